Context: an optimization exercise on an open-source flow, tuned for small area, a short achievable clock period and few clock cycles per item. The choices shown serve that exercise and are no tape-out recipe. Only simulation tests tie the RTL to the original design; equivalence was not proved. Order is by start time. A run may have started before the one above it ended, and the first run may already hold edits. Some runs may be left out. An edit can pass the tests and still lose a function that they never use. No driver is modelled on the clock port, so clocking that relies on it looks cheaper here than on a real chip.

$ cat flow/run.sh
#!/bin/bash
# synth_recipe.tcl (not shown) runs the flow's synth.tcl, then flattens the netlist and writes it again
# the make line also repeats each setting of config.mk as NAME=value (left out here)
make -C /OpenROAD-flow-scripts/flow DESIGN_CONFIG=/design/flow/config.mk WORK_HOME=/design/flow/orfs CLKGATE_MAP_FILE= SYNTH_SCRIPT=/design/flow/synth_recipe.tcl finish
$ cat flow/config.mk
export PLATFORM = sky130hd
export DESIGN_NAME = char_waiter_matching_queue_unit
export DESIGN_NICKNAME = char_waiter_matching_queue_unit
export VERILOG_FILES = /design/flow/design.v
export SDC_FILE = /design/flow/constraint.sdc
export NUM_CORES = 4
export LEC_CHECK = 0
export CAP_MARGIN = 20
export CORE_MARGIN = 2
export CORE_UTILIZATION = 40
export SLEW_MARGIN = 20
$ cat flow/constraint.sdc
create_clock -name core_clock -period 8.0 [get_ports {i_clk}]
set_input_delay 1.6000 -clock core_clock [delete_from_list [all_inputs] [get_ports {i_clk}]]
set_output_delay 1.6000 -clock core_clock [all_outputs]
set_load 0.01 [all_outputs]
$ cat flow/design.v
`timescale 1ns / 1ps
package cwmq_pkg;
    localparam int RING_DEPTH_DEF  = 64;
    localparam int MAX_WAITERS_DEF = 8;
    localparam int CHAR_W    = 8;
    localparam int ID_W      = 32;
    localparam int STATUS_W  = 3;
    localparam int CHARS_W   = 6;
    localparam int WAITERS_W = 4;
    typedef enum logic [STATUS_W-1:0] {
        ST_DELIVERED = 3'd0,
        ST_QUEUED    = 3'd1,
        ST_DROPPED   = 3'd2,
        ST_WAITER    = 3'd3,
        ST_DUPLICATE = 3'd4,
        ST_FULL      = 3'd5,
        ST_IGNORED   = 3'd6
    } t_status;
    localparam logic MODE_CHAR = 1'b0;
    localparam logic MODE_WAIT = 1'b1;
    typedef enum logic [1:0] {
        S_IDLE,
        S_EXEC,
        S_SRCH
    } t_state;
    typedef struct packed {
        logic              put;
        logic              take;
        logic [CHAR_W-1:0] data;
    } t_ring_cmd;
    typedef struct packed {
        logic               empty;
        logic               full;
        logic [CHARS_W-1:0] count;
        logic [CHAR_W-1:0]  head_char;
    } t_ring_stat;
endpackage
`timescale 1ns / 1ps
import cwmq_pkg::*;
module cwmq_ring
#(
    parameter int RING_DEPTH = RING_DEPTH_DEF
) (
    input  logic       i_clk,
    input  logic       i_rst_n,
    input  cwmq_pkg::t_ring_cmd  i_cmd,
    output cwmq_pkg::t_ring_stat o_stat
);
    localparam int RI = (RING_DEPTH > 1) ? $clog2(RING_DEPTH) : 1;
    localparam logic [RI-1:0] LAST = RI'(RING_DEPTH - 1);
    logic [CHAR_W-1:0] r_mem [RING_DEPTH];
    logic [RI-1:0]     r_rp, r_wp;
    logic [RI-1:0]     n_rp, n_wp;
    logic [CHAR_W-1:0] r_head_char;
    logic [RI-1:0]     w_wp_next;
    logic [RI:0]       w_count;
    assign w_wp_next = (r_wp == LAST) ? '0 : r_wp + 1'b1;
    always_comb begin
        n_wp = r_wp;
        n_rp = r_rp;
        if (i_cmd.put) begin
            n_wp = w_wp_next;
        end
        if (i_cmd.take) begin
            n_rp = (r_rp == LAST) ? '0 : r_rp + 1'b1;
        end
    end
    always_ff @(posedge i_clk) begin
        if (!i_rst_n) begin
            r_rp <= '0;
            r_wp <= '0;
        end else begin
            r_rp <= n_rp;
            r_wp <= n_wp;
        end
    end
    always_ff @(posedge i_clk) begin
        if (i_cmd.put) begin
            r_mem[r_wp] <= i_cmd.data;
        end
        r_head_char <= r_mem[r_rp];
    end
    assign w_count = (r_wp >= r_rp) ? ({1'b0, r_wp} - {1'b0, r_rp})
                                    : ({1'b0, r_wp} + (RI+1)'(RING_DEPTH) - {1'b0, r_rp});
    assign o_stat.empty     = (r_rp == r_wp);
    assign o_stat.full      = (w_wp_next == r_rp);
    assign o_stat.count     = CHARS_W'(w_count);
    assign o_stat.head_char = r_head_char;
endmodule
`timescale 1ns / 1ps
import cwmq_pkg::*;
module char_waiter_matching_queue_unit
#(
    parameter int RING_DEPTH  = RING_DEPTH_DEF,
    parameter int MAX_WAITERS = MAX_WAITERS_DEF
) (
    input  logic                 i_clk,
    input  logic                 i_rst_n,
    input  logic                 i_req_valid,
    output logic                 o_req_ready,
    input  logic                 i_req_mode,
    input  logic [CHAR_W-1:0]    i_req_char_value,
    input  logic [ID_W-1:0]      i_req_waiter_id,
    output logic                 o_rsp_valid,
    input  logic                 i_rsp_ready,
    output logic                 o_rsp_delivered,
    output logic [ID_W-1:0]      o_rsp_dest_client,
    output logic [CHAR_W-1:0]    o_rsp_char_out,
    output logic [STATUS_W-1:0]  o_rsp_status,
    output logic [CHARS_W-1:0]   o_rsp_chars_held,
    output logic [WAITERS_W-1:0] o_rsp_waiters_held
);
    localparam int WI = (MAX_WAITERS > 1) ? $clog2(MAX_WAITERS) : 1;
    localparam int WT = $clog2(MAX_WAITERS + 1);
    localparam logic [WI-1:0] W_LAST = WI'(MAX_WAITERS - 1);
    localparam logic [WT-1:0] W_MAX  = WT'(MAX_WAITERS);
    cwmq_pkg::t_state r_state, n_state;
    logic              r_mode;
    logic [CHAR_W-1:0] r_cv;
    logic [ID_W-1:0]   r_id;
    logic [ID_W-1:0] r_wmem [MAX_WAITERS];
    logic [ID_W-1:0] r_wrd;
    logic [WI-1:0]   r_head, n_head;
    logic [WI-1:0]   r_tail, n_tail;
    logic [WT-1:0]   r_total, n_total;
    logic [WI-1:0]   w_raddr;
    logic            w_we;
    logic [WI-1:0] r_sptr, n_sptr;
    logic [WT-1:0] r_iss, n_iss;
    logic          r_pend, n_pend;
    logic          w_match;
    cwmq_pkg::t_ring_cmd  w_ring_cmd;
    cwmq_pkg::t_ring_stat w_ring_stat;
    logic                 r_ovalid;
    logic                 r_delivered, n_delivered;
    logic [ID_W-1:0]      r_dest, n_dest;
    logic [CHAR_W-1:0]    r_cout, n_cout;
    cwmq_pkg::t_status              r_status, n_status;
    logic [CHARS_W-1:0]   r_chars, n_chars;
    logic [WAITERS_W-1:0] r_waiters, n_waiters;
    logic                 w_load;
    logic                 w_accept;
    cwmq_ring #(
        .RING_DEPTH(RING_DEPTH)
    ) u_ring (
        .i_clk  (i_clk),
        .i_rst_n(i_rst_n),
        .i_cmd  (w_ring_cmd),
        .o_stat (w_ring_stat)
    );
    assign o_req_ready = (r_state == S_IDLE) && (!r_ovalid || i_rsp_ready);
    assign w_accept    = i_req_valid && o_req_ready;
    assign w_match = r_pend && (r_wrd == r_id);
    always_comb begin
        n_state     = r_state;
        n_head      = r_head;
        n_tail      = r_tail;
        n_total     = r_total;
        n_sptr      = r_sptr;
        n_iss       = r_iss;
        n_pend      = r_pend;
        w_raddr     = r_head;
        w_we        = 1'b0;
        w_ring_cmd  = '0;
        w_load      = 1'b0;
        n_delivered = 1'b0;
        n_dest      = '0;
        n_cout      = '0;
        n_status    = ST_IGNORED;
        n_chars     = w_ring_stat.count;
        n_waiters   = WAITERS_W'(r_total);
        unique case (r_state)
            S_IDLE: begin
                if (w_accept) begin
                    n_state = S_EXEC;
                end
            end
            S_EXEC: begin
                n_state = S_IDLE;
                w_load  = 1'b1;
                if (r_mode == MODE_CHAR) begin
                    if (r_cv == '0) begin
                        n_status = ST_IGNORED;
                    end else if (r_total != '0) begin
                        n_delivered = 1'b1;
                        n_dest      = r_wrd;
                        n_cout      = r_cv;
                        n_status    = ST_DELIVERED;
                        n_head      = (r_head == W_LAST) ? '0 : r_head + 1'b1;
                        n_total     = r_total - 1'b1;
                        n_waiters   = WAITERS_W'(r_total - 1'b1);
                    end else if (w_ring_stat.full) begin
                        n_status = ST_DROPPED;
                    end else begin
                        w_ring_cmd.put  = 1'b1;
                        w_ring_cmd.data = r_cv;
                        n_status        = ST_QUEUED;
                        n_chars         = w_ring_stat.count + 1'b1;
                    end
                end else if (r_id == '0) begin
                    n_status = ST_IGNORED;
                end else if (!w_ring_stat.empty) begin
                    w_ring_cmd.take = 1'b1;
                    n_delivered     = 1'b1;
                    n_dest          = r_id;
                    n_cout          = w_ring_stat.head_char;
                    n_status        = ST_DELIVERED;
                    n_chars         = w_ring_stat.count - 1'b1;
                end else begin
                    w_load  = 1'b0;
                    n_state = S_SRCH;
                    n_pend  = (r_total != '0);
                    n_iss   = (r_total != '0) ? WT'(1) : '0;
                    n_sptr  = (r_head == W_LAST) ? '0 : r_head + 1'b1;
                end
            end
            S_SRCH: begin
                w_raddr = r_sptr;
                if (w_match) begin
                    n_state  = S_IDLE;
                    w_load   = 1'b1;
                    n_status = ST_DUPLICATE;
                end else if ((r_iss == r_total) && !r_pend) begin
                    n_state = S_IDLE;
                    w_load  = 1'b1;
                    if (r_total == W_MAX) begin
                        n_status = ST_FULL;
                    end else begin
                        w_we      = 1'b1;
                        n_tail    = (r_tail == W_LAST) ? '0 : r_tail + 1'b1;
                        n_total   = r_total + 1'b1;
                        n_status  = ST_WAITER;
                        n_waiters = WAITERS_W'(r_total + 1'b1);
                    end
                end else begin
                    n_pend = (r_iss != r_total);
                    if (r_iss != r_total) begin
                        n_iss  = r_iss + 1'b1;
                        n_sptr = (r_sptr == W_LAST) ? '0 : r_sptr + 1'b1;
                    end
                end
            end
            default: begin
                n_state = S_IDLE;
            end
        endcase
    end
    always_ff @(posedge i_clk) begin
        if (!i_rst_n) begin
            r_state  <= S_IDLE;
            r_head   <= '0;
            r_tail   <= '0;
            r_total  <= '0;
            r_sptr   <= '0;
            r_iss    <= '0;
            r_pend   <= 1'b0;
            r_ovalid <= 1'b0;
        end else begin
            r_state <= n_state;
            r_head  <= n_head;
            r_tail  <= n_tail;
            r_total <= n_total;
            r_sptr  <= n_sptr;
            r_iss   <= n_iss;
            r_pend  <= n_pend;
            if (w_load) begin
                r_ovalid <= 1'b1;
            end else if (i_rsp_ready) begin
                r_ovalid <= 1'b0;
            end
        end
    end
    always_ff @(posedge i_clk) begin
        if (w_accept) begin
            r_mode <= i_req_mode;
            r_cv   <= i_req_char_value;
            r_id   <= i_req_waiter_id;
        end
    end
    always_ff @(posedge i_clk) begin
        if (w_we) begin
            r_wmem[r_tail] <= r_id;
        end
        r_wrd <= r_wmem[w_raddr];
    end
    always_ff @(posedge i_clk) begin
        if (w_load) begin
            r_delivered <= n_delivered;
            r_dest      <= n_dest;
            r_cout      <= n_cout;
            r_status    <= n_status;
            r_chars     <= n_chars;
            r_waiters   <= n_waiters;
        end
    end
    assign o_rsp_valid        = r_ovalid;
    assign o_rsp_delivered    = r_delivered;
    assign o_rsp_dest_client  = r_dest;
    assign o_rsp_char_out     = r_cout;
    assign o_rsp_status       = r_status;
    assign o_rsp_chars_held   = r_chars;
    assign o_rsp_waiters_held = r_waiters;
endmodule
==> results of run 1 <==
==> per-layer routing <==
metal	vias to the layer above	track usage (%)	routed length, um
met4	2	5.14	1940
met5	-	0	13
met2	638	30.2	42200
met1	9534	24.0	34900
li1	7761	-	-
met3	123	2.94	4770
==> state kept, by name (all words and copies together), names as in the netlist, 6 cells and up <==
register / flops
r_chars: 6
r_cout: 8
r_cv: 8
r_dest: 32
r_id: 32
r_wmem: 256
r_wrd: 32
u_ring.r_head_char: 8
u_ring.r_mem: 512
u_ring.r_rp: 6
u_ring.r_wp: 6
==> synthesized netlist by cell type (3+ instances only) <==
library cell    n
nand4_1         8
mux4_2        232
or3_1           9
nor2_1         54
ha_1           21
a21o_1          4
inv_1          21
mux2_2         33
a22o_1         42
buf_6          10
edfxtp_1      863
nor4_1         45
clkbuf_1       47
nand3_1        17
o211ai_1        3
mux2i_1        13
and2_1         14
nand2_1        38
xor2_1         28
buf_1          12
a21oi_1        31
buf_2          28
xnor2_1        27
or2_2           3
o21ai_0        21
nand2b_1        5
nor3_1         38
o31ai_1         4
dfxtp_1        73
nor2b_1         9
==> worst min-delay path, stage by stage, from the launching register on <==
cell and delay (ns):
dfxtp_1 0.33, nand2_1 0.06, mux2i_1 0.05
==> through the flow <==
stage | cells | area, um2
6_report | 3221 | 42600
4_1_cts | 3219 | 42500
3_3_place_gp | 3046 | 39300
3_5_place_dp | 3048 | 39300
5_1_grt | 3221 | 42600
2_1_floorplan | 1794 | 36700
==> final cells by class <==
type | count | area [um2] | share of cell area, %
Tap cell | 1186 | 1480 | 3.48
Inverter | 22 | 82.6 | 0.194
Clock inverter | 53 | 674 | 1.58
Multi-Input combinational cell | 739 | 8950 | 21.0
Clock buffer | 118 | 2520 | 5.93
Timing Repair Buffer | 167 | 1490 | 3.51
Sequential cell | 936 | 27400 | 64.3
==> final timing paths <==
| path | from | to | depth (start not counted) |
|---|---|---|---|
| max reg2reg | u_ring.r_rp[1] | u_ring.r_mem[12][6] | 8 |
| min reg2reg | r_state[1] | r_state[1] | 2 |
| max | u_ring.r_rp[1] | u_ring.r_mem[12][6] | 8 |
| min | r_state[1] | r_state[1] | 2 |
==> cell usage in the layout, fill, tap and decap left out, drive strengths merged, types with 3 or more instances in the layout <==
cell type | synthesis | routed
edfxtp | 863 | 863
mux4 | 232 | 232
clkbuf | 47 | 119
clkdlybuf4s50 | 0 | 100
dfxtp | 73 | 73
buf | 50 | 66
nor2 | 54 | 54
nor4 | 45 | 45
a22o | 42 | 42
nand2 | 38 | 38
nor3 | 38 | 38
mux2 | 33 | 33
a21oi | 31 | 31
xor2 | 28 | 28
xnor2 | 27 | 27
clkinv | 0 | 27
inv | 22 | 26
o21ai | 23 | 23
ha | 21 | 21
nand3 | 17 | 17
bufinv | 0 | 15
and2 | 14 | 14
mux2i | 13 | 13
or3 | 9 | 9
nor2b | 9 | 9
nand4 | 8 | 8
clkinvlp | 0 | 7
nand2b | 5 | 5
o31ai | 5 | 5
a21o | 4 | 4
o211ai | 4 | 4
or2 | 3 | 3
==> kinds of logic (layout without fill, tap and decap cells) <==
group                      count (synthesis)  in the layout  share of synthesized area (%)
DFF                                      936            936                           74.6
buffers and inverters                    119            360                           1.52
muxes                                    278            278                           15.6
adders and majority gates                 22             22                          0.771
xor gates and xnor gates                  55             55                           1.31
and+or+nand+nor                          249            249                           3.49
AOI/OAI and AO/OA                        135            135                           2.65
==> impl_metrics.toml, run 1 <==
[clocking]
htree_levels = 3
tritoncts = "built"
postCtsHoldBufs = 0
cts.clk_slew.worst_paths_ns = 0.06
cts-root-buf = "clkbuf_16"
numCtsBuffers = 92
cts-resized-gates = 0
clock_latency_ns = 0.65
cts_buffer_depth = 3
post_cts_buffers = 0
clock-sinks = 936

[sta]
period_share_pct = 58.8
rsz0062_at_grt = "false"
fmax_mhz = 213
worst_hold_slack_ns = 0.486
maxSlewViolCount = 0
tns_ns = 0
finalClockSkew_ns = 0.0155
tightest_slew_ns = 1.08
relSlewSlack_pct = 27.6
setup_violations = 0
period_minus_slack_ns = 4.70
worst_slack_ns = 3.30
hold_viol_final = 0

[run_status]
status = "finished clean"

[setup_path]
crit_top_cell = "nand2_1"
crit_buf_inv = 1
rrSetupSlack_ns = 3.30
crit_type = "reg2reg"
crit_path_max_incr_delay_ns = 1.08
arrival_ns = 4.97
endpoint_kind = "flip-flop"
critPathTopFamily = "simple AND/OR/NAND/NOR gates"
crit_fanout = 45
setup.worst_path.start_class = "flip-flop"
slowest_stage = "nor3_1"
worstPathRequired_ns = 8.27
crit_chain = "buf_4 > xnor2_1 > nand2_1 > a31oi_1 > nand4b_1 > o211a_1 > nand2_1 > nor3_1"

[final_layout]
antenna_cells = 0
fill_cells = 7457
finalNetCount = 2025
area_growth_pct = 16.1
fin_util_pct = 46.7
drive_gt1_share_pct = 25.8

[yosys]
synth_cell_type_count = 59
yosysTopAreaCellShare_pct = 70.7
synth_area_um2 = 36700
synth_edf_count = 863
syn_inst = 1794
synth_ff_type = "edfxtp_1"
yosys_register_bits = 936
ys_seq_area_share_pct = 74.6
synth_area_leader_cell = "edfxtp_1"
syn-num-nets = 1861
avgSynthCellArea_um2 = 20.4
async_flop_share_pct = 0
synth_warnings = 2
synthTopCellsByArea = "edfxtp_1 71%, mux4_2 14%, dfxtp_1 4.0%, mux2_2 1.0%, a22o_1 1.0%"

[global_route]
antenna_found_initial = 1
grt_max_degree = 65
grt_pass1_vias = 18700
grt_use_total_pct = 17.9
gr-total-overflow = 0
grt_pass1_wl_mm = 125

[detailed_routing]
antenna_left = 0
dr.pass1.iters = 6
vias = 18100
wl_per_cell_um = 26.0
drt_iter0_markers = 1968
drc = 0
viasPerCell = 5.61
routed_wl_mm = 83.8

[worst_hold_path]
worstHoldPathType = "reg2reg"

[die]
dieHeight_um = 307
initial_core_util_pct = 40.2
rows = 111
io_pins = 101
dieArea_um2 = 94100
die_w_um = 307
design.core.area_um2 = 91200

[placement]
io_buffers = 100
pre_cts_slack_ns = 3.37
place_congestion = 0.860
hpwl_mm = 51.6

[run]
max-cap-violations = 0
Testbench counts, summed over its fixed seeds: cycles 17,129, items 4,800.
Power of run 1 is not shown: the default activity estimate is doubtful for this run.
==> run 2: changes to the inputs <==
==> flow/design.v (replaced) <==
`timescale 1ns / 1ps
package cwmq_pkg;
    localparam int RING_DEPTH_DEF  = 64;
    localparam int MAX_WAITERS_DEF = 8;
    localparam int CHAR_W    = 8;
    localparam int ID_W      = 32;
    localparam int STATUS_W  = 3;
    localparam int CHARS_W   = 6;
    localparam int WAITERS_W = 4;
    localparam logic [STATUS_W-1:0] ST_DELIVERED = 3'd0;
    localparam logic [STATUS_W-1:0] ST_QUEUED    = 3'd1;
    localparam logic [STATUS_W-1:0] ST_DROPPED   = 3'd2;
    localparam logic [STATUS_W-1:0] ST_WAITER    = 3'd3;
    localparam logic [STATUS_W-1:0] ST_DUPLICATE = 3'd4;
    localparam logic [STATUS_W-1:0] ST_FULL      = 3'd5;
    localparam logic [STATUS_W-1:0] ST_IGNORED   = 3'd6;
    localparam logic MODE_CHAR = 1'b0;
    localparam logic MODE_WAIT = 1'b1;
endpackage
`timescale 1ns / 1ps
import cwmq_pkg::*;
module cwmq_ring (
    input  logic               i_clk,
    input  logic               i_rst_n,
    input  logic               i_put,
    input  logic               i_take,
    input  logic [CHAR_W-1:0]  i_data,
    output logic               o_empty,
    output logic               o_full,
    output logic [CHARS_W-1:0] o_count,
    output logic [CHARS_W-1:0] o_count_inc,
    output logic [CHARS_W-1:0] o_count_dec,
    output logic [CHAR_W-1:0]  o_head
);
    logic [CHAR_W-1:0]  r_mem [64];
    logic [5:0]         r_rp, r_wp;
    logic [CHARS_W-1:0] r_count;
    always_ff @(posedge i_clk) begin
        if (!i_rst_n) begin
            r_rp    <= '0;
            r_wp    <= '0;
            r_count <= '0;
        end else begin
            if (i_put) r_wp <= r_wp + 1'b1;
            if (i_take) r_rp <= r_rp + 1'b1;
            if (i_put) r_count <= o_count_inc;
            else if (i_take) r_count <= o_count_dec;
        end
    end
    always_ff @(posedge i_clk) begin
        r_mem[r_wp] <= i_data;
    end
    assign o_empty     = (r_count == '0);
    assign o_full      = (r_count == 6'd63);
    assign o_count     = r_count;
    assign o_count_inc = r_count + 1'b1;
    assign o_count_dec = r_count - 1'b1;
    assign o_head      = r_mem[r_rp];
endmodule
`timescale 1ns / 1ps
import cwmq_pkg::*;
module char_waiter_matching_queue_unit (
    input  logic                 i_clk,
    input  logic                 i_rst_n,
    input  logic                 i_req_valid,
    output logic                 o_req_ready,
    input  logic                 i_req_mode,
    input  logic [CHAR_W-1:0]    i_req_char_value,
    input  logic [ID_W-1:0]      i_req_waiter_id,
    output logic                 o_rsp_valid,
    input  logic                 i_rsp_ready,
    output logic                 o_rsp_delivered,
    output logic [ID_W-1:0]      o_rsp_dest_client,
    output logic [CHAR_W-1:0]    o_rsp_char_out,
    output logic [STATUS_W-1:0]  o_rsp_status,
    output logic [CHARS_W-1:0]   o_rsp_chars_held,
    output logic [WAITERS_W-1:0] o_rsp_waiters_held
);
    localparam int NW = MAX_WAITERS_DEF;
    localparam int RW = ID_W + CHAR_W + STATUS_W + CHARS_W + WAITERS_W;
    logic              r_v1;
    logic              r_mode;
    logic [CHAR_W-1:0] r_cv;
    logic [ID_W-1:0]   r_id;
    logic          r_q0v, r_q1v;
    logic [RW-1:0] r_q0, r_q1;
    logic [ID_W-1:0] r_wmem [NW];
    logic [2:0]      r_whead, r_wtail;
    logic [3:0]      r_wcnt;
    logic w_go, w_ld;
    logic               w_put, w_take;
    logic               w_rempty, w_rfull;
    logic [CHARS_W-1:0] w_rcnt, w_rcnt_inc, w_rcnt_dec;
    logic [CHAR_W-1:0]  w_rhead;
    cwmq_ring u_ring (
        .i_clk      (i_clk),
        .i_rst_n    (i_rst_n),
        .i_put      (w_put),
        .i_take     (w_take),
        .i_data     (r_cv),
        .o_empty    (w_rempty),
        .o_full     (w_rfull),
        .o_count    (w_rcnt),
        .o_count_inc(w_rcnt_inc),
        .o_count_dec(w_rcnt_dec),
        .o_head     (w_rhead)
    );
    assign w_go        = r_v1 && !(r_q0v && r_q1v);
    assign w_ld        = !r_v1 || !(r_q0v && r_q1v);
    assign o_req_ready = w_ld;
    logic [NW-1:0] w_wvalid, w_hit;
    logic          w_dup, w_cnz, w_inz, w_wempty, w_wfull;
    always_comb begin
        for (int k = 0; k < NW; k++) begin
            w_wvalid[k] = (4'(3'(k - r_whead)) < r_wcnt);
            w_hit[k]    = w_wvalid[k] && (r_wmem[k] == r_id);
        end
    end
    assign w_dup    = |w_hit;
    assign w_cnz    = |r_cv;
    assign w_inz    = |r_id;
    assign w_wempty = (r_wcnt == 4'd0);
    assign w_wfull  = r_wcnt[3];
    logic [ID_W-1:0]      n_dest;
    logic [CHAR_W-1:0]    n_cout;
    logic [STATUS_W-1:0]  n_status;
    logic [CHARS_W-1:0]   n_chars;
    logic [WAITERS_W-1:0] n_waiters;
    logic                 w_wpop, w_wpush;
    always_comb begin
        w_put     = 1'b0;
        w_take    = 1'b0;
        w_wpop    = 1'b0;
        w_wpush   = 1'b0;
        n_dest    = '0;
        n_cout    = '0;
        n_status  = ST_IGNORED;
        n_chars   = w_rcnt;
        n_waiters = r_wcnt;
        if (r_mode == MODE_CHAR) begin
            if (!w_cnz) begin
                n_status = ST_IGNORED;
            end else if (!w_wempty) begin
                w_wpop    = w_go;
                n_dest    = r_wmem[r_whead];
                n_cout    = r_cv;
                n_status  = ST_DELIVERED;
                n_waiters = r_wcnt - 1'b1;
            end else if (w_rfull) begin
                n_status = ST_DROPPED;
            end else begin
                w_put    = w_go;
                n_status = ST_QUEUED;
                n_chars  = w_rcnt_inc;
            end
        end else if (!w_inz) begin
            n_status = ST_IGNORED;
        end else if (!w_rempty) begin
            w_take   = w_go;
            n_dest   = r_id;
            n_cout   = w_rhead;
            n_status = ST_DELIVERED;
            n_chars  = w_rcnt_dec;
        end else if (w_dup) begin
            n_status = ST_DUPLICATE;
        end else if (w_wfull) begin
            n_status = ST_FULL;
        end else begin
            w_wpush   = w_go;
            n_status  = ST_WAITER;
            n_waiters = r_wcnt + 1'b1;
        end
    end
    logic [RW-1:0] w_res;
    assign w_res = {n_dest, n_cout, n_status, n_chars, n_waiters};
    logic w_pop;
    assign w_pop = r_q0v && i_rsp_ready;
    always_ff @(posedge i_clk) begin
        if (!i_rst_n) begin
            r_v1    <= 1'b0;
            r_q0v   <= 1'b0;
            r_q1v   <= 1'b0;
            r_whead <= '0;
            r_wtail <= '0;
            r_wcnt  <= '0;
        end else begin
            if (w_ld) r_v1 <= i_req_valid;
            if (w_wpop) begin
                r_whead <= r_whead + 1'b1;
                r_wcnt  <= r_wcnt - 1'b1;
            end
            if (w_wpush) begin
                r_wtail <= r_wtail + 1'b1;
                r_wcnt  <= r_wcnt + 1'b1;
            end
            r_q0v <= r_q1v || w_go || (r_q0v && !i_rsp_ready);
            r_q1v <= (r_q1v && !i_rsp_ready) || (w_go && r_q0v && !(w_pop && !r_q1v));
        end
    end
    always_ff @(posedge i_clk) begin
        if (w_ld) begin
            r_mode <= i_req_mode;
            r_cv   <= i_req_char_value;
            r_id   <= i_req_waiter_id;
        end
    end
    always_ff @(posedge i_clk) begin
        if (!w_wfull) begin
            r_wmem[r_wtail] <= r_id;
        end
    end
    always_ff @(posedge i_clk) begin
        if (!r_q0v || i_rsp_ready) begin
            r_q0 <= r_q1v ? r_q1 : w_res;
        end
        if (!r_q1v || i_rsp_ready) begin
            r_q1 <= w_res;
        end
    end
    assign o_rsp_valid = r_q0v;
    assign {o_rsp_dest_client, o_rsp_char_out, o_rsp_status, o_rsp_chars_held,
            o_rsp_waiters_held} = r_q0;
    assign o_rsp_delivered = (r_q0[CHARS_W+WAITERS_W +: STATUS_W] == ST_DELIVERED);
endmodule
==> impl_metrics.toml, run 2 <==
[yosys]
synthMuxAreaShare_pct = 15.3
synth-simple-area-share_pct = 4.48
synth_comb_area_leader = "multiplexers"
synth_warnings = 2
synth_edf_count = 915
syn_inst = 2215
netlist_top_cells_count = "915 x edfxtp_1, 270 x xnor2_1, 232 x mux4_2, 120 x nor2_1, 100 x clkbuf_1"
avgSynthCellArea_um2 = 18.2
synth_area_um2 = 40300
synth_cell_type_count = 55
synth_compound_area_share_pct = 1.81
yosys.area_share.xor_xnor_pct = 6.08
syn-num-nets = 2283
yosysTopAreaCellShare_pct = 68.1
synth_area_leader_cell = "edfxtp_1"
async_flop_share_pct = 0
ys_seq_area_share_pct = 70.1
synthTopCellsByArea = "edfxtp_1 68%, mux4_2 13%, xnor2_1 5.9%, dfxtp_1 2.0%, mux2_2 1.4%"
yosys.area_share.adder_pct = 0.714
yosys_register_bits = 955
synth_ff_type = "edfxtp_1"
yosysMostFrequentCell = "edfxtp_1"

[setup_path]
crit_path_max_incr_delay_ns = 0.72
rrSetupSlack_ns = 3.55
worstReg2RegStart = "r_id[17]"
crit_type = "reg2reg"
slowest_stage = "edfxtp_1"
crit_fanout = 40
setup.worst_path.start_class = "flip-flop"
endpoint_kind = "flip-flop"
worstRegToRegCells = 8
worstPathRequired_ns = 8.43
rr_endpoint = "r_q0[21]"
crit_chain = "nor4_1 > nand4_1 > o21ai_1 > nor2_4 > buf_4 > nand2_1 > o21ai_0 > mux2_2"
arrival_ns = 4.88

[detailed_routing]
dr.pass1.iters = 6
routed_wl_mm = 110
drc = 0
dr_wl_met2_mm = 55.9
viasPerCell = 5.76
vias = 21300
highest_layer = "met5"
antenna_left = 0
drt-met1-wl_mm = 43.5
route.met3.wl_mm = 6.14
drt_iter0_markers = 2461
wl_per_cell_um = 29.8

[global_route]
antenna_found_initial = 1
grt_pass1_vias = 21700
grt_use_total_pct = 21.4
gr-total-overflow = 0
grt_max_degree = 96
grt_pass1_wl_mm = 158

[sta]
tightest_slew_ns = 1.19
period_share_pct = 55.6
fmax_mhz = 225
setup_violations = 0
maxSlewViolCount = 0
rsz0062_at_grt = "false"
period_minus_slack_ns = 4.45
tns_ns = 0
worst_slack_ns = 3.55
hold_viol_final = 0
relSlewSlack_pct = 19.9
finalClockSkew_ns = 0.0232

[die]
die_w_um = 321
design.core.area_um2 = 100000
dieHeight_um = 321
initial_core_util_pct = 40.3
rows = 116
io_pins = 101
dieArea_um2 = 103000

[placement]
place_congestion = 0.917
hpwl_mm = 71.0
pre_cts_slack_ns = 3.67
io_buffers = 100

[final_layout]
final-seq-area_um2 = 28300
fill_cells = 8398
top_register = "u_ring.r_mem"
layout_common_cells = "915 x edfxtp_1, 270 x xnor2_1, 232 x mux4_2"
mostFrequentLayoutCell = "edfxtp_1"
antenna_cells = 0
largest_register_ffs = 512
finalNetCount = 2395
area_growth_pct = 14.5
multi_input_area_um2 = 11500
top_regs = "u_ring.r_mem x512, r_wmem x256"
drive_gt1_share_pct = 20.6

[run_status]
status = "finished clean"

[worst_hold_path]
worstHoldPathType = "reg2reg"
whs_path_depth = 2
hp-start = "r_q1[4]"
holdPathEnd = "r_q0[4]"

[clocking]
post_cts_buffers = 0
cts.clk_slew.worst_paths_ns = 0.06
cts-root-buf = "clkbuf_16"
cts_buffer_depth = 3
numCtsBuffers = 101
postCtsHoldBufs = 0
cts-resized-gates = 0
clock-sinks = 955
clock_latency_ns = 0.69
htree_levels = 3
tritoncts = "built"

[run]
max-cap-violations = 0
## run 2: cell types whose count changed in the layout (fill, tap and decap cells not counted), moves of 31 or more
cell | before | now
nand4_1 | 8 | 75
edfxtp_1 | 863 | 915
a22o_1 | 42 | 7
nand2_1 | 38 | 69
nor2_1 | 47 | 112
xnor2_1 | 27 | 270
dfxtp_1 | 71 | 34
## run 2: final cells by class
cell class	count	area share, %
flip-flops and latches	955	61.3
multi-input cells	1110	25.0
clock buffers	116	5.64
well taps	1298	3.52
repair buffers	139	2.87
clock inverters	70	1.47
inverters	20	0.163
## run 2: through the flow
stage / std cells / cell area, um2 / hold slack [ns] / utilization [%]
floorplan: 2215 / 40300 / 0.485 / -
global placement: 3517 / 42800 / 0.513 / 42.8
detailed placement: 3521 / 42800 / 0.514 / 42.8
CTS: 3707 / 46100 / 0.530 / 46.1
global route: 3708 / 46100 / 0.552 / 46.1
finish: 3708 / 46100 / 0.522 / 46.1
## run 2: routing by layer
layer,GRT usage [%],vias to the layer above
met5,0,-
met4,9.02,2
met3,3.48,201
met2,36.4,783
met1,27.3,11300
li1,-,9041
## run 2: worst max-delay path, delay by kind of cell (launching register included)
kind	cells	cell delay, ns
AOI/OAI and AO/OA	2	1.15
muxes	1	0.46
DFF	1	0.72
and+or+nand+nor	4	1.44
buffers and inverters	1	0.35
## run 2: kinds of logic (layout without fill, tap and decap cells)
group	Yosys count	count (layout)
mux	321	321
xor+xnor	280	280
flops	955	955
simple gates	367	367
buf+inv	150	345
compound gates	119	119
fa+ha+maj	23	23
## run 2: how the worst max path moves through the flow
stage | depth (start not counted) | slack [ns] | startpoint | endpoint
after global placement | 8 | 3.75 | r_id[1] | r_q0[34]
after global routing | 8 | 3.50 | r_id[20] | r_q0[34]
after CTS | 8 | 3.68 | r_id[17] | r_q0[21]
after floorplan | 3 | 3.73 | r_wcnt[3] | r_wmem[0][0]
after detailed placement | 8 | 3.67 | r_id[17] | r_q0[21]
final | 8 | 3.55 | r_id[17] | r_q0[21]
Testbench counts for the RTL of run 2, summed over its fixed seeds: cycles 4,816, items 4,800.
Power of run 2 is not shown: the default activity estimate is doubtful for this run.
==> run 3: changes to the inputs <==
--- a/flow/design.v
+++ b/flow/design.v
@@ -83,4 +83,7 @@
     logic [CHAR_W-1:0] r_cv;
     logic [ID_W-1:0]   r_id;
+    logic              r_cnz, r_inz;
+    logic [MAX_WAITERS_DEF-1:0] r_match;
+    logic              r_ready;
     logic          r_q0v, r_q1v;
     logic [RW-1:0] r_q0, r_q1;
@@ -107,6 +110,14 @@
     );
     assign w_go        = r_v1 && !(r_q0v && r_q1v);
-    assign w_ld        = !r_v1 || !(r_q0v && r_q1v);
-    assign o_req_ready = w_ld;
+    assign w_ld        = r_ready;
+    assign o_req_ready = r_ready;
+    logic [NW-1:0] w_cmatch;
+    logic          w_same;
+    assign w_same = (i_req_waiter_id == r_id);
+    always_comb begin
+        for (int k = 0; k < NW; k++) begin
+            w_cmatch[k] = ((3'(k) == r_wtail) && !w_wfull) ? w_same : (r_wmem[k] == i_req_waiter_id);
+        end
+    end
     logic [NW-1:0] w_wvalid, w_hit;
     logic          w_dup, w_cnz, w_inz, w_wempty, w_wfull;
@@ -114,10 +125,10 @@
         for (int k = 0; k < NW; k++) begin
             w_wvalid[k] = (4'(3'(k - r_whead)) < r_wcnt);
-            w_hit[k]    = w_wvalid[k] && (r_wmem[k] == r_id);
+            w_hit[k]    = w_wvalid[k] && r_match[k];
         end
     end
     assign w_dup    = |w_hit;
-    assign w_cnz    = |r_cv;
-    assign w_inz    = |r_id;
+    assign w_cnz    = r_cnz;
+    assign w_inz    = r_inz;
     assign w_wempty = (r_wcnt == 4'd0);
     assign w_wfull  = r_wcnt[3];
@@ -174,6 +185,9 @@
     logic [RW-1:0] w_res;
     assign w_res = {n_dest, n_cout, n_status, n_chars, n_waiters};
-    logic w_pop;
-    assign w_pop = r_q0v && i_rsp_ready;
+    logic w_pop, w_q0v_n, w_q1v_n, w_v1_n;
+    assign w_pop   = r_q0v && i_rsp_ready;
+    assign w_q0v_n = r_q1v || w_go || (r_q0v && !i_rsp_ready);
+    assign w_q1v_n = (r_q1v && !i_rsp_ready) || (w_go && r_q0v && !(w_pop && !r_q1v));
+    assign w_v1_n  = w_ld ? i_req_valid : r_v1;
     always_ff @(posedge i_clk) begin
         if (!i_rst_n) begin
@@ -181,4 +195,5 @@
             r_q0v   <= 1'b0;
             r_q1v   <= 1'b0;
+            r_ready <= 1'b1;
             r_whead <= '0;
             r_wtail <= '0;
@@ -194,6 +209,7 @@
                 r_wcnt  <= r_wcnt + 1'b1;
             end
-            r_q0v <= r_q1v || w_go || (r_q0v && !i_rsp_ready);
-            r_q1v <= (r_q1v && !i_rsp_ready) || (w_go && r_q0v && !(w_pop && !r_q1v));
+            r_q0v   <= w_q0v_n;
+            r_q1v   <= w_q1v_n;
+            r_ready <= !w_v1_n || !(w_q0v_n && w_q1v_n);
         end
     end
@@ -203,4 +219,7 @@
             r_cv   <= i_req_char_value;
             r_id   <= i_req_waiter_id;
+            r_cnz  <= |i_req_char_value;
+            r_inz  <= |i_req_waiter_id;
+            r_match <= w_cmatch;
         end
     end
@@ -210,7 +229,10 @@
         end
     end
+    logic r_q0d;
     always_ff @(posedge i_clk) begin
         if (!r_q0v || i_rsp_ready) begin
-            r_q0 <= r_q1v ? r_q1 : w_res;
+            r_q0  <= r_q1v ? r_q1 : w_res;
+            r_q0d <= r_q1v ? (r_q1[CHARS_W+WAITERS_W +: STATUS_W] == ST_DELIVERED)
+                           : (n_status == ST_DELIVERED);
         end
         if (!r_q1v || i_rsp_ready) begin
@@ -221,4 +243,4 @@
     assign {o_rsp_dest_client, o_rsp_char_out, o_rsp_status, o_rsp_chars_held,
             o_rsp_waiters_held} = r_q0;
-    assign o_rsp_delivered = (r_q0[CHARS_W+WAITERS_W +: STATUS_W] == ST_DELIVERED);
+    assign o_rsp_delivered = r_q0d;
 endmodule
--- a/flow/config.mk
+++ b/flow/config.mk
@@ -9,3 +9,4 @@
 export CORE_MARGIN = 2
 export CORE_UTILIZATION = 40
+export SETUP_SLACK_MARGIN = 5
 export SLEW_MARGIN = 20
==> impl_metrics.toml, run 3 <==
[run_status]
status = "finished clean"

[setup_path]
crit_fanout = 11
crit_type = "in2reg"
crit_path_max_incr_delay_ns = 0.47
slowest_stage = "nor4_2"
crit_chain = "clkdlybuf4s15_2 > xor2_1 > nor4_2 > nand4_1 > nor2_1 > nand3_1 > o21ai_0"
setup.worst_path.start_class = "primary input"
worstPathRequired_ns = 8.50
worstRegToRegCells = 7
rr_endpoint = "r_q0[13]"
arrival_ns = 3.51
rrSetupSlack_ns = 5.09
endpoint_kind = "flip-flop"

[final_layout]
drive_gt1_share_pct = 21.3
fill_cells = 8718
finalNetCount = 2589
mostFrequentLayoutCell = "edfxtp_1"
largest_register_ffs = 512
top_regs = "u_ring.r_mem x512, r_wmem x256"
layout_common_cells = "926 x edfxtp_1, 194 x mux4_2, 169 x xnor2_1"
area_growth_pct = 15.8
top_register = "u_ring.r_mem"

[yosys]
async_flop_share_pct = 0
synth_cell_type_count = 62
ys_seq_area_share_pct = 69.5
synth_edf_count = 926
synth_warnings = 2
synth_area_leader_cell = "edfxtp_1"
yosysMostFrequentCell = "edfxtp_1"
yosysTopAreaCellShare_pct = 67.5
syn-num-nets = 2455
synth_area_um2 = 41200
netlist_top_cells_count = "926 x edfxtp_1, 194 x mux4_2, 175 x xnor2_1, 137 x xor2_1, 116 x nor2_1"
yosys_register_bits = 967
synth_ff_type = "edfxtp_1"
avgSynthCellArea_um2 = 17.3
synthTopCellsByArea = "edfxtp_1 68%, mux4_2 11%, xnor2_1 3.7%, xor2_1 2.9%, dfxtp_1 2.0%"
syn_inst = 2382

[detailed_routing]
wl_per_cell_um = 29.6
drt-met1-wl_mm = 50.9
route.met3.wl_mm = 8.80
dr.pass1.iters = 6
antenna_left = 0
drc = 0
drt_iter0_markers = 2522
routed_wl_mm = 118
vias = 22800
viasPerCell = 5.75
dr_wl_met2_mm = 54.9
highest_layer = "met5"

[run]
max-cap-violations = 0

[global_route]
grt_pass1_wl_mm = 168
grt_max_degree = 66
antenna_found_initial = 4
gr-total-overflow = 0
grt_use_total_pct = 21.9
grt_pass1_vias = 22700

[placement]
io_buffers = 100
hpwl_mm = 75.5
place_congestion = 0.966

[sta]
setup_violations = 0
fmax_mhz = 332
relSlewSlack_pct = 30.2
period_minus_slack_ns = 3.01
period_share_pct = 37.6
maxSlewViolCount = 0
tns_ns = 0
finalClockSkew_ns = 0.0367
hold_viol_final = 0
rsz0062_at_grt = "true"
tightest_slew_ns = 1.05

[clocking]
cts-root-buf = "clkbuf_16"
clock-sinks = 967
numCtsBuffers = 103
clock_latency_ns = 0.70
tritoncts = "built"
htree_levels = 3
cts_buffer_depth = 3
cts.clk_slew.worst_paths_ns = 0.06

[worst_hold_path]
hp-start = "u_ring.r_rp[1]"
whs_path_depth = 2
worstHoldPathType = "reg2reg"

[die]
die_w_um = 325
initial_core_util_pct = 40.4
design.core.area_um2 = 102000
dieArea_um2 = 106000
rows = 117
io_pins = 101
dieHeight_um = 325
run 3: cell count changes after synthesis, sizes merged, moves of 21 or more:
| cell | previous run | this run |
|---|---|---|
| xor2 | 10 | 137 |
| a22oi | 1 | 58 |
| a21oi | 23 | 57 |
| mux4 | 232 | 194 |
| xnor2 | 270 | 175 |
| nor4 | 27 | 55 |
| nand4 | 75 | 54 |
run 3: cell type report:
| class | instances | area, um2 | area share [%] |
|---|---|---|---|
| inverters | 26 | 97.6 | 0.205 |
| repair buffers | 162 | 1650 | 3.45 |
| diodes | 1 | 2.50 | 0.00525 |
| multi-input cells | 1256 | 12200 | 25.6 |
| well taps | 1368 | 1710 | 3.59 |
| flip-flops and latches | 967 | 28700 | 60.1 |
| clock buffers | 123 | 2720 | 5.69 |
| clock inverters | 71 | 666 | 1.40 |
run 3: per-layer routing:
layer	GRT usage [%]	vias up
met5	0	-
met4	5.92	8
met3	4.12	164
met2	34.2	934
met1	31.5	12100
li1	-	9683
run 3: cells by family after synthesis:
family	after synthesis	synth area share [%]
flip-flops	967	69.5
AND/OR/NAND/NOR	406	4.89
XOR/XNOR	312	6.64
multiplexers	287	13.0
AO/OA/AOI/OAI	223	3.45
buffers and inverters	159	1.64
adder cells (fa/ha/maj)	28	0.851
run 3: worst max-delay path: cells and delay by family:
family	cells	cell delay [ns]
compound gates	1	0.11
xor+xnor	1	0.24
buf+inv	1	0.36
simple gates	4	1.20
run 3: how the worst max path moves through the flow:
| stage | start | endpoint | slack, ns | depth (start not counted) |
|---|---|---|---|---|
| floorplan | r_wcnt[3] | r_wmem[2][0] | 4.60 | 3 |
| global placement | i_req_waiter_id[23] | r_match[2] | 3.55 | 6 |
| detailed placement | i_req_waiter_id[23] | r_match[0] | 3.53 | 6 |
| CTS | r_q0[50] | o_rsp_dest_client[29] | 5.00 | 1 |
| global route | i_req_waiter_id[19] | r_match[7] | 4.93 | 9 |
| finish | i_req_waiter_id[26] | r_match[7] | 4.99 | 7 |
run 3: what timing repair did:
item	in CTS	in global routing
setup buffers	9	16
pin swaps	1	5
cloned	1	2
setup endpoints to repair	175	58
hold buffers	0	0
resized for setup	194	52
run 3: stage by stage:
stage          area, um2  cells  hold WS, ns  setup WS [ns]  utilization (%)
6_report           47700   3974        0.522           4.99             46.8
5_1_grt            47700   3973        0.550           4.93             46.8
4_1_cts            47400   3954        0.523           5.00             46.5
3_5_place_dp       43700   3750        0.515           3.53             42.9
3_3_place_gp       43700   3750        0.490           3.55             42.9
2_1_floorplan      41200   2382        0.480           4.60                -
Testbench counts for the RTL of run 3, summed over its fixed seeds: cycles 4,816, items 4,800.
Power of run 3 is not shown: the default activity estimate is doubtful for this run.
==> run 4: changes to the inputs <==
--- a/flow/config.mk
+++ b/flow/config.mk
@@ -6,7 +6,8 @@
 export NUM_CORES = 4
 export LEC_CHECK = 0
+export ABC_CLOCK_PERIOD_IN_PS = 2000
 export CAP_MARGIN = 20
 export CORE_MARGIN = 2
-export CORE_UTILIZATION = 40
+export CORE_UTILIZATION = 50
 export SETUP_SLACK_MARGIN = 5
 export SLEW_MARGIN = 20
==> impl_metrics.toml, run 4 <==
[yosys]
yosysTopAreaCellShare_pct = 67.5
synth_ff_type = "edfxtp_1"
syn-num-nets = 2455
avgSynthCellArea_um2 = 17.3
synth_edf_count = 926
synth_warnings = 2
ys_seq_area_share_pct = 69.5
synthTopCellsByArea = "edfxtp_1 68%, mux4_2 11%, xnor2_1 3.7%, xor2_1 2.9%, dfxtp_1 2.0%"
netlist_top_cells_count = "926 x edfxtp_1, 194 x mux4_2, 175 x xnor2_1, 137 x xor2_1, 116 x nor2_1"
synth_area_um2 = 41200
syn_inst = 2382
yosysMostFrequentCell = "edfxtp_1"
async_flop_share_pct = 0
synth_cell_type_count = 62
yosys_register_bits = 967
synth_area_leader_cell = "edfxtp_1"

[clocking]
clock_latency_ns = 0.69
cts_buffer_depth = 3
htree_levels = 3
cts-root-buf = "clkbuf_16"
postCtsHoldBufs = 0
clock-sinks = 967
tritoncts = "built"
cts.clk_slew.worst_paths_ns = 0.06
numCtsBuffers = 101

[sta]
hold_viol_final = 0
period_share_pct = 38.2
period_minus_slack_ns = 3.06
tightest_slew_ns = 1.15
tns_ns = 0
finalClockSkew_ns = 0.0450
rsz0062_at_grt = "true"
fmax_mhz = 327
setup_violations = 0
maxSlewViolCount = 0
relSlewSlack_pct = 23.1

[setup_path]
worstPathRequired_ns = 8.53
endpoint_kind = "flip-flop"
crit_path_max_incr_delay_ns = 0.52
slowest_stage = "clkdlybuf4s15_2"
crit_fanout = 11
crit_chain = "clkdlybuf4s15_2 > xor2_1 > nor4_1 > nand4_1 > nor4_1 > a22o_1"
crit_type = "in2reg"
crit_top_cell = "nor4_1"
arrival_ns = 3.58
critPathTopFamily = "simple AND/OR/NAND/NOR gates"
setup.worst_path.start_class = "primary input"
crit_buf_inv = 1

[detailed_routing]
vias = 23100
antenna_left = 0
dr.pass1.iters = 5
routed_wl_mm = 119
drt_iter0_markers = 2611
viasPerCell = 6.28
drc = 0
wl_per_cell_um = 32.3

[final_layout]
finalNetCount = 2591
area_growth_pct = 15.4
mostFrequentLayoutCell = "edfxtp_1"
top_register = "u_ring.r_mem"
fill_cells = 6186
largest_register_ffs = 512
layout_common_cells = "926 x edfxtp_1, 194 x mux4_2, 172 x xnor2_1"
drive_gt1_share_pct = 22.3
top_regs = "u_ring.r_mem x512, r_wmem x256"

[die]
dieHeight_um = 291
initial_core_util_pct = 50.3
design.core.area_um2 = 81800
rows = 105
dieArea_um2 = 84700
io_pins = 101
die_w_um = 291

[global_route]
grt_pass1_wl_mm = 168
grt_use_total_pct = 28.0
grt_max_degree = 66
gr-total-overflow = 0
grt_pass1_vias = 22800
antenna_found_initial = 6

[run]
max-cap-violations = 0

[placement]
io_buffers = 100
hpwl_mm = 76.1
place_congestion = 1.02

[worst_hold_path]
worstHoldPathType = "reg2reg"

[run_status]
status = "finished clean"
## run 4: final timing paths
path	start	end	slack (ns)	cells past startpoint
min	u_ring.r_rp[1]	flip-flop	0.51	2
min reg2reg	u_ring.r_rp[1]	flip-flop	0.51	2
max reg2reg	flip-flop	r_q0[13]	5.06	8
max	i_req_waiter_id[1]	r_match[3]	4.94	6
## run 4: timing repair
| action | 4_1_cts | 5_1_grt |
|---|---|---|
| gates resized for setup | 209 | 55 |
| setup endpoints to repair | 135 | 43 |
| gates cloned | 3 | 3 |
| pin swaps | 3 | 12 |
| setup buffers | 12 | 14 |
## run 4: area by class of cell
cell class	count	area, um2	area share [%]
sequential	967	28700	60.3
inverter	26	101	0.213
multi-input combinational	1257	12300	25.9
clock buffer	128	2780	5.84
timing repair buffer	165	1680	3.54
clock inverter	62	642	1.35
tap	1070	1340	2.82
antenna	2	5.00	0.0105
## run 4: logic make-up after synthesis
family,count (synthesis),synth area share [%]
buffers and inverters,159,1.64
multiplexers,287,13.0
AND/OR/NAND/NOR,406,4.89
AO/OA/AOI/OAI,223,3.45
XOR/XNOR,312,6.64
adder cells (fa/ha/maj),28,0.851
flip-flops,967,69.5
## run 4: through the flow
stage                     hold slack, ns  instances  util [%]  worst slack (ns)  instance area, um2
after detailed placement           0.496       3453      52.9              3.45               43300
after global routing               0.545       3675      58.0              4.91               47500
after floorplan                    0.480       2382         -              4.60               41200
after CTS                          0.508       3658      57.6              4.94               47100
after global placement             0.492       3453      52.9              3.32               43300
final                              0.515       3677      58.1              4.94               47500
## run 4: worst reg2reg max path: stages (launching register included)
cell       delay, ns
dfxtp_4         0.42
buf_4           0.21
clkbuf_16       0.23
mux4_2          0.55
a22oi_1         0.32
a21oi_1         0.19
nor4_4          0.33
o21ai_0         0.16
mux2_2          0.29
## run 4: per-layer routing
metal  vias up  share of wire (%)  GRT usage [%]
met5         -               0.14           1.08
met1     12100                 44           42.0
met4        10                1.7           5.60
met3       149                 12           9.86
li1       9682                  -              -
met2      1157                 43           39.6
Power of run 4 is not shown: the default activity estimate is doubtful for this run.
==> run 5: changes to the inputs <==
--- a/flow/design.v
+++ b/flow/design.v
@@ -79,17 +79,12 @@
     localparam int NW = MAX_WAITERS_DEF;
     localparam int RW = ID_W + CHAR_W + STATUS_W + CHARS_W + WAITERS_W;
-    logic              r_v1;
-    logic              r_mode;
-    logic [CHAR_W-1:0] r_cv;
-    logic [ID_W-1:0]   r_id;
-    logic              r_cnz, r_inz;
-    logic [MAX_WAITERS_DEF-1:0] r_match;
-    logic              r_ready;
+    logic r_ready;
+    logic w_go;
     logic          r_q0v, r_q1v;
     logic [RW-1:0] r_q0, r_q1;
+    logic          r_q0d;
     logic [ID_W-1:0] r_wmem [NW];
     logic [2:0]      r_whead, r_wtail;
     logic [3:0]      r_wcnt;
-    logic w_go, w_ld;
     logic               w_put, w_take;
     logic               w_rempty, w_rfull;
@@ -101,5 +96,5 @@
         .i_put      (w_put),
         .i_take     (w_take),
-        .i_data     (r_cv),
+        .i_data     (i_req_char_value),
         .o_empty    (w_rempty),
         .o_full     (w_rfull),
@@ -109,15 +104,6 @@
         .o_head     (w_rhead)
     );
-    assign w_go        = r_v1 && !(r_q0v && r_q1v);
-    assign w_ld        = r_ready;
     assign o_req_ready = r_ready;
-    logic [NW-1:0] w_cmatch;
-    logic          w_same;
-    assign w_same = (i_req_waiter_id == r_id);
-    always_comb begin
-        for (int k = 0; k < NW; k++) begin
-            w_cmatch[k] = ((3'(k) == r_wtail) && !w_wfull) ? w_same : (r_wmem[k] == i_req_waiter_id);
-        end
-    end
+    assign w_go        = i_req_valid && r_ready;
     logic [NW-1:0] w_wvalid, w_hit;
     logic          w_dup, w_cnz, w_inz, w_wempty, w_wfull;
@@ -125,10 +111,10 @@
         for (int k = 0; k < NW; k++) begin
             w_wvalid[k] = (4'(3'(k - r_whead)) < r_wcnt);
-            w_hit[k]    = w_wvalid[k] && r_match[k];
+            w_hit[k]    = w_wvalid[k] && (r_wmem[k] == i_req_waiter_id);
         end
     end
     assign w_dup    = |w_hit;
-    assign w_cnz    = r_cnz;
-    assign w_inz    = r_inz;
+    assign w_cnz    = |i_req_char_value;
+    assign w_inz    = |i_req_waiter_id;
     assign w_wempty = (r_wcnt == 4'd0);
     assign w_wfull  = r_wcnt[3];
@@ -149,5 +135,5 @@
         n_chars   = w_rcnt;
         n_waiters = r_wcnt;
-        if (r_mode == MODE_CHAR) begin
+        if (i_req_mode == MODE_CHAR) begin
             if (!w_cnz) begin
                 n_status = ST_IGNORED;
@@ -155,5 +141,5 @@
                 w_wpop    = w_go;
                 n_dest    = r_wmem[r_whead];
-                n_cout    = r_cv;
+                n_cout    = i_req_char_value;
                 n_status  = ST_DELIVERED;
                 n_waiters = r_wcnt - 1'b1;
@@ -169,5 +155,5 @@
         end else if (!w_rempty) begin
             w_take   = w_go;
-            n_dest   = r_id;
+            n_dest   = i_req_waiter_id;
             n_cout   = w_rhead;
             n_status = ST_DELIVERED;
@@ -185,20 +171,17 @@
     logic [RW-1:0] w_res;
     assign w_res = {n_dest, n_cout, n_status, n_chars, n_waiters};
-    logic w_pop, w_q0v_n, w_q1v_n, w_v1_n;
+    logic w_pop, w_q0v_n, w_q1v_n;
     assign w_pop   = r_q0v && i_rsp_ready;
     assign w_q0v_n = r_q1v || w_go || (r_q0v && !i_rsp_ready);
-    assign w_q1v_n = (r_q1v && !i_rsp_ready) || (w_go && r_q0v && !(w_pop && !r_q1v));
-    assign w_v1_n  = w_ld ? i_req_valid : r_v1;
+    assign w_q1v_n = (r_q1v && !i_rsp_ready) || (w_go && r_q0v && !w_pop);
     always_ff @(posedge i_clk) begin
         if (!i_rst_n) begin
-            r_v1    <= 1'b0;
+            r_ready <= 1'b1;
             r_q0v   <= 1'b0;
             r_q1v   <= 1'b0;
-            r_ready <= 1'b1;
             r_whead <= '0;
             r_wtail <= '0;
             r_wcnt  <= '0;
         end else begin
-            if (w_ld) r_v1 <= i_req_valid;
             if (w_wpop) begin
                 r_whead <= r_whead + 1'b1;
@@ -211,23 +194,12 @@
             r_q0v   <= w_q0v_n;
             r_q1v   <= w_q1v_n;
-            r_ready <= !w_v1_n || !(w_q0v_n && w_q1v_n);
-        end
-    end
-    always_ff @(posedge i_clk) begin
-        if (w_ld) begin
-            r_mode <= i_req_mode;
-            r_cv   <= i_req_char_value;
-            r_id   <= i_req_waiter_id;
-            r_cnz  <= |i_req_char_value;
-            r_inz  <= |i_req_waiter_id;
-            r_match <= w_cmatch;
+            r_ready <= !(w_q0v_n && w_q1v_n);
         end
     end
     always_ff @(posedge i_clk) begin
         if (!w_wfull) begin
-            r_wmem[r_wtail] <= r_id;
-        end
-    end
-    logic r_q0d;
+            r_wmem[r_wtail] <= i_req_waiter_id;
+        end
+    end
     always_ff @(posedge i_clk) begin
         if (!r_q0v || i_rsp_ready) begin
--- a/flow/config.mk
+++ b/flow/config.mk
@@ -6,8 +6,7 @@
 export NUM_CORES = 4
 export LEC_CHECK = 0
-export ABC_CLOCK_PERIOD_IN_PS = 2000
 export CAP_MARGIN = 20
 export CORE_MARGIN = 2
-export CORE_UTILIZATION = 50
+export CORE_UTILIZATION = 40
 export SETUP_SLACK_MARGIN = 5
 export SLEW_MARGIN = 20
==> impl_metrics.toml, run 5 <==
[run_status]
status = "finished clean"

[yosys]
synth_cell_type_count = 55
synth_edf_count = 875
synth_warnings = 2
synthTopCellsByArea = "edfxtp_1 67%, mux4_2 13%, xnor2_1 3.8%, xor2_1 2.5%, dfxtp_1 2.1%"
ys_seq_area_share_pct = 69.5
yosys_register_bits = 915
yosysTopAreaCellShare_pct = 67.4
synth_area_leader_cell = "edfxtp_1"
syn_inst = 2143
avgSynthCellArea_um2 = 18.2
netlist_top_cells_count = "875 x edfxtp_1, 232 x mux4_2, 171 x xnor2_1, 116 x nor2_1, 110 x xor2_1"
yosysMostFrequentCell = "edfxtp_1"
yosys.area_share.adder_pct = 0.738
syn-num-nets = 2211
async_flop_share_pct = 0
synth_compound_area_share_pct = 1.85
synth-simple-area-share_pct = 4.32
synth_ff_type = "edfxtp_1"
synth_comb_area_leader = "multiplexers"
synthMuxAreaShare_pct = 15.7
yosys.area_share.xor_xnor_pct = 6.31
synth_area_um2 = 39000

[setup_path]
slowest_stage = "nor4_4"
crit_chain = "buf_8 > buf_12 > xnor2_4 > nand4_1 > nor4_4 > o211ai_1 > nor4b_4 > buf_6 > and3_4 > a32oi_2 > o311ai_1"
rrSetupSlack_ns = 4.73
crit_path_max_incr_delay_ns = 0.48
cp-startpoint = "i_req_waiter_id[10]"
worstRegToRegCells = 8
arrival_ns = 3.79
rr_endpoint = "r_q0[13]"
crit_end = "r_q0[2]"
crit_type = "in2reg"
worstPathRequired_ns = 8.42
crit_fanout = 6
endpoint_kind = "flip-flop"
setup.worst_path.start_class = "primary input"

[sta]
relSlewSlack_pct = 26.2
finalClockSkew_ns = 0.0492
period_minus_slack_ns = 3.37
hold_viol_final = 0
tightest_slew_ns = 1.11
maxSlewViolCount = 0
period_share_pct = 42.1
rsz0062_at_grt = "true"
setup_violations = 0
tns_ns = 0
fmax_mhz = 297

[detailed_routing]
drt-met1-wl_mm = 49.1
antenna_left = 0
drc = 0
route.met3.wl_mm = 10.3
vias = 21900
dr.pass1.iters = 8
dr_wl_met2_mm = 50.6
drt_iter0_markers = 2982
viasPerCell = 5.84
wl_per_cell_um = 30.2
highest_layer = "met5"
routed_wl_mm = 113

[final_layout]
antenna_cells = 0
layout_common_cells = "875 x edfxtp_1, 232 x mux4_2, 138 x xnor2_1"
largest_register_ffs = 512
finalNetCount = 2464
top_regs = "u_ring.r_mem x512, r_wmem x256"
area_growth_pct = 24.2
mostFrequentLayoutCell = "edfxtp_1"
fin_area_um2 = 48400
drive_gt1_share_pct = 35.4
top_register = "u_ring.r_mem"

[die]
die_w_um = 316
rows = 114
design.core.area_um2 = 96700
dieHeight_um = 316
initial_core_util_pct = 40.3
io_pins = 101
dieArea_um2 = 100000

[clocking]
htree_levels = 3
cts-root-buf = "clkbuf_16"
clock-sinks = 915
tritoncts = "built"
cts_buffer_depth = 3
numCtsBuffers = 97
clock_latency_ns = 0.70
cts.clk_slew.worst_paths_ns = 0.07

[global_route]
grt_pass1_wl_mm = 161
gr-total-overflow = 0
antenna_found_initial = 4
grt_max_degree = 66
grt_use_total_pct = 22.6
grt_pass1_vias = 21500

[run]
max-cap-violations = 0

[placement]
hpwl_mm = 67.1
io_buffers = 100
place_congestion = 0.904
dpl_cell_area_um2 = 41800

[worst_hold_path]
worstHoldPathType = "reg2reg"
run 5: changes by cell type in the layout (fill, tap and decap cells not counted), sizes merged, moves of 15 or more:
cell	delta
a21oi	-34
clkdlybuf4s15	-24
dlygate4sd2	-18
edfxtp	-51
nand2	-19
mux4	+38
o21ai	-15
a22oi	-58
buf	+163
xor2	-27
run 5: cell type report:
class / instances / area (um2)
clock inverter: 54 / 480
timing repair buffer: 282 / 3370
fill: 7783 / 48300
tap: 1276 / 1600
clock buffer: 125 / 2610
sequential: 915 / 27100
inverter: 21 / 82.6
multi-input combinational: 1079 / 13200
run 5: worst min-delay path by stage:
stage / from / end / slack, ns / depth (start not counted)
floorplan: u_ring.r_rp[1] / flip-flop / 0.48 / 2
global placement: u_ring.r_rp[1] / flip-flop / 0.49 / 2
detailed placement: u_ring.r_rp[1] / flip-flop / 0.50 / 2
CTS: u_ring.r_rp[1] / flip-flop / 0.52 / 2
global route: r_q1[29] / r_q0[29] / 0.55 / 1
finish: r_q1[29] / r_q0[29] / 0.51 / 1
run 5: cell families (layout without fill, tap and decap cells):
logic type	count (synthesis)	in the layout
flip-flops	915	915
AND/OR/NAND/NOR	345	345
multiplexers	316	316
XOR/XNOR	281	281
buffers and inverters	149	482
AO/OA/AOI/OAI	114	114
adder cells (fa/ha/maj)	23	23
run 5: repair_timing:
action,in CTS,in global routing
pin swaps,56,39
hold buffers,0,0
gates resized for setup,558,159
setup buffers,83,25
setup endpoints to repair,200,126
cloned,23,5
run 5: worst max-delay path: cells and delay by family:
family                 cells  cell delay (ns)
AO/OA/AOI/OAI              3             0.50
XOR/XNOR                   1             0.15
buffers and inverters      3             0.39
AND/OR/NAND/NOR            4             1.12
run 5: metrics by stage:
stage | cells | setup WS [ns] | hold WS (ns) | util [%]
detailed placement | 3437 | 2.21 | 0.502 | 43.2
global route | 3752 | 4.64 | 0.555 | 50.1
global placement | 3437 | 2.32 | 0.485 | 43.2
floorplan | 2143 | 4.46 | 0.480 | -
finish | 3752 | 4.63 | 0.512 | 50.1
CTS | 3722 | 4.74 | 0.516 | 49.1
run 5: metal layers:
layer / global-route usage (%) / vias up
li1: - / 9061
met1: 34.1 / 11600
met2: 33.0 / 1078
met3: 4.74 / 182
met4: 6.51 / 2
met5: 0 / -
Testbench counts for the RTL of run 5, summed over its fixed seeds: cycles 4,808, items 4,800.
Power of run 5 is not shown: the default activity estimate is doubtful for this run.
==> run 6: changes to the inputs <==
==> flow/design.v: back to that of run 3 <==
--- a/flow/config.mk
+++ b/flow/config.mk
@@ -9,4 +9,6 @@
 export CORE_MARGIN = 2
 export CORE_UTILIZATION = 40
+export CTS_BUF_LIST = sky130_fd_sc_hd__clkbuf_4 sky130_fd_sc_hd__clkbuf_8
+export CTS_CLUSTER_SIZE = 30
 export SETUP_SLACK_MARGIN = 5
 export SLEW_MARGIN = 20
==> impl_metrics.toml, run 6 <==
[run_status]
status = "finished clean"

[sta]
worst_hold_slack_ns = 0.529
tightest_slew_ns = 1.05
setup_violations = 0
period_minus_slack_ns = 3.04
maxSlewViolCount = 0
tns_ns = 0
fmax_mhz = 329
rsz0062_at_grt = "true"
finalClockSkew_ns = 0.0447
relSlewSlack_pct = 29.8
period_share_pct = 38.0
hold_viol_final = 0

[die]
die_w_um = 325
io_pins = 101
dieArea_um2 = 106000
design.core.area_um2 = 102000
dieHeight_um = 325
initial_core_util_pct = 40.4
rows = 117

[setup_path]
crit_path_max_incr_delay_ns = 0.46
crit_fanout = 11
arrival_ns = 3.70
crit_cells = 9
rr_endpoint = "r_q0[13]"
crit_chain = "clkdlybuf4s50_1 > buf_4 > xor2_1 > nor4_1 > nand4_1 > buf_4 > nor2_1 > nand3_1 > o21ai_0"
crit_buf_inv = 3
crit_top_cell = "buf_4"
crit_type = "in2reg"
worstRegToRegCells = 8
critPathTopFamily = "buffers and inverters"
worstPathRequired_ns = 8.66
endpoint_kind = "flip-flop"
slowest_stage = "clkdlybuf4s50_1"
setup.worst_path.start_class = "primary input"
rrSetupSlack_ns = 5.05

[yosys]
netlist_top_cells_count = "926 x edfxtp_1, 194 x mux4_2, 175 x xnor2_1, 137 x xor2_1, 116 x nor2_1"
synthTopCellsByArea = "edfxtp_1 68%, mux4_2 11%, xnor2_1 3.7%, xor2_1 2.9%, dfxtp_1 2.0%"
synth_ff_type = "edfxtp_1"
yosysMostFrequentCell = "edfxtp_1"
synth_warnings = 2
ys_seq_area_share_pct = 69.5
yosys_register_bits = 967
synth_edf_count = 926
async_flop_share_pct = 0
synth_cell_type_count = 62
synth_area_leader_cell = "edfxtp_1"
avgSynthCellArea_um2 = 17.3
synth_area_um2 = 41200
syn_inst = 2382
syn-num-nets = 2455
yosysTopAreaCellShare_pct = 67.5

[detailed_routing]
vias = 23300
antenna_left = 0
drc = 0
viasPerCell = 5.73
dr.pass1.iters = 5
drt_iter0_markers = 2595
wl_per_cell_um = 29.3
routed_wl_mm = 119

[global_route]
antenna_found_initial = 3
grt_pass1_wl_mm = 170
gr-total-overflow = 0
grt_use_total_pct = 22.3
grt_pass1_vias = 23100
grt_max_degree = 66

[final_layout]
top_regs = "u_ring.r_mem x512, r_wmem x256"
finalNetCount = 2642
layout_common_cells = "926 x edfxtp_1, 194 x mux4_2, 171 x xnor2_1, 171 x clkbuf_8, 136 x xor2_1"
largest_register_ffs = 512
mostFrequentLayoutCell = "edfxtp_1"
drive_gt1_share_pct = 25.2
final_cell_count_no_fill = 4065
top_register = "u_ring.r_mem"
area_growth_pct = 14.3
fill_cells = 8799

[placement]
place_congestion = 0.966
dp_cells = 3750
hpwl_mm = 75.5
io_buffers = 100

[clocking]
cts_buffer_depth = 3
numCtsBuffers = 161
clock_latency_ns = 0.84
htree_levels = 4
tritoncts = "built"
cts-root-buf = "clkbuf_8"
cts.clk_slew.worst_paths_ns = 0.07
clock-sinks = 967
postCtsHoldBufs = 0

[worst_hold_path]
worstHoldPathType = "reg2reg"
whs_path_depth = 2
holdPathEnd = "u_ring.r_rp[1]"
hp-start = "u_ring.r_rp[1]"

[run]
max-cap-violations = 0
## run 6: cell count changes after synthesis, moves of 7 or more
cell and delta:
o21ai_0 +13, xor2_1 +27, nor3_1 +11, mux4_2 -38, a21oi_1 +34, mux2i_1 +7, a22oi_1 +58, nor4_1 +9
nand2_1 +19, clkbuf_1 +26, buf_2 -21, nor2b_1 +7, edfxtp_1 +51
## run 6: cells by family (layout without fill, tap and decap cells)
family	Yosys count	in the layout	share of synthesized area, %
mux	287	287	13.0
xor+xnor	312	312	6.64
flops	967	967	69.5
compound gates	223	223	3.45
buf+inv	159	473	1.64
simple gates	406	406	4.89
other cells	0	1	0
fa+ha+maj	28	28	0.851
## run 6: layout make-up
type / count / area (um2) / area share (%)
flip-flops and latches: 967 / 28700 / 60.9
multi-input cells: 1256 / 12100 / 25.8
clock buffers: 215 / 2680 / 5.70
well taps: 1368 / 1710 / 3.64
repair buffers: 157 / 1360 / 2.89
clock inverters: 75 / 429 / 0.912
inverters: 26 / 97.6 / 0.207
diodes: 1 / 2.50 / 0.00531
## run 6: timing repair
item	4_1_cts	5_1_grt
setup buffers	7	13
endpoints found under the setup margin	147	82
gates resized for setup	315	48
pin swaps	2	2
gates cloned	2	1
## run 6: through the flow
stage               worst slack, ns  area, um2  util, %
floorplan                      4.60      41200        -
global placement               3.55      43700     42.9
detailed placement             3.53      43700     42.9
CTS                            4.91      46900     46.0
global route                   4.90      47100     46.2
finish                         4.96      47100     46.2
## run 6: routing by layer
metal	routed length (um)	share of wire, %	vias up	global-route usage [%]
met1	51800	44	12300	32.1
met4	2460	2.1	4	6.15
li1	-	-	9796	-
met2	55700	47	1059	34.6
met3	8900	7.5	163	4.40
met5	28	0.024	-	0
## run 6: worst min-delay path, cell delays in order (launching register included)
cell and delay (ns):
dfxtp_1 0.32, o21ai_0 0.07, a21oi_1 0.08
## run 6: worst max-delay path by stage
stage                   startpoint               endpoint
3_5_place_dp   i_req_waiter_id[23]             r_match[0]
4_1_cts                   r_q0[33]  o_rsp_dest_client[12]
5_1_grt                  flip-flop               r_q0[16]
3_3_place_gp   i_req_waiter_id[23]             r_match[2]
6_report       i_req_waiter_id[14]             r_match[7]
2_1_floorplan            r_wcnt[3]           r_wmem[2][0]
Testbench counts for the RTL of run 6, summed over its fixed seeds: cycles 4,816, items 4,800.
Power of run 6 is not shown: the default activity estimate is doubtful for this run.
==> run 7: changes to the inputs <==
==> flow/flow/run.sh (new file) <==
#!/bin/bash
# Standard layout, with timing repair aiming for a setup slack of 5.5 ns
# at the design's 8 ns clock. All make and tool output goes to flow_make.log;
# ORFS keeps each step's own log under orfs/logs/.
set -euo pipefail
bash standard.sh SETUP_SLACK_MARGIN=5.5 finish > flow_make.log 2>&1
==> flow/standard.sh (new file) <==
#!/bin/bash
# synth_recipe.tcl (not shown) runs the flow's synth.tcl, then flattens the netlist and writes it again
# the make line also repeats each setting of config.mk as NAME=value (left out here)
make -C /OpenROAD-flow-scripts/flow DESIGN_CONFIG=/design/flow/config.mk WORK_HOME=/design/flow/orfs CLKGATE_MAP_FILE= SYNTH_SCRIPT=/design/flow/synth_recipe.tcl "${@:-finish}"
--- a/flow/config.mk
+++ b/flow/config.mk
@@ -11,4 +11,3 @@
 export CTS_BUF_LIST = sky130_fd_sc_hd__clkbuf_4 sky130_fd_sc_hd__clkbuf_8
 export CTS_CLUSTER_SIZE = 30
-export SETUP_SLACK_MARGIN = 5
 export SLEW_MARGIN = 20
removed: flow/run.sh
==> impl_metrics.toml, run 7 <==
[run_status]
status = "finished clean"

[global_route]
grt_pass1_wl_mm = 177
grt_pass1_vias = 24300
gr-total-overflow = 0
grt_use_total_pct = 23.2
grt_max_degree = 66
antenna_found_initial = 5

[yosys]
synthTopCellsByArea = "edfxtp_1 68%, mux4_2 11%, xnor2_1 3.7%, xor2_1 2.9%, dfxtp_1 2.0%"
syn-num-nets = 2455
avgSynthCellArea_um2 = 17.3
async_flop_share_pct = 0
synth_area_um2 = 41200
syn_inst = 2382
ys_seq_area_share_pct = 69.5
yosys_register_bits = 967
synth_area_leader_cell = "edfxtp_1"
yosysTopAreaCellShare_pct = 67.5
synth_edf_count = 926
netlist_top_cells_count = "926 x edfxtp_1, 194 x mux4_2, 175 x xnor2_1, 137 x xor2_1, 116 x nor2_1"
synth_cell_type_count = 62
yosysMostFrequentCell = "edfxtp_1"
synth_warnings = 2
synth_ff_type = "edfxtp_1"

[worst_hold_path]
whs_path_depth = 2
worstHoldPathType = "reg2reg"

[sta]
period_minus_slack_ns = 2.99
fmax_mhz = 335
hold_viol_final = 0
period_share_pct = 37.3
rsz0062_at_grt = "true"
finalClockSkew_ns = 0.0451
maxSlewViolCount = 0
setup_violations = 0
tightest_slew_ns = 0.987
tns_ns = 0
relSlewSlack_pct = 33.9
worst_hold_slack_ns = 0.546

[setup_path]
setup.worst_path.start_class = "flip-flop"
arrival_ns = 1.39
crit_buf_inv = 1
slowest_stage = "dfxtp_4"
rrSetupSlack_ns = 5.10
worstRegToRegCells = 9
rr_endpoint = "r_q0[20]"
crit_type = "reg2out"
crit_chain = "buf_6"
cp-startpoint = "r_ready"
critPathTopFamily = "flip-flops"
endpoint_kind = "output port"
crit_fanout = 2
crit_path_max_incr_delay_ns = 0.43
worstPathRequired_ns = 6.40
crit_cells = 1
crit_end = "o_req_ready"

[clocking]
numCtsBuffers = 161
cts_buffer_depth = 3
tritoncts = "built"
cts-root-buf = "clkbuf_8"
clock_latency_ns = 0.85
cts.clk_slew.worst_paths_ns = 0.06
htree_levels = 4
clock-sinks = 967

[placement]
place_congestion = 0.955
io_buffers = 100
hpwl_mm = 75.4

[detailed_routing]
route.met3.wl_mm = 9.83
vias = 24000
wl_per_cell_um = 29.9
drt-met1-wl_mm = 53.1
routed_wl_mm = 125
drt_iter0_markers = 2724
dr_wl_met2_mm = 58.1
drc = 0
antenna_left = 0
dr.pass1.iters = 7
highest_layer = "met5"
viasPerCell = 5.73

[final_layout]
layout_common_cells = "926 x edfxtp_1, 194 x mux4_2, 171 x xnor2_1"
top_register = "u_ring.r_mem"
mostFrequentLayoutCell = "edfxtp_1"
largest_register_ffs = 512
area_growth_pct = 20.6
top_regs = "u_ring.r_mem x512, r_wmem x256"
drive_gt1_share_pct = 34.9
finalNetCount = 2760

[die]
rows = 117
dieHeight_um = 325
dieArea_um2 = 106000
io_pins = 101
die_w_um = 325
initial_core_util_pct = 40.4
design.core.area_um2 = 102000

[run]
max-cap-violations = 0
## run 7: cell counts after synthesis
Identical to the previous run, type by type.
## run 7: cells by family after synthesis
kind of cell / synth area share, %
compound gates: 3.45
xor+xnor: 6.64
fa+ha+maj: 0.851
buf+inv: 1.64
flops: 69.5
mux: 13.0
simple gates: 4.89
## run 7: layer usage
metal | global-route usage, % | vias to the layer above
met5 | 0 | -
met4 | 7.47 | 4
met3 | 4.90 | 206
met2 | 36.0 | 1138
met1 | 32.9 | 12600
li1 | - | 10000
## run 7: worst min-delay path by stage
stage / start / end / slack [ns]
finish: r_q1[11] / r_q0[11] / 0.55
global route: r_q1[20] / r_q0[20] / 0.56
CTS: u_ring.r_rp[1] / flip-flop / 0.55
detailed placement: u_ring.r_rp[1] / flip-flop / 0.53
global placement: u_ring.r_rp[1] / flip-flop / 0.50
floorplan: u_ring.r_rp[1] / flip-flop / 0.48
## run 7: stage by stage
stage	area [um2]	worst slack (ns)	utilization, %	std cells
floorplan	41600	4.60	-	2382
CTS	48800	4.92	47.9	4134
detailed placement	43700	3.43	42.9	3751
global route	49700	4.91	48.7	4179
global placement	43700	3.45	42.9	3751
finish	49700	5.01	48.7	4179
## run 7: final cells by class
cell class                      count  area [um2]
Fill cell                        8617       52200
Sequential cell                   967       28700
Multi-Input combinational cell   1260       13200
Timing Repair Buffer              271        2760
Clock buffer                      211        2620
Tap cell                         1368        1710
Clock inverter                     73         598
Inverter                           26         114
Antenna cell                        3        7.51
## run 7: what timing repair did
action | 4_1_cts | 5_1_grt
resized for setup | 586 | 160
setup buffers | 80 | 40
cloned | 19 | 2
hold buffers | 0 | 0
pin swaps | 53 | 53
setup endpoints to repair | 310 | 252
## run 7: worst register-to-register path: cells and delay by family (launching register included)
| family | cells | cell delay, ns |
|---|---|---|
| AOI/OAI and AO/OA | 3 | 0.67 |
| DFF | 1 | 0.45 |
| muxes | 3 | 1.10 |
| buffers and inverters | 3 | 0.42 |
Power of run 7 is not shown: the default activity estimate is doubtful for this run.
==> run 8: changes to the inputs <==
--- a/flow/design.v
+++ b/flow/design.v
@@ -34,14 +34,19 @@
 );
     logic [CHAR_W-1:0]  r_mem [64];
-    logic [5:0]         r_rp, r_wp;
+    logic [5:0]         r_rp, r_wp, r_rp1;
+    logic [CHAR_W-1:0]  r_head;
     logic [CHARS_W-1:0] r_count;
     always_ff @(posedge i_clk) begin
         if (!i_rst_n) begin
             r_rp    <= '0;
+            r_rp1   <= 6'd1;
             r_wp    <= '0;
             r_count <= '0;
         end else begin
             if (i_put) r_wp <= r_wp + 1'b1;
-            if (i_take) r_rp <= r_rp + 1'b1;
+            if (i_take) begin
+                r_rp  <= r_rp1;
+                r_rp1 <= r_rp1 + 1'b1;
+            end
             if (i_put) r_count <= o_count_inc;
             else if (i_take) r_count <= o_count_dec;
@@ -50,4 +55,11 @@
     always_ff @(posedge i_clk) begin
         r_mem[r_wp] <= i_data;
+    end
+    always_ff @(posedge i_clk) begin
+        if (i_take) begin
+            r_head <= r_mem[r_rp1];
+        end else if (o_empty) begin
+            r_head <= i_data;
+        end
     end
     assign o_empty     = (r_count == '0);
@@ -56,5 +68,5 @@
     assign o_count_inc = r_count + 1'b1;
     assign o_count_dec = r_count - 1'b1;
-    assign o_head      = r_mem[r_rp];
+    assign o_head      = r_head;
 endmodule
 `timescale 1ns / 1ps
@@ -91,4 +103,5 @@
     logic [2:0]      r_whead, r_wtail;
     logic [3:0]      r_wcnt;
+    logic [NW-1:0]   r_wvalid;
     logic w_go, w_ld;
     logic               w_put, w_take;
@@ -122,10 +135,6 @@
     logic [NW-1:0] w_wvalid, w_hit;
     logic          w_dup, w_cnz, w_inz, w_wempty, w_wfull;
-    always_comb begin
-        for (int k = 0; k < NW; k++) begin
-            w_wvalid[k] = (4'(3'(k - r_whead)) < r_wcnt);
-            w_hit[k]    = w_wvalid[k] && r_match[k];
-        end
-    end
+    assign w_wvalid = r_wvalid;
+    assign w_hit    = w_wvalid & r_match;
     assign w_dup    = |w_hit;
     assign w_cnz    = r_cnz;
@@ -199,4 +208,5 @@
             r_wtail <= '0;
             r_wcnt  <= '0;
+            r_wvalid <= '0;
         end else begin
             if (w_ld) r_v1 <= i_req_valid;
@@ -204,8 +214,10 @@
                 r_whead <= r_whead + 1'b1;
                 r_wcnt  <= r_wcnt - 1'b1;
+                r_wvalid[r_whead] <= 1'b0;
             end
             if (w_wpush) begin
                 r_wtail <= r_wtail + 1'b1;
                 r_wcnt  <= r_wcnt + 1'b1;
+                r_wvalid[r_wtail] <= 1'b1;
             end
             r_q0v   <= w_q0v_n;
@@ -231,5 +243,8 @@
     logic r_q0d;
     always_ff @(posedge i_clk) begin
-        if (!r_q0v || i_rsp_ready) begin
+        if (!i_rst_n) begin
+            r_q0  <= '0;
+            r_q0d <= 1'b0;
+        end else if (!r_q0v || i_rsp_ready) begin
             r_q0  <= r_q1v ? r_q1 : w_res;
             r_q0d <= r_q1v ? (r_q1[CHARS_W+WAITERS_W +: STATUS_W] == ST_DELIVERED)
==> flow/run.sh (new file) <==
#!/bin/bash
# synth_recipe.tcl (not shown) runs the flow's synth.tcl, then flattens the netlist and writes it again
# the make line also repeats each setting of config.mk as NAME=value (left out here)
make -C /OpenROAD-flow-scripts/flow DESIGN_CONFIG=/design/flow/config.mk WORK_HOME=/design/flow/orfs CLKGATE_MAP_FILE= SYNTH_SCRIPT=/design/flow/synth_recipe.tcl finish
--- a/flow/config.mk
+++ b/flow/config.mk
@@ -9,5 +9,6 @@
 export CORE_MARGIN = 2
 export CORE_UTILIZATION = 40
-export CTS_BUF_LIST = sky130_fd_sc_hd__clkbuf_4 sky130_fd_sc_hd__clkbuf_8
-export CTS_CLUSTER_SIZE = 30
+export CTS_CLUSTER_DIAMETER = 100
+export CTS_CLUSTER_SIZE = 24
+export SETUP_SLACK_MARGIN = 5
 export SLEW_MARGIN = 20
removed: flow/flow/run.sh
removed: flow/standard.sh
==> impl_metrics.toml, run 8 <==
[run_status]
status = "finished clean"

[sta]
tns_ns = 0
finalClockSkew_ns = 0.0509
fmax_mhz = 327
tightest_slew_ns = 1.02
maxSlewViolCount = 0
rsz0062_at_grt = "true"
relSlewSlack_pct = 31.7
hold_viol_final = 0
period_share_pct = 38.2
period_minus_slack_ns = 3.06
setup_violations = 0

[die]
initial_core_util_pct = 40.2
dieHeight_um = 329
die_w_um = 329
dieArea_um2 = 108000
io_pins = 101
rows = 119
design.core.area_um2 = 105000

[yosys]
syn_inst = 2602
yosys_register_bits = 983
synth_edf_count = 880
avgSynthCellArea_um2 = 16.2
yosysMostFrequentCell = "edfxtp_1"
synth_warnings = 2
synthTopCellsByArea = "edfxtp_1 63%, mux4_2 10%, dfxtp_1 4.9%, xnor2_1 3.5%, xor2_1 3.0%"
syn-num-nets = 2668
synth_cell_type_count = 73
ys_seq_area_share_pct = 67.5
yosysTopAreaCellShare_pct = 62.7
netlist_top_cells_count = "880 x edfxtp_1, 189 x mux4_2, 167 x xnor2_1, 151 x nand2_1, 145 x xor2_1"
synth_area_leader_cell = "edfxtp_1"
async_flop_share_pct = 0
synth_area_um2 = 42200
synth_ff_type = "edfxtp_1"

[clocking]
clock-sinks = 983
htree_levels = 2
postCtsHoldBufs = 0
cts.clk_slew.worst_paths_ns = 0.10
numCtsBuffers = 47
cts-root-buf = "clkbuf_16"
cts_buffer_depth = 3
clock_latency_ns = 0.67
tritoncts = "built"

[global_route]
gr-total-overflow = 0
antenna_found_initial = 7
grt_pass1_wl_mm = 172
grt_use_total_pct = 22.1
grt_max_degree = 93
grt_pass1_vias = 23000

[detailed_routing]
vias = 23900
dr.pass1.iters = 5
viasPerCell = 5.88
drt_iter0_markers = 2882
routed_wl_mm = 120
wl_per_cell_um = 29.7
antenna_left = 0
drc = 0

[final_layout]
largest_register_ffs = 512
fin_area_um2 = 46400
area_growth_pct = 10.1
top_register = "u_ring.r_mem"
mostFrequentLayoutCell = "edfxtp_1"
layout_common_cells = "880 x edfxtp_1, 189 x mux4_2, 160 x xnor2_1"
top_regs = "u_ring.r_mem x512, r_wmem x256"
finalNetCount = 2711
drive_gt1_share_pct = 14.7

[placement]
hpwl_mm = 79.2
dpl_cell_area_um2 = 44600
place_congestion = 0.960
io_buffers = 100

[run]
max-cap-violations = 0

[setup_path]
crit_type = "in2reg"
endpoint_kind = "flip-flop"
setup.worst_path.start_class = "primary input"
worstPathRequired_ns = 8.48
crit_fanout = 11
arrival_ns = 3.54

[worst_hold_path]
worstHoldPathType = "reg2reg"
-- run 8: changes by cell type after synthesis, moves of 27 or more --
cell | before | now
a21oi_1 | 57 | 28
a22oi_1 | 58 | 19
dfxtp_1 | 41 | 103
edfxtp_1 | 926 | 880
mux2_2 | 50 | 4
mux2i_1 | 43 | 99
nand2_1 | 88 | 151
nand2b_1 | 12 | 39
nand3_1 | 15 | 69
o2111ai_1 | 1 | 33
o21ai_0 | 58 | 21
o21ai_1 | 2 | 43
-- run 8: cells by family (layout without fill, tap and decap cells) --
logic type / count (synthesis) / after routing / synth area share, %
AND/OR/NAND/NOR: 578 / 578 / 6.95
XOR/XNOR: 312 / 312 / 6.48
AO/OA/AOI/OAI: 240 / 240 / 4.01
buffers and inverters: 176 / 243 / 1.85
other: 0 / 2 / 0
flip-flops: 983 / 983 / 67.5
multiplexers: 292 / 292 / 12.5
adder cells (fa/ha/maj): 21 / 21 / 0.623
-- run 8: stage by stage --
step	worst slack [ns]	std cells	hold WS, ns	util [%]
finish	4.94	4062	0.453	44.3
global route	4.86	4060	0.481	44.2
CTS	4.93	4056	0.459	44.1
detailed placement	3.48	3967	0.446	42.5
global placement	3.41	3967	0.443	42.5
floorplan	5.00	2602	0.431	-
-- run 8: critical path, stage by stage --
cell,delay [ns]
clkdlybuf4s15_2,0.44
xor2_1,0.30
nor4_4,0.38
nand4_1,0.24
nor4_1,0.21
nand4_1,0.19
o22ai_1,0.18
-- run 8: worst paths after layout --
kind,startpoint,to,slack (ns),depth (start not counted)
worst max-delay path,i_req_waiter_id[8],r_match[1],4.94,7
worst min-delay path,r_q0[38],r_q0[38],0.45,2
worst max register to register,flip-flop,u_ring.r_head[3],5.05,5
worst min register to register,r_q0[38],r_q0[38],0.45,2
-- run 8: routing by layer --
metal / up-vias / part of all wire, % / track usage, %
met5: - / 0.031 / 0
met3: 147 / 8.2 / 3.68
met2: 1060 / 45 / 33.6
met4: 6 / 2.3 / 4.75
met1: 12500 / 45 / 33.4
li1: 10200 / - / -
-- run 8: cell type report --
| cell class | count | area, um2 |
|---|---|---|
| Antenna cell | 2 | 5.00 |
| Clock buffer | 67 | 1250 |
| Clock inverter | 6 | 100 |
| Fill cell | 9145 | 58500 |
| Inverter | 14 | 52.6 |
| Multi-Input combinational cell | 1443 | 13200 |
| Sequential cell | 983 | 28500 |
| Tap cell | 1391 | 1740 |
| Timing Repair Buffer | 156 | 1560 |
-- run 8: what timing repair did --
item	CTS	global route
setup buffers	12	4
cloned	4	0
gates resized for setup	177	26
pin swaps	1	5
setup endpoints to repair	90	27
Testbench counts for the RTL of run 8, summed over its fixed seeds: cycles 4,816, items 4,800.
Power of run 8 is not shown: the default activity estimate is doubtful for this run.
==> run 9: changes to the inputs <==
==> flow/flow/run.sh (new file) <==
#!/bin/bash
# Standard layout, with timing repair aiming for a setup slack of 5.5 ns
# at the design's 8 ns clock. All make and tool output goes to flow_make.log;
# ORFS keeps each step's own log under orfs/logs/.
set -euo pipefail
bash standard.sh SETUP_SLACK_MARGIN=5.5 finish > flow_make.log 2>&1
==> flow/standard.sh (new file) <==
#!/bin/bash
# synth_recipe.tcl (not shown) runs the flow's synth.tcl, then flattens the netlist and writes it again
# the make line also repeats each setting of config.mk as NAME=value (left out here)
make -C /OpenROAD-flow-scripts/flow DESIGN_CONFIG=/design/flow/config.mk WORK_HOME=/design/flow/orfs CLKGATE_MAP_FILE= SYNTH_SCRIPT=/design/flow/synth_recipe.tcl "${@:-finish}"
--- a/flow/config.mk
+++ b/flow/config.mk
@@ -11,4 +11,3 @@
 export CTS_CLUSTER_DIAMETER = 100
 export CTS_CLUSTER_SIZE = 24
-export SETUP_SLACK_MARGIN = 5
 export SLEW_MARGIN = 20
removed: flow/run.sh
==> impl_metrics.toml, run 9 <==
[detailed_routing]
routed_wl_mm = 128
wl_per_cell_um = 30.8
viasPerCell = 5.94
vias = 24600
antenna_left = 0
drt_iter0_markers = 3314
dr.pass1.iters = 5
drc = 0

[yosys]
yosys_register_bits = 983
synth_warnings = 2
synth_cell_type_count = 73
ys_seq_area_share_pct = 67.5
avgSynthCellArea_um2 = 16.2
netlist_top_cells_count = "880 x edfxtp_1, 189 x mux4_2, 167 x xnor2_1, 151 x nand2_1, 145 x xor2_1"
synth_area_leader_cell = "edfxtp_1"
syn_inst = 2602
async_flop_share_pct = 0
yosysMostFrequentCell = "edfxtp_1"
synthTopCellsByArea = "edfxtp_1 63%, mux4_2 10%, dfxtp_1 4.9%, xnor2_1 3.5%, xor2_1 3.0%"
syn-num-nets = 2668
synth_edf_count = 880
synth_area_um2 = 42200
synth_ff_type = "edfxtp_1"
yosysTopAreaCellShare_pct = 62.7

[die]
dieHeight_um = 329
dieArea_um2 = 108000
initial_core_util_pct = 40.2
rows = 119
die_w_um = 329
io_pins = 101
design.core.area_um2 = 105000

[clocking]
postCtsHoldBufs = 0
clock_latency_ns = 0.67
cts-root-buf = "clkbuf_16"
htree_levels = 2
cts.clk_slew.worst_paths_ns = 0.10
numCtsBuffers = 49
clock-sinks = 983
tritoncts = "built"
cts_buffer_depth = 3

[setup_path]
crit_path_max_incr_delay_ns = 0.38
crit_fanout = 2
arrival_ns = 1.17
critPathTopFamily = "flip-flops"
crit_chain = "buf_6"
setup.worst_path.start_class = "flip-flop"
crit_type = "reg2out"
worstPathRequired_ns = 6.40
slowest_stage = "dfxtp_4"
crit_buf_inv = 1
endpoint_kind = "output port"

[placement]
place_congestion = 0.958
dpl_cell_area_um2 = 44800
io_buffers = 100
hpwl_mm = 81.1

[final_layout]
fill_cells = 8852
fin_area_um2 = 48800
layout_common_cells = "880 x edfxtp_1, 189 x mux4_2, 142 x nand2_1"
top_regs = "u_ring.r_mem x512, r_wmem x256"
finalNetCount = 2791
area_growth_pct = 15.8
fin_util_pct = 46.5
drive_gt1_share_pct = 26.7
mostFrequentLayoutCell = "edfxtp_1"
top_register = "u_ring.r_mem"
largest_register_ffs = 512

[sta]
finalClockSkew_ns = 0.0324
setup_violations = 0
rsz0062_at_grt = "true"
hold_viol_final = 0
fmax_mhz = 361
relSlewSlack_pct = 29.1
maxSlewViolCount = 0
period_share_pct = 34.6
period_minus_slack_ns = 2.77
tightest_slew_ns = 1.06
tns_ns = 0
worst_hold_slack_ns = 0.466

[global_route]
gr-total-overflow = 0
grt_max_degree = 113
grt_pass1_wl_mm = 181
grt_pass1_vias = 23800
grt_use_total_pct = 23.4
antenna_found_initial = 8

[run_status]
status = "finished clean"

[run]
max-cap-violations = 0

[worst_hold_path]
worstHoldPathType = "reg2reg"
==> run 9: cell counts after synthesis <==
No cell type changed its count.
==> run 9: final timing paths <==
check,start,to,slack (ns),cells after the start
worst max register to register,flip-flop,u_ring.r_head[0],5.26,9
worst max-delay path,r_q0[18],o_rsp_char_out[5],5.23,1
worst min-delay path,r_q0[5],r_q0[5],0.47,2
worst min register to register,r_q0[5],r_q0[5],0.47,2
==> run 9: metrics by stage <==
step	instances	setup WS (ns)
2_1_floorplan	2602	5.09
3_3_place_gp	3969	3.43
3_5_place_dp	3969	3.40
4_1_cts	4114	5.19
5_1_grt	4141	5.19
6_report	4142	5.23
==> run 9: area by class of cell <==
| class | count | area [um2] | share of cell area (%) |
|---|---|---|---|
| inverter | 14 | 52.6 | 0.108 |
| timing repair buffer | 232 | 2680 | 5.49 |
| multi-input combinational | 1445 | 14300 | 29.3 |
| clock inverter | 9 | 134 | 0.274 |
| sequential | 983 | 28600 | 58.6 |
| antenna | 1 | 2.50 | 0.00512 |
| clock buffer | 67 | 1290 | 2.65 |
| tap | 1391 | 1740 | 3.56 |
==> run 9: what timing repair did <==
item / 4_1_cts / 5_1_grt
endpoints found under the hold margin: 0 / 0
pin swaps: 42 / 45
setup endpoints to repair: 240 / 287
gates cloned: 11 / 1
setup buffers: 58 / 26
gates resized for setup: 713 / 99
==> run 9: logic make-up after synthesis <==
family,Yosys count,share of synthesized area (%)
flip-flops,983,67.5
AND/OR/NAND/NOR,578,6.95
XOR/XNOR,312,6.48
multiplexers,292,12.5
AO/OA/AOI/OAI,240,4.01
buffers and inverters,176,1.85
adder cells (fa/ha/maj),21,0.623
==> run 9: layer usage <==
metal	part of all wire [%]	global-route usage, %	up-vias
li1	-	-	10300
met1	45	35.3	13000
met2	45	35.4	1097
met3	7.9	4.14	154
met4	2.3	5.34	12
met5	0.052	0	-
Power of run 9 is not shown: the default activity estimate is doubtful for this run.
==> run 10: changes to the inputs <==
--- a/flow/design.v
+++ b/flow/design.v
@@ -33,5 +33,5 @@
     output logic [CHAR_W-1:0]  o_head
 );
-    logic [CHAR_W-1:0]  r_mem [64];
+    logic [CHAR_W-1:0]  r_mem [63];
     logic [5:0]         r_rp, r_wp, r_rp1;
     logic [CHAR_W-1:0]  r_head;
@@ -44,8 +44,8 @@
             r_count <= '0;
         end else begin
-            if (i_put) r_wp <= r_wp + 1'b1;
+            if (i_put) r_wp <= (r_wp == 6'd62) ? 6'd0 : r_wp + 1'b1;
             if (i_take) begin
                 r_rp  <= r_rp1;
-                r_rp1 <= r_rp1 + 1'b1;
+                r_rp1 <= (r_rp1 == 6'd62) ? 6'd0 : r_rp1 + 1'b1;
             end
             if (i_put) r_count <= o_count_inc;
@@ -54,5 +54,7 @@
     end
     always_ff @(posedge i_clk) begin
-        r_mem[r_wp] <= i_data;
+        if (!o_full) begin
+            r_mem[r_wp] <= i_data;
+        end
     end
     always_ff @(posedge i_clk) begin
@@ -126,9 +128,7 @@
     assign o_req_ready = r_ready;
     logic [NW-1:0] w_cmatch;
-    logic          w_same;
-    assign w_same = (i_req_waiter_id == r_id);
     always_comb begin
         for (int k = 0; k < NW; k++) begin
-            w_cmatch[k] = ((3'(k) == r_wtail) && !w_wfull) ? w_same : (r_wmem[k] == i_req_waiter_id);
+            w_cmatch[k] = (r_wmem[k] == i_req_waiter_id);
         end
     end
@@ -236,7 +236,11 @@
         end
     end
-    always_ff @(posedge i_clk) begin
-        if (!w_wfull) begin
-            r_wmem[r_wtail] <= r_id;
+    logic [2:0] w_wtail_n;
+    logic       w_wfull_n;
+    assign w_wtail_n = w_wpush ? r_wtail + 1'b1 : r_wtail;
+    assign w_wfull_n = w_wpush ? (r_wcnt == 4'd7) : (w_wfull && !w_wpop);
+    always_ff @(posedge i_clk) begin
+        if (w_ld && !w_wfull_n) begin
+            r_wmem[w_wtail_n] <= i_req_waiter_id;
         end
     end
==> flow/run.sh (new file) <==
#!/bin/bash
# synth_recipe.tcl (not shown) runs the flow's synth.tcl, then flattens the netlist and writes it again
# the make line also repeats each setting of config.mk as NAME=value (left out here)
make -C /OpenROAD-flow-scripts/flow DESIGN_CONFIG=/design/flow/config.mk WORK_HOME=/design/flow/orfs CLKGATE_MAP_FILE= SYNTH_SCRIPT=/design/flow/synth_recipe.tcl finish
--- a/flow/config.mk
+++ b/flow/config.mk
@@ -11,3 +11,4 @@
 export CTS_CLUSTER_DIAMETER = 100
 export CTS_CLUSTER_SIZE = 24
+export SETUP_SLACK_MARGIN = 5
 export SLEW_MARGIN = 20
removed: flow/flow/run.sh
removed: flow/standard.sh
==> impl_metrics.toml, run 10 <==
[clocking]
numCtsBuffers = 46
cts-root-buf = "clkbuf_16"
cts_buffer_depth = 3
cts.clk_slew.worst_paths_ns = 0.10
postCtsHoldBufs = 0
clock_latency_ns = 0.67
tritoncts = "built"
htree_levels = 2
clock-sinks = 975

[setup_path]
endpoint_kind = "flip-flop"
setup.worst_path.start_class = "flip-flop"
arrival_ns = 3.35
rr_endpoint = "u_ring.r_mem[6][5]"
crit_fanout = 8
worstRegToRegCells = 6
crit_type = "reg2reg"
worstPathRequired_ns = 8.29
rrSetupSlack_ns = 4.94
worstReg2RegStart = "u_ring.r_count[0]"

[die]
die_w_um = 326
dieArea_um2 = 106000
initial_core_util_pct = 40.2
design.core.area_um2 = 103000
io_pins = 101
rows = 118
dieHeight_um = 326

[yosys]
yosysMostFrequentCell = "edfxtp_1"
yosysTopAreaCellShare_pct = 63.0
netlist_top_cells_count = "872 x edfxtp_1, 268 x xor2_1, 179 x mux4_2, 161 x nor2_1, 108 x clkbuf_1"
synth_ff_type = "edfxtp_1"
async_flop_share_pct = 0
synthMuxAreaShare_pct = 12.0
synth_edf_count = 872
synth_comb_area_leader = "multiplexers"
synth_area_um2 = 41500
synth-simple-area-share_pct = 6.27
yosys_register_bits = 975
synth_cell_type_count = 82
yosys.area_share.adder_pct = 0.542
synth_area_leader_cell = "edfxtp_1"
avgSynthCellArea_um2 = 16.3
yosys.area_share.xor_xnor_pct = 5.90
syn_inst = 2550
ys_seq_area_share_pct = 68.0
syn-num-nets = 2613
synth_warnings = 2
synthTopCellsByArea = "edfxtp_1 63%, mux4_2 9.7%, xor2_1 5.7%, dfxtp_1 5.0%, mux2i_1 1.7%"
synth_compound_area_share_pct = 5.43

[sta]
hold_viol_final = 0
tightest_slew_ns = 1.17
maxSlewViolCount = 0
fmax_mhz = 327
period_minus_slack_ns = 3.06
tns_ns = 0
relSlewSlack_pct = 22.3
finalClockSkew_ns = 0.0265
setup_violations = 0
period_share_pct = 38.2
rsz0062_at_grt = "true"

[final_layout]
mostFrequentLayoutCell = "edfxtp_1"
fill_cells = 8912
finalNetCount = 2654
top_register = "u_ring.r_mem"
top_regs = "u_ring.r_mem x504, r_wmem x256"
layout_common_cells = "872 x edfxtp_1, 268 x xor2_1, 179 x mux4_2"
area_growth_pct = 10.6
drive_gt1_share_pct = 17.5
largest_register_ffs = 504

[detailed_routing]
wl_per_cell_um = 27.9
drt_iter0_markers = 2769
viasPerCell = 5.88
antenna_left = 0
vias = 23500
dr.pass1.iters = 5
routed_wl_mm = 112
drc = 0

[global_route]
gr-total-overflow = 0
grt_pass1_vias = 23000
antenna_found_initial = 4
grt_pass1_wl_mm = 162
grt_max_degree = 74
grt_use_total_pct = 20.6

[worst_hold_path]
worstHoldPathType = "reg2reg"
holdPathEnd = "r_q0[15]"
whs_path_depth = 2
hp-start = "r_q0[15]"

[run_status]
status = "finished clean"

[run]
max-cap-violations = 0

[placement]
place_congestion = 0.938
io_buffers = 100
hpwl_mm = 71.0
run 10: how the worst max path moves through the flow:
stage,from,endpoint,slack (ns),depth (start not counted)
after floorplan,u_ring.r_count[1],r_wmem[2][0],4.69,7
after global placement,i_req_waiter_id[5],r_match[7],3.65,5
after detailed placement,i_req_waiter_id[30],r_match[2],3.71,5
after CTS,u_ring.r_count[0],u_ring.r_mem[25][2],4.89,5
after global routing,u_ring.r_count[0],u_ring.r_mem[6][1],4.79,6
final,u_ring.r_count[0],u_ring.r_mem[6][5],4.94,6
run 10: per-stage QoR:
stage                     hold slack [ns]  area, um2  instances  setup slack, ns  utilization (%)
after global routing                0.483      45900       3998             4.79             44.5
after floorplan                     0.438      41600       2550             4.69                -
after CTS                           0.457      45600       3989             4.89             44.2
final                               0.451      45900       3999             4.94             44.5
after detailed placement            0.448      44000       3909             3.71             42.6
after global placement              0.443      44000       3909             3.65             42.6
run 10: cells by family (layout without fill, tap and decap cells):
logic type,Yosys count,after routing
AOI/OAI and AO/OA,317,317
and+or+nand+nor,505,505
muxes,273,273
DFF,975,975
adders and majority gates,18,18
xor gates and xnor gates,280,280
other,0,1
buffers and inverters,182,250
run 10: what timing repair did:
action | CTS | global route
setup buffers | 5 | 6
gates cloned | 0 | 3
gates resized for setup | 172 | 89
pin swaps | 1 | 4
endpoints found under the setup margin | 475 | 671
run 10: area by class of cell:
type                            count  area, um2  area share, %
Tap cell                         1380       1730           3.76
Inverter                           21       78.8          0.172
Clock buffer                       71       1240           2.71
Multi-Input combinational cell   1393      13000           28.3
Antenna cell                        1       2.50        0.00545
Clock inverter                      4       67.6          0.147
Sequential cell                   975      28300           61.6
Timing Repair Buffer              154       1550           3.38
run 10: critical path, stage by stage, from the launching register on:
cell	delay [ns]
dfxtp_1	0.40
ha_1	0.30
nand3_1	0.17
nor2_1	0.12
nor2_1	0.28
nand3_1	0.55
nor2_1	0.88
run 10: layer usage:
layer / share of wire [%] / global-route usage, % / vias to the layer above
li1: - / - / 10100
met1: 43 / 30.2 / 12200
met2: 45 / 31.3 / 1086
met3: 9.5 / 5.24 / 145
met4: 2.1 / 3.86 / 8
met5: 0.036 / 0 / -
Testbench counts for the RTL of run 10, summed over its fixed seeds: cycles 4,816, items 4,800.
Power of run 10 is not shown: the default activity estimate is doubtful for this run.
==> run 11: changes to the inputs <==
==> flow/flow/run.sh (new file) <==
#!/bin/bash
# Standard layout, with timing repair aiming for a setup slack of 5.8 ns
# at the design's 8 ns clock. All make and tool output goes to flow_make.log;
# ORFS keeps each step's own log under orfs/logs/.
set -euo pipefail
bash standard.sh SETUP_SLACK_MARGIN=5.8 finish > flow_make.log 2>&1
==> flow/standard.sh (new file) <==
#!/bin/bash
# synth_recipe.tcl (not shown) runs the flow's synth.tcl, then flattens the netlist and writes it again
# the make line also repeats each setting of config.mk as NAME=value (left out here)
make -C /OpenROAD-flow-scripts/flow DESIGN_CONFIG=/design/flow/config.mk WORK_HOME=/design/flow/orfs CLKGATE_MAP_FILE= SYNTH_SCRIPT=/design/flow/synth_recipe.tcl "${@:-finish}"
--- a/flow/config.mk
+++ b/flow/config.mk
@@ -11,4 +11,3 @@
 export CTS_CLUSTER_DIAMETER = 100
 export CTS_CLUSTER_SIZE = 24
-export SETUP_SLACK_MARGIN = 5
 export SLEW_MARGIN = 20
removed: flow/run.sh
==> impl_metrics.toml, run 11 <==
[final_layout]
layout_common_cells = "872 x edfxtp_1, 239 x xor2_1, 179 x mux4_2"
top_register = "u_ring.r_mem"
mostFrequentLayoutCell = "edfxtp_1"
largest_register_ffs = 504
area_growth_pct = 27.4
drive_gt1_share_pct = 39.5
top_regs = "u_ring.r_mem x504, r_wmem x256"
finalNetCount = 2929
final_cell_count_no_fill = 4279

[setup_path]
crit_fanout = 16
rr_endpoint = "r_wmem[0][28]"
crit_type = "reg2reg"
endpoint_kind = "flip-flop"
worstPathRequired_ns = 8.33
setup.worst_path.start_class = "flip-flop"
worstRegToRegCells = 8
worstReg2RegStart = "r_match[6]"
arrival_ns = 3.23
rrSetupSlack_ns = 5.09

[yosys]
synth_cell_type_count = 82
synth_area_um2 = 41500
yosysTopAreaCellShare_pct = 63.0
ys_seq_area_share_pct = 68.0
syn_inst = 2550
synthTopCellsByArea = "edfxtp_1 63%, mux4_2 9.7%, xor2_1 5.7%, dfxtp_1 5.0%, mux2i_1 1.7%"
synth_area_leader_cell = "edfxtp_1"
yosysMostFrequentCell = "edfxtp_1"
syn-num-nets = 2613
synth_warnings = 2
synth_ff_type = "edfxtp_1"
async_flop_share_pct = 0
netlist_top_cells_count = "872 x edfxtp_1, 268 x xor2_1, 179 x mux4_2, 161 x nor2_1, 108 x clkbuf_1"
synth_edf_count = 872
yosys_register_bits = 975
avgSynthCellArea_um2 = 16.3

[global_route]
met1_usage_pct = 34.7
use_met2_pct = 36.3
met3_usage_pct = 5.37
antenna_found_initial = 2
grt_pass1_vias = 24600
gr-total-overflow = 0
grt_pass1_wl_mm = 183
grt_use_total_pct = 23.8
grt_max_degree = 75
busiest_layer = "met2"

[sta]
hold_viol_final = 0
setup_violations = 0
fmax_mhz = 344
period_share_pct = 36.3
tns_ns = 0
rsz0062_at_grt = "true"
worst_hold_slack_ns = 0.468
relSlewSlack_pct = 38.3
tightest_slew_ns = 0.925
period_minus_slack_ns = 2.91
maxSlewViolCount = 0
finalClockSkew_ns = 0.0548

[worst_hold_path]
hp-start = "r_q0[14]"
whs_path_depth = 2
holdPathEnd = "r_q0[14]"
worstHoldPathType = "reg2reg"

[clocking]
cts_buffer_depth = 3
htree_levels = 2
cts.clk_slew.worst_paths_ns = 0.12
postCtsHoldBufs = 0
cts-root-buf = "clkbuf_16"
clock_latency_ns = 0.68
clock-sinks = 975
numCtsBuffers = 46
tritoncts = "built"

[detailed_routing]
vias = 25700
wl_per_cell_um = 31.3
antenna_left = 0
drc = 0
routed_wl_mm = 134
dr.pass1.iters = 5
drt_iter0_markers = 3401
viasPerCell = 6.01

[die]
dieArea_um2 = 106000
design.core.area_um2 = 103000
rows = 118
io_pins = 101
dieHeight_um = 326
initial_core_util_pct = 40.2
die_w_um = 326

[placement]
io_buffers = 100
dp_cells = 3915
place_congestion = 0.955
hpwl_mm = 75.5

[run]
max-cap-violations = 0

[run_status]
status = "finished clean"
[run 11: logic make-up (layout without fill, tap and decap cells)]
group           count (synthesis)  after routing  share of synthesized area (%)
compound gates                317            317                           5.43
flops                         975            975                           68.0
fa+ha+maj                      18             18                          0.542
other cells                     0              1                              0
xor+xnor                      280            280                           5.90
simple gates                  505            511                           6.27
mux                           273            273                           12.0
buf+inv                       182            524                           1.81
[run 11: stage by stage]
stage / util (%) / area [um2] / worst slack [ns]
floorplan: - / 42700 / 5.11
CTS: 49.1 / 50600 / 5.15
finish: 51.3 / 52900 / 5.09
global route: 51.3 / 52900 / 5.07
global placement: 43.0 / 44300 / 3.54
detailed placement: 43.0 / 44300 / 3.61
[run 11: worst max-delay path by stage]
stage / startpoint / end / slack [ns] / cells past startpoint
global placement: i_req_waiter_id[20] / r_match[5] / 3.54 / 5
CTS: r_ready / o_req_ready / 5.15 / 1
detailed placement: i_req_waiter_id[20] / r_match[5] / 3.61 / 5
finish: r_match[6] / r_wmem[0][28] / 5.09 / 8
floorplan: u_ring.r_count[1] / r_wmem[6][0] / 5.11 / 7
global route: r_wcnt[3] / r_wmem[0][28] / 5.07 / 8
[run 11: layout make-up]
cell class | count | area (um2)
Antenna cell | 1 | 2.50
Clock buffer | 75 | 1260
Clock inverter | 5 | 90.1
Fill cell | 8226 | 50300
Inverter | 21 | 110
Multi-Input combinational cell | 1399 | 15700
Sequential cell | 975 | 28400
Tap cell | 1380 | 1730
Timing Repair Buffer | 423 | 5640
[run 11: timing repair]
action / CTS / global route
endpoints found under the hold margin: 0 / 0
setup buffers: 181 / 56
setup endpoints to repair: 1241 / 932
gates cloned: 29 / 17
pin swaps: 93 / 160
gates resized for setup: 1017 / 233
[run 11: critical path, stage by stage, from the launching register on]
cell and delay, ns:
edfxtp_1 0.53, a221oi_2 0.29, nand4_1 0.15, or4_1 0.53
a221o_2 0.44, buf_12 0.16, nor2_4 0.10, buf_12 0.14
buf_12 0.18
[run 11: metal layers]
metal  vias up  wire (um)
met3       227      14500
met5         -          8
li1      10600          -
met1     13500      54300
met2      1383      60900
met4         2       4330
Power of run 11 is not shown: the default activity estimate is doubtful for this run.
==> run 12: changes to the inputs <==
--- a/flow/design.v
+++ b/flow/design.v
@@ -37,4 +37,5 @@
     logic [CHAR_W-1:0]  r_head;
     logic [CHARS_W-1:0] r_count;
+    logic               r_full;
     always_ff @(posedge i_clk) begin
         if (!i_rst_n) begin
@@ -43,4 +44,5 @@
             r_wp    <= '0;
             r_count <= '0;
+            r_full  <= 1'b0;
         end else begin
             if (i_put) r_wp <= (r_wp == 6'd62) ? 6'd0 : r_wp + 1'b1;
@@ -49,6 +51,11 @@
                 r_rp1 <= (r_rp1 == 6'd62) ? 6'd0 : r_rp1 + 1'b1;
             end
-            if (i_put) r_count <= o_count_inc;
-            else if (i_take) r_count <= o_count_dec;
+            if (i_put) begin
+                r_count <= o_count_inc;
+                r_full  <= (r_count == 6'd62);
+            end else if (i_take) begin
+                r_count <= o_count_dec;
+                r_full  <= 1'b0;
+            end
         end
     end
@@ -66,5 +73,5 @@
     end
     assign o_empty     = (r_count == '0);
-    assign o_full      = (r_count == 6'd63);
+    assign o_full      = r_full;
     assign o_count     = r_count;
     assign o_count_inc = r_count + 1'b1;
@@ -128,7 +135,9 @@
     assign o_req_ready = r_ready;
     logic [NW-1:0] w_cmatch;
+    logic          w_same;
+    assign w_same = (i_req_waiter_id == r_id);
     always_comb begin
         for (int k = 0; k < NW; k++) begin
-            w_cmatch[k] = (r_wmem[k] == i_req_waiter_id);
+            w_cmatch[k] = ((3'(k) == r_wtail) && !w_wfull) ? w_same : (r_wmem[k] == i_req_waiter_id);
         end
     end
@@ -236,11 +245,7 @@
         end
     end
-    logic [2:0] w_wtail_n;
-    logic       w_wfull_n;
-    assign w_wtail_n = w_wpush ? r_wtail + 1'b1 : r_wtail;
-    assign w_wfull_n = w_wpush ? (r_wcnt == 4'd7) : (w_wfull && !w_wpop);
-    always_ff @(posedge i_clk) begin
-        if (w_ld && !w_wfull_n) begin
-            r_wmem[w_wtail_n] <= i_req_waiter_id;
+    always_ff @(posedge i_clk) begin
+        if (!w_wfull) begin
+            r_wmem[r_wtail] <= r_id;
         end
     end
==> flow/flow/run.sh (replaced) <==
#!/bin/bash
set -euo pipefail
export CLOCK_PORT_NET=i_clk
export PRE_CTS_TCL="$PWD/flow/cts_root.tcl"
bash standard.sh SETUP_SLACK_MARGIN=5.5 finish > flow_make.log 2>&1
==> flow/flow/cts_root.tcl (new file) <==
rename clock_tree_synthesis my_tritoncts
proc clock_tree_synthesis { args } {
  my_tritoncts {*}$args
  set block [ord::get_db_block]
  set port_net [$block findNet $::env(CLOCK_PORT_NET)]
  set drivers {}
  foreach it [$port_net getITerms] { lappend drivers [$it getInst] }
  if { [llength $drivers] != 1 } {
    puts "cts_root: clock port drives [llength $drivers] cells, tree left as built"
    return
  }
  set root [lindex $drivers 0]
  set out_net ""
  foreach it [$root getITerms] {
    if { [$it isOutputSignal] } { set out_net [$it getNet] }
  }
  set loads {}
  foreach it [$out_net getITerms] {
    if { [$it isInputSignal] } { lappend loads $it }
  }
  if { [llength $loads] > 4 || [llength [$out_net getBTerms]] > 0 } {
    puts "cts_root: root buffer drives [llength $loads] pins, tree left as built"
    return
  }
  puts "cts_root: removing [$root getName], port now drives [llength $loads] buffers"
  foreach it $loads {
    $it disconnect
    $it connect $port_net
  }
  odb::dbInst_destroy $root
  odb::dbNet_destroy $out_net
}
==> impl_metrics.toml, run 12 <==
[final_layout]
area_growth_pct = 17.7
drive_gt1_share_pct = 27.9
finalNetCount = 2841
fill_cells = 8711
antenna_cells = 0
top_register = "u_ring.r_mem"
largest_register_ffs = 504
mostFrequentLayoutCell = "edfxtp_1"
layout_common_cells = "872 x edfxtp_1, 187 x mux4_2, 161 x xor2_1"
top_regs = "u_ring.r_mem x504, r_wmem x256"

[clocking]
tritoncts = "built"
clock_latency_ns = 0.48
numCtsBuffers = 46
cts.clk_slew.worst_paths_ns = 0.10
clock-sinks = 976

[setup_path]
arrival_ns = 3.06
crit_type = "in2reg"
setup.worst_path.start_class = "primary input"
worstRegToRegCells = 6
endpoint_kind = "flip-flop"
rrSetupSlack_ns = 5.40
rr_endpoint = "u_ring.r_head[3]"
worstPathRequired_ns = 8.27
cp-startpoint = "i_req_waiter_id[31]"
crit_fanout = 5

[yosys]
avgSynthCellArea_um2 = 16.0
netlist_top_cells_count = "872 x edfxtp_1, 187 x mux4_2, 181 x xor2_1, 126 x xnor2_1, 122 x nor2_1"
synth_ff_type = "edfxtp_1"
ys_seq_area_share_pct = 67.2
synth_warnings = 2
synthTopCellsByArea = "edfxtp_1 62%, mux4_2 10%, dfxtp_1 5.0%, xor2_1 3.8%, xnor2_1 2.6%"
syn-num-nets = 2706
yosysTopAreaCellShare_pct = 62.3
synth_area_leader_cell = "edfxtp_1"
synth_area_um2 = 42000
yosys_register_bits = 976
async_flop_share_pct = 0
synth_edf_count = 872
synth_cell_type_count = 78
yosysMostFrequentCell = "edfxtp_1"
syn_inst = 2636

[global_route]
grt_pass1_wl_mm = 175
grt_max_degree = 73
gr-total-overflow = 0
grt_pass1_vias = 24000
antenna_found_initial = 3
grt_use_total_pct = 22.1

[placement]
place_congestion = 0.963
io_buffers = 100
hpwl_mm = 76.7

[detailed_routing]
antenna_left = 0
vias = 24800
wl_per_cell_um = 29.4
dr.pass1.iters = 5
routed_wl_mm = 123
drt_iter0_markers = 2899
viasPerCell = 5.92
drc = 0

[sta]
hold_viol_final = 0
tns_ns = 0
tightest_slew_ns = 1.07
relSlewSlack_pct = 28.7
fmax_mhz = 359
period_share_pct = 34.8
setup_violations = 0
finalClockSkew_ns = 0.0560
period_minus_slack_ns = 2.79
rsz0062_at_grt = "true"
maxSlewViolCount = 0
worst_hold_slack_ns = 0.467

[run_status]
status = "finished clean"

[worst_hold_path]
whs_path_depth = 2
worstHoldPathType = "reg2reg"
holdPathEnd = "r_q0[22]"
hp-start = "r_q0[22]"

[die]
dieArea_um2 = 108000
io_pins = 101
die_w_um = 328
dieHeight_um = 328
initial_core_util_pct = 40.5
design.core.area_um2 = 104000
rows = 118

[run]
max-cap-violations = 0
==> run 12: kinds of logic (layout without fill, tap and decap cells) <==
kind of cell	Yosys count	in the layout	share of synthesized area, %
DFF	976	976	67.2
xor gates and xnor gates	307	307	6.39
muxes	257	257	11.7
AOI/OAI and AO/OA	339	339	5.34
adders and majority gates	25	25	0.744
and+or+nand+nor	513	516	6.20
buffers and inverters	219	383	2.38
==> run 12: area by class of cell <==
| class | instances | area, um2 | share of cell area, % |
|---|---|---|---|
| sequential | 976 | 28400 | 57.3 |
| clock inverter | 4 | 85.1 | 0.172 |
| inverter | 52 | 221 | 0.447 |
| multi-input combinational | 1444 | 14700 | 29.7 |
| tap | 1380 | 1730 | 3.49 |
| clock buffer | 75 | 1240 | 2.50 |
| timing repair buffer | 252 | 3150 | 6.37 |
==> run 12: worst max-delay path by stage <==
stage,cells after the start,endpoint
2_1_floorplan,3,r_wmem[4][0]
3_3_place_gp,6,r_match[5]
3_5_place_dp,6,r_match[5]
4_1_cts,6,r_match[5]
5_1_grt,7,r_match[1]
6_report,7,r_match[3]
==> run 12: metrics by stage <==
step           worst slack, ns  util (%)  instance area (um2)  std cells
6_report                  5.21      47.6                49500       4183
5_1_grt                   5.16      47.6                49500       4183
4_1_cts                   5.22      46.2                48000       4124
3_5_place_dp              3.50      42.9                44500       3990
3_3_place_gp              3.53      42.9                44500       3990
2_1_floorplan             4.58         -                42700       2636
==> run 12: repair_timing <==
item,in CTS,in global routing
hold buffers,0,0
endpoints found under the setup margin,332,301
setup buffers,43,48
gates resized for setup,765,134
cloned,12,11
pin swaps,39,35
==> run 12: critical path, cell delays in order <==
cell	delay (ns)
buf_16	0.13
buf_12	0.15
xnor2_4	0.17
nand4_1	0.26
nor4_2	0.43
nand4_1	0.17
o22ai_1	0.15
==> run 12: per-layer routing <==
metal  vias up  share of wire [%]  track usage, %
li1      10500                  -               -
met1     13000                 43            32.7
met2      1207                 46            34.2
met3       139                9.0            4.31
met4         6                2.0            3.98
met5         -              0.030               0
Testbench counts for the RTL of run 12, summed over its fixed seeds: cycles 4,816, items 4,800.
Power of run 12 is not shown: the default activity estimate is doubtful for this run.
==> run 13: changes to the inputs <==
==> flow/flow/run.sh (replaced) <==
#!/bin/bash
# Standard layout, with timing repair aiming for a setup slack of 5.5 ns
# at the design's 8 ns clock. All make and tool output goes to flow_make.log;
# ORFS keeps each step's own log under orfs/logs/.
set -euo pipefail
bash standard.sh SETUP_SLACK_MARGIN=5.5 finish > flow_make.log 2>&1
removed: flow/flow/cts_root.tcl
==> impl_metrics.toml, run 13 <==
[final_layout]
mostFrequentLayoutCell = "edfxtp_1"
fill_cells = 8773
largest_register_ffs = 504
drive_gt1_share_pct = 26.5
layout_common_cells = "872 x edfxtp_1, 187 x mux4_2, 165 x xor2_1"
top_register = "u_ring.r_mem"
finalNetCount = 2811
area_growth_pct = 16.0
top_regs = "u_ring.r_mem x504, r_wmem x256"
final-seq-area_um2 = 28400
multi_input_area_um2 = 14500

[global_route]
gr-total-overflow = 0
grt_pass1_vias = 23900
grt_use_total_pct = 21.9
busiest_layer = "met2"
met1_usage_pct = 32.5
met3_usage_pct = 4.37
antenna_found_initial = 4
grt_pass1_wl_mm = 173
grt_max_degree = 87
use_met2_pct = 33.5

[worst_hold_path]
worstHoldPathType = "reg2reg"
hp-start = "r_q0[22]"
whs_path_depth = 2
holdPathEnd = "r_q0[22]"

[setup_path]
crit_cells = 1
worstPathRequired_ns = 6.40
worstRegToRegCells = 6
crit_buf_inv = 1
crit_path_max_incr_delay_ns = 0.41
setup.worst_path.start_class = "flip-flop"
crit_fanout = 2
rrSetupSlack_ns = 5.39
arrival_ns = 1.18
crit_chain = "buf_6"
crit_type = "reg2out"
endpoint_kind = "output port"
critPathTopFamily = "flip-flops"
rr_endpoint = "u_ring.r_head[3]"
slowest_stage = "dfxtp_4"

[sta]
setup_violations = 0
fmax_mhz = 360
relSlewSlack_pct = 29.6
maxSlewViolCount = 0
period_share_pct = 34.7
tightest_slew_ns = 1.05
finalClockSkew_ns = 0.0517
worst_hold_slack_ns = 0.466
tns_ns = 0
hold_viol_final = 0
rsz0062_at_grt = "true"
period_minus_slack_ns = 2.78

[die]
die_w_um = 328
rows = 118
initial_core_util_pct = 40.5
io_pins = 101
design.core.area_um2 = 104000
dieHeight_um = 328
dieArea_um2 = 108000

[clocking]
htree_levels = 2
postCtsHoldBufs = 0
numCtsBuffers = 46
cts_buffer_depth = 3
clock_latency_ns = 0.68
clock-sinks = 976
tritoncts = "built"
cts.clk_slew.worst_paths_ns = 0.10
cts-root-buf = "clkbuf_16"

[detailed_routing]
vias = 24400
routed_wl_mm = 120
drc = 0
antenna_left = 0
wl_per_cell_um = 29.0
drt_iter0_markers = 2981
dr.pass1.iters = 6
viasPerCell = 5.87

[yosys]
yosysMostFrequentCell = "edfxtp_1"
synth_ff_type = "edfxtp_1"
synth_warnings = 2
synthTopCellsByArea = "edfxtp_1 62%, mux4_2 10%, dfxtp_1 5.0%, xor2_1 3.8%, xnor2_1 2.6%"
syn-num-nets = 2706
synth_edf_count = 872
async_flop_share_pct = 0
synth_area_um2 = 42000
yosysTopAreaCellShare_pct = 62.3
avgSynthCellArea_um2 = 16.0
syn_inst = 2636
synth_area_leader_cell = "edfxtp_1"
yosys_register_bits = 976
synth_cell_type_count = 78
ys_seq_area_share_pct = 67.2
netlist_top_cells_count = "872 x edfxtp_1, 187 x mux4_2, 181 x xor2_1, 126 x xnor2_1, 122 x nor2_1"

[run_status]
status = "finished clean"

[placement]
hpwl_mm = 76.7
place_congestion = 0.963
io_buffers = 100

[run]
max-cap-violations = 0
-- run 13: metal layers --
layer / routed length [um] / part of all wire (%)
met1: 53500 / 44
met2: 54400 / 45
met3: 10100 / 8.4
met4: 2330 / 1.9
met5: 13 / 0.011
-- run 13: how the worst max path moves through the flow --
| stage | start | end | slack [ns] |
|---|---|---|---|
| final | r_ready | o_req_ready | 5.22 |
| after global placement | i_req_waiter_id[30] | r_match[5] | 3.53 |
| after CTS | r_ready | o_req_ready | 5.17 |
| after global routing | r_ready | o_req_ready | 5.18 |
| after floorplan | r_wtail[2] | r_wmem[4][0] | 4.58 |
| after detailed placement | i_req_waiter_id[30] | r_match[5] | 3.50 |
-- run 13: logic make-up (layout without fill, tap and decap cells) --
| kind of cell | after synthesis | count (layout) | share of synthesized area (%) |
|---|---|---|---|
| muxes | 257 | 257 | 11.7 |
| adders and majority gates | 25 | 25 | 0.744 |
| buffers and inverters | 219 | 355 | 2.38 |
| xor gates and xnor gates | 307 | 307 | 6.39 |
| and+or+nand+nor | 513 | 514 | 6.20 |
| other | 0 | 2 | 0 |
| AOI/OAI and AO/OA | 339 | 339 | 5.34 |
| DFF | 976 | 976 | 67.2 |
-- run 13: cell type report --
class | instances | area share (%)
clock buffers | 76 | 2.59
clock inverters | 4 | 0.174
well taps | 1380 | 3.54
flip-flops and latches | 976 | 58.1
inverters | 52 | 0.415
diodes | 2 | 0.0103
repair buffers | 223 | 5.50
multi-input cells | 1442 | 29.6
-- run 13: repair_timing --
item	in CTS	in global routing
pin swaps	32	30
endpoints found under the setup margin	325	314
hold endpoints to repair	0	0
resized for setup	729	129
setup buffers	37	35
gates cloned	9	2
-- run 13: per-stage QoR --
step | worst slack, ns | util [%] | cells | instance area, um2
2_1_floorplan | 4.58 | - | 2636 | 42700
3_3_place_gp | 3.53 | 42.9 | 3990 | 44500
3_5_place_dp | 3.50 | 42.9 | 3990 | 44500
4_1_cts | 5.17 | 45.9 | 4116 | 47700
5_1_grt | 5.18 | 46.9 | 4153 | 48800
6_report | 5.22 | 46.9 | 4155 | 48800
Power of run 13 is not shown: the default activity estimate is doubtful for this run.
==> run 14: changes to the inputs <==
--- a/flow/design.v
+++ b/flow/design.v
@@ -34,5 +34,5 @@
 );
     logic [CHAR_W-1:0]  r_mem [63];
-    logic [5:0]         r_rp, r_wp, r_rp1;
+    logic [5:0]         r_wp, r_rp1;
     logic [CHAR_W-1:0]  r_head;
     logic [CHARS_W-1:0] r_count;
@@ -40,5 +40,4 @@
     always_ff @(posedge i_clk) begin
         if (!i_rst_n) begin
-            r_rp    <= '0;
             r_rp1   <= 6'd1;
             r_wp    <= '0;
@@ -48,5 +47,4 @@
             if (i_put) r_wp <= (r_wp == 6'd62) ? 6'd0 : r_wp + 1'b1;
             if (i_take) begin
-                r_rp  <= r_rp1;
                 r_rp1 <= (r_rp1 == 6'd62) ? 6'd0 : r_rp1 + 1'b1;
             end
@@ -105,5 +103,5 @@
     logic [ID_W-1:0]   r_id;
     logic              r_cnz, r_inz;
-    logic [MAX_WAITERS_DEF-1:0] r_match;
+    logic [MAX_WAITERS_DEF-1:0] r_match_lo, r_match_hi;
     logic              r_ready;
     logic          r_q0v, r_q1v;
@@ -134,16 +132,24 @@
     assign w_ld        = r_ready;
     assign o_req_ready = r_ready;
-    logic [NW-1:0] w_cmatch;
-    logic          w_same;
-    assign w_same = (i_req_waiter_id == r_id);
+    localparam int HW = ID_W / 2;
+    logic          w_dup, w_cnz, w_inz, w_wempty, w_wfull;
+    logic [NW-1:0] w_cmatch_lo, w_cmatch_hi;
+    logic          w_same_lo, w_same_hi;
+    assign w_same_lo = (i_req_waiter_id[HW-1:0] == r_id[HW-1:0]);
+    assign w_same_hi = (i_req_waiter_id[ID_W-1:HW] == r_id[ID_W-1:HW]);
     always_comb begin
         for (int k = 0; k < NW; k++) begin
-            w_cmatch[k] = ((3'(k) == r_wtail) && !w_wfull) ? w_same : (r_wmem[k] == i_req_waiter_id);
+            if ((3'(k) == r_wtail) && !w_wfull) begin
+                w_cmatch_lo[k] = w_same_lo;
+                w_cmatch_hi[k] = w_same_hi;
+            end else begin
+                w_cmatch_lo[k] = (r_wmem[k][HW-1:0] == i_req_waiter_id[HW-1:0]);
+                w_cmatch_hi[k] = (r_wmem[k][ID_W-1:HW] == i_req_waiter_id[ID_W-1:HW]);
+            end
         end
     end
     logic [NW-1:0] w_wvalid, w_hit;
-    logic          w_dup, w_cnz, w_inz, w_wempty, w_wfull;
     assign w_wvalid = r_wvalid;
-    assign w_hit    = w_wvalid & r_match;
+    assign w_hit    = w_wvalid & r_match_lo & r_match_hi;
     assign w_dup    = |w_hit;
     assign w_cnz    = r_cnz;
@@ -242,5 +248,6 @@
             r_cnz  <= |i_req_char_value;
             r_inz  <= |i_req_waiter_id;
-            r_match <= w_cmatch;
+            r_match_lo <= w_cmatch_lo;
+            r_match_hi <= w_cmatch_hi;
         end
     end
==> flow/flow/run.sh (replaced) <==
#!/bin/bash
set -euo pipefail
export CLOCK_PORT_NET=i_clk
export PRE_CTS_TCL="$PWD/flow/cts_root.tcl"
bash standard.sh SETUP_SLACK_MARGIN=5.5 finish > flow_make.log 2>&1
==> flow/flow/cts_root.tcl (new file) <==
rename clock_tree_synthesis my_tritoncts
proc clock_tree_synthesis { args } {
  my_tritoncts {*}$args
  set block [ord::get_db_block]
  set port_net [$block findNet $::env(CLOCK_PORT_NET)]
  set drivers {}
  foreach it [$port_net getITerms] { lappend drivers [$it getInst] }
  if { [llength $drivers] != 1 } {
    puts "cts_root: clock port drives [llength $drivers] cells, tree left as built"
    return
  }
  set root [lindex $drivers 0]
  set out_net ""
  foreach it [$root getITerms] {
    if { [$it isOutputSignal] } { set out_net [$it getNet] }
  }
  set loads {}
  foreach it [$out_net getITerms] {
    if { [$it isInputSignal] } { lappend loads $it }
  }
  if { [llength $loads] > 4 || [llength [$out_net getBTerms]] > 0 } {
    puts "cts_root: root buffer drives [llength $loads] pins, tree left as built"
    return
  }
  puts "cts_root: removing [$root getName], port now drives [llength $loads] buffers"
  foreach it $loads {
    $it disconnect
    $it connect $port_net
  }
  odb::dbInst_destroy $root
  odb::dbNet_destroy $out_net
}
==> impl_metrics.toml, run 14 <==
[run_status]
status = "finished clean"

[yosys]
synth_ff_type = "edfxtp_1"
avgSynthCellArea_um2 = 15.7
netlist_top_cells_count = "880 x edfxtp_1, 266 x xnor2_1, 188 x mux4_2, 165 x nand2_1, 119 x a21oi_1"
yosys_register_bits = 984
synthTopCellsByArea = "edfxtp_1 63%, mux4_2 10%, xnor2_1 5.5%, dfxtp_1 4.9%, mux2i_1 1.6%"
yosysTopAreaCellShare_pct = 62.5
synth_area_leader_cell = "edfxtp_1"
synth_cell_type_count = 72
syn_inst = 2686
syn-num-nets = 2757
yosysMostFrequentCell = "edfxtp_1"
async_flop_share_pct = 0
synth_area_um2 = 42300
synth_warnings = 2
ys_seq_area_share_pct = 67.4
synth_edf_count = 880

[die]
dieArea_um2 = 108000
initial_core_util_pct = 40.2
dieHeight_um = 329
io_pins = 101
rows = 119
design.core.area_um2 = 105000
die_w_um = 329

[clocking]
numCtsBuffers = 48
cts.clk_slew.worst_paths_ns = 0.10
tritoncts = "built"
clock-sinks = 984
clock_latency_ns = 0.46

[final_layout]
top_register = "u_ring.r_mem"
finalNetCount = 2833
fill_cells = 9125
area_growth_pct = 13.4
drive_gt1_share_pct = 23.7
largest_register_ffs = 504
layout_common_cells = "880 x edfxtp_1, 227 x xnor2_1, 188 x mux4_2"
antenna_cells = 0
mostFrequentLayoutCell = "edfxtp_1"
top_regs = "u_ring.r_mem x504, r_wmem x256"

[sta]
relSlewSlack_pct = 25.9
tightest_slew_ns = 1.11
period_share_pct = 32.9
setup_violations = 0
rsz0062_at_grt = "true"
hold_viol_final = 0
finalClockSkew_ns = 0.0312
tns_ns = 0
fmax_mhz = 380
maxSlewViolCount = 0
period_minus_slack_ns = 2.63

[detailed_routing]
dr.pass1.iters = 6
antenna_left = 0
drt_iter0_markers = 2521
drc = 0
highest_layer = "met4"
route.met3.wl_mm = 7.58
wl_per_cell_um = 27.2
vias = 24300
viasPerCell = 5.79
routed_wl_mm = 114
dr_wl_met2_mm = 56.1
drt-met1-wl_mm = 47.3

[placement]
hpwl_mm = 71.4
place_congestion = 0.935
io_buffers = 100

[setup_path]
rr_endpoint = "u_ring.r_head[1]"
slowest_stage = "dfxtp_4"
crit_type = "reg2out"
worstPathRequired_ns = 6.40
worstRegToRegCells = 7
critPathTopFamily = "flip-flops"
crit_fanout = 2
endpoint_kind = "output port"
crit_buf_inv = 1
setup.worst_path.start_class = "flip-flop"
arrival_ns = 1.03
crit_path_max_incr_delay_ns = 0.43
crit_chain = "buf_6"
rrSetupSlack_ns = 5.39

[global_route]
grt_pass1_vias = 24200
antenna_found_initial = 0
gr-total-overflow = 0
grt_pass1_wl_mm = 167
grt_max_degree = 80
grt_use_total_pct = 20.8

[worst_hold_path]
worstHoldPathType = "reg2reg"
holdPathEnd = "r_q0[51]"
hp-start = "r_q0[51]"
whs_path_depth = 2

[run]
max-cap-violations = 0
run 14: metrics by stage:
stage          setup WS (ns)  hold slack, ns  std cells  area [um2]  util (%)
2_1_floorplan           5.13           0.445       2686       42700         -
3_3_place_gp            3.51           0.443       4052       44800      42.6
3_5_place_dp            3.55           0.448       4053       44800      42.6
4_1_cts                 5.32           0.466       4179       47500      45.1
5_1_grt                 5.31           0.484       4193       47900      45.6
6_report                5.37           0.464       4193       47900      45.6
run 14: cell families (layout without fill, tap and decap cells):
family / Yosys count / after routing / synth area share [%]
DFF: 984 / 984 / 67.4
AOI/OAI and AO/OA: 356 / 357 / 4.98
and+or+nand+nor: 522 / 525 / 6.23
adders and majority gates: 26 / 26 / 0.770
xor gates and xnor gates: 306 / 306 / 6.34
buffers and inverters: 222 / 334 / 2.23
muxes: 270 / 270 / 12.0
run 14: final cells by class:
type / instances / area [um2] / share of cell area [%]
clock buffers: 83 / 1340 / 2.80
multi-input cells: 1484 / 13700 / 28.7
repair buffers: 192 / 2180 / 4.56
clock inverters: 6 / 96.3 / 0.201
flip-flops and latches: 984 / 28600 / 59.7
inverters: 53 / 199 / 0.415
well taps: 1391 / 1740 / 3.63
run 14: how the worst max path moves through the flow:
stage / cells after the start / start / end / slack, ns
4_1_cts: 1 / r_ready / o_req_ready / 5.32
3_5_place_dp: 5 / i_req_waiter_id[11] / r_match_lo[0] / 3.55
3_3_place_gp: 5 / i_req_waiter_id[11] / r_match_lo[2] / 3.51
2_1_floorplan: 2 / r_wtail[0] / r_wmem[0][0] / 5.13
6_report: 1 / r_ready / o_req_ready / 5.37
5_1_grt: 1 / r_ready / o_req_ready / 5.31
run 14: metal layers:
layer / GRT usage [%] / vias to the layer above
met4: 5.65 / 0
met2: 34.7 / 971
met1: 28.7 / 12700
met3: 2.91 / 153
li1: - / 10500
met5: 0 / -
run 14: what timing repair did:
action                                  CTS  global route
setup buffers                            29            12
endpoints found under the hold margin     0             0
endpoints found under the setup margin  460           283
hold buffers                              0             0
pin swaps                                21            18
cloned                                    8             2
resized for setup                       688            87
Testbench counts for the RTL of run 14, summed over its fixed seeds: cycles 4,816, items 4,800.
Power of run 14 is not shown: the default activity estimate is doubtful for this run.
==> run 15: changes to the inputs <==
==> flow/flow/run.sh (replaced) <==
#!/bin/bash
# Standard layout, with timing repair aiming for a setup slack of 5.5 ns
# at the design's 8 ns clock. All make and tool output goes to flow_make.log;
# ORFS keeps each step's own log under orfs/logs/.
set -euo pipefail
bash standard.sh SETUP_SLACK_MARGIN=5.5 finish > flow_make.log 2>&1
removed: flow/flow/cts_root.tcl
==> impl_metrics.toml, run 15 <==
[detailed_routing]
viasPerCell = 5.77
routed_wl_mm = 114
dr.pass1.iters = 7
antenna_left = 0
drt_iter0_markers = 2791
vias = 24300
wl_per_cell_um = 27.1
drc = 0

[run_status]
status = "finished clean"

[sta]
relSlewSlack_pct = 22.2
worst_slack_ns = 5.16
period_minus_slack_ns = 2.84
tightest_slew_ns = 1.17
setup_violations = 0
maxSlewViolCount = 0
rsz0062_at_grt = "true"
fmax_mhz = 352
worst_hold_slack_ns = 0.464
tns_ns = 0
finalClockSkew_ns = 0.0355
period_share_pct = 35.5
hold_viol_final = 0

[yosys]
netlist_top_cells_count = "880 x edfxtp_1, 266 x xnor2_1, 188 x mux4_2, 165 x nand2_1, 119 x a21oi_1"
synthTopCellsByArea = "edfxtp_1 63%, mux4_2 10%, xnor2_1 5.5%, dfxtp_1 4.9%, mux2i_1 1.6%"
yosys.area_share.adder_pct = 0.770
async_flop_share_pct = 0
synth-simple-area-share_pct = 6.23
synthMuxAreaShare_pct = 12.0
synth_edf_count = 880
synth_area_leader_cell = "edfxtp_1"
synth_comb_area_leader = "multiplexers"
avgSynthCellArea_um2 = 15.7
yosysMostFrequentCell = "edfxtp_1"
yosysTopAreaCellShare_pct = 62.5
yosys_register_bits = 984
synth_cell_type_count = 72
synth_warnings = 2
synth_ff_type = "edfxtp_1"
synth_compound_area_share_pct = 4.98
synth_area_um2 = 42300
yosys.area_share.xor_xnor_pct = 6.34
syn-num-nets = 2757
ys_seq_area_share_pct = 67.4
syn_inst = 2686

[setup_path]
arrival_ns = 1.24
crit_chain = "buf_6"
rr_endpoint = "u_ring.r_head[1]"
critPathTopFamily = "flip-flops"
endpoint_kind = "output port"
crit_type = "reg2out"
crit_buf_inv = 1
crit_fanout = 2
setup.worst_path.start_class = "flip-flop"
rrSetupSlack_ns = 5.23
worstPathRequired_ns = 6.40
slowest_stage = "dfxtp_4"
worstRegToRegCells = 9
crit_path_max_incr_delay_ns = 0.43

[clocking]
numCtsBuffers = 48
htree_levels = 2
clock-sinks = 984
tritoncts = "built"
cts_buffer_depth = 3
cts-root-buf = "clkbuf_16"
cts.clk_slew.worst_paths_ns = 0.10
clock_latency_ns = 0.67

[worst_hold_path]
whs_path_depth = 2
worstHoldPathType = "reg2reg"
hp-start = "r_q0[51]"
holdPathEnd = "r_q0[51]"

[die]
design.core.area_um2 = 105000
dieHeight_um = 329
initial_core_util_pct = 40.2
io_pins = 101
dieArea_um2 = 108000
rows = 119
die_w_um = 329

[final_layout]
antenna_cells = 0
top_register = "u_ring.r_mem"
largest_register_ffs = 504
area_growth_pct = 13.6
finalNetCount = 2858
layout_common_cells = "880 x edfxtp_1, 240 x xnor2_1, 188 x mux4_2"
mostFrequentLayoutCell = "edfxtp_1"
top_regs = "u_ring.r_mem x504, r_wmem x256"
fill_cells = 9144
drive_gt1_share_pct = 23.6

[run]
max-cap-violations = 0

[global_route]
grt_pass1_wl_mm = 167
grt_pass1_vias = 24200
grt_use_total_pct = 20.8
antenna_found_initial = 0
gr-total-overflow = 0
grt_max_degree = 80

[placement]
io_buffers = 100
place_congestion = 0.935
pre_cts_slack_ns = 3.55
hpwl_mm = 71.4
==> run 15: cell counts after synthesis <==
No cell type changed its count.
==> run 15: metal layers <==
metal / wire length [um] / vias up / GRT usage (%)
met2: 55900 / 990 / 34.5
met1: 47700 / 12600 / 28.8
li1: - / 10500 / -
met5: 0 / - / 0
met3: 7640 / 156 / 3.04
met4: 3250 / 0 / 5.82
==> run 15: tightest hold or removal path: stages (launching register included) <==
cell and delay (ns):
dfxtp_2 0.33, nand2_1 0.05, a21oi_1 0.05
==> run 15: cell families after synthesis <==
kind of cell	after synthesis
buffers and inverters	222
adder cells (fa/ha/maj)	26
multiplexers	270
AO/OA/AOI/OAI	356
AND/OR/NAND/NOR	522
flip-flops	984
XOR/XNOR	306
==> run 15: layout make-up <==
cell class | instances | area, um2 | share of cell area, %
well taps | 1391 | 1740 | 3.63
clock buffers | 84 | 1370 | 2.85
repair buffers | 217 | 2380 | 4.95
multi-input cells | 1483 | 13600 | 28.3
flip-flops and latches | 984 | 28600 | 59.7
clock inverters | 6 | 96.3 | 0.201
inverters | 53 | 203 | 0.422
==> run 15: what timing repair did <==
item                       in CTS  in global routing
setup buffers                  33                 33
setup endpoints to repair     460                284
gates cloned                    7                  2
pin swaps                      18                 17
gates resized for setup       602                102
hold buffers                    0                  0
==> run 15: metrics by stage <==
stage | area (um2) | utilization (%) | cells
6_report | 48000 | 45.7 | 4218
5_1_grt | 48000 | 45.7 | 4218
4_1_cts | 47500 | 45.2 | 4183
3_5_place_dp | 44800 | 42.6 | 4053
3_3_place_gp | 44800 | 42.6 | 4052
2_1_floorplan | 42700 | - | 2686
==> run 15: worst max-delay path by stage <==
stage	cells past startpoint	to	slack, ns	from
final	1	o_req_ready	5.16	r_ready
after global routing	1	o_req_ready	5.11	r_ready
after CTS	1	o_req_ready	5.11	r_ready
after detailed placement	5	r_match_lo[0]	3.55	i_req_waiter_id[11]
after global placement	5	r_match_lo[2]	3.51	i_req_waiter_id[11]
after floorplan	2	r_wmem[0][0]	5.13	r_wtail[0]
Power of run 15 is not shown: the default activity estimate is doubtful for this run.
==> run 16: changes to the inputs <==
==> flow/flow/run.sh (replaced) <==
#!/bin/bash
set -euo pipefail
export CLOCK_PORT_NET=i_clk
export PRE_CTS_TCL="$PWD/flow/cts_root.tcl"
bash standard.sh SETUP_SLACK_MARGIN=5.5 finish > flow_make.log 2>&1
==> flow/flow/cts_root.tcl (new file) <==
rename clock_tree_synthesis my_tritoncts
proc clock_tree_synthesis { args } {
  my_tritoncts {*}$args
  set block [ord::get_db_block]
  set port_net [$block findNet $::env(CLOCK_PORT_NET)]
  set drivers {}
  foreach it [$port_net getITerms] { lappend drivers [$it getInst] }
  if { [llength $drivers] != 1 } {
    puts "cts_root: clock port drives [llength $drivers] cells, tree left as built"
    return
  }
  set root [lindex $drivers 0]
  set out_net ""
  foreach it [$root getITerms] {
    if { [$it isOutputSignal] } { set out_net [$it getNet] }
  }
  set loads {}
  foreach it [$out_net getITerms] {
    if { [$it isInputSignal] } { lappend loads $it }
  }
  if { [llength $loads] > 4 || [llength [$out_net getBTerms]] > 0 } {
    puts "cts_root: root buffer drives [llength $loads] pins, tree left as built"
    return
  }
  puts "cts_root: removing [$root getName], port now drives [llength $loads] buffers"
  foreach it $loads {
    $it disconnect
    $it connect $port_net
  }
  odb::dbInst_destroy $root
  odb::dbNet_destroy $out_net
}
--- a/flow/config.mk
+++ b/flow/config.mk
@@ -8,5 +8,5 @@
 export CAP_MARGIN = 20
 export CORE_MARGIN = 2
-export CORE_UTILIZATION = 40
+export CORE_UTILIZATION = 55
 export CTS_CLUSTER_DIAMETER = 100
 export CTS_CLUSTER_SIZE = 24
==> impl_metrics.toml, run 16 <==
[yosys]
avgSynthCellArea_um2 = 15.7
async_flop_share_pct = 0
yosysMostFrequentCell = "edfxtp_1"
synth_cell_type_count = 72
syn-num-nets = 2757
synthTopCellsByArea = "edfxtp_1 63%, mux4_2 10%, xnor2_1 5.5%, dfxtp_1 4.9%, mux2i_1 1.6%"
synth_area_um2 = 42300
synth_area_leader_cell = "edfxtp_1"
ys_seq_area_share_pct = 67.4
yosys_register_bits = 984
netlist_top_cells_count = "880 x edfxtp_1, 266 x xnor2_1, 188 x mux4_2, 165 x nand2_1, 119 x a21oi_1"
synth_edf_count = 880
synth_ff_type = "edfxtp_1"
yosysTopAreaCellShare_pct = 62.5
synth_warnings = 2
syn_inst = 2686

[final_layout]
drive_gt1_share_pct = 24.1
largest_register_ffs = 504
fill_cells = 5631
multi_input_area_um2 = 13700
mostFrequentLayoutCell = "edfxtp_1"
area_growth_pct = 12.6
finalNetCount = 2852
antenna_cells = 0
top_register = "u_ring.r_mem"
layout_common_cells = "880 x edfxtp_1, 223 x xnor2_1, 188 x mux4_2"
final-seq-area_um2 = 28700
top_regs = "u_ring.r_mem x504, r_wmem x256"

[global_route]
grt_max_degree = 73
grt_pass1_wl_mm = 166
grt_use_total_pct = 28.9
gr-total-overflow = 0
antenna_found_initial = 1
grt_pass1_vias = 23900

[clocking]
cts.clk_slew.worst_paths_ns = 0.10
postCtsHoldBufs = 0
numCtsBuffers = 46
clock_latency_ns = 0.45
tritoncts = "built"
clock-sinks = 984

[worst_hold_path]
worstHoldPathType = "reg2reg"

[sta]
rsz0062_at_grt = "true"
tightest_slew_ns = 1.02
finalClockSkew_ns = 0.0211
relSlewSlack_pct = 31.6
maxSlewViolCount = 0
tns_ns = 0
setup_violations = 0
fmax_mhz = 374
period_minus_slack_ns = 2.68
worst_hold_slack_ns = 0.463
period_share_pct = 33.5
hold_viol_final = 0

[placement]
io_buffers = 100
place_congestion = 0.963
hpwl_mm = 70.7

[setup_path]
crit_type = "reg2reg"
worstPathRequired_ns = 8.19
setup.worst_path.start_class = "flip-flop"
arrival_ns = 2.87
endpoint_kind = "flip-flop"
crit_fanout = 6

[detailed_routing]
viasPerCell = 6.30
routed_wl_mm = 114
antenna_left = 0
drt_iter0_markers = 2412
wl_per_cell_um = 29.5
dr.pass1.iters = 5
vias = 24200
drc = 0

[die]
rows = 101
design.core.area_um2 = 75900
dieArea_um2 = 79100
dieHeight_um = 281
initial_core_util_pct = 55.6
io_pins = 101
die_w_um = 281

[run_status]
status = "finished clean"

[run]
max-cap-violations = 0
[run 16: path summary, 6_finish.rpt]
| check | startpoint | to | slack (ns) | cells after the start |
|---|---|---|---|---|
| worst max-delay path | flip-flop | u_ring.r_head[0] | 5.32 | 8 |
| worst min-delay path | r_q0[50] | r_q0[50] | 0.46 | 2 |
| worst max register to register | flip-flop | u_ring.r_head[0] | 5.32 | 8 |
| worst min register to register | r_q0[50] | r_q0[50] | 0.46 | 2 |
[run 16: final cells by class]
class                   instances  share of cell area [%]
clock buffers                  83                    2.71
clock inverters                 2                  0.0605
inverters                      53                   0.431
multi-input cells            1482                    28.9
flip-flops and latches        984                    60.2
well taps                    1030                    2.71
repair buffers                215                    5.04
[run 16: layer usage]
metal  GRT usage, %  wire (um)  part of all wire (%)  vias to the layer above
met5              0          0                     0                        -
met4           8.37       3610                   3.2                        0
met3           3.53       7130                   6.3                      172
met2           47.4      55600                    49                      946
met1           41.1      47300                    42                    12600
li1               -          -                     -                    10500
[run 16: repair_timing]
item | CTS | global route
gates resized for setup | 699 | 66
pin swaps | 25 | 16
cloned | 12 | 0
setup endpoints to repair | 554 | 218
setup buffers | 45 | 10
[run 16: worst max-delay path: stages (launching register included)]
cell	delay [ns]
dfxtp_4	0.39
buf_8	0.13
buf_16	0.13
buf_6	0.09
mux4_2	0.51
mux4_2	0.51
a22oi_2	0.32
nand2_2	0.16
o211a_1	0.17
[run 16: kinds of logic (layout without fill, tap and decap cells)]
logic type      count (synthesis)  in the layout  share of synthesized area [%]
fa+ha+maj                      26             26                          0.770
buf+inv                       222            353                           2.23
flops                         984            984                           67.4
mux                           270            270                           12.0
simple gates                  522            524                           6.23
xor+xnor                      306            306                           6.34
compound gates                356            356                           4.98
[run 16: per-stage QoR]
| step | util (%) | setup WS [ns] | instance area, um2 | cells |
|---|---|---|---|---|
| final | 62.7 | 5.32 | 47600 | 3849 |
| after global routing | 62.7 | 5.33 | 47600 | 3849 |
| after CTS | 62.2 | 5.35 | 47200 | 3839 |
| after detailed placement | 58.4 | 3.80 | 44400 | 3697 |
| after global placement | 58.4 | 3.87 | 44300 | 3695 |
| after floorplan | - | 5.13 | 42700 | 2686 |
Power of run 16 is not shown: the default activity estimate is doubtful for this run.
==> run 17: changes to the inputs <==
==> flow/flow/run.sh (replaced) <==
#!/bin/bash
set -euo pipefail
export CLOCK_PORT_NET=i_clk
export PRE_CTS_TCL="$PWD/flow/cts_root.tcl"
bash standard.sh SETUP_SLACK_MARGIN=5.4 finish > flow_make.log 2>&1
--- a/flow/config.mk
+++ b/flow/config.mk
@@ -8,5 +8,5 @@
 export CAP_MARGIN = 20
 export CORE_MARGIN = 2
-export CORE_UTILIZATION = 55
+export CORE_UTILIZATION = 40
 export CTS_CLUSTER_DIAMETER = 100
 export CTS_CLUSTER_SIZE = 24
==> impl_metrics.toml, run 17 <==
[global_route]
grt_max_degree = 86
grt_use_total_pct = 20.5
antenna_found_initial = 2
grt_pass1_wl_mm = 165
gr-total-overflow = 0
grt_pass1_vias = 24100

[clocking]
cts.clk_slew.worst_paths_ns = 0.10
clock-sinks = 984
postCtsHoldBufs = 0
tritoncts = "built"
numCtsBuffers = 47
clock_latency_ns = 0.47

[detailed_routing]
wl_per_cell_um = 26.9
drt_iter0_markers = 2652
dr.pass1.iters = 6
vias = 23900
viasPerCell = 5.70
drc = 0
antenna_left = 0
routed_wl_mm = 112

[sta]
finalClockSkew_ns = 0.0373
period_share_pct = 33.2
fmax_mhz = 377
tightest_slew_ns = 1.01
maxSlewViolCount = 0
setup_violations = 0
relSlewSlack_pct = 32.6
tns_ns = 0
period_minus_slack_ns = 2.65
rsz0062_at_grt = "true"
hold_viol_final = 0
worst_hold_slack_ns = 0.454

[final_layout]
fin_util_pct = 45.1
area_growth_pct = 12.2
fill_cells = 9165
top_regs = "u_ring.r_mem x504, r_wmem x256"
top_register = "u_ring.r_mem"
fin_area_um2 = 47400
mostFrequentLayoutCell = "edfxtp_1"
finalNetCount = 2827
antenna_cells = 0
largest_register_ffs = 504
drive_gt1_share_pct = 22.6
layout_common_cells = "880 x edfxtp_1, 231 x xnor2_1, 188 x mux4_2"

[setup_path]
endpoint_kind = "flip-flop"
crit_fanout = 7
critPathTopFamily = "multiplexers"
setup.worst_path.start_class = "flip-flop"
slowest_stage = "mux4_2"
arrival_ns = 2.88
crit_path_max_incr_delay_ns = 0.53
crit_top_cell = "mux4_2"
worstPathRequired_ns = 8.22
crit_type = "reg2reg"
crit_buf_inv = 2
crit_chain = "buf_6 > buf_16 > mux4_2 > mux4_2 > a22oi_2 > nand2_2 > o211a_1"

[die]
design.core.area_um2 = 105000
rows = 119
die_w_um = 329
io_pins = 101
dieHeight_um = 329
initial_core_util_pct = 40.2
dieArea_um2 = 108000

[worst_hold_path]
worstHoldPathType = "reg2reg"
hp-start = "r_q0[44]"

[yosys]
yosysMostFrequentCell = "edfxtp_1"
yosysTopAreaCellShare_pct = 62.5
synth-simple-area-share_pct = 6.23
synth_cell_type_count = 72
async_flop_share_pct = 0
synth_ff_type = "edfxtp_1"
synth_compound_area_share_pct = 4.98
yosys_register_bits = 984
yosys.area_share.adder_pct = 0.770
yosys.area_share.xor_xnor_pct = 6.34
synthTopCellsByArea = "edfxtp_1 63%, mux4_2 10%, xnor2_1 5.5%, dfxtp_1 4.9%, mux2i_1 1.6%"
avgSynthCellArea_um2 = 15.7
ys_seq_area_share_pct = 67.4
netlist_top_cells_count = "880 x edfxtp_1, 266 x xnor2_1, 188 x mux4_2, 165 x nand2_1, 119 x a21oi_1"
synth_area_leader_cell = "edfxtp_1"
synthMuxAreaShare_pct = 12.0
synth_comb_area_leader = "multiplexers"
synth_edf_count = 880
syn_inst = 2686
synth_warnings = 2
syn-num-nets = 2757
synth_area_um2 = 42300

[placement]
io_buffers = 100
hpwl_mm = 71.1
place_congestion = 0.928
dpl_cell_area_um2 = 44800

[run]
max-cap-violations = 0

[run_status]
status = "finished clean"
run 17: tightest hold or removal path: cells and delay by family (launching register included):
kind,cells,cell delay [ns]
compound gates,1,0.05
flops,1,0.33
simple gates,1,0.05
run 17: metrics by stage:
| stage | worst slack, ns | std cells |
|---|---|---|
| after floorplan | 5.13 | 2686 |
| after global placement | 3.80 | 4048 |
| after detailed placement | 3.75 | 4048 |
| after CTS | 5.31 | 4172 |
| after global routing | 5.25 | 4186 |
| final | 5.35 | 4186 |
run 17: cell families (layout without fill, tap and decap cells):
| logic type | count (synthesis) | after routing |
|---|---|---|
| muxes | 270 | 270 |
| DFF | 984 | 984 |
| xor gates and xnor gates | 306 | 306 |
| AOI/OAI and AO/OA | 356 | 356 |
| adders and majority gates | 26 | 26 |
| and+or+nand+nor | 522 | 524 |
| buffers and inverters | 222 | 329 |
run 17: final timing paths:
check | slack [ns] | depth (start not counted) | endpoint
hold reg to reg | 0.45 | 2 | r_q0[44]
setup / recovery | 5.35 | 7 | u_ring.r_head[5]
hold / removal | 0.45 | 2 | r_q0[44]
setup reg to reg | 5.35 | 7 | u_ring.r_head[5]
run 17: final cells by class:
class                           instances  area, um2  area share, %
Tap cell                             1391       1740           3.67
Multi-Input combinational cell       1482      13600           28.7
Sequential cell                       984      28600           60.4
Timing Repair Buffer                  189       1820           3.84
Clock inverter                          7       98.8          0.209
Clock buffer                           80       1300           2.74
Inverter                               53        205          0.433
run 17: what timing repair did:
item                       CTS  global route
setup endpoints to repair  411           172
pin swaps                   16            16
cloned                       5             3
setup buffers               32            11
gates resized for setup    593            76
run 17: per-layer routing:
layer  wire length (um)  track usage [%]  vias up  part of all wire [%]
met2              54200             34.0      887                    48
met1              47700             28.2    12300                    42
met3               7020             2.63      164                   6.2
met5                  0                0        -                     0
li1                   -                -    10500                     -
met4               3490             6.10        0                   3.1
Power of run 17 is not shown: the default activity estimate is doubtful for this run.
==> run 18: changes to the inputs <==
--- a/flow/design.v
+++ b/flow/design.v
@@ -102,6 +102,4 @@
     logic [CHAR_W-1:0] r_cv;
     logic [ID_W-1:0]   r_id;
-    logic              r_cnz, r_inz;
-    logic [MAX_WAITERS_DEF-1:0] r_match_lo, r_match_hi;
     logic              r_ready;
     logic          r_q0v, r_q1v;
@@ -132,27 +130,17 @@
     assign w_ld        = r_ready;
     assign o_req_ready = r_ready;
-    localparam int HW = ID_W / 2;
     logic          w_dup, w_cnz, w_inz, w_wempty, w_wfull;
-    logic [NW-1:0] w_cmatch_lo, w_cmatch_hi;
-    logic          w_same_lo, w_same_hi;
-    assign w_same_lo = (i_req_waiter_id[HW-1:0] == r_id[HW-1:0]);
-    assign w_same_hi = (i_req_waiter_id[ID_W-1:HW] == r_id[ID_W-1:HW]);
+    logic [NW-1:0] w_match;
     always_comb begin
         for (int k = 0; k < NW; k++) begin
-            if ((3'(k) == r_wtail) && !w_wfull) begin
-                w_cmatch_lo[k] = w_same_lo;
-                w_cmatch_hi[k] = w_same_hi;
-            end else begin
-                w_cmatch_lo[k] = (r_wmem[k][HW-1:0] == i_req_waiter_id[HW-1:0]);
-                w_cmatch_hi[k] = (r_wmem[k][ID_W-1:HW] == i_req_waiter_id[ID_W-1:HW]);
-            end
+            w_match[k] = (r_wmem[k] == r_id);
         end
     end
     logic [NW-1:0] w_wvalid, w_hit;
     assign w_wvalid = r_wvalid;
-    assign w_hit    = w_wvalid & r_match_lo & r_match_hi;
+    assign w_hit    = w_wvalid & w_match;
     assign w_dup    = |w_hit;
-    assign w_cnz    = r_cnz;
-    assign w_inz    = r_inz;
+    assign w_cnz    = |r_cv;
+    assign w_inz    = |r_id;
     assign w_wempty = (r_wcnt == 4'd0);
     assign w_wfull  = r_wcnt[3];
@@ -246,8 +234,4 @@
             r_cv   <= i_req_char_value;
             r_id   <= i_req_waiter_id;
-            r_cnz  <= |i_req_char_value;
-            r_inz  <= |i_req_waiter_id;
-            r_match_lo <= w_cmatch_lo;
-            r_match_hi <= w_cmatch_hi;
         end
     end
==> impl_metrics.toml, run 18 <==
[run_status]
status = "finished clean"

[placement]
io_buffers = 100
place_congestion = 0.997
dp_cells = 3968
hpwl_mm = 88.5
dpl_cell_area_um2 = 44600

[sta]
rsz0062_at_grt = "true"
finalClockSkew_ns = 0.0401
period_minus_slack_ns = 2.94
fmax_mhz = 340
relSlewSlack_pct = 29.1
period_share_pct = 36.8
setup_violations = 0
maxSlewViolCount = 0
hold_viol_final = 0
tightest_slew_ns = 1.06
tns_ns = 0

[detailed_routing]
drc = 0
routed_wl_mm = 140
dr_wl_met2_mm = 67.2
highest_layer = "met4"
route.met3.wl_mm = 9.81
dr.pass1.iters = 5
drt_iter0_markers = 3137
drt-met1-wl_mm = 55.7
viasPerCell = 5.98
antenna_left = 0
vias = 25900
wl_per_cell_um = 32.4

[yosys]
synth_cell_type_count = 73
yosysTopAreaCellShare_pct = 61.7
syn_inst = 2592
synthTopCellsByArea = "edfxtp_1 62%, mux4_2 12%, dfxtp_1 5.0%, xnor2_1 3.4%, xor2_1 2.1%"
synth_warnings = 2
synth_edf_count = 862
ys_seq_area_share_pct = 66.7
yosysMostFrequentCell = "edfxtp_1"
netlist_top_cells_count = "862 x edfxtp_1, 224 x mux4_2, 165 x xnor2_1, 155 x nand2_1, 109 x nor2_1"
synth_area_leader_cell = "edfxtp_1"
synth_ff_type = "edfxtp_1"
avgSynthCellArea_um2 = 16.2
async_flop_share_pct = 0
syn-num-nets = 2656
yosys_register_bits = 966
synth_area_um2 = 42000

[die]
rows = 118
design.core.area_um2 = 104000
dieHeight_um = 328
dieArea_um2 = 108000
die_w_um = 328
io_pins = 101
initial_core_util_pct = 40.4

[final_layout]
fin_area_um2 = 52300
final_cell_count_no_fill = 4328
drive_gt1_share_pct = 38.3
layout_common_cells = "862 x edfxtp_1, 224 x mux4_2, 197 x buf_4"
largest_register_ffs = 504
fill_cells = 8388
fin_util_pct = 50.4
top_register = "u_ring.r_mem"
area_growth_pct = 24.7
mostFrequentLayoutCell = "edfxtp_1"
finalNetCount = 2973
top_regs = "u_ring.r_mem x504, r_wmem x256"

[clocking]
cts.clk_slew.worst_paths_ns = 0.11
numCtsBuffers = 48
clock-sinks = 966
clock_latency_ns = 0.47
tritoncts = "built"

[worst_hold_path]
worstHoldPathType = "reg2reg"

[global_route]
grt_pass1_wl_mm = 195
grt_use_total_pct = 25.6
grt_pass1_vias = 25200
antenna_found_initial = 2
gr-total-overflow = 0
grt_max_degree = 67

[setup_path]
endpoint_kind = "flip-flop"
setup.worst_path.start_class = "flip-flop"
worstPathRequired_ns = 8.38
arrival_ns = 3.33
crit_fanout = 6
crit_type = "reg2reg"

[run]
max-cap-violations = 0
## run 18: metrics by stage
step	setup WS, ns	hold slack [ns]
after floorplan	4.70	0.454
after global placement	4.17	0.441
after detailed placement	4.11	0.444
after CTS	5.09	0.452
after global routing	4.99	0.470
final	5.06	0.451
## run 18: layer usage
metal | GRT usage, % | vias up
li1 | - | 10800
met1 | 34.4 | 13700
met2 | 41.9 | 1214
met3 | 3.03 | 254
met4 | 11.4 | 0
met5 | 0 | -
## run 18: final cells by class
class                           instances  area (um2)  share of cell area [%]
Antenna cell                            1        2.50                 0.00478
Inverter                               22        87.6                   0.167
Tap cell                             1380        1730                    3.30
Clock buffer                           78        1320                    2.53
Sequential cell                       966       28100                    53.7
Multi-Input combinational cell       1452       16400                    31.4
Timing Repair Buffer                  420        4500                    8.61
Clock inverter                          9         169                   0.323
## run 18: timing repair
item                                    in CTS  in global routing
resized for setup                          711                229
hold buffers                                 0                  0
setup buffers                              209                 38
endpoints found under the hold margin        0                  0
gates cloned                                17                  8
endpoints found under the setup margin     298                372
pin swaps                                  112                 76
## run 18: worst max-delay path, stage by stage (launching register included)
cell and delay [ns]:
edfxtp_1 0.53, buf_6 0.18, buf_8 0.13, buf_6 0.12, xnor2_1 0.11, nand4_1 0.15, nor4_2 0.05, nand3_1 0.13
nand4_1 0.13, buf_6 0.16, or4_4 0.58, or4_4 0.45, a21oi_2 0.14
## run 18: final timing paths
check | from | endpoint | slack, ns | cells after the start
worst min-delay path | r_q0[18] | r_q0[18] | 0.45 | 2
worst max register to register | r_id[7] | r_wvalid[0] | 5.06 | 12
worst max-delay path | r_id[7] | r_wvalid[0] | 5.06 | 12
worst min register to register | r_q0[18] | r_q0[18] | 0.45 | 2
## run 18: cell families after synthesis
family / synth area share, %
compound gates: 4.03
xor+xnor: 5.59
fa+ha+maj: 0.567
buf+inv: 1.92
flops: 66.7
mux: 13.3
simple gates: 7.90
Testbench counts for the RTL of run 18, summed over its fixed seeds: cycles 4,816, items 4,800.
Power of run 18 is not shown: the default activity estimate is doubtful for this run.
==> run 19: changes to the inputs <==
--- a/flow/design.v
+++ b/flow/design.v
@@ -102,4 +102,6 @@
     logic [CHAR_W-1:0] r_cv;
     logic [ID_W-1:0]   r_id;
+    logic              r_cnz, r_inz;
+    logic [MAX_WAITERS_DEF-1:0] r_match_lo, r_match_hi;
     logic              r_ready;
     logic          r_q0v, r_q1v;
@@ -130,17 +132,27 @@
     assign w_ld        = r_ready;
     assign o_req_ready = r_ready;
+    localparam int HW = ID_W / 2;
     logic          w_dup, w_cnz, w_inz, w_wempty, w_wfull;
-    logic [NW-1:0] w_match;
+    logic [NW-1:0] w_cmatch_lo, w_cmatch_hi;
+    logic          w_same_lo, w_same_hi;
+    assign w_same_lo = (i_req_waiter_id[HW-1:0] == r_id[HW-1:0]);
+    assign w_same_hi = (i_req_waiter_id[ID_W-1:HW] == r_id[ID_W-1:HW]);
     always_comb begin
         for (int k = 0; k < NW; k++) begin
-            w_match[k] = (r_wmem[k] == r_id);
+            if ((3'(k) == r_wtail) && !w_wfull) begin
+                w_cmatch_lo[k] = w_same_lo;
+                w_cmatch_hi[k] = w_same_hi;
+            end else begin
+                w_cmatch_lo[k] = (r_wmem[k][HW-1:0] == i_req_waiter_id[HW-1:0]);
+                w_cmatch_hi[k] = (r_wmem[k][ID_W-1:HW] == i_req_waiter_id[ID_W-1:HW]);
+            end
         end
     end
     logic [NW-1:0] w_wvalid, w_hit;
     assign w_wvalid = r_wvalid;
-    assign w_hit    = w_wvalid & w_match;
+    assign w_hit    = w_wvalid & r_match_lo & r_match_hi;
     assign w_dup    = |w_hit;
-    assign w_cnz    = |r_cv;
-    assign w_inz    = |r_id;
+    assign w_cnz    = r_cnz;
+    assign w_inz    = r_inz;
     assign w_wempty = (r_wcnt == 4'd0);
     assign w_wfull  = r_wcnt[3];
@@ -234,4 +246,8 @@
             r_cv   <= i_req_char_value;
             r_id   <= i_req_waiter_id;
+            r_cnz  <= |i_req_char_value;
+            r_inz  <= |i_req_waiter_id;
+            r_match_lo <= w_cmatch_lo;
+            r_match_hi <= w_cmatch_hi;
         end
     end
--- a/flow/config.mk
+++ b/flow/config.mk
@@ -11,3 +11,4 @@
 export CTS_CLUSTER_DIAMETER = 100
 export CTS_CLUSTER_SIZE = 24
+export PLACE_DENSITY = 0.75
 export SLEW_MARGIN = 20
==> impl_metrics.toml, run 19 <==
[run_status]
status = "finished clean"

[yosys]
async_flop_share_pct = 0
synth_edf_count = 880
avgSynthCellArea_um2 = 15.7
ys_seq_area_share_pct = 67.4
yosysMostFrequentCell = "edfxtp_1"
synth_ff_type = "edfxtp_1"
synth_warnings = 2
synth_area_um2 = 42300
syn-num-nets = 2757
syn_inst = 2686
yosysTopAreaCellShare_pct = 62.5
yosys_register_bits = 984
netlist_top_cells_count = "880 x edfxtp_1, 266 x xnor2_1, 188 x mux4_2, 165 x nand2_1, 119 x a21oi_1"
synth_cell_type_count = 72
synthTopCellsByArea = "edfxtp_1 63%, mux4_2 10%, xnor2_1 5.5%, dfxtp_1 4.9%, mux2i_1 1.6%"
synth_area_leader_cell = "edfxtp_1"

[placement]
hpwl_mm = 65.7
pre_cts_slack_ns = 3.84
io_buffers = 100
place_congestion = 0.947
dp_cells = 4050

[final_layout]
antenna_cells = 0
multi_input_area_um2 = 13600
area_growth_pct = 11.5
finalNetCount = 2818
fill_cells = 9058
layout_common_cells = "880 x edfxtp_1, 231 x xnor2_1, 188 x mux4_2"
top_register = "u_ring.r_mem"
mostFrequentLayoutCell = "edfxtp_1"
final_cell_count_no_fill = 4176
drive_gt1_share_pct = 21.5
largest_register_ffs = 504
final-seq-area_um2 = 28600
top_regs = "u_ring.r_mem x504, r_wmem x256"

[clocking]
clock_latency_ns = 0.45
postCtsHoldBufs = 0
cts.clk_slew.worst_paths_ns = 0.10
clock-sinks = 984
tritoncts = "built"
numCtsBuffers = 47

[setup_path]
rrSetupSlack_ns = 5.36
arrival_ns = 2.72
crit_fanout = 18
worstPathRequired_ns = 8.08
setup.worst_path.start_class = "flip-flop"
endpoint_kind = "flip-flop"
crit_type = "reg2reg"

[global_route]
antenna_found_initial = 2
gr-total-overflow = 0
grt_use_total_pct = 19.4
grt_max_degree = 71
grt_pass1_wl_mm = 158
grt_pass1_vias = 23600

[die]
rows = 119
die_w_um = 329
dieHeight_um = 329
dieArea_um2 = 108000
initial_core_util_pct = 40.2
io_pins = 101
design.core.area_um2 = 105000

[sta]
setup_violations = 0
fmax_mhz = 379
relSlewSlack_pct = 27.3
period_share_pct = 33.0
rsz0062_at_grt = "true"
finalClockSkew_ns = 0.0211
period_minus_slack_ns = 2.64
worst_slack_ns = 5.36
maxSlewViolCount = 0
tightest_slew_ns = 1.09
hold_viol_final = 0
tns_ns = 0

[detailed_routing]
drc = 0
routed_wl_mm = 108
vias = 24300
dr.pass1.iters = 8
wl_per_cell_um = 25.9
drt_iter0_markers = 3172
antenna_left = 0
viasPerCell = 5.82

[worst_hold_path]
worstHoldPathType = "reg2reg"

[run]
max-cap-violations = 0
-- run 19: layout make-up --
type                    instances  area share [%]
inverters                      53           0.427
flip-flops and latches        984            60.7
clock buffers                  81            2.72
repair buffers                176            3.36
clock inverters                 5           0.180
well taps                    1391            3.69
multi-input cells            1486            28.9
-- run 19: path summary, 6_finish.rpt --
| check | end | cells past startpoint | from |
|---|---|---|---|
| setup / recovery | u_ring.r_mem[47][4] | 3 | u_ring.r_wp[2] |
| hold / removal | r_q0[34] | 2 | r_q0[34] |
| setup reg to reg | u_ring.r_mem[47][4] | 3 | u_ring.r_wp[2] |
| hold reg to reg | r_q0[34] | 2 | r_q0[34] |
-- run 19: what timing repair did --
item / in CTS / in global routing
hold endpoints to repair: 0 / 0
setup buffers: 19 / 9
endpoints found under the setup margin: 242 / 169
pin swaps: 6 / 12
gates resized for setup: 565 / 71
cloned: 9 / 3
-- run 19: cell families (layout without fill, tap and decap cells) --
kind of cell               count (synthesis)  after routing  share of synthesized area (%)
DFF                                      984            984                           67.4
adders and majority gates                 26             26                          0.770
xor gates and xnor gates                 306            306                           6.34
buffers and inverters                    222            315                           2.23
muxes                                    270            270                           12.0
and+or+nand+nor                          522            528                           6.23
AOI/OAI and AO/OA                        356            356                           4.98
-- run 19: stage by stage --
stage | utilization [%] | hold WS (ns) | area (um2)
after floorplan | - | 0.445 | 42700
after global routing | 44.9 | 0.475 | 47100
final | 44.9 | 0.457 | 47100
after CTS | 44.6 | 0.455 | 46900
after detailed placement | 42.6 | 0.445 | 44800
after global placement | 42.6 | 0.439 | 44800
-- run 19: worst max-delay path, stage by stage (launching register included) --
cell and delay (ns):
dfxtp_1 0.77, nand3_1 0.35, or2_1 0.43, nor2_1 0.72
-- run 19: per-layer routing --
layer | GRT usage (%) | part of all wire [%] | up-vias
li1 | - | - | 10400
met1 | 28.2 | 41 | 12300
met2 | 30.5 | 46 | 1280
met3 | 2.46 | 8.6 | 227
met4 | 6.51 | 4.0 | 0
met5 | 0 | 0 | -
Testbench counts for the RTL of run 19, summed over its fixed seeds: cycles 4,816, items 4,800.
Power of run 19 is not shown: the default activity estimate is doubtful for this run.
==> run 20: changes to the inputs <==
--- a/flow/config.mk
+++ b/flow/config.mk
@@ -11,4 +11,4 @@
 export CTS_CLUSTER_DIAMETER = 100
 export CTS_CLUSTER_SIZE = 24
-export PLACE_DENSITY = 0.75
+export PLACE_DENSITY = 0.45
 export SLEW_MARGIN = 20
==> impl_metrics.toml, run 20 <==
[worst_hold_path]
holdPathEnd = "r_q0[33]"
worstHoldPathType = "reg2reg"
whs_path_depth = 2
hp-start = "r_q0[33]"

[sta]
period_minus_slack_ns = 2.62
tightest_slew_ns = 1.05
period_share_pct = 32.7
maxSlewViolCount = 0
rsz0062_at_grt = "true"
finalClockSkew_ns = 0.0198
tns_ns = 0
fmax_mhz = 382
relSlewSlack_pct = 29.4
hold_viol_final = 0
setup_violations = 0

[final_layout]
finalNetCount = 2836
fill_cells = 9302
drive_gt1_share_pct = 23.4
layout_common_cells = "880 x edfxtp_1, 229 x xnor2_1, 188 x mux4_2"
top_register = "u_ring.r_mem"
area_growth_pct = 12.6
largest_register_ffs = 504
top_regs = "u_ring.r_mem x504, r_wmem x256"
mostFrequentLayoutCell = "edfxtp_1"

[yosys]
synthMuxAreaShare_pct = 12.0
yosys_register_bits = 984
syn_inst = 2686
synthTopCellsByArea = "edfxtp_1 63%, mux4_2 10%, xnor2_1 5.5%, dfxtp_1 4.9%, mux2i_1 1.6%"
async_flop_share_pct = 0
synth_ff_type = "edfxtp_1"
synth_comb_area_leader = "multiplexers"
yosys.area_share.xor_xnor_pct = 6.34
ys_seq_area_share_pct = 67.4
yosys.area_share.adder_pct = 0.770
syn-num-nets = 2757
synth_warnings = 2
synth_area_um2 = 42300
synth-simple-area-share_pct = 6.23
yosysTopAreaCellShare_pct = 62.5
netlist_top_cells_count = "880 x edfxtp_1, 266 x xnor2_1, 188 x mux4_2, 165 x nand2_1, 119 x a21oi_1"
synth_cell_type_count = 72
yosysMostFrequentCell = "edfxtp_1"
synth_edf_count = 880
synth_compound_area_share_pct = 4.98
synth_area_leader_cell = "edfxtp_1"
avgSynthCellArea_um2 = 15.7

[clocking]
postCtsHoldBufs = 0
clock_latency_ns = 0.46
numCtsBuffers = 48
cts.clk_slew.worst_paths_ns = 0.10
tritoncts = "built"
clock-sinks = 984

[placement]
io_buffers = 100
place_congestion = 0.874
hpwl_mm = 78.1

[setup_path]
arrival_ns = 2.93
rr_endpoint = "u_ring.r_head[6]"
worstPathRequired_ns = 8.31
rrSetupSlack_ns = 5.39
endpoint_kind = "flip-flop"
setup.worst_path.start_class = "primary input"
crit_type = "in2reg"
crit_fanout = 11
cp-startpoint = "i_req_waiter_id[29]"
worstRegToRegCells = 7

[die]
dieHeight_um = 329
die_w_um = 329
rows = 119
design.core.area_um2 = 105000
initial_core_util_pct = 40.2
dieArea_um2 = 108000
io_pins = 101

[detailed_routing]
drc = 0
vias = 23700
antenna_left = 0
viasPerCell = 5.65
wl_per_cell_um = 29.7
drt_iter0_markers = 1815
routed_wl_mm = 125
dr.pass1.iters = 5

[global_route]
grt_pass1_wl_mm = 179
gr-total-overflow = 0
antenna_found_initial = 0
grt_pass1_vias = 24100
grt_max_degree = 69
grt_use_total_pct = 22.9

[run_status]
status = "finished clean"

[run]
max-cap-violations = 0
## run 20: cell type report
| class | instances | area (um2) | area share (%) |
|---|---|---|---|
| inverter | 53 | 203 | 0.426 |
| multi-input combinational | 1482 | 13700 | 28.8 |
| clock buffer | 80 | 1320 | 2.78 |
| sequential | 984 | 28600 | 60.2 |
| tap | 1391 | 1740 | 3.66 |
| timing repair buffer | 197 | 1920 | 4.02 |
| clock inverter | 8 | 78.8 | 0.166 |
| antenna | 1 | 2.50 | 0.00526 |
## run 20: worst max path at each step
stage | end | slack [ns] | cells past startpoint
CTS | u_ring.r_mem[47][3] | 5.30 | 3
global route | u_ring.r_head[6] | 5.36 | 7
detailed placement | r_match_hi[1] | 3.62 | 6
global placement | r_match_hi[1] | 3.59 | 6
finish | r_match_hi[1] | 5.38 | 6
floorplan | r_wmem[0][0] | 5.13 | 2
## run 20: metal layers
layer	GRT usage (%)	routed length [um]	vias up
met1	32.2	55500	12600
met5	0	0	-
met4	4.01	2410	0
met2	39.1	62000	521
met3	2.31	4700	106
li1	-	-	10500
## run 20: worst max-delay path, stage by stage
cell and delay [ns]:
buf_4 0.26, xnor2_4 0.19, nand4_1 0.27, nor4_4 0.40
nand2_1 0.08, o21ai_1 0.09
## run 20: logic make-up (layout without fill, tap and decap cells)
| logic type | after synthesis | count (layout) |
|---|---|---|
| AO/OA/AOI/OAI | 356 | 356 |
| XOR/XNOR | 306 | 306 |
| adder cells (fa/ha/maj) | 26 | 26 |
| buffers and inverters | 222 | 338 |
| flip-flops | 984 | 984 |
| multiplexers | 270 | 270 |
| other | 0 | 1 |
| AND/OR/NAND/NOR | 522 | 524 |
## run 20: repair_timing
item	CTS	global route
pin swaps	14	20
cloned	6	2
resized for setup	629	70
setup endpoints to repair	420	231
setup buffers	29	15
## run 20: metrics by stage
| step | util [%] | worst slack, ns | cells | hold WS (ns) | instance area (um2) |
|---|---|---|---|---|---|
| after floorplan | - | 5.13 | 2686 | 0.445 | 42700 |
| after global placement | 42.6 | 3.59 | 4055 | 0.443 | 44800 |
| after detailed placement | 42.6 | 3.62 | 4055 | 0.447 | 44800 |
| after CTS | 44.9 | 5.30 | 4178 | 0.457 | 47200 |
| after global routing | 45.3 | 5.36 | 4195 | 0.470 | 47600 |
| final | 45.3 | 5.38 | 4196 | 0.454 | 47600 |
Power of run 20 is not shown: the default activity estimate is doubtful for this run.
==> run 21: changes to the inputs <==
--- a/flow/design.v
+++ b/flow/design.v
@@ -105,4 +105,5 @@
     logic [MAX_WAITERS_DEF-1:0] r_match_lo, r_match_hi;
     logic              r_ready;
+    logic              r_hold;    
     logic          r_q0v, r_q1v;
     logic [RW-1:0] r_q0, r_q1;
@@ -130,5 +131,5 @@
     );
     assign w_go        = r_v1 && !(r_q0v && r_q1v);
-    assign w_ld        = r_ready;
+    assign w_ld        = !r_hold;
     assign o_req_ready = r_ready;
     localparam int HW = ID_W / 2;
@@ -220,4 +221,5 @@
             r_q1v   <= 1'b0;
             r_ready <= 1'b1;
+            r_hold  <= 1'b0;
             r_whead <= '0;
             r_wtail <= '0;
@@ -239,4 +241,5 @@
             r_q1v   <= w_q1v_n;
             r_ready <= !w_v1_n || !(w_q0v_n && w_q1v_n);
+            r_hold  <= w_v1_n && w_q0v_n && w_q1v_n;
         end
     end
--- a/flow/config.mk
+++ b/flow/config.mk
@@ -11,4 +11,3 @@
 export CTS_CLUSTER_DIAMETER = 100
 export CTS_CLUSTER_SIZE = 24
-export PLACE_DENSITY = 0.45
 export SLEW_MARGIN = 20
==> impl_metrics.toml, run 21 <==
[detailed_routing]
vias = 24100
drt_iter0_markers = 2705
dr.pass1.iters = 7
drc = 0
wl_per_cell_um = 28.0
viasPerCell = 5.78
antenna_left = 0
routed_wl_mm = 117

[final_layout]
finalNetCount = 2803
antenna_cells = 0
top_regs = "u_ring.r_mem x504, r_wmem x256"
area_growth_pct = 11.6
fill_cells = 9185
final_cell_count_no_fill = 4164
top_register = "u_ring.r_mem"
drive_gt1_share_pct = 21.2
fin_area_um2 = 47300
largest_register_ffs = 504
mostFrequentLayoutCell = "edfxtp_1"
layout_common_cells = "880 x edfxtp_1, 224 x xnor2_1, 188 x mux4_2"

[yosys]
synthTopCellsByArea = "edfxtp_1 62%, mux4_2 10%, xnor2_1 5.5%, dfxtp_1 5.0%, mux2i_1 1.7%"
syn_inst = 2665
synth_ff_type = "edfxtp_1"
yosysMostFrequentCell = "edfxtp_1"
syn-num-nets = 2734
ys_seq_area_share_pct = 67.4
synth_edf_count = 880
async_flop_share_pct = 0
netlist_top_cells_count = "880 x edfxtp_1, 268 x xnor2_1, 188 x mux4_2, 187 x nand2_1"
synth_area_um2 = 42400
synth_cell_type_count = 76
synth_area_leader_cell = "edfxtp_1"
avgSynthCellArea_um2 = 15.9
yosys_register_bits = 985
synth_warnings = 2
yosysTopAreaCellShare_pct = 62.4

[global_route]
antenna_found_initial = 5
grt_use_total_pct = 21.1
grt_pass1_vias = 24000
grt_pass1_wl_mm = 169
gr-total-overflow = 0
grt_max_degree = 78

[placement]
place_congestion = 0.915
hpwl_mm = 72.1
io_buffers = 100
dpl_cell_area_um2 = 44800
dp_cells = 4040

[setup_path]
setup.worst_path.start_class = "flip-flop"
crit_end = "u_ring.r_head[7]"
rrSetupSlack_ns = 5.39
crit_type = "reg2reg"
crit_fanout = 15
rr_endpoint = "u_ring.r_head[7]"
worstRegToRegCells = 7
endpoint_kind = "flip-flop"
arrival_ns = 2.81
worstPathRequired_ns = 8.20

[clocking]
cts.clk_slew.worst_paths_ns = 0.10
clock_latency_ns = 0.46
clock-sinks = 985
tritoncts = "built"
postCtsHoldBufs = 0
numCtsBuffers = 47

[die]
io_pins = 101
die_w_um = 329
dieHeight_um = 329
rows = 119
dieArea_um2 = 108000
initial_core_util_pct = 40.3
design.core.area_um2 = 105000

[sta]
tightest_slew_ns = 1.05
fmax_mhz = 384
period_share_pct = 32.6
maxSlewViolCount = 0
hold_viol_final = 0
relSlewSlack_pct = 30.0
setup_violations = 0
rsz0062_at_grt = "true"
finalClockSkew_ns = 0.0329
tns_ns = 0
period_minus_slack_ns = 2.61

[run_status]
status = "finished clean"

[worst_hold_path]
whs_path_depth = 2
worstHoldPathType = "reg2reg"

[run]
max-cap-violations = 0
==> run 21: timing repair <==
item | 4_1_cts | 5_1_grt
pin swaps | 10 | 8
resized for setup | 523 | 87
cloned | 9 | 3
setup buffers | 20 | 5
endpoints found under the setup margin | 359 | 178
==> run 21: worst min path at each step <==
stage | startpoint | end
after detailed placement | r_q0[45] | r_q0[45]
after CTS | r_q0[40] | r_q0[40]
after global routing | r_q0[45] | r_q0[45]
after global placement | r_q0[39] | r_q0[39]
final | r_q0[45] | r_q0[45]
after floorplan | r_wvalid[3] | r_wvalid[3]
==> run 21: cell type report <==
| cell class | instances | area (um2) | area share, % |
|---|---|---|---|
| Tap cell | 1391 | 1740 | 3.68 |
| Inverter | 23 | 86.3 | 0.183 |
| Clock buffer | 83 | 1290 | 2.73 |
| Multi-Input combinational cell | 1497 | 13700 | 29.0 |
| Sequential cell | 985 | 28600 | 60.6 |
| Timing Repair Buffer | 181 | 1730 | 3.66 |
| Clock inverter | 4 | 85.1 | 0.180 |
==> run 21: critical path: stages, from the launching register on <==
cell and delay (ns):
dfxtp_4 0.47, buf_16 0.21, mux4_2 0.53, a22oi_1 0.28, and3_1 0.27, o21ai_0 0.11, a21oi_1 0.36, nor3_1 0.09
==> run 21: cell families after synthesis <==
family                     Yosys count  share of synthesized area (%)
buffers and inverters              185                           2.05
AOI/OAI and AO/OA                  263                           4.14
DFF                                985                           67.4
muxes                              260                           11.7
xor gates and xnor gates           308                           6.37
adders and majority gates           24                          0.709
and+or+nand+nor                    640                           7.67
==> run 21: per-stage QoR <==
stage / setup slack (ns) / hold slack (ns) / utilization (%)
global placement: 3.76 / 0.441 / 42.6
global route: 5.34 / 0.468 / 45.0
CTS: 5.37 / 0.459 / 44.6
floorplan: 4.72 / 0.436 / -
detailed placement: 3.74 / 0.450 / 42.6
finish: 5.39 / 0.454 / 45.0
==> run 21: metal layers <==
layer,GRT usage [%],vias up,wire length [um]
met1,30.1,12500,50200
met3,3.16,140,8120
li1,-,10400,-
met2,34.3,945,55700
met4,4.76,8,2620
met5,0,-,42
Testbench counts for the RTL of run 21, summed over its fixed seeds: cycles 4,816, items 4,800.
Power of run 21 is not shown: the default activity estimate is doubtful for this run.
==> run 22: changes to the inputs <==
==> flow/flow/run.sh (replaced) <==
#!/bin/bash
set -euo pipefail
export CLOCK_PORT_NET=i_clk
export PRE_CTS_TCL="$PWD/flow/cts_root.tcl"
bash standard.sh SETUP_SLACK_MARGIN=5.45 finish > flow_make.log 2>&1
==> impl_metrics.toml, run 22 <==
[yosys]
yosysMostFrequentCell = "edfxtp_1"
synth_ff_type = "edfxtp_1"
avgSynthCellArea_um2 = 15.9
synth_area_leader_cell = "edfxtp_1"
synthTopCellsByArea = "edfxtp_1 62%, mux4_2 10%, xnor2_1 5.5%, dfxtp_1 5.0%, mux2i_1 1.7%"
synth_edf_count = 880
synth_area_um2 = 42400
synth_warnings = 2
yosys_register_bits = 985
netlist_top_cells_count = "880 x edfxtp_1, 268 x xnor2_1, 188 x mux4_2, 187 x nand2_1"
syn_inst = 2665
synth_cell_type_count = 76
yosysTopAreaCellShare_pct = 62.4
syn-num-nets = 2734
async_flop_share_pct = 0
ys_seq_area_share_pct = 67.4

[setup_path]
crit_type = "reg2out"
endpoint_kind = "output port"
slowest_stage = "dfxtp_4"
crit_fanout = 2
crit_path_max_incr_delay_ns = 0.40
crit_chain = "buf_6"
worstReg2RegStart = "r_wcnt[0]"
critPathTopFamily = "flip-flops"
arrival_ns = 0.96
worstPathRequired_ns = 6.40
setup.worst_path.start_class = "flip-flop"
crit_buf_inv = 1
cp-startpoint = "r_q0[22]"

[final_layout]
top_regs = "u_ring.r_mem x504, r_wmem x256"
largest_register_ffs = 504
fin_area_um2 = 47800
antenna_cells = 0
drive_gt1_share_pct = 22.5
mostFrequentLayoutCell = "edfxtp_1"
fin_util_pct = 45.4
finalNetCount = 2810
top_register = "u_ring.r_mem"
area_growth_pct = 12.8
layout_common_cells = "880 x edfxtp_1, 213 x xnor2_1, 188 x mux4_2"

[sta]
setup_violations = 0
hold_viol_final = 0
period_minus_slack_ns = 2.56
relSlewSlack_pct = 32.2
rsz0062_at_grt = "true"
period_share_pct = 32.0
tns_ns = 0
worst_slack_ns = 5.44
tightest_slew_ns = 1.01
finalClockSkew_ns = 0.0306
fmax_mhz = 390
maxSlewViolCount = 0

[worst_hold_path]
hp-start = "r_q0[45]"
worstHoldPathType = "reg2reg"

[clocking]
cts.clk_slew.worst_paths_ns = 0.10
tritoncts = "built"
clock-sinks = 985
postCtsHoldBufs = 0
clock_latency_ns = 0.46
numCtsBuffers = 47

[die]
initial_core_util_pct = 40.3
io_pins = 101
rows = 119
die_w_um = 329
dieArea_um2 = 108000
dieHeight_um = 329
design.core.area_um2 = 105000

[global_route]
antenna_found_initial = 2
grt_max_degree = 78
grt_use_total_pct = 21.1
grt_pass1_wl_mm = 169
grt_pass1_vias = 24000
gr-total-overflow = 0

[detailed_routing]
drt_iter0_markers = 2750
wl_per_cell_um = 27.9
antenna_left = 0
vias = 24100
routed_wl_mm = 116
viasPerCell = 5.77
drc = 0
dr.pass1.iters = 5

[placement]
place_congestion = 0.915
pre_cts_slack_ns = 3.74
hpwl_mm = 72.1
io_buffers = 100
dpl_cell_area_um2 = 44800

[run]
max-cap-violations = 0

[run_status]
status = "finished clean"
run 22: cell counts after synthesis:
Identical to the previous run, type by type.
run 22: path summary, 6_finish.rpt:
| path | end | slack, ns | depth (start not counted) |
|---|---|---|---|
| worst max-delay path | o_rsp_dest_client[1] | 5.44 | 1 |
| worst min register to register | r_q0[45] | 0.46 | 2 |
| worst max register to register | u_ring.r_count[4] | 5.47 | 8 |
| worst min-delay path | r_q0[45] | 0.46 | 2 |
run 22: per-stage QoR:
stage | hold WS (ns) | instances
2_1_floorplan | 0.436 | 2665
3_3_place_gp | 0.441 | 4040
3_5_place_dp | 0.450 | 4040
4_1_cts | 0.459 | 4160
5_1_grt | 0.468 | 4171
6_report | 0.456 | 4171
run 22: logic make-up (layout without fill, tap and decap cells):
family	after synthesis	count (layout)	share of synthesized area (%)
AOI/OAI and AO/OA	263	263	4.14
xor gates and xnor gates	308	308	6.37
adders and majority gates	24	24	0.709
buffers and inverters	185	298	2.05
DFF	985	985	67.4
muxes	260	260	11.7
and+or+nand+nor	640	642	7.67
run 22: cell type report:
cell class	instances	area, um2
Fill cell	9117	57400
Sequential cell	985	28600
Multi-Input combinational cell	1497	13900
Timing Repair Buffer	188	2010
Tap cell	1391	1740
Clock buffer	83	1290
Inverter	23	86.3
Clock inverter	4	85.1
run 22: timing repair:
action,in CTS,in global routing
setup buffers,23,10
pin swaps,9,27
setup endpoints to repair,372,217
resized for setup,597,119
cloned,10,1
run 22: routing by layer:
layer / vias up / global-route usage, % / share of wire (%)
li1: 10400 / - / -
met1: 12600 / 30.6 / 44
met2: 880 / 34.1 / 48
met3: 118 / 2.76 / 6.1
met4: 2 / 4.35 / 2.1
met5: - / 0 / 0.0086
Power of run 22 is not shown: the default activity estimate is doubtful for this run.
==> run 23: changes to the inputs <==
==> flow/flow/run.sh (replaced) <==
#!/bin/bash
set -euo pipefail
export CLOCK_PORT_NET=i_clk
export PRE_CTS_TCL="$PWD/flow/cts_root.tcl"
bash standard.sh SETUP_SLACK_MARGIN=5.4 finish > flow_make.log 2>&1
--- a/flow/config.mk
+++ b/flow/config.mk
@@ -9,5 +9,5 @@
 export CORE_MARGIN = 2
 export CORE_UTILIZATION = 40
-export CTS_CLUSTER_DIAMETER = 100
-export CTS_CLUSTER_SIZE = 24
+export CTS_CLUSTER_DIAMETER = 80
+export CTS_CLUSTER_SIZE = 20
 export SLEW_MARGIN = 20
==> impl_metrics.toml, run 23 <==
[run_status]
status = "finished clean"

[final_layout]
multi_input_area_um2 = 13600
drive_gt1_share_pct = 21.1
layout_common_cells = "880 x edfxtp_1, 229 x xnor2_1, 188 x mux4_2"
area_growth_pct = 12.2
largest_register_ffs = 504
final-seq-area_um2 = 28600
finalNetCount = 2812
top_register = "u_ring.r_mem"
mostFrequentLayoutCell = "edfxtp_1"
fill_cells = 9146
top_regs = "u_ring.r_mem x504, r_wmem x256"
antenna_cells = 0

[yosys]
synth_cell_type_count = 76
synthTopCellsByArea = "edfxtp_1 62%, mux4_2 10%, xnor2_1 5.5%, dfxtp_1 5.0%, mux2i_1 1.7%"
yosys_register_bits = 985
yosysMostFrequentCell = "edfxtp_1"
avgSynthCellArea_um2 = 15.9
synth_ff_type = "edfxtp_1"
synth_area_leader_cell = "edfxtp_1"
syn-num-nets = 2734
synth_warnings = 2
yosysTopAreaCellShare_pct = 62.4
ys_seq_area_share_pct = 67.4
syn_inst = 2665
async_flop_share_pct = 0
synth_edf_count = 880
netlist_top_cells_count = "880 x edfxtp_1, 268 x xnor2_1, 188 x mux4_2, 187 x nand2_1"
synth_area_um2 = 42400

[setup_path]
worstPathRequired_ns = 8.10
setup.worst_path.start_class = "flip-flop"
crit_fanout = 18
crit_type = "reg2reg"
arrival_ns = 2.73
endpoint_kind = "flip-flop"

[global_route]
antenna_found_initial = 5
gr-total-overflow = 0
grt_max_degree = 78
grt_use_total_pct = 21.1
grt_pass1_wl_mm = 169
grt_pass1_vias = 24100

[sta]
period_share_pct = 32.8
relSlewSlack_pct = 28.5
setup_violations = 0
finalClockSkew_ns = 0.0251
maxSlewViolCount = 0
worst_slack_ns = 5.37
rsz0062_at_grt = "true"
period_minus_slack_ns = 2.63
tns_ns = 0
tightest_slew_ns = 1.07
hold_viol_final = 0
fmax_mhz = 381

[detailed_routing]
antenna_left = 0
routed_wl_mm = 116
wl_per_cell_um = 27.7
viasPerCell = 5.78
drt_iter0_markers = 2557
dr.pass1.iters = 6
drc = 0
vias = 24200

[clocking]
tritoncts = "built"
clock-sinks = 985
clock_latency_ns = 0.48
numCtsBuffers = 56
postCtsHoldBufs = 0
cts.clk_slew.worst_paths_ns = 0.08

[die]
io_pins = 101
initial_core_util_pct = 40.3
design.core.area_um2 = 105000
dieArea_um2 = 108000
dieHeight_um = 329
die_w_um = 329
rows = 119

[placement]
place_congestion = 0.915
hpwl_mm = 72.1
io_buffers = 100
pre_cts_slack_ns = 3.74

[run]
max-cap-violations = 0

[worst_hold_path]
worstHoldPathType = "reg2reg"
run 23: cell counts after synthesis:
No cell type changed its count.
run 23: layer usage:
layer | GRT usage (%) | wire length, um | vias up
met5 | 0 | 34 | -
met4 | 4.53 | 2660 | 6
met3 | 3.00 | 7150 | 130
met2 | 34.1 | 55100 | 864
met1 | 30.4 | 51000 | 12700
li1 | - | - | 10500
run 23: logic make-up (layout without fill, tap and decap cells):
| kind of cell | count (synthesis) | count (layout) | synth area share (%) |
|---|---|---|---|
| flip-flops | 985 | 985 | 67.4 |
| AND/OR/NAND/NOR | 640 | 641 | 7.67 |
| XOR/XNOR | 308 | 308 | 6.37 |
| AO/OA/AOI/OAI | 263 | 263 | 4.14 |
| multiplexers | 260 | 260 | 11.7 |
| buffers and inverters | 185 | 310 | 2.05 |
| adder cells (fa/ha/maj) | 24 | 24 | 0.709 |
run 23: worst max-delay path, cell delays in order (launching register included):
cell and delay, ns:
dfxtp_1 0.71, nand3_1 0.32, or2_1 0.49, nor2_1 0.72
run 23: through the flow:
| step | utilization, % | instances | instance area (um2) | hold slack [ns] |
|---|---|---|---|---|
| floorplan | - | 2665 | 42700 | 0.436 |
| global placement | 42.6 | 4040 | 44800 | 0.441 |
| detailed placement | 42.6 | 4040 | 44800 | 0.450 |
| CTS | 44.8 | 4174 | 47100 | 0.458 |
| global route | 45.2 | 4182 | 47500 | 0.470 |
| finish | 45.2 | 4182 | 47500 | 0.458 |
run 23: final timing paths:
check	slack, ns	endpoint	startpoint	depth (start not counted)
max	5.37	u_ring.r_mem[23][7]	u_ring.r_wp[2]	3
min reg2reg	0.46	r_q0[39]	r_q0[39]	2
min	0.46	r_q0[39]	r_q0[39]	2
max reg2reg	5.37	u_ring.r_mem[23][7]	u_ring.r_wp[2]	3
run 23: cell type report:
type	count	area share, %
Sequential cell	985	60.2
Clock inverter	10	0.290
Inverter	23	0.182
Clock buffer	95	3.24
Tap cell	1391	3.66
Timing Repair Buffer	182	3.73
Multi-Input combinational cell	1496	28.7
run 23: timing repair:
item | in CTS | in global routing
gates cloned | 8 | 3
setup buffers | 21 | 5
endpoints found under the hold margin | 0 | 0
resized for setup | 513 | 90
setup endpoints to repair | 359 | 198
pin swaps | 8 | 10
Power of run 23 is not shown: the default activity estimate is doubtful for this run.
==> run 24: changes to the inputs <==
==> flow/flow/run.sh (replaced) <==
#!/bin/bash
set -euo pipefail
export CLOCK_PORT_NET=i_clk
export PRE_CTS_TCL="$PWD/flow/cts_root.tcl"
bash standard.sh SETUP_SLACK_MARGIN=5.5 finish > flow_make.log 2>&1
--- a/flow/config.mk
+++ b/flow/config.mk
@@ -9,5 +9,5 @@
 export CORE_MARGIN = 2
 export CORE_UTILIZATION = 40
-export CTS_CLUSTER_DIAMETER = 80
-export CTS_CLUSTER_SIZE = 20
+export CTS_CLUSTER_DIAMETER = 100
+export CTS_CLUSTER_SIZE = 24
 export SLEW_MARGIN = 20
==> impl_metrics.toml, run 24 <==
[setup_path]
critPathTopFamily = "flip-flops"
crit_cells = 1
crit_type = "reg2out"
crit_path_max_incr_delay_ns = 0.42
arrival_ns = 0.97
endpoint_kind = "output port"
worstPathRequired_ns = 6.40
worstRegToRegCells = 10
slowest_stage = "dfxtp_4"
crit_buf_inv = 1
setup.worst_path.start_class = "flip-flop"
crit_fanout = 2
crit_chain = "buf_6"

[yosys]
syn-num-nets = 2734
synth_area_um2 = 42400
ys_seq_area_share_pct = 67.4
netlist_top_cells_count = "880 x edfxtp_1, 268 x xnor2_1, 188 x mux4_2, 187 x nand2_1"
synth_cell_type_count = 76
yosysMostFrequentCell = "edfxtp_1"
synth_ff_type = "edfxtp_1"
synth_warnings = 2
synth_area_leader_cell = "edfxtp_1"
synth_edf_count = 880
syn_inst = 2665
async_flop_share_pct = 0
yosys_register_bits = 985
synthTopCellsByArea = "edfxtp_1 62%, mux4_2 10%, xnor2_1 5.5%, dfxtp_1 5.0%, mux2i_1 1.7%"
avgSynthCellArea_um2 = 15.9
yosysTopAreaCellShare_pct = 62.4

[detailed_routing]
dr.pass1.iters = 7
dr_wl_met2_mm = 55.7
wl_per_cell_um = 28.1
highest_layer = "met5"
drc = 0
antenna_left = 0
vias = 24400
route.met3.wl_mm = 8.54
viasPerCell = 5.81
drt_iter0_markers = 2577
routed_wl_mm = 118
drt-met1-wl_mm = 51.4

[final_layout]
fill_cells = 9132
area_growth_pct = 14.3
drive_gt1_share_pct = 24.4
largest_register_ffs = 504
mostFrequentLayoutCell = "edfxtp_1"
layout_common_cells = "880 x edfxtp_1, 217 x xnor2_1, 188 x mux4_2"
top_register = "u_ring.r_mem"
antenna_cells = 0
top_regs = "u_ring.r_mem x504, r_wmem x256"
finalNetCount = 2842

[placement]
place_congestion = 0.902
pre_cts_slack_ns = 3.88
hpwl_mm = 71.4
io_buffers = 100

[sta]
maxSlewViolCount = 0
setup_violations = 0
rsz0062_at_grt = "true"
worst_slack_ns = 5.43
period_minus_slack_ns = 2.57
worst_hold_slack_ns = 0.467
tns_ns = 0
finalClockSkew_ns = 0.0219
period_share_pct = 32.2
tightest_slew_ns = 1.01
fmax_mhz = 389
hold_viol_final = 0
relSlewSlack_pct = 32.5

[clocking]
cts.clk_slew.worst_paths_ns = 0.10
numCtsBuffers = 47
clock_latency_ns = 0.45
clock-sinks = 985
postCtsHoldBufs = 0
tritoncts = "built"

[global_route]
grt_pass1_wl_mm = 169
grt_use_total_pct = 21.1
gr-total-overflow = 0
grt_pass1_vias = 24000
grt_max_degree = 92
antenna_found_initial = 2

[die]
initial_core_util_pct = 40.3
dieArea_um2 = 108000
dieHeight_um = 329
io_pins = 101
die_w_um = 329
rows = 119
design.core.area_um2 = 105000

[worst_hold_path]
worstHoldPathType = "reg2reg"
whs_path_depth = 2

[run_status]
status = "finished clean"

[run]
max-cap-violations = 0
[run 24: changes by cell type in the layout (fill, tap and decap cells not counted), sizes merged]
cell / before / now
inv: 25 / 23
clkinvlp: 1 / 0
clkbuf: 122 / 88
clkdlybuf4s18: 0 / 1
nand2b: 50 / 51
buf: 137 / 202
dlygate4sd2: 1 / 0
bufbuf: 7 / 1
clkinv: 6 / 4
bufinv: 1 / 0
[run 24: routing by layer]
metal | vias to the layer above | GRT usage [%]
met5 | - | 0
met4 | 2 | 4.06
met3 | 127 | 3.52
met2 | 957 | 33.6
met1 | 12800 | 30.7
li1 | 10500 | -
[run 24: final cells by class]
class	instances	area [um2]	share of cell area, %
timing repair buffer	220	2530	5.24
sequential	985	28700	59.2
tap	1391	1740	3.60
inverter	23	86.3	0.178
clock buffer	82	1290	2.66
clock inverter	4	66.3	0.137
multi-input combinational	1497	14000	29.0
[run 24: cells by family (layout without fill, tap and decap cells)]
group,after synthesis,count (layout),synth area share [%]
buffers and inverters,185,329,2.05
AO/OA/AOI/OAI,263,263,4.14
adder cells (fa/ha/maj),24,24,0.709
XOR/XNOR,308,308,6.37
multiplexers,260,260,11.7
flip-flops,985,985,67.4
AND/OR/NAND/NOR,640,642,7.67
[run 24: repair_timing]
item,CTS,global route
setup endpoints to repair,421,247
setup buffers,31,31
resized for setup,674,131
pin swaps,19,36
cloned,9,4
[run 24: final timing paths]
kind | start | endpoint | slack (ns)
min | r_q0[42] | r_q0[42] | 0.47
max reg2reg | flip-flop | u_ring.r_head[2] | 5.51
max | r_q0[22] | o_rsp_dest_client[1] | 5.43
min reg2reg | r_q0[42] | r_q0[42] | 0.47
[run 24: metrics by stage]
step	util, %	cells	cell area, um2
4_1_cts	45.1	4167	47400
5_1_grt	46.0	4202	48400
3_3_place_gp	42.6	4041	44800
2_1_floorplan	-	2665	42700
6_report	46.0	4202	48400
3_5_place_dp	42.6	4041	44800
Power of run 24 is not shown: the default activity estimate is doubtful for this run.
==> run 25: changes to the inputs <==
==> flow/flow/run.sh (replaced) <==
#!/bin/bash
set -euo pipefail
export CLOCK_PORT_NET=i_clk
export PRE_CTS_TCL="$PWD/flow/cts_root.tcl"
bash standard.sh SETUP_SLACK_MARGIN=5.55 finish > flow_make.log 2>&1
==> impl_metrics.toml, run 25 <==
[yosys]
yosysTopAreaCellShare_pct = 62.4
netlist_top_cells_count = "880 x edfxtp_1, 268 x xnor2_1, 188 x mux4_2, 187 x nand2_1"
synth_ff_type = "edfxtp_1"
syn-num-nets = 2734
synthTopCellsByArea = "edfxtp_1 62%, mux4_2 10%, xnor2_1 5.5%, dfxtp_1 5.0%, mux2i_1 1.7%"
yosys_register_bits = 985
synth_area_um2 = 42400
synth_edf_count = 880
yosysMostFrequentCell = "edfxtp_1"
synth_cell_type_count = 76
async_flop_share_pct = 0
avgSynthCellArea_um2 = 15.9
ys_seq_area_share_pct = 67.4
synth_warnings = 2
syn_inst = 2665
synth_area_leader_cell = "edfxtp_1"

[sta]
period_minus_slack_ns = 2.57
rsz0062_at_grt = "true"
relSlewSlack_pct = 24.7
period_share_pct = 32.2
finalClockSkew_ns = 0.0343
maxSlewViolCount = 0
hold_viol_final = 0
fmax_mhz = 389
setup_violations = 0
tightest_slew_ns = 1.12
tns_ns = 0

[setup_path]
crit_type = "reg2out"
crit_chain = "buf_6"
slowest_stage = "dfxtp_4"
rrSetupSlack_ns = 5.60
crit_fanout = 2
arrival_ns = 0.97
endpoint_kind = "output port"
worstPathRequired_ns = 6.40
crit_buf_inv = 1
setup.worst_path.start_class = "flip-flop"
critPathTopFamily = "flip-flops"
crit_path_max_incr_delay_ns = 0.41

[detailed_routing]
antenna_left = 0
routed_wl_mm = 117
viasPerCell = 5.75
drc = 0
dr.pass1.iters = 5
wl_per_cell_um = 27.8
vias = 24200
drt_iter0_markers = 2496

[global_route]
grt_use_total_pct = 21.1
grt_max_degree = 89
use_met2_pct = 33.0
grt_pass1_vias = 23900
met3_usage_pct = 3.88
gr-total-overflow = 0
busiest_layer = "met2"
met1_usage_pct = 30.9
grt_pass1_wl_mm = 168
antenna_found_initial = 1

[die]
initial_core_util_pct = 40.3
rows = 119
design.core.area_um2 = 105000
dieArea_um2 = 108000
dieHeight_um = 329
die_w_um = 329
io_pins = 101

[final_layout]
drive_gt1_share_pct = 25.9
multi_input_area_um2 = 14300
mostFrequentLayoutCell = "edfxtp_1"
fill_cells = 9013
finalNetCount = 2845
area_growth_pct = 15.6
layout_common_cells = "880 x edfxtp_1, 201 x xnor2_1, 188 x mux4_2"
antenna_cells = 0
largest_register_ffs = 504
fin_area_um2 = 49000
final-seq-area_um2 = 28600
fin_util_pct = 46.6
top_regs = "u_ring.r_mem x504, r_wmem x256"
top_register = "u_ring.r_mem"

[clocking]
clock_latency_ns = 0.47
tritoncts = "built"
clock-sinks = 985
cts.clk_slew.worst_paths_ns = 0.10
postCtsHoldBufs = 0
numCtsBuffers = 47

[placement]
hpwl_mm = 70.7
io_buffers = 100
dpl_cell_area_um2 = 44800
place_congestion = 0.899

[run_status]
status = "finished clean"

[run]
max-cap-violations = 0

[worst_hold_path]
worstHoldPathType = "reg2reg"
[run 25: cell counts after synthesis]
No cell type changed its count.
[run 25: logic make-up (layout without fill, tap and decap cells)]
family | count (synthesis) | after routing | share of synthesized area (%)
AOI/OAI and AO/OA | 263 | 263 | 4.14
xor gates and xnor gates | 308 | 308 | 6.37
adders and majority gates | 24 | 24 | 0.709
buffers and inverters | 185 | 332 | 2.05
DFF | 985 | 985 | 67.4
muxes | 260 | 260 | 11.7
and+or+nand+nor | 640 | 643 | 7.67
[run 25: timing repair]
action                                  4_1_cts  5_1_grt
resized for setup                           740      133
pin swaps                                    31       50
endpoints found under the setup margin      493      264
setup buffers                                28       35
cloned                                        9        5
[run 25: final timing paths]
kind	start	to	cells past startpoint
setup reg to reg	flip-flop	u_ring.r_head[7]	9
setup / recovery	r_q0[21]	o_rsp_dest_client[0]	1
hold reg to reg	r_q0[40]	r_q0[40]	2
hold / removal	r_q0[40]	r_q0[40]	2
[run 25: final cells by class]
| type | instances | area share, % |
|---|---|---|
| Clock buffer | 81 | 2.64 |
| Clock inverter | 6 | 0.212 |
| Inverter | 23 | 0.184 |
| Multi-Input combinational cell | 1498 | 29.3 |
| Sequential cell | 985 | 58.5 |
| Tap cell | 1391 | 3.55 |
| Timing Repair Buffer | 222 | 5.65 |
[run 25: through the flow]
step	hold WS (ns)	cells	setup slack, ns
final	0.465	4206	5.43
after floorplan	0.436	2665	4.72
after global routing	0.482	4206	5.38
after CTS	0.467	4166	5.40
after global placement	0.441	4042	3.67
after detailed placement	0.448	4042	3.68
[run 25: layer usage]
metal,up-vias,share of wire (%)
met5,-,0
met3,142,6.9
li1,10500,-
met2,896,46
met4,0,2.4
met1,12600,44
Power of run 25 is not shown: the default activity estimate is doubtful for this run.
==> run 26: changes to the inputs <==
==> flow/flow/run.sh (replaced) <==
#!/bin/bash
set -euo pipefail
export CLOCK_PORT_NET=i_clk
export PRE_CTS_TCL="$PWD/flow/cts_root.tcl"
bash standard.sh SETUP_SLACK_MARGIN=5.45 finish > flow_make.log 2>&1
--- a/flow/config.mk
+++ b/flow/config.mk
@@ -12,2 +12,3 @@
 export CTS_CLUSTER_SIZE = 24
 export SLEW_MARGIN = 20
+export TNS_END_PERCENT = 10
==> impl_metrics.toml, run 26 <==
[run_status]
status = "finished clean"

[detailed_routing]
vias = 24100
dr.pass1.iters = 6
antenna_left = 0
viasPerCell = 5.79
drt_iter0_markers = 2526
drc = 0
routed_wl_mm = 115
wl_per_cell_um = 27.6

[global_route]
gr-total-overflow = 0
grt_pass1_vias = 24000
grt_max_degree = 102
grt_use_total_pct = 20.8
grt_pass1_wl_mm = 167
antenna_found_initial = 2

[sta]
finalClockSkew_ns = 0.0541
relSlewSlack_pct = 28.4
setup_violations = 0
period_minus_slack_ns = 2.64
period_share_pct = 33.0
worst_hold_slack_ns = 0.455
tightest_slew_ns = 1.07
rsz0062_at_grt = "true"
hold_viol_final = 0
maxSlewViolCount = 0
fmax_mhz = 379
tns_ns = 0

[yosys]
async_flop_share_pct = 0
synth_warnings = 2
syn-num-nets = 2734
syn_inst = 2665
avgSynthCellArea_um2 = 15.9
synth_area_um2 = 42400
synthTopCellsByArea = "edfxtp_1 62%, mux4_2 10%, xnor2_1 5.5%, dfxtp_1 5.0%, mux2i_1 1.7%"
netlist_top_cells_count = "880 x edfxtp_1, 268 x xnor2_1, 188 x mux4_2, 187 x nand2_1"
synthMuxAreaShare_pct = 11.7
synth_area_leader_cell = "edfxtp_1"
synth-simple-area-share_pct = 7.67
synth_edf_count = 880
synth_comb_area_leader = "multiplexers"
yosys_register_bits = 985
yosysTopAreaCellShare_pct = 62.4
synth_ff_type = "edfxtp_1"
synth_compound_area_share_pct = 4.14
synth_cell_type_count = 76
yosys.area_share.adder_pct = 0.709
ys_seq_area_share_pct = 67.4
yosysMostFrequentCell = "edfxtp_1"
yosys.area_share.xor_xnor_pct = 6.37

[clocking]
clock-sinks = 985
cts.clk_slew.worst_paths_ns = 0.10
postCtsHoldBufs = 0
tritoncts = "built"
numCtsBuffers = 47
clock_latency_ns = 0.48

[final_layout]
mostFrequentLayoutCell = "edfxtp_1"
antenna_cells = 0
largest_register_ffs = 504
layout_common_cells = "880 x edfxtp_1, 258 x xnor2_1, 188 x mux4_2"
drive_gt1_share_pct = 19.7
top_regs = "u_ring.r_mem x504, r_wmem x256"
fin_area_um2 = 47100
finalNetCount = 2799
top_register = "u_ring.r_mem"
area_growth_pct = 11.1

[setup_path]
critPathTopFamily = "flip-flops"
setup.worst_path.start_class = "flip-flop"
crit_type = "reg2out"
crit_chain = "clkdlybuf4s15_2"
crit_buf_inv = 1
arrival_ns = 1.04
slowest_stage = "dfxtp_2"
worstPathRequired_ns = 6.40
rrSetupSlack_ns = 5.49
endpoint_kind = "output port"
crit_path_max_incr_delay_ns = 0.35
crit_fanout = 2

[worst_hold_path]
worstHoldPathType = "reg2reg"

[die]
io_pins = 101
design.core.area_um2 = 105000
dieHeight_um = 329
die_w_um = 329
dieArea_um2 = 108000
initial_core_util_pct = 40.3
rows = 119

[run]
max-cap-violations = 0

[placement]
dpl_cell_area_um2 = 44800
io_buffers = 100
hpwl_mm = 70.7
place_congestion = 0.912
run 26: worst reg2reg max path, cell delays in order, from the launching register on:
cell       delay, ns
dfxtp_1         0.39
inv_1           0.11
ha_1            0.21
or3b_4          0.43
nand2_1         0.09
clkbuf_8        0.36
o21ai_0         0.39
o2111ai_1       0.36
nand2_1         0.07
run 26: metrics by stage:
| step | setup slack [ns] | utilization, % | cells |
|---|---|---|---|
| after floorplan | 4.72 | - | 2665 |
| after global routing | 5.32 | 44.8 | 4160 |
| final | 5.36 | 44.8 | 4160 |
| after global placement | 3.78 | 42.6 | 4041 |
| after detailed placement | 3.78 | 42.6 | 4042 |
| after CTS | 5.35 | 44.5 | 4151 |
run 26: cells by family after synthesis:
| family | after synthesis |
|---|---|
| buf+inv | 185 |
| flops | 985 |
| compound gates | 263 |
| xor+xnor | 308 |
| fa+ha+maj | 24 |
| simple gates | 640 |
| mux | 260 |
run 26: cell type report:
cell class | instances | area [um2]
sequential | 985 | 28600
inverter | 23 | 86.3
tap | 1391 | 1740
multi-input combinational | 1495 | 13400
clock inverter | 4 | 96.3
timing repair buffer | 179 | 1830
clock buffer | 83 | 1290
fill | 9208 | 58100
run 26: path summary, 6_finish.rpt:
path,cells past startpoint,end,startpoint
setup / recovery,1,o_rsp_dest_client[26],r_q0[47]
hold / removal,2,r_q0[23],r_q0[23]
setup reg to reg,8,r_q0[52],r_wcnt[0]
hold reg to reg,2,r_q0[23],r_q0[23]
run 26: routing by layer:
layer	wire length (um)	part of all wire [%]	track usage, %	up-vias
met5	10	0.0087	0	-
met4	2550	2.2	4.66	2
met3	7460	6.5	2.83	135
met2	54800	48	33.6	891
met1	50000	44	29.9	12700
li1	-	-	-	10400
run 26: timing repair:
action | 4_1_cts | 5_1_grt
pin swaps | 5 | 2
setup buffers | 16 | 5
cloned | 6 | 4
resized for setup | 513 | 45
endpoints found under the setup margin | 369 | 307
Power of run 26 is not shown: the default activity estimate is doubtful for this run.
==> run 27: changes to the inputs <==
--- a/flow/config.mk
+++ b/flow/config.mk
@@ -12,3 +12,3 @@
 export CTS_CLUSTER_SIZE = 24
 export SLEW_MARGIN = 20
-export TNS_END_PERCENT = 10
+export TNS_END_PERCENT = 40
==> impl_metrics.toml, run 27 <==
[run_status]
status = "finished clean"

[yosys]
synth-simple-area-share_pct = 7.67
async_flop_share_pct = 0
synthMuxAreaShare_pct = 11.7
synth_area_um2 = 42400
yosysMostFrequentCell = "edfxtp_1"
syn-num-nets = 2734
synthTopCellsByArea = "edfxtp_1 62%, mux4_2 10%, xnor2_1 5.5%, dfxtp_1 5.0%, mux2i_1 1.7%"
synth_edf_count = 880
synth_ff_type = "edfxtp_1"
avgSynthCellArea_um2 = 15.9
synth_comb_area_leader = "multiplexers"
netlist_top_cells_count = "880 x edfxtp_1, 268 x xnor2_1, 188 x mux4_2, 187 x nand2_1"
yosys.area_share.xor_xnor_pct = 6.37
synth_cell_type_count = 76
yosys.area_share.adder_pct = 0.709
synth_compound_area_share_pct = 4.14
synth_warnings = 2
ys_seq_area_share_pct = 67.4
synth_area_leader_cell = "edfxtp_1"
yosys_register_bits = 985
yosysTopAreaCellShare_pct = 62.4
syn_inst = 2665

[setup_path]
arrival_ns = 2.79
crit_fanout = 18
setup.worst_path.start_class = "flip-flop"
crit_chain = "nand3_1 > or2_1 > nor2_1"
critPathTopFamily = "simple AND/OR/NAND/NOR gates"
endpoint_kind = "flip-flop"
crit_buf_inv = 0
slowest_stage = "nor2_1"
crit_type = "reg2reg"
worstPathRequired_ns = 8.11
crit_path_max_incr_delay_ns = 0.75

[global_route]
grt_max_degree = 86
met3_usage_pct = 2.97
grt_pass1_vias = 24100
grt_pass1_wl_mm = 169
antenna_found_initial = 1
met1_usage_pct = 30.1
grt_use_total_pct = 21.0
gr-total-overflow = 0
use_met2_pct = 34.3
busiest_layer = "met2"

[final_layout]
fill_cells = 9114
drive_gt1_share_pct = 21.1
top_regs = "u_ring.r_mem x504, r_wmem x256"
mostFrequentLayoutCell = "edfxtp_1"
antenna_cells = 0
area_growth_pct = 11.8
largest_register_ffs = 504
top_register = "u_ring.r_mem"
finalNetCount = 2809
layout_common_cells = "880 x edfxtp_1, 251 x xnor2_1, 188 x mux4_2"

[clocking]
cts.clk_slew.worst_paths_ns = 0.10
tritoncts = "built"
clock-sinks = 985
numCtsBuffers = 47
clock_latency_ns = 0.48

[placement]
io_buffers = 100
hpwl_mm = 72.1
pre_cts_slack_ns = 3.86
place_congestion = 0.901

[sta]
setup_violations = 0
period_share_pct = 33.4
tns_ns = 0
period_minus_slack_ns = 2.67
maxSlewViolCount = 0
hold_viol_final = 0
rsz0062_at_grt = "true"
worst_slack_ns = 5.33
relSlewSlack_pct = 29.8
tightest_slew_ns = 1.05
fmax_mhz = 374
finalClockSkew_ns = 0.0497

[die]
design.core.area_um2 = 105000
dieHeight_um = 329
dieArea_um2 = 108000
initial_core_util_pct = 40.3
rows = 119
io_pins = 101
die_w_um = 329

[worst_hold_path]
worstHoldPathType = "reg2reg"

[detailed_routing]
viasPerCell = 5.78
vias = 24100
antenna_left = 0
drc = 0
wl_per_cell_um = 27.7
routed_wl_mm = 115
drt_iter0_markers = 2379
dr.pass1.iters = 6

[run]
max-cap-violations = 0
run 27: cell counts after synthesis:
No cell type changed its count.
run 27: cell families (layout without fill, tap and decap cells):
| group | after synthesis | in the layout |
|---|---|---|
| AOI/OAI and AO/OA | 263 | 263 |
| xor gates and xnor gates | 308 | 308 |
| adders and majority gates | 24 | 24 |
| buffers and inverters | 185 | 297 |
| DFF | 985 | 985 |
| muxes | 260 | 260 |
| and+or+nand+nor | 640 | 642 |
run 27: final cells by class:
class,count,area [um2],share of cell area (%)
inverter,23,86.3,0.182
clock buffer,82,1320,2.78
tap,1391,1740,3.68
sequential,985,28600,60.5
clock inverter,5,96.3,0.204
timing repair buffer,187,1900,4.02
multi-input combinational,1497,13500,28.6
run 27: final timing paths:
check / from / end / slack, ns / depth (start not counted)
max: u_ring.r_wp[2] / u_ring.r_mem[23][3] / 5.33 / 3
min: r_q0[36] / r_q0[36] / 0.46 / 2
max reg2reg: u_ring.r_wp[2] / u_ring.r_mem[23][3] / 5.33 / 3
min reg2reg: r_q0[36] / r_q0[36] / 0.46 / 2
run 27: metrics by stage:
step	hold WS [ns]	util, %	instance area (um2)	std cells
2_1_floorplan	0.436	-	42400	2665
3_3_place_gp	0.442	42.6	44800	4040
3_5_place_dp	0.451	42.6	44800	4040
4_1_cts	0.460	44.7	47000	4155
5_1_grt	0.478	45.0	47300	4170
6_report	0.456	45.0	47300	4170
run 27: what timing repair did:
| item | in CTS | in global routing |
|---|---|---|
| setup buffers | 23 | 15 |
| gates cloned | 5 | 0 |
| hold buffers | 0 | 0 |
| pin swaps | 9 | 9 |
| resized for setup | 613 | 66 |
| endpoints found under the setup margin | 404 | 299 |
run 27: layer usage:
layer | vias to the layer above | routed length, um
met5 | - | 13
met4 | 2 | 2140
met3 | 115 | 7460
met2 | 872 | 55200
met1 | 12700 | 50500
li1 | 10400 | -
run 27: worst register-to-register path: cells and delay by family, from the launching register on:
kind             cells  cell delay, ns
DFF                  1            0.74
and+or+nand+nor      3            1.57
Power of run 27 is not shown: the default activity estimate is doubtful for this run.

afterwards: timing with drivers on the ports:
The flow's constraints put no driver on any port. The routed layouts listed below were extracted and timed again, unchanged, in two steps.
Step 1 (the two cells are an assumption about what drives the block):
set clk [get_ports {i_clk}]
set_driving_cell -lib_cell sky130_fd_sc_hd__clkbuf_16 $clk
set_driving_cell -lib_cell sky130_fd_sc_hd__buf_2 [delete_from_list [all_inputs] $clk]
Step 2 times the ports against the registers' clock, not the clock port: input delays grow and output delays shrink by t, the midpoint of the rising clock arrivals with the driver on.
Three values: no drivers, after step 1, after step 2; two values: the first two.
run	t, ns	setup WS [ns]	hold slack, ns	worst setup path after step 2
run 1	0.710	3.296 / 3.296 / 3.296	0.486 / 0.486 / 0.486	register to register
run 2	0.748	3.551 / 3.551 / 3.551	0.522 / 0.522 / 0.522	register to register
run 3	0.744	4.988 / 4.975 / 4.246	0.522 / 0.522 / 0.522	input to register
run 4	0.739	4.941 / 4.924 / 4.185	0.515 / 0.515 / 0.515	input to register
run 5	0.734	4.631 / 4.649 / 3.914	0.512 / 0.512 / 0.512	input to register
run 6	0.879	4.957 / 4.919 / 4.113	0.529 / 0.529 / 0.529	input to register
run 7	0.903	5.014 / 4.947 / 4.590	0.546 / 0.546 / 0.546	input to register
run 8	0.707	4.942 / 4.973 / 4.266	0.453 / 0.453 / 0.453	input to register
run 9	0.719	5.232 / 5.168 / 4.715	0.466 / 0.466 / 0.466	input to register
run 10	0.726	4.942 / 4.942 / 4.230	0.451 / 0.451 / 0.451	input to register
run 11	0.717	5.094 / 5.094 / 4.937	0.468 / 0.468 / 0.468	input to register
run 12	0.593	5.213 / 5.284 / 4.704	0.467 / 0.467 / 0.467	input to register
run 13	0.732	5.224 / 5.144 / 4.704	0.466 / 0.466 / 0.466	input to register
run 14	0.580	5.367 / 5.235 / 5.018	0.464 / 0.464 / 0.464	input to register
run 15	0.722	5.160 / 5.090 / 4.856	0.464 / 0.464 / 0.464	input to register
run 16	0.562	5.323 / 5.289 / 5.040	0.463 / 0.463 / 0.463	input to register
run 17	0.586	5.347 / 5.232 / 4.928	0.454 / 0.454 / 0.454	input to register
run 18	0.599	5.055 / 5.056 / 4.714	0.451 / 0.451 / 0.451	input to register
run 19	0.579	5.360 / 5.281 / 4.936	0.457 / 0.457 / 0.457	input to register
run 20	0.599	5.382 / 5.241 / 4.905	0.454 / 0.454 / 0.454	input to register
run 21	0.590	5.395 / 5.288 / 4.936	0.454 / 0.454 / 0.454	input to register
run 22	0.593	5.436 / 5.288 / 4.966	0.456 / 0.456 / 0.456	input to register
run 23	0.617	5.374 / 5.271 / 4.911	0.458 / 0.458 / 0.458	input to register
run 24	0.581	5.427 / 5.285 / 5.016	0.467 / 0.467 / 0.467	input to register
run 25	0.595	5.426 / 5.284 / 5.022	0.465 / 0.465 / 0.465	input to register
run 26	0.597	5.359 / 5.212 / 4.887	0.455 / 0.455 / 0.455	input to register
run 27	0.597	5.326 / 5.293 / 4.855	0.456 / 0.456 / 0.456	input to register
After both steps every run listed still meets setup and hold. The setup slack of run 6, which loses most, moves by -0.038 ns with the drivers and by -0.844 ns with both steps.
